What follows belongs to an exercise in optimizing a design on an open flow for small area, a short achievable clock period and few clock cycles; a production flow would make more cautious choices. RTL that was checked went through simulation tests only; none was proved equivalent to the original. Order is by start time. A run may have started before the one above it ended, and the first run may already hold edits. Not every run is shown, and edits may drop behaviour that the tests do not exercise. Only the layout flow was run in runs 4 to 8 and 10 to 13; the RTL was not checked for function there. Power figures rest on the tool's default switching activity, not on a simulated workload.

==> design.v <==
`default_nettype none
package neocore_pkg;
  typedef enum logic [7:0] {
    OP_NOP  = 8'h00,
    OP_ADD  = 8'h01,
    OP_SUB  = 8'h02,
    OP_AND  = 8'h03,
    OP_OR   = 8'h04,
    OP_XOR  = 8'h05,
    OP_MOVI = 8'h10,
    OP_LD   = 8'h20,
    OP_ST   = 8'h21,
    OP_BEQ  = 8'h30,
    OP_BNE  = 8'h31,
    OP_BVS  = 8'h32,
    OP_JMP  = 8'h33,
    OP_HLT  = 8'hff
  } opcode_e;
  typedef enum logic [2:0] {
    ALU_ADD,
    ALU_SUB,
    ALU_AND,
    ALU_OR,
    ALU_XOR,
    ALU_PASS
  } alu_op_e;
  typedef enum logic [1:0] {
    FS_IDLE,
    FS_WAIT,
    FS_DROP
  } fetch_state_e;
  typedef struct packed {
    logic                   valid;
    logic [32-1:0] pc;
    logic [32-1:0] instr;
  } if_id_t;
  typedef struct packed {
    logic                   valid;
    logic [32-1:0] pc;
    opcode_e                opcode;
    alu_op_e                alu_op;
    logic [4-1:0] rs1;
    logic [4-1:0] rs2;
    logic [16-1:0]   rs1_val;
    logic [16-1:0]   rs2_val;
    logic [16-1:0]   imm;
    logic [4-1:0] rd;
    logic                   rd_we;
    logic                   mem_read;
    logic                   mem_write;
    logic                   is_branch;
    logic                   is_halt;
  } id_ex_t;
  typedef struct packed {
    logic                   valid;
    logic [32-1:0] pc;
    logic [16-1:0]   result;
    logic [16-1:0]   store_data;
    logic [4-1:0] rd;
    logic                   rd_we;
    logic                   mem_read;
    logic                   mem_write;
    logic                   is_halt;
  } ex_mem_t;
  typedef struct packed {
    logic                   valid;
    logic [32-1:0] pc;
    logic [16-1:0]   wb_data;
    logic [4-1:0] rd;
    logic                   rd_we;
    logic                   is_halt;
  } mem_wb_t;
endpackage
`default_nettype wire
`timescale 1ns/10ps
`default_nettype none
module fetch_unit
(
  input  logic                   clk,
  input  logic                   rst,
  input  logic                   redirect,
  input  logic [32-1:0] redirect_pc,
  input  logic                   id_hold,
  input  logic                   mem_busy,
  input  logic                   halted,
  output logic [32-1:0] if_addr,
  output logic                   if_req,
  input  logic [32-1:0] if_rdata,
  input  logic                   if_ack,
  output neocore_pkg::if_id_t                 if_id,
  output logic [32-1:0] fetch_pc
);
  neocore_pkg::fetch_state_e           state_q;
  logic [32-1:0] pc_q;
  logic [32-1:0] req_addr_q;
  neocore_pkg::if_id_t                 if_id_q;
  neocore_pkg::if_id_t                 pend_q;
  logic                   stall;
  logic                   can_start;
  logic                   ack_take;
  assign stall     = id_hold | mem_busy;
  assign can_start = !halted && !stall && !pend_q.valid && !redirect;
  assign ack_take  = (state_q == neocore_pkg::FS_WAIT) && if_ack && !redirect;
  assign if_req   = (state_q != neocore_pkg::FS_IDLE);
  assign if_addr  = req_addr_q;
  assign if_id    = if_id_q;
  assign fetch_pc = pc_q;
  always_ff @(posedge clk) begin
    if (rst) begin
      state_q <= neocore_pkg::FS_IDLE;
      pc_q    <= 32'h0000_0000;
    end else begin
      case (state_q)
        neocore_pkg::FS_IDLE: begin
          if (redirect) begin
            pc_q <= redirect_pc;
          end else if (can_start) begin
            req_addr_q <= pc_q;
            pc_q       <= pc_q + 32'(4);
            state_q    <= neocore_pkg::FS_WAIT;
          end
        end
        neocore_pkg::FS_WAIT: begin
          if (redirect) begin
            pc_q    <= redirect_pc;
            state_q <= if_ack ? neocore_pkg::FS_IDLE : neocore_pkg::FS_DROP;
          end else if (if_ack) begin
            state_q <= neocore_pkg::FS_IDLE;
          end
        end
        neocore_pkg::FS_DROP: begin
          if (redirect) begin
            pc_q <= redirect_pc;
          end
          if (if_ack) begin
            state_q <= neocore_pkg::FS_IDLE;
          end
        end
        default: state_q <= neocore_pkg::FS_IDLE;
      endcase
    end
  end
  always_ff @(posedge clk) begin
    if (rst || redirect) begin
      if_id_q.valid <= 1'b0;
      pend_q.valid  <= 1'b0;
    end else if (stall) begin
      if (ack_take) begin
        pend_q.valid <= 1'b1;
        pend_q.pc <= req_addr_q;
        pend_q.instr <= if_rdata;
      end
    end else if (pend_q.valid) begin
      if_id_q      <= pend_q;
      pend_q.valid <= 1'b0;
    end else if (ack_take) begin
      if_id_q.valid <= 1'b1;
      if_id_q.pc <= req_addr_q;
      if_id_q.instr <= if_rdata;
    end else begin
      if_id_q.valid <= 1'b0;
    end
  end
endmodule
`default_nettype wire
`timescale 1ns/10ps
`default_nettype none
module decode_unit
(
  input  logic    clk,
  input  logic    rst,
  input  neocore_pkg::if_id_t  if_id,
  input  neocore_pkg::mem_wb_t wb,
  input  logic    redirect,
  input  logic    mem_busy,
  output logic    id_hold,
  output neocore_pkg::id_ex_t  id_ex
);
  neocore_pkg::opcode_e                op;
  logic [4-1:0] rd;
  logic [4-1:0] rs1;
  logic [4-1:0] src_b;
  logic [16-1:0]   imm;
  neocore_pkg::alu_op_e                alu_op;
  logic                   rd_we;
  logic                   mem_read;
  logic                   mem_write;
  logic                   is_branch;
  logic                   is_halt;
  logic                   use_rs1;
  logic                   use_rs2;
  logic [16-1:0]   regs [16];
  logic [16-1:0]   rs1_val;
  logic [16-1:0]   rs2_val;
  logic                   wb_write;
  logic                   load_use;
  logic                   halt_pend_q;
  neocore_pkg::id_ex_t                 id_ex_q;
  assign op    = neocore_pkg::opcode_e'(if_id.instr[31:24]);
  assign rd    = if_id.instr[23:20];
  assign rs1   = if_id.instr[19:16];
  assign imm   = if_id.instr[15:0];
  assign src_b = (op == neocore_pkg::OP_ST) ? rd : if_id.instr[15:12];
  always_comb begin
    alu_op    = neocore_pkg::ALU_PASS;
    rd_we     = 1'b0;
    mem_read  = 1'b0;
    mem_write = 1'b0;
    is_branch = 1'b0;
    is_halt   = 1'b0;
    use_rs1   = 1'b0;
    use_rs2   = 1'b0;
    case (op)
      neocore_pkg::OP_ADD:  alu_op = neocore_pkg::ALU_ADD;
      neocore_pkg::OP_SUB:  alu_op = neocore_pkg::ALU_SUB;
      neocore_pkg::OP_AND:  alu_op = neocore_pkg::ALU_AND;
      neocore_pkg::OP_OR:   alu_op = neocore_pkg::ALU_OR;
      neocore_pkg::OP_XOR:  alu_op = neocore_pkg::ALU_XOR;
      neocore_pkg::OP_MOVI: rd_we = 1'b1;
      neocore_pkg::OP_LD: begin
        rd_we    = 1'b1;
        mem_read = 1'b1;
      end
      neocore_pkg::OP_ST: begin
        mem_write = 1'b1;
        use_rs2   = 1'b1;
      end
      neocore_pkg::OP_BEQ, neocore_pkg::OP_BNE, neocore_pkg::OP_BVS, neocore_pkg::OP_JMP: is_branch = 1'b1;
      neocore_pkg::OP_HLT:  is_halt = 1'b1;
      default: ;
    endcase
    if (alu_op != neocore_pkg::ALU_PASS) begin
      rd_we   = 1'b1;
      use_rs1 = 1'b1;
      use_rs2 = 1'b1;
    end
  end
  assign wb_write = wb.valid && wb.rd_we;
  assign rs1_val  = (wb_write && wb.rd == rs1) ? wb.wb_data : regs[rs1];
  assign rs2_val  = (wb_write && wb.rd == src_b) ? wb.wb_data : regs[src_b];
  always_ff @(posedge clk) begin
    if (wb_write) begin
      regs[wb.rd] <= wb.wb_data;
    end
  end
  assign load_use = if_id.valid && id_ex_q.valid && id_ex_q.mem_read &&
                    ((use_rs1 && rs1 == id_ex_q.rd) || (use_rs2 && src_b == id_ex_q.rd));
  assign id_hold  = load_use || halt_pend_q;
  assign id_ex    = id_ex_q;
  always_ff @(posedge clk) begin
    if (rst || redirect) begin
      id_ex_q.valid <= 1'b0;
      halt_pend_q   <= 1'b0;
    end else if (mem_busy) begin
      if (wb_write && wb.rd == id_ex_q.rs1) id_ex_q.rs1_val <= wb.wb_data;
      if (wb_write && wb.rd == id_ex_q.rs2) id_ex_q.rs2_val <= wb.wb_data;
    end else if (!if_id.valid || load_use || halt_pend_q) begin
      id_ex_q.valid <= 1'b0;
    end else begin
      id_ex_q.valid <= 1'b1;
      id_ex_q.pc <= if_id.pc;
      id_ex_q.opcode <= op;
      id_ex_q.alu_op <= alu_op;
      id_ex_q.rs1 <= rs1;
      id_ex_q.rs2 <= src_b;
      id_ex_q.rs1_val <= rs1_val;
      id_ex_q.rs2_val <= rs2_val;
      id_ex_q.imm <= imm;
      id_ex_q.rd <= rd;
      id_ex_q.rd_we <= rd_we;
      id_ex_q.mem_read <= mem_read;
      id_ex_q.mem_write <= mem_write;
      id_ex_q.is_branch <= is_branch;
      id_ex_q.is_halt <= is_halt;
      if (is_halt) halt_pend_q <= 1'b1;
    end
  end
endmodule
`default_nettype wire
`timescale 1ns/10ps
`default_nettype none
module execute_stage
(
  input  logic                   clk,
  input  logic                   rst,
  input  neocore_pkg::id_ex_t                 id_ex,
  input  logic                   mem_busy,
  input  neocore_pkg::mem_wb_t                wb,
  output neocore_pkg::ex_mem_t                ex_mem,
  output logic                   redirect,
  output logic [32-1:0] redirect_pc
);
  logic [16-1:0] op_a;
  logic [16-1:0] op_b;
  logic [16-1:0] alu_res;
  logic                 v_next;
  logic                 z_q;
  logic                 v_q;
  logic                 flag_we;
  logic                 cond;
  neocore_pkg::ex_mem_t              ex_mem_q;
  function automatic logic [16-1:0] fwd_sel(
    input logic [4-1:0] idx,
    input logic [16-1:0]   rf_val,
    input neocore_pkg::ex_mem_t                em,
    input neocore_pkg::mem_wb_t                mw
  );
    logic [16-1:0] val;
    val = rf_val;
    if (em.valid && em.rd_we && !em.mem_read && em.rd == idx) begin
      val = em.result;
    end else if (mw.valid && mw.rd_we && mw.rd == idx) begin
      val = mw.wb_data;
    end
    fwd_sel = val;
  endfunction
  assign op_a = fwd_sel(id_ex.rs1, id_ex.rs1_val, ex_mem_q, wb);
  assign op_b = fwd_sel(id_ex.rs2, id_ex.rs2_val, ex_mem_q, wb);
  always_comb begin
    v_next = 1'b0;
    case (id_ex.alu_op)
      neocore_pkg::ALU_ADD: begin
        alu_res = op_a + op_b;
        v_next  = (op_a[16-1] == op_b[16-1]) &&
                  (alu_res[16-1] != op_a[16-1]);
      end
      neocore_pkg::ALU_SUB: begin
        alu_res = op_a - op_b;
        v_next  = (op_a[16-1] != op_b[16-1]) &&
                  (alu_res[16-1] != op_a[16-1]);
      end
      neocore_pkg::ALU_AND: alu_res = op_a & op_b;
      neocore_pkg::ALU_OR:  alu_res = op_a | op_b;
      neocore_pkg::ALU_XOR: alu_res = op_a ^ op_b;
      default: alu_res = id_ex.imm;
    endcase
  end
  assign flag_we = id_ex.valid && !mem_busy && (id_ex.alu_op != neocore_pkg::ALU_PASS);
  always_ff @(posedge clk) begin
    if (rst) begin
      z_q <= 1'b0;
      v_q <= 1'b0;
    end else if (flag_we) begin
      z_q <= (alu_res == '0);
      v_q <= v_next;
    end
  end
  always_comb begin
    case (id_ex.opcode)
      neocore_pkg::OP_BEQ:  cond = z_q;
      neocore_pkg::OP_BNE:  cond = !z_q;
      neocore_pkg::OP_BVS:  cond = v_q;
      neocore_pkg::OP_JMP:  cond = 1'b1;
      default: cond = 1'b0;
    endcase
  end
  assign redirect    = id_ex.valid && id_ex.is_branch && cond && !mem_busy;
  assign redirect_pc = {{(32 - 16){1'b0}}, id_ex.imm};
  assign ex_mem      = ex_mem_q;
  always_ff @(posedge clk) begin
    if (rst) begin
      ex_mem_q.valid <= 1'b0;
    end else if (!mem_busy) begin
      ex_mem_q.valid <= id_ex.valid;
      ex_mem_q.pc <= id_ex.pc;
      ex_mem_q.result <= alu_res;
      ex_mem_q.store_data <= op_b;
      ex_mem_q.rd <= id_ex.rd;
      ex_mem_q.rd_we <= id_ex.rd_we;
      ex_mem_q.mem_read <= id_ex.mem_read;
      ex_mem_q.mem_write <= id_ex.mem_write;
      ex_mem_q.is_halt <= id_ex.is_halt;
    end
  end
endmodule
`default_nettype wire
`timescale 1ns/10ps
`default_nettype none
module memory_stage
(
  input  logic                   clk,
  input  logic                   rst,
  input  neocore_pkg::ex_mem_t                ex_mem,
  output logic [32-1:0] dm_addr,
  output logic [16-1:0]   dm_wdata,
  output logic                   dm_we,
  output logic                   dm_req,
  input  logic [16-1:0]   dm_rdata,
  input  logic                   dm_ack,
  output logic                   mem_busy,
  output neocore_pkg::mem_wb_t                mem_wb,
  output logic                   halted,
  output logic [32-1:0] halt_pc
);
  logic [16-1:0]   wb_data;
  neocore_pkg::mem_wb_t                mem_wb_q;
  logic                   halted_q;
  logic [32-1:0] halt_pc_q;
  logic                   hlt_retire;
  assign dm_req   = ex_mem.valid && (ex_mem.mem_read || ex_mem.mem_write);
  assign dm_addr  = {{(32 - 16){1'b0}}, ex_mem.result};
  assign dm_wdata = ex_mem.store_data;
  assign dm_we    = dm_req && ex_mem.mem_write;
  assign mem_busy = dm_req && !dm_ack;
  assign wb_data = ex_mem.mem_read ? dm_rdata : ex_mem.result;
  always_ff @(posedge clk) begin
    if (rst) begin
      mem_wb_q.valid <= 1'b0;
    end else if (mem_busy) begin
      mem_wb_q.valid <= 1'b0;
    end else begin
      mem_wb_q.valid <= ex_mem.valid;
      mem_wb_q.pc <= ex_mem.pc;
      mem_wb_q.wb_data <= wb_data;
      mem_wb_q.rd <= ex_mem.rd;
      mem_wb_q.rd_we <= ex_mem.rd_we;
      mem_wb_q.is_halt <= ex_mem.is_halt;
    end
  end
  assign hlt_retire = mem_wb_q.valid && mem_wb_q.is_halt;
  always_ff @(posedge clk) begin
    if (rst) begin
      halted_q <= 1'b0;
    end else if (hlt_retire) begin
      halted_q <= 1'b1;
    end
  end
  always_ff @(posedge clk) begin
    if (hlt_retire && !halted_q) begin
      halt_pc_q <= mem_wb_q.pc;
    end
  end
  assign mem_wb  = mem_wb_q;
  assign halted  = halted_q;
  assign halt_pc = halt_pc_q;
endmodule
`default_nettype wire
`timescale 1ns/10ps
`default_nettype none
module core_top
(
  input  logic                   clk,
  input  logic                   rst,
  output logic [32-1:0] mem_if_addr,
  output logic                   mem_if_req,
  input  logic [32-1:0] mem_if_rdata,
  input  logic                   mem_if_ack,
  output logic [32-1:0] mem_data_addr,
  output logic [16-1:0]   mem_data_wdata,
  output logic                   mem_data_we,
  output logic                   mem_data_req,
  input  logic [16-1:0]   mem_data_rdata,
  input  logic                   mem_data_ack,
  output logic                   halted,
  output logic [32-1:0] current_pc
);
  neocore_pkg::if_id_t                 if_id;
  neocore_pkg::id_ex_t                 id_ex;
  neocore_pkg::ex_mem_t                ex_mem;
  neocore_pkg::mem_wb_t                mem_wb;
  logic                   redirect;
  logic [32-1:0] redirect_pc;
  logic                   id_hold;
  logic                   mem_busy;
  logic [32-1:0] fetch_pc;
  logic [32-1:0] halt_pc;
  fetch_unit u_fetch (
    .clk         (clk),
    .rst         (rst),
    .redirect    (redirect),
    .redirect_pc (redirect_pc),
    .id_hold     (id_hold),
    .mem_busy    (mem_busy),
    .halted      (halted),
    .if_addr     (mem_if_addr),
    .if_req      (mem_if_req),
    .if_rdata    (mem_if_rdata),
    .if_ack      (mem_if_ack),
    .if_id       (if_id),
    .fetch_pc    (fetch_pc)
  );
  decode_unit u_decode (
    .clk      (clk),
    .rst      (rst),
    .if_id    (if_id),
    .wb       (mem_wb),
    .redirect (redirect),
    .mem_busy (mem_busy),
    .id_hold  (id_hold),
    .id_ex    (id_ex)
  );
  execute_stage u_execute (
    .clk         (clk),
    .rst         (rst),
    .id_ex       (id_ex),
    .mem_busy    (mem_busy),
    .wb          (mem_wb),
    .ex_mem      (ex_mem),
    .redirect    (redirect),
    .redirect_pc (redirect_pc)
  );
  memory_stage u_memory (
    .clk      (clk),
    .rst      (rst),
    .ex_mem   (ex_mem),
    .dm_addr  (mem_data_addr),
    .dm_wdata (mem_data_wdata),
    .dm_we    (mem_data_we),
    .dm_req   (mem_data_req),
    .dm_rdata (mem_data_rdata),
    .dm_ack   (mem_data_ack),
    .mem_busy (mem_busy),
    .mem_wb   (mem_wb),
    .halted   (halted),
    .halt_pc  (halt_pc)
  );
  assign current_pc = halted ? halt_pc : fetch_pc;
endmodule
`default_nettype wire
==> run.sh <==
#!/bin/bash
# synth_recipe.tcl (not shown) runs the flow's synth.tcl, then flattens the netlist and writes it again
# the make line also repeats each setting of config.mk as NAME=value (left out here)
make -C /OpenROAD-flow-scripts/flow DESIGN_CONFIG=/design/flow/config.mk WORK_HOME=/design/flow/orfs CLKGATE_MAP_FILE= SYNTH_SCRIPT=/design/flow/synth_recipe.tcl finish
==> config.mk <==
export PLATFORM = sky130hd
export DESIGN_NAME = core_top
export DESIGN_NICKNAME = core_top
export VERILOG_FILES = /design/flow/design.v
export SDC_FILE = /design/flow/constraint.sdc
export NUM_CORES = 4
export LEC_CHECK = 0
export CAP_MARGIN = 20
export CORE_MARGIN = 2
export CORE_UTILIZATION = 40
export PLACE_DENSITY = 0.6
export SLEW_MARGIN = 20
==> constraint.sdc <==
create_clock -name core_clock -period 5.5 [get_ports {clk}]
set_input_delay 1.1000 -clock core_clock [delete_from_list [all_inputs] [get_ports {clk}]]
set_output_delay 1.1000 -clock core_clock [all_outputs]
set_load 0.01 [all_outputs]
==> results of run 1 <==
-- per-layer routing --
layer,vias to the layer above,global-route usage
li1,9747,-
met1,11200,0.309
met2,915,0.340
met3,184,0.0355
met4,4,0.0768
met5,-,0
-- metrics by stage --
step                       util  setup slack [ns]
after floorplan               -             0.235
after global placement    0.435             0.692
after detailed placement  0.435             0.565
after CTS                 0.465             0.544
after global routing      0.466             0.159
final                     0.466             0.449
-- where the power goes --
group,internal [mW],switching [mW],total (mW)
Clock,2.92,2.27,5.19
Sequential,6.17,0.134,6.31
Combinational,0.279,0.352,0.630
Total,9.37,2.76,12.1
-- synth_stat cells (all sizes together), types with 6 or more instances --
master	n	share of area
or2	11	0.0020
nand2b	15	0.0028
and3	63	0.012
ha	55	0.020
a31oi	33	0.0061
xnor2	32	0.0083
or3	14	0.0029
nor4	10	0.0020
buf	120	0.023
a221oi	6	0.0016
nor2	122	0.014
o211ai	17	0.0038
nand3	63	0.0093
a221o	18	0.0053
dfxtp	47	0.028
o22ai	22	0.0041
o21a	20	0.0044
xor2	10	0.0026
o21ai	73	0.012
a21oi	58	0.0086
mux2i	47	0.015
or4	6	0.0013
nand4	15	0.0030
nand2	348	0.039
mux4	81	0.054
inv	71	0.0079
nor3	59	0.0093
mux2	115	0.038
a21o	6	0.0013
o2111ai	7	0.0018
a211oi	34	0.0077
a311oi	50	0.013
nor2b	13	0.0024
and2	6	0.0011
clkbuf	75	0.0083
edfxtp	682	0.60
-- area by class of cell --
class	instances	area, sq um	share of cell area
multi-input combinational	1519	11300	0.291
inverter	72	272	0.00696
antenna	4	10.0	0.000256
timing repair buffer	217	2010	0.0514
clock buffer	96	2080	0.0533
clock inverter	49	464	0.0119
tap	1134	1420	0.0364
sequential	729	21400	0.549
-- state kept, by name (all words and copies together) (netlist names), named ones only --
| name | count |
|---|---|
| u_execute.v_q | 1 |
| u_fetch.req_addr_q | 32 |
| u_memory.mem_wb_q | 55 |
| u_memory.halt_pc_q | 32 |
| u_fetch.if_id_q | 65 |
| u_fetch.pend_q | 65 |
| u_execute.z_q | 1 |
| u_memory.halted_q | 1 |
| u_fetch.pc_q | 32 |
| u_decode.halt_pend_q | 1 |
| u_decode.id_ex_q | 109 |
| u_execute.ex_mem_q | 73 |
| u_fetch.state_q | 2 |
| u_decode.regs | 256 |
-- logic make-up (layout without fill, tap and decap cells) --
logic type | Yosys count | count (layout) | synth area share
flip-flops | 729 | 729 | 0.632
AND/OR/NAND/NOR | 764 | 764 | 0.106
adder cells (fa/ha/maj) | 57 | 57 | 0.0215
AO/OA/AOI/OAI | 397 | 397 | 0.0845
multiplexers | 243 | 243 | 0.107
buffers and inverters | 267 | 434 | 0.0388
XOR/XNOR | 42 | 42 | 0.0109
other | 1 | 20 | 0.000111
-- final timing paths --
| path | start | end | slack (ns) |
|---|---|---|---|
| worst max-delay path | u_memory.mem_wb_q[4] | u_execute.v_q | 0.45 |
| worst max register to register | u_memory.mem_wb_q[4] | u_execute.v_q | 0.45 |
| worst min register to register | u_execute.ex_mem_q[0] | u_memory.mem_wb_q[0] | 0.39 |
| worst min-delay path | u_execute.ex_mem_q[0] | u_memory.mem_wb_q[0] | 0.39 |
==> impl_metrics.py, run 1 <==
metrics = {
    "critical_path": {
        "cp_top_family": "compound AO/OA/AOI/OAI gates",
        "cp.required_ns": 6.02,
        "cp_num_buf_inv": 2,
        "slowest_delay_ns": 0.51,
        "critPathCaptureType": "register",
        "reg2regPathDepth": 16,
        "cp-start-kind": "register",
        "path_cells": "inv_1 > a221oi_1 > o2111ai_2 > buf_4 > mux2i_1 > o21ai_0 > ha_1 > a21o_1 > and2_1 > or3_1 > o21ai_1 > a21oi_1 > a211oi_1 > xnor2_1 > and3_1 > o311a_1",
        "cp_max_fo": 13,
        "crit_slowest_cell": "edfxtp_1",
        "cp.depth": 16,
        "arrival_ns": 5.58,
        "critPathKind": "register to register",
    },
    "detailed_routing": {
        "wirelength_microns": 95700,
        "drt_drc_violations_left": 0,
        "num_vias": 22100,
        "wl_met1_microns": 42000,
        "wl_met3_microns": 6650,
        "vias_per_cell": 5.78,
        "wl_met2_microns": 43900,
        "post_drt_wl_per_cell_microns": 25.1,
        "firstDrtPassIters": 5,
        "ant_nets": 0,
        "drt_iter0_drc": 2081,
        "top_layer_used": "met5",
    },
    "clocking": {
        "cts.path.max_buffers": 3,
        "postCtsSetupRepairBufs": 0,
        "clock_sinks": 729,
        "cts.repair.resized": 0,
        "insertion_delay_ns": 0.66,
        "cts_tree": "built",
        "cts-hold-fix-buffers": 0,
        "numCtsBuffers": 79,
        "h-tree-depth": 3,
        "clkTransAtPathRegs_ns": 0.06,
        "cts-root-buf": "clkbuf_16",
    },
    "finish": {
        "most-common-layout-cells": "682 x edfxtp_1, 346 x nand2_1, 151 x clkdlybuf4s50_1",
        "postLayoutCellArea_sq_um": 39000,
        "finalNetCount": 2727,
        "area_delta_synth_final_pct": 15.1,
        "layout_commonest_cell": "edfxtp_1",
        "fin_cells": 3820,
        "drive_gt1_frac": 0.168,
        "fillers": 7355,
    },
    "sta": {
        "fmax_ghz": 0.198,
        "grt_setup_unrepaired": "false",
        "hold_violations": 0,
        "fin_crit_sh": 0.918,
        "fin_worst_skew_ns": 0.0563,
        "slew_headroom": 0.269,
        "worstMarginPinSlew_ns": 1.09,
        "period_needed_ns": 5.05,
        "tns_ns": 0,
        "maxSlewViolCount": 0,
        "fin_hold_ws_ns": 0.393,
        "setup_viol": 0,
    },
    "synth": {
        "ys_types": 93,
        "synth-seq-area-share": 0.632,
        "yosysWarnings": 4,
        "ys_ff_latch": 729,
        "synth_area_sq_um": 33900,
        "ys_async_sr_fraction": 0,
        "synthFlopType": "edfxtp_1",
        "synth-edff-count": 682,
        "netlist_instances": 2500,
        "postSynthAreaPerCell_sq_um": 13.6,
    },
    "grt": {
        "overflow": 0,
        "grt_pass1_wl_microns": 142000,
        "grt_pass1_vias": 21800,
        "grt_max_degree": 76,
        "antenna_found_initial": 9,
        "grtUsageTotal": 0.218,
    },
    "power_and_ir_drop": {
        "p_per_area_nw_per_um2": 311,
        "finalPower_mw": 12.1,
        "p_leak_nw": 13.4,
        "peakVddDrop_mv": 0.199,
    },
    "floorplan": {
        "core-area_sq_um": 83800,
        "die_area_sq_um": 87100,
        "die_w_microns": 295,
        "rows": 106,
        "start_util": 0.404,
        "ios": 168,
        "die_y_microns": 295,
    },
    "placed_design": {
        "dpl_cell_area_sq_um": 36500,
        "gp_congestion": 0.859,
        "placedCellCount": 3671,
        "portBuffers": 151,
        "dp_hpwl_microns": 62900,
    },
    "hold_path": {
        "hold_depth": 0,
        "hold_path_class": "register to register",
    },
    "status": {
        "status": "no timing/DRC/antenna violations",
    },
    "run": {
        "maxCapViolCount": 0,
    },
}
Testbench counts, summed over its fixed seeds: cycles 175,750.
==> run 2: changes to the inputs <==
==> design.v (replaced) <==
`timescale 1ns/10ps
`default_nettype none
module core_top
(
  input  logic        clk,
  input  logic        rst,
  output logic [31:0] mem_if_addr,
  output logic        mem_if_req,
  input  logic [31:0] mem_if_rdata,
  input  logic        mem_if_ack,
  output logic [31:0] mem_data_addr,
  output logic [15:0] mem_data_wdata,
  output logic        mem_data_we,
  output logic        mem_data_req,
  input  logic [15:0] mem_data_rdata,
  input  logic        mem_data_ack,
  output logic        halted,
  output logic [31:0] current_pc
);
  localparam logic [2:0] C_NOP = 3'd0, C_ALU = 3'd1, C_MOVI = 3'd2, C_LD = 3'd3,
                         C_ST = 3'd4, C_BR = 3'd5, C_HLT = 3'd6;
  logic [31:0] fa;         
  logic        freq;       
  logic        fstop;      
  logic        z_q, v_q;
  logic [15:0] rf [16];
  logic        iv;         
  logic [2:0]  icls;
  logic [2:0]  isub;
  logic [3:0]  ird;
  logic [3:0]  irs1;
  logic [15:0] iimm;
  logic        iav;        
  logic [15:0] opa;
  logic        fv;         
  logic [31:0] fw;
  logic        dreq, dwe;
  logic [15:0] daddr, dwdata;
  logic [3:0]  ldrd;
  logic        halted_q;
  function automatic logic [5:0] decode(input logic [7:0] op);
    logic [2:0] c, s;
    c = C_NOP;
    s = 3'd0;
    case (op)
      8'h01: begin c = C_ALU; s = 3'd0; end
      8'h02: begin c = C_ALU; s = 3'd1; end
      8'h03: begin c = C_ALU; s = 3'd2; end
      8'h04: begin c = C_ALU; s = 3'd3; end
      8'h05: begin c = C_ALU; s = 3'd4; end
      8'h10: c = C_MOVI;
      8'h20: c = C_LD;
      8'h21: c = C_ST;
      8'h30: begin c = C_BR; s = 3'd0; end
      8'h31: begin c = C_BR; s = 3'd1; end
      8'h32: begin c = C_BR; s = 3'd2; end
      8'h33: begin c = C_BR; s = 3'd3; end
      8'hff: c = C_HLT;
      default: ;
    endcase
    decode = {c, s};
  endfunction
  function automatic logic taken(input logic [1:0] s, input logic z, input logic v);
    case (s)
      2'd0: taken = z;
      2'd1: taken = !z;
      2'd2: taken = v;
      default: taken = 1'b1;
    endcase
  endfunction
  logic        ack;
  logic [31:0] nw;
  logic [2:0]  ncls, nsub;
  logic [3:0]  nsrc;
  assign ack = freq && mem_if_ack;
  assign nw  = ack ? mem_if_rdata : fw;
  assign {ncls, nsub} = decode(nw[31:24]);
  assign nsrc = (ncls == C_ST) ? nw[23:20] : nw[19:16];
  logic ldp, ldw, dfree;
  assign ldp   = dreq && !dwe;               
  assign ldw   = ldp && mem_data_ack;        
  assign dfree = !dreq || mem_data_ack;      
  logic        pre;        
  logic [3:0]  ridx;
  logic [15:0] rval;
  logic        rhaz, ahaz;
  logic [15:0] rfwd;
  logic [3:0]  isrc1;
  logic        ineed_a;
  assign isrc1   = (icls == C_ST) ? ird : irs1;
  assign ineed_a = (icls == C_ALU) || (icls == C_ST);
  assign pre     = ack && !iv;
  assign ridx    = pre ? nsrc : (iav ? iimm[15:12] : isrc1);
  assign rval    = rf[ridx];
  assign rhaz    = ldp && (ldrd == ridx);
  assign rfwd    = (ldw && ldrd == ridx) ? mem_data_rdata : rval;
  assign ahaz    = rhaz && !mem_data_ack;
  logic [15:0] b_in, sum, alu_res;
  logic        is_sub, v_res;
  assign is_sub = (isub == 3'd1);
  assign b_in   = is_sub ? ~rval : rval;
  assign sum    = opa + b_in + {15'd0, is_sub};
  assign v_res  = (opa[15] == b_in[15]) && (sum[15] != opa[15]) && (isub[2:1] == 2'b00);
  always_comb begin
    case (isub)
      3'd2:    alu_res = opa & rval;
      3'd3:    alu_res = opa | rval;
      3'd4:    alu_res = opa ^ rval;
      default: alu_res = sum;
    endcase
  end
  logic waw, ex_alu, ex_movi, ex_ld, ex_st, ex_br, ex_hlt, idone, ifree;
  assign waw     = ldp && (ldrd == ird);
  assign ex_alu  = iv && (icls == C_ALU) && iav && !rhaz && !waw && !ldw;
  assign ex_movi = iv && (icls == C_MOVI) && !waw && !ldw;
  assign ex_ld   = iv && (icls == C_LD) && dfree;
  assign ex_st   = iv && (icls == C_ST) && iav && dfree;
  assign ex_br   = iv && (icls == C_BR);
  assign ex_hlt  = iv && (icls == C_HLT) && dfree;
  assign idone   = ex_alu || ex_movi || ex_ld || ex_st || ex_br || (iv && (icls == C_NOP));
  assign ifree   = !iv || idone;
  logic nbr_now, nenter, ntaken;
  assign ntaken  = taken(nsub[1:0], z_q, v_q);
  assign nbr_now = ack && (ncls == C_BR) && (!iv || nsub[1:0] == 2'd3);
  assign nenter  = (ack && (ncls != C_NOP) && !nbr_now) || (!ack && fv);
  logic fv_n, fstop_n;
  always_comb begin
    fv_n = fv;
    if (ack && nenter && !ifree) fv_n = 1'b1;
    else if (!ack && fv && ifree) fv_n = 1'b0;
    fstop_n = fstop;
    if (ack && nenter && (ncls == C_BR || ncls == C_HLT)) fstop_n = 1'b1;
    if (ex_br) fstop_n = 1'b0;
  end
  always_ff @(posedge clk) begin
    if (rst) begin
      fa       <= 32'h0;
      freq     <= 1'b1;
      fstop    <= 1'b0;
      fv       <= 1'b0;
      iv       <= 1'b0;
      dreq     <= 1'b0;
      z_q      <= 1'b0;
      v_q      <= 1'b0;
      halted_q <= 1'b0;
    end else begin
      fv    <= fv_n;
      fstop <= fstop_n;
      if (ack) begin
        if (nbr_now) fa <= ntaken ? {16'h0, nw[15:0]} : fa + 32'd4;
        else if (ncls != C_BR && ncls != C_HLT) fa <= fa + 32'd4;
      end else if (ex_br) begin
        fa <= taken(isub[1:0], z_q, v_q) ? {16'h0, iimm} : fa + 32'd4;
      end
      if (freq && !mem_if_ack) freq <= 1'b1;
      else freq <= !fstop_n && !fv_n;
      if (iv && !iav && ineed_a && !ahaz) begin
        iav <= 1'b1;
        opa <= rfwd;
      end
      if (idone) iv <= 1'b0;
      if (nenter && ifree) begin
        iv   <= 1'b1;
        icls <= ncls;
        isub <= nsub;
        ird  <= nw[23:20];
        irs1 <= nw[19:16];
        iimm <= nw[15:0];
        iav  <= pre && !ahaz;
        opa  <= rfwd;
      end
      if (ack && nenter && !ifree) fw <= mem_if_rdata;
      if (ex_alu) begin
        z_q <= (alu_res == 16'h0);
        v_q <= v_res;
      end
      if (dreq && mem_data_ack) dreq <= 1'b0;
      if (ex_ld || ex_st) begin
        dreq   <= 1'b1;
        dwe    <= ex_st;
        daddr  <= iimm;
        dwdata <= opa;
        ldrd   <= ird;
      end
      if (ex_hlt) halted_q <= 1'b1;
    end
  end
  always_ff @(posedge clk) begin
    if (ldw) rf[ldrd] <= mem_data_rdata;
    else if (ex_alu) rf[ird] <= alu_res;
    else if (ex_movi) rf[ird] <= iimm;
  end
  assign mem_if_addr    = fa;
  assign mem_if_req     = freq;
  assign mem_data_addr  = {16'h0, daddr};
  assign mem_data_wdata = dwdata;
  assign mem_data_we    = dwe;
  assign mem_data_req   = dreq;
  assign halted         = halted_q;
  assign current_pc     = fa;
endmodule
`default_nettype wire
==> impl_metrics.py, run 2 <==
metrics = {
    "sta": {
        "maxSlewViolCount": 0,
        "fin_crit_sh": 1.03,
        "slew_headroom": 0.281,
        "fmax_ghz": 0.177,
        "period_needed_ns": 5.66,
        "hold_violations": 0,
        "fin_worst_skew_ns": 0.0276,
        "setup_viol": 81,
        "grt_setup_unrepaired": "true",
        "fin_ws_ns": -0.157,
        "tns_ns": -5.91,
        "worstMarginPinSlew_ns": 1.08,
    },
    "clocking": {
        "cts_tree": "built",
        "numCtsBuffers": 45,
        "insertion_delay_ns": 0.59,
        "h-tree-depth": 2,
        "cts-root-buf": "clkbuf_16",
        "cts.path.max_buffers": 3,
        "clock_sinks": 412,
        "clkTransAtPathRegs_ns": 0.06,
    },
    "synth": {
        "synth-edff-count": 372,
        "synth_top_area_cell": "edfxtp_1",
        "synth_common_cells": "379 x nand2_1, 372 x edfxtp_1, 122 x nor2_1",
        "synth-simple-area-share": 0.174,
        "ys_types": 90,
        "synth-xor-area-share": 0.0255,
        "yosysWarnings": 1,
        "synth_compound_gate_area_share": 0.0986,
        "postSynthAreaPerCell_sq_um": 11.1,
        "ys_async_sr_fraction": 0,
        "ys_top_cells_by_area": "edfxtp_1 55%, nand2_1 7.0%, dfxtp_1 4.0%",
        "netlist_instances": 1825,
        "synthFlopType": "edfxtp_1",
        "synth_area_sq_um": 20200,
        "synth_comb_area_leader": "simple AND/OR/NAND/NOR gates",
        "synthAdderAreaFrac": 0.0313,
        "muxShareOfSynthArea": 0.0318,
        "ys_ff_latch": 412,
        "synth_most_common_cell": "nand2_1",
        "synth-seq-area-share": 0.591,
        "yosysTopAreaCellShare": 0.552,
    },
    "grt": {
        "grt_pass1_wl_microns": 97000,
        "use_met1": 0.342,
        "grt-busiest-layer": "met2",
        "grtUsageTotal": 0.242,
        "antenna_found_initial": 0,
        "grt_pass1_vias": 16100,
        "grt_util_met3": 0.0357,
        "met2_usage": 0.378,
        "overflow": 0,
        "grt_max_degree": 39,
    },
    "critical_path": {
        "cp.required_ns": 5.98,
        "cp_num_buf_inv": 9,
        "endpoint": "z_q",
        "critPathLaunch": "mem_if_ack",
        "slowest_delay_ns": 0.43,
        "arrival_ns": 6.13,
        "r2r-end": "z_q",
        "crit_slowest_cell": "a2111oi_4",
        "reg2regPathDepth": 26,
        "cp-start-kind": "input pin",
        "cp_top_family": "compound AO/OA/AOI/OAI gates",
        "cp_max_fo": 7,
        "critPathCaptureType": "register",
        "critPathKind": "input pin to register",
        "cp.depth": 29,
        "rr_startpoint": "fw[26]",
        "worst-r2r-setup-slack_ns": 0.08,
    },
    "power_and_ir_drop": {
        "p_per_area_nw_per_um2": 280,
        "finalPower_mw": 7.79,
        "p_leak_nw": 10.6,
        "peakVddDrop_mv": 0.238,
    },
    "finish": {
        "area_delta_synth_final_pct": 37.3,
        "fillers": 4250,
        "finalNetCount": 2366,
        "most-common-layout-cells": "372 x nand2_1, 372 x edfxtp_1, 285 x buf_4",
        "largest_reg_flops": 256,
        "postLayoutCellArea_sq_um": 27800,
        "diodes": 0,
        "fin_cells": 2971,
        "reg.largest.list": "rf (256), fa (32), fw (32)",
        "largest-register": "rf",
        "drive_gt1_frac": 0.263,
    },
    "placed_design": {
        "dpl_cell_area_sq_um": 24600,
        "gp_congestion": 0.890,
        "dp_hpwl_microns": 42200,
        "placedCellCount": 2792,
        "portBuffers": 151,
        "pre_cts_ws_ns": -1.51,
    },
    "floorplan": {
        "start_util": 0.404,
        "die_w_microns": 229,
        "die_area_sq_um": 52400,
        "rows": 82,
        "die_y_microns": 229,
        "core-area_sq_um": 50100,
        "ios": 168,
    },
    "detailed_routing": {
        "firstDrtPassIters": 5,
        "post_drt_wl_per_cell_microns": 21.5,
        "drt_iter0_drc": 1555,
        "num_vias": 16200,
        "ant_nets": 0,
        "drt_drc_violations_left": 0,
        "wirelength_microns": 64000,
        "vias_per_cell": 5.46,
    },
    "status": {
        "so.violations": "setup timing",
        "status": "complete, but fails checks",
    },
    "run": {
        "maxCapViolCount": 0,
    },
    "hold_path": {
        "hold_path_class": "register to register",
    },
}
[run 2: changes by cell type after synthesis, moves of 33 or more]
| cell | delta |
|---|---|
| edfxtp_1 | -310 |
| mux2_2 | -93 |
| mux4_2 | -81 |
| nand3_1 | +50 |
| a311oi_1 | -35 |
| nand2_1 | +33 |
[run 2: kinds of logic after synthesis]
family | after synthesis
and+or+nand+nor | 773
DFF | 412
AOI/OAI and AO/OA | 276
buffers and inverters | 193
muxes | 61
xor gates and xnor gates | 59
adders and majority gates | 50
other | 1
[run 2: power breakdown]
| part | internal (mW) | total (mW) | switching [mW] |
|---|---|---|---|
| Sequential | 3.41 | 3.43 | 0.0119 |
| Clock | 1.84 | 3.12 | 1.28 |
| Combinational | 0.624 | 1.24 | 0.620 |
[run 2: final cells by class]
cell class | count | area, sq um | area share
clock inverters | 32 | 357 | 0.0128
inverters | 53 | 199 | 0.00716
well taps | 672 | 841 | 0.0302
clock buffers | 50 | 1140 | 0.0412
repair buffers | 515 | 5120 | 0.184
flip-flops and latches | 412 | 12000 | 0.431
multi-input cells | 1237 | 8160 | 0.294
[run 2: worst min-delay path by stage]
stage | from | end | slack (ns) | cells past startpoint
2_1_floorplan | fstop | fstop | 0.43 | 2
4_1_cts | fstop | fstop | 0.51 | 2
5_1_grt | fstop | fstop | 0.52 | 2
6_report | fstop | fstop | 0.51 | 2
3_5_place_dp | fstop | fstop | 0.47 | 2
3_3_place_gp | fstop | fstop | 0.46 | 2
[run 2: routing by layer]
| metal | share of wire | vias up | wire (microns) |
|---|---|---|---|
| met2 | 0.46 | 638 | 29300 |
| li1 | - | 7482 | - |
| met5 | 0 | - | 0 |
| met4 | 0.036 | 0 | 2290 |
| met1 | 0.44 | 7971 | 28000 |
| met3 | 0.069 | 120 | 4430 |
[run 2: worst reg2reg max path, stage by stage (launching register included)]
cell and delay, ns:
edfxtp_1 0.46, a211oi_4 0.31, o211ai_2 0.15, o32ai_4 0.38
buf_4 0.17, a31o_4 0.10, buf_12 0.14, bufbuf_16 0.27
nand2_1 0.05, and3_1 0.17, a31oi_1 0.21, a211oi_2 0.11
buf_4 0.15, a31oi_4 0.21, xnor2_1 0.10, ha_1 0.39
nand4_1 0.15, nor2_2 0.18, nand3_4 0.13, a2111oi_4 0.43
o311ai_2 0.16, and3_1 0.20, o31a_1 0.33, buf_4 0.16
buf_4 0.12, nand2_1 0.05, o21ai_1 0.05
[run 2: timing repair]
item | 4_1_cts | 5_1_grt
setup endpoints to repair | 210 | 194
setup buffers | 80 | 11
hold buffers | 0 | 0
gates resized for setup | 130 | 49
gates cloned | 10 | 2
endpoints found under the hold margin | 0 | 0
pin swaps | 61 | 21
[run 2: stage by stage]
stage,hold WS [ns],util
floorplan,0.434,-
global placement,0.465,0.491
detailed placement,0.468,0.491
CTS,0.506,0.549
global route,0.520,0.555
finish,0.505,0.555
Testbench counts for the RTL of run 2, summed over its fixed seeds: cycles 110,678.
==> run 3: changes to the inputs <==
--- a/design.v
+++ b/design.v
@@ -31,7 +31,5 @@
   logic [3:0]  irs1;
-  logic [15:0] iimm;
-  logic        iav;        
-  logic [15:0] opa;
-  logic        fv;         
-  logic [31:0] fw;
+  logic [15:0] iimm;       
+  logic        iov;        
+  logic [15:0] opa, opb;
   logic        dreq, dwe;
@@ -73,7 +71,5 @@
   logic [2:0]  ncls, nsub;
-  logic [3:0]  nsrc;
   assign ack = freq && mem_if_ack;
-  assign nw  = ack ? mem_if_rdata : fw;
+  assign nw  = mem_if_rdata;
   assign {ncls, nsub} = decode(nw[31:24]);
-  assign nsrc = (ncls == C_ST) ? nw[23:20] : nw[19:16];
   logic ldp, ldw, dfree;
@@ -82,21 +78,22 @@
   assign dfree = !dreq || mem_data_ack;      
-  logic        pre;        
-  logic [3:0]  ridx;
-  logic [15:0] rval;
-  logic        rhaz, ahaz;
-  logic [15:0] rfwd;
-  logic [3:0]  isrc1;
-  logic        ineed_a;
-  assign isrc1   = (icls == C_ST) ? ird : irs1;
-  assign ineed_a = (icls == C_ALU) || (icls == C_ST);
-  assign pre     = ack && !iv;
-  assign ridx    = pre ? nsrc : (iav ? iimm[15:12] : isrc1);
-  assign rval    = rf[ridx];
-  assign rhaz    = ldp && (ldrd == ridx);
-  assign rfwd    = (ldw && ldrd == ridx) ? mem_data_rdata : rval;
-  assign ahaz    = rhaz && !mem_data_ack;
+  logic [3:0]  ia, ib;
+  logic [15:0] ra, rb;
+  logic        ha, hb;
+  assign ia = iv ? irs1 : nw[19:16];
+  assign ib = iv ? ((icls == C_ST) ? ird : iimm[15:12]) : (nw[29] ? nw[23:20] : nw[15:12]);
+  assign ra = (ldw && ldrd == ia) ? mem_data_rdata : rf[ia];
+  assign rb = (ldw && ldrd == ib) ? mem_data_rdata : rf[ib];
+  assign ha = ldp && !mem_data_ack && (ldrd == ia);
+  assign hb = ldp && !mem_data_ack && (ldrd == ib);
+  logic ineed_a, ineed_b, nneed_a, nneed_b, iok, nok;
+  assign ineed_a = (icls == C_ALU);
+  assign ineed_b = (icls == C_ALU) || (icls == C_ST);
+  assign nneed_a = (ncls == C_ALU);
+  assign nneed_b = (ncls == C_ALU) || (ncls == C_ST);
+  assign iok = !(ineed_a && ha) && !(ineed_b && hb);
+  assign nok = !(nneed_a && ha) && !(nneed_b && hb);
   logic [15:0] b_in, sum, alu_res;
-  logic        is_sub, v_res;
+  logic        is_sub, v_res, z_res;
   assign is_sub = (isub == 3'd1);
-  assign b_in   = is_sub ? ~rval : rval;
+  assign b_in   = is_sub ? ~opb : opb;
   assign sum    = opa + b_in + {15'd0, is_sub};
@@ -105,5 +102,5 @@
     case (isub)
-      3'd2:    alu_res = opa & rval;
-      3'd3:    alu_res = opa | rval;
-      3'd4:    alu_res = opa ^ rval;
+      3'd2:    alu_res = opa & opb;
+      3'd3:    alu_res = opa | opb;
+      3'd4:    alu_res = opa ^ opb;
       default: alu_res = sum;
@@ -111,23 +108,25 @@
   end
+  assign z_res = (alu_res == 16'h0);
   logic waw, ex_alu, ex_movi, ex_ld, ex_st, ex_br, ex_hlt, idone, ifree;
   assign waw     = ldp && (ldrd == ird);
-  assign ex_alu  = iv && (icls == C_ALU) && iav && !rhaz && !waw && !ldw;
+  assign ex_alu  = iv && (icls == C_ALU) && iov && !waw && !ldw;
   assign ex_movi = iv && (icls == C_MOVI) && !waw && !ldw;
   assign ex_ld   = iv && (icls == C_LD) && dfree;
-  assign ex_st   = iv && (icls == C_ST) && iav && dfree;
+  assign ex_st   = iv && (icls == C_ST) && iov && dfree;
   assign ex_br   = iv && (icls == C_BR);
   assign ex_hlt  = iv && (icls == C_HLT) && dfree;
-  assign idone   = ex_alu || ex_movi || ex_ld || ex_st || ex_br || (iv && (icls == C_NOP));
+  assign idone   = ex_alu || ex_movi || ex_ld || ex_st || ex_br;
   assign ifree   = !iv || idone;
-  logic nbr_now, nenter, ntaken;
-  assign ntaken  = taken(nsub[1:0], z_q, v_q);
-  assign nbr_now = ack && (ncls == C_BR) && (!iv || nsub[1:0] == 2'd3);
-  assign nenter  = (ack && (ncls != C_NOP) && !nbr_now) || (!ack && fv);
-  logic fv_n, fstop_n;
+  logic nbr_now, nmem_now, nhlt_now, nenter, nreplay, ntaken;
+  assign ntaken   = taken(nsub[1:0], z_q, v_q);
+  assign nbr_now  = (ncls == C_BR) && (!iv || nsub[1:0] == 2'd3);
+  assign nmem_now = !iv && dfree && ((ncls == C_LD) || (ncls == C_ST && !hb));
+  assign nhlt_now = !iv && dfree && (ncls == C_HLT);
+  assign nenter   = ack && (ncls != C_NOP) && !nbr_now && !nmem_now && !nhlt_now;
+  assign nreplay  = nenter && !ifree;
+  logic fstop_n;
   always_comb begin
-    fv_n = fv;
-    if (ack && nenter && !ifree) fv_n = 1'b1;
-    else if (!ack && fv && ifree) fv_n = 1'b0;
     fstop_n = fstop;
-    if (ack && nenter && (ncls == C_BR || ncls == C_HLT)) fstop_n = 1'b1;
+    if (nenter && !nreplay && (ncls == C_BR || ncls == C_HLT)) fstop_n = 1'b1;
+    if (ack && nhlt_now) fstop_n = 1'b1;
     if (ex_br) fstop_n = 1'b0;
@@ -139,3 +138,2 @@
       fstop    <= 1'b0;
-      fv       <= 1'b0;
       iv       <= 1'b0;
@@ -146,3 +144,2 @@
     end else begin
-      fv    <= fv_n;
       fstop <= fstop_n;
@@ -150,3 +147,3 @@
         if (nbr_now) fa <= ntaken ? {16'h0, nw[15:0]} : fa + 32'd4;
-        else if (ncls != C_BR && ncls != C_HLT) fa <= fa + 32'd4;
+        else if (ncls != C_BR && ncls != C_HLT && !nreplay) fa <= fa + 32'd4;
       end else if (ex_br) begin
@@ -155,9 +152,6 @@
       if (freq && !mem_if_ack) freq <= 1'b1;
-      else freq <= !fstop_n && !fv_n;
-      if (iv && !iav && ineed_a && !ahaz) begin
-        iav <= 1'b1;
-        opa <= rfwd;
-      end
+      else freq <= !fstop_n;
+      if (iv && !iov && iok) iov <= 1'b1;
       if (idone) iv <= 1'b0;
-      if (nenter && ifree) begin
+      if (nenter && !nreplay) begin
         iv   <= 1'b1;
@@ -168,8 +162,10 @@
         iimm <= nw[15:0];
-        iav  <= pre && !ahaz;
-        opa  <= rfwd;
-      end
-      if (ack && nenter && !ifree) fw <= mem_if_rdata;
+        iov  <= !iv && nok;
+      end
+      if ((iv && !iov) || !iv) begin
+        opa <= ra;
+        opb <= rb;
+      end
       if (ex_alu) begin
-        z_q <= (alu_res == 16'h0);
+        z_q <= z_res;
         v_q <= v_res;
@@ -177,3 +173,9 @@
       if (dreq && mem_data_ack) dreq <= 1'b0;
-      if (ex_ld || ex_st) begin
+      if (ack && nmem_now) begin
+        dreq   <= 1'b1;
+        dwe    <= (ncls == C_ST);
+        daddr  <= nw[15:0];
+        dwdata <= rb;
+        ldrd   <= nw[23:20];
+      end else if (ex_ld || ex_st) begin
         dreq   <= 1'b1;
@@ -181,6 +183,6 @@
         daddr  <= iimm;
-        dwdata <= opa;
+        dwdata <= opb;
         ldrd   <= ird;
       end
-      if (ex_hlt) halted_q <= 1'b1;
+      if (ex_hlt || (ack && nhlt_now)) halted_q <= 1'b1;
     end
==> impl_metrics.py, run 3 <==
metrics = {
    "floorplan": {
        "die_y_microns": 239,
        "start_util": 0.407,
        "die_area_sq_um": 56900,
        "core-area_sq_um": 54100,
        "die_w_microns": 239,
        "ios": 168,
        "rows": 85,
    },
    "sta": {
        "setup_viol": 0,
        "hold_violations": 0,
        "maxSlewViolCount": 0,
        "fmax_ghz": 0.236,
        "tns_ns": 0,
        "fin_worst_skew_ns": 0.0111,
        "slew_headroom": 0.308,
        "period_needed_ns": 4.24,
        "grt_setup_unrepaired": "false",
        "worstMarginPinSlew_ns": 1.04,
        "fin_crit_sh": 0.771,
    },
    "finish": {
        "drive_gt1_frac": 0.208,
        "seqCellArea_sq_um": 12000,
        "fin_cells": 2454,
        "multi_input_area_sq_um": 9240,
        "largest_reg_flops": 256,
        "postLayoutCellArea_sq_um": 25800,
        "final_util": 0.476,
        "fillers": 4640,
        "largest-register": "rf",
        "layout_commonest_cell": "edfxtp_1",
        "area_delta_synth_final_pct": 17.1,
        "finalNetCount": 1819,
        "reg.largest.list": "rf (256), fa (32)",
        "most-common-layout-cells": "373 x edfxtp_1, 151 x clkdlybuf4s50_1, 128 x mux4_2",
    },
    "synth": {
        "ys_ff_latch": 412,
        "synth-seq-area-share": 0.544,
        "synth_common_cells": "373 x edfxtp_1, 128 x mux4_2, 101 x nor2_1",
        "postSynthAreaPerCell_sq_um": 13.9,
        "synth_top_area_cell": "edfxtp_1",
        "ys_top_cells_by_area": "edfxtp_1 51%, mux4_2 13%, mux2i_1 4.0%",
        "synthFlopType": "edfxtp_1",
        "yosysWarnings": 1,
        "yosysTopAreaCellShare": 0.509,
        "netlist_instances": 1588,
        "ys_async_sr_fraction": 0,
        "synth_area_sq_um": 22000,
        "synth_most_common_cell": "edfxtp_1",
        "ys_types": 75,
        "synth-edff-count": 373,
    },
    "hold_path": {
        "hold_path_class": "register to register",
    },
    "clocking": {
        "cts-root-buf": "clkbuf_16",
        "clock_sinks": 412,
        "cts_tree": "built",
        "h-tree-depth": 2,
        "cts.path.max_buffers": 3,
        "cts-hold-fix-buffers": 0,
        "insertion_delay_ns": 0.60,
        "clkTransAtPathRegs_ns": 0.06,
        "numCtsBuffers": 46,
        "postCtsSetupRepairBufs": 0,
        "cts.repair.resized": 0,
    },
    "critical_path": {
        "worst-r2r-setup-slack_ns": 1.26,
        "cp-start-kind": "register",
        "cp.required_ns": 5.93,
        "cp_max_fo": 17,
        "critPathCaptureType": "register",
        "arrival_ns": 4.67,
        "critPathKind": "register to register",
    },
    "detailed_routing": {
        "drt_iter0_drc": 1238,
        "num_vias": 14500,
        "vias_per_cell": 5.89,
        "post_drt_wl_per_cell_microns": 24.9,
        "wirelength_microns": 61100,
        "ant_nets": 0,
        "firstDrtPassIters": 5,
        "drt_drc_violations_left": 0,
    },
    "grt": {
        "overflow": 0,
        "grt_max_degree": 66,
        "grt_pass1_wl_microns": 90500,
        "grtUsageTotal": 0.212,
        "grt_pass1_vias": 14300,
        "antenna_found_initial": 1,
    },
    "run": {
        "maxCapViolCount": 0,
    },
    "power_and_ir_drop": {
        "p_leak_nw": 8.79,
        "peakVddDrop_mv": 0.222,
        "p_per_area_nw_per_um2": 294,
    },
    "placed_design": {
        "dp_hpwl_microns": 39900,
        "placedCellCount": 2367,
        "portBuffers": 151,
        "gp_congestion": 0.895,
        "dpl_cell_area_sq_um": 24300,
    },
    "status": {
        "status": "no timing/DRC/antenna violations",
    },
}
## run 3: power breakdown
part	total, mW	internal [mW]	switching, mW
Combinational	0.998	0.447	0.551
Clock	3.09	1.78	1.31
Sequential	3.50	3.47	0.0379
Total	7.59	5.69	1.89
## run 3: cells by family (layout without fill, tap and decap cells)
group                      count (synthesis)  in the layout  synth area share
AOI/OAI and AO/OA                        236            236            0.0710
DFF                                      412            412             0.544
muxes                                    260            260             0.195
buffers and inverters                    190            344            0.0461
and+or+nand+nor                          372            372            0.0883
xor gates and xnor gates                  69             69            0.0274
other                                      1             17          0.000170
adders and majority gates                 48             48            0.0276
## run 3: metrics by stage
step	worst slack, ns	hold slack [ns]	total power, mW
floorplan	0.417	0.477	4.26
global placement	0.809	0.513	4.54
detailed placement	0.743	0.534	4.56
CTS	1.29	0.548	7.64
global route	0.936	0.576	7.85
finish	1.26	0.547	7.59
## run 3: path summary, 6_finish.rpt
check	start	endpoint	depth (start not counted)
setup / recovery	isub[1]	rf[15][15]	13
hold / removal	fstop	fstop	2
setup reg to reg	isub[1]	rf[15][15]	13
hold reg to reg	fstop	fstop	2
## run 3: final cells by class
type	count	area share
flip-flops and latches	412	0.465
well taps	696	0.0338
multi-input cells	1001	0.358
clock buffers	61	0.0476
repair buffers	212	0.0783
diodes	1	0.0000970
inverters	46	0.00670
clock inverters	25	0.0106
## run 3: routing by layer
metal | global-route usage | vias up | routed length [microns]
met5 | 0 | - | 0
met4 | 0.0669 | 0 | 1620
li1 | - | 6349 | -
met1 | 0.278 | 7466 | 25000
met3 | 0.0358 | 107 | 3740
met2 | 0.360 | 540 | 30700
## run 3: worst max-delay path, stage by stage, from the launching register on
cell and delay (ns):
edfxtp_1 0.57, nor3b_2 0.25, buf_4 0.34, xnor2_1 0.17, ha_1 0.30, and2_1 0.17, and3_1 0.25, or3_1 0.41
a21oi_2 0.19, o21ai_1 0.16, a2111oi_0 0.46, and4b_1 0.28, o31ai_1 0.24, buf_4 0.25
Testbench counts for the RTL of run 3, summed over its fixed seeds: cycles 110,225.
==> run 4: changes to the inputs <==
--- a/design.v
+++ b/design.v
@@ -31,5 +31,5 @@
   logic [3:0]  irs1;
-  logic [15:0] iimm;       
-  logic        iov;        
-  logic [15:0] opa, opb;
+  logic [15:0] iimm;
+  logic        iav;        
+  logic [15:0] opa;
   logic        dreq, dwe;
@@ -71,2 +71,3 @@
   logic [2:0]  ncls, nsub;
+  logic [3:0]  nsrc;
   assign ack = freq && mem_if_ack;
@@ -74,2 +75,3 @@
   assign {ncls, nsub} = decode(nw[31:24]);
+  assign nsrc = (ncls == C_ST) ? nw[23:20] : nw[19:16];
   logic ldp, ldw, dfree;
@@ -78,22 +80,21 @@
   assign dfree = !dreq || mem_data_ack;      
-  logic [3:0]  ia, ib;
-  logic [15:0] ra, rb;
-  logic        ha, hb;
-  assign ia = iv ? irs1 : nw[19:16];
-  assign ib = iv ? ((icls == C_ST) ? ird : iimm[15:12]) : (nw[29] ? nw[23:20] : nw[15:12]);
-  assign ra = (ldw && ldrd == ia) ? mem_data_rdata : rf[ia];
-  assign rb = (ldw && ldrd == ib) ? mem_data_rdata : rf[ib];
-  assign ha = ldp && !mem_data_ack && (ldrd == ia);
-  assign hb = ldp && !mem_data_ack && (ldrd == ib);
-  logic ineed_a, ineed_b, nneed_a, nneed_b, iok, nok;
-  assign ineed_a = (icls == C_ALU);
-  assign ineed_b = (icls == C_ALU) || (icls == C_ST);
-  assign nneed_a = (ncls == C_ALU);
-  assign nneed_b = (ncls == C_ALU) || (ncls == C_ST);
-  assign iok = !(ineed_a && ha) && !(ineed_b && hb);
-  assign nok = !(nneed_a && ha) && !(nneed_b && hb);
+  logic        pre;        
+  logic [3:0]  ridx;
+  logic [15:0] rval;
+  logic        rhaz, ahaz;
+  logic [15:0] rfwd;
+  logic [3:0]  isrc1;
+  logic        ineed_a;
+  assign isrc1   = (icls == C_ST) ? ird : irs1;
+  assign ineed_a = (icls == C_ALU) || (icls == C_ST);
+  assign pre     = ack && !iv;
+  assign ridx    = !iv ? nsrc : (iav ? iimm[15:12] : isrc1);
+  assign rval    = rf[ridx];
+  assign rhaz    = ldp && (ldrd == ridx);
+  assign rfwd    = (ldw && ldrd == ridx) ? mem_data_rdata : rval;
+  assign ahaz    = rhaz && !mem_data_ack;
   logic [15:0] b_in, sum, alu_res;
-  logic        is_sub, v_res, z_res;
+  logic        is_sub, v_res;
   assign is_sub = (isub == 3'd1);
-  assign b_in   = is_sub ? ~opb : opb;
+  assign b_in   = is_sub ? ~rval : rval;
   assign sum    = opa + b_in + {15'd0, is_sub};
@@ -102,5 +103,5 @@
     case (isub)
-      3'd2:    alu_res = opa & opb;
-      3'd3:    alu_res = opa | opb;
-      3'd4:    alu_res = opa ^ opb;
+      3'd2:    alu_res = opa & rval;
+      3'd3:    alu_res = opa | rval;
+      3'd4:    alu_res = opa ^ rval;
       default: alu_res = sum;
@@ -108,12 +109,11 @@
   end
-  assign z_res = (alu_res == 16'h0);
   logic waw, ex_alu, ex_movi, ex_ld, ex_st, ex_br, ex_hlt, idone, ifree;
   assign waw     = ldp && (ldrd == ird);
-  assign ex_alu  = iv && (icls == C_ALU) && iov && !waw && !ldw;
+  assign ex_alu  = iv && (icls == C_ALU) && iav && !rhaz && !waw && !ldw;
   assign ex_movi = iv && (icls == C_MOVI) && !waw && !ldw;
   assign ex_ld   = iv && (icls == C_LD) && dfree;
-  assign ex_st   = iv && (icls == C_ST) && iov && dfree;
+  assign ex_st   = iv && (icls == C_ST) && iav && dfree;
   assign ex_br   = iv && (icls == C_BR);
   assign ex_hlt  = iv && (icls == C_HLT) && dfree;
-  assign idone   = ex_alu || ex_movi || ex_ld || ex_st || ex_br;
+  assign idone   = ex_alu || ex_movi || ex_ld || ex_st || ex_br || (iv && (icls == C_NOP));
   assign ifree   = !iv || idone;
@@ -122,3 +122,3 @@
   assign nbr_now  = (ncls == C_BR) && (!iv || nsub[1:0] == 2'd3);
-  assign nmem_now = !iv && dfree && ((ncls == C_LD) || (ncls == C_ST && !hb));
+  assign nmem_now = !iv && dfree && ((ncls == C_LD) || (ncls == C_ST && !ahaz));
   assign nhlt_now = !iv && dfree && (ncls == C_HLT);
@@ -153,3 +153,6 @@
       else freq <= !fstop_n;
-      if (iv && !iov && iok) iov <= 1'b1;
+      if (iv && !iav && ineed_a && !ahaz) begin
+        iav <= 1'b1;
+        opa <= rfwd;
+      end
       if (idone) iv <= 1'b0;
@@ -162,10 +165,7 @@
         iimm <= nw[15:0];
-        iov  <= !iv && nok;
-      end
-      if ((iv && !iov) || !iv) begin
-        opa <= ra;
-        opb <= rb;
+        iav  <= pre && !ahaz;
+        opa  <= rfwd;
       end
       if (ex_alu) begin
-        z_q <= z_res;
+        z_q <= (alu_res == 16'h0);
         v_q <= v_res;
@@ -177,3 +177,3 @@
         daddr  <= nw[15:0];
-        dwdata <= rb;
+        dwdata <= rfwd;
         ldrd   <= nw[23:20];
@@ -183,3 +183,3 @@
         daddr  <= iimm;
-        dwdata <= opb;
+        dwdata <= opa;
         ldrd   <= ird;
==> impl_metrics.py, run 4 <==
metrics = {
    "sta": {
        "fin_ws_ns": -0.227,
        "maxSlewViolCount": 0,
        "hold_violations": 0,
        "worstMarginPinSlew_ns": 0.958,
        "tns_ns": -6.04,
        "fin_worst_skew_ns": 0.0273,
        "grt_setup_unrepaired": "true",
        "fmax_ghz": 0.175,
        "setup_viol": 50,
        "fin_crit_sh": 1.04,
        "period_needed_ns": 5.73,
        "slew_headroom": 0.362,
    },
    "grt": {
        "overflow": 0,
        "grt_pass1_wl_microns": 87100,
        "grt_pass1_vias": 14600,
        "grt_max_degree": 36,
        "grtUsageTotal": 0.231,
        "antenna_found_initial": 1,
    },
    "critical_path": {
        "cp_max_fo": 8,
        "cp.required_ns": 5.81,
        "crit_slowest_cell": "ha_1",
        "arrival_ns": 6.04,
        "critPathLaunch": "mem_if_rdata[26]",
        "rr_startpoint": "icls[1]",
        "cp-start-kind": "input pin",
        "critPathKind": "input pin to register",
        "path_common_cell": "buf_12",
        "critPathCaptureType": "register",
        "slowest_delay_ns": 0.35,
    },
    "synth": {
        "synth_top_area_cell": "edfxtp_1",
        "synth-seq-area-share": 0.584,
        "synth_area_sq_um": 18800,
        "ys_ff_latch": 379,
        "synth-edff-count": 340,
        "ys_async_sr_fraction": 0,
        "postSynthAreaPerCell_sq_um": 11.4,
        "yosysWarnings": 1,
        "ys_types": 74,
        "synthFlopType": "edfxtp_1",
        "synth_common_cells": "340 x edfxtp_1, 290 x nand2_1, 106 x nor2_1",
        "synth_most_common_cell": "edfxtp_1",
        "netlist_instances": 1646,
        "yosysTopAreaCellShare": 0.543,
        "ys_top_cells_by_area": "edfxtp_1 54%, nand2_1 5.8%, dfxtp_1 4.1%",
    },
    "clocking": {
        "insertion_delay_ns": 0.58,
        "numCtsBuffers": 43,
        "cts-root-buf": "clkbuf_16",
        "cts.path.max_buffers": 3,
        "cts-hold-fix-buffers": 0,
        "clock_sinks": 379,
        "cts_tree": "built",
        "clkTransAtPathRegs_ns": 0.06,
        "h-tree-depth": 2,
    },
    "finish": {
        "most-common-layout-cells": "340 x edfxtp_1, 284 x nand2_1, 240 x buf_4",
        "largest_reg_flops": 256,
        "layout_commonest_cell": "edfxtp_1",
        "postLayoutCellArea_sq_um": 25200,
        "fin_cells": 2663,
        "reg.largest.list": "rf (256), fa (32)",
        "diodes": 0,
        "area_delta_synth_final_pct": 33.9,
        "finalNetCount": 2125,
        "drive_gt1_frac": 0.263,
        "largest-register": "rf",
        "final_util": 0.542,
    },
    "placed_design": {
        "placedCellCount": 2514,
        "portBuffers": 151,
        "gp_congestion": 0.829,
        "dpl_cell_area_sq_um": 22700,
        "dp_hpwl_microns": 37600,
    },
    "floorplan": {
        "ios": 168,
        "die_y_microns": 221,
        "start_util": 0.405,
        "rows": 79,
        "core-area_sq_um": 46500,
        "die_w_microns": 221,
        "die_area_sq_um": 48800,
    },
    "power_and_ir_drop": {
        "p_leak_nw": 9.36,
        "p_per_area_nw_per_um2": 273,
        "power_frac_clock": 0.401,
        "p_int_mw": 5.20,
        "seq_power_share": 0.459,
        "pwr-share-comb": 0.140,
        "finalPower_mw": 6.88,
        "peakVddDrop_mv": 0.189,
        "p_sw_frac": 0.243,
        "switchingPower_mw": 1.67,
    },
    "detailed_routing": {
        "vias_per_cell": 5.50,
        "post_drt_wl_per_cell_microns": 21.7,
        "drt_drc_violations_left": 0,
        "drt_iter0_drc": 1276,
        "ant_nets": 0,
        "num_vias": 14600,
        "wirelength_microns": 57700,
        "firstDrtPassIters": 5,
    },
    "status": {
        "status": "complete, but fails checks",
        "so.violations": "setup timing",
    },
    "hold_path": {
        "hold_path_class": "register to register",
        "min_from": "freq",
    },
    "run": {
        "maxCapViolCount": 0,
    },
}
[run 4: changes by cell type in the layout (fill, tap and decap cells not counted), moves of 29 or more]
cell,delta
nand3_1,+56
a21oi_1,-29
mux2i_1,-58
nand2_1,+194
edfxtp_1,-33
buf_4,+183
mux2_2,+33
buf_12,+29
mux4_2,-123
[run 4: critical path: cells and delay by family]
| family | cells | cell delay [ns] |
|---|---|---|
| muxes | 2 | 0.55 |
| AOI/OAI and AO/OA | 9 | 1.49 |
| and+or+nand+nor | 7 | 1.08 |
| buffers and inverters | 9 | 1.17 |
| adders and majority gates | 1 | 0.35 |
| xor gates and xnor gates | 2 | 0.30 |
[run 4: metal layers]
layer,vias to the layer above,wire length (microns),track usage
met5,-,0,0
met4,0,2200,0.0953
met3,120,3690,0.0374
met2,521,26900,0.370
met1,7259,25000,0.314
li1,6741,-,-
[run 4: final timing paths]
| path | to | slack (ns) | cells after the start |
|---|---|---|---|
| max reg2reg | rf[1][14] | 0.02 | 23 |
| max | rf[1][14] | -0.23 | 30 |
| min | freq | 0.50 | 2 |
| min reg2reg | freq | 0.50 | 2 |
[run 4: cell families (layout without fill, tap and decap cells)]
| kind of cell | after synthesis | in the layout | synth area share |
|---|---|---|---|
| mux | 104 | 104 | 0.0643 |
| flops | 379 | 379 | 0.584 |
| other cells | 1 | 16 | 0.000199 |
| simple gates | 603 | 604 | 0.145 |
| fa+ha+maj | 50 | 50 | 0.0336 |
| compound gates | 248 | 250 | 0.0931 |
| xor+xnor | 63 | 63 | 0.0293 |
| buf+inv | 198 | 590 | 0.0501 |
[run 4: layout make-up]
type	instances	area, sq um
Clock buffer	51	1110
Clock inverter	27	221
Fill cell	3951	21300
Inverter	60	225
Multi-Input combinational cell	1087	7550
Sequential cell	379	11000
Tap cell	607	759
Timing Repair Buffer	452	4340
[run 4: timing repair]
item	CTS	global route
hold endpoints to repair	0	0
resized for setup	80	51
cloned	5	1
setup endpoints to repair	178	148
pin swaps	37	21
setup buffers	61	8
[run 4: metrics by stage]
step	hold slack (ns)	worst slack (ns)
3_3_place_gp	0.469	-1.38
4_1_cts	0.500	-0.0230
3_5_place_dp	0.484	-1.41
5_1_grt	0.539	-0.467
6_report	0.497	-0.227
2_1_floorplan	0.483	-0.358
[run 4: power by group through the flow]
stage,logic [mW],registers (mW),clock network [mW]
4_1_cts,0.910,3.15,2.80
6_report,0.962,3.16,2.76
2_1_floorplan,0.454,3.21,0
5_1_grt,1.04,3.16,2.92
3_3_place_gp,0.816,3.22,0
3_5_place_dp,0.828,3.22,0
==> run 5: changes to the inputs <==
--- a/design.v
+++ b/design.v
@@ -29,7 +29,8 @@
   logic [2:0]  isub;
+  logic [4:0]  isub_oh;
   logic [3:0]  ird;
   logic [3:0]  irs1;
-  logic [15:0] iimm;
-  logic        iav;        
-  logic [15:0] opa;
+  logic [15:0] iimm;       
+  logic        iov;        
+  logic [15:0] opa, opb;
   logic        dreq, dwe;
@@ -71,3 +72,2 @@
   logic [2:0]  ncls, nsub;
-  logic [3:0]  nsrc;
   assign ack = freq && mem_if_ack;
@@ -75,3 +75,2 @@
   assign {ncls, nsub} = decode(nw[31:24]);
-  assign nsrc = (ncls == C_ST) ? nw[23:20] : nw[19:16];
   logic ldp, ldw, dfree;
@@ -80,40 +79,40 @@
   assign dfree = !dreq || mem_data_ack;      
-  logic        pre;        
-  logic [3:0]  ridx;
-  logic [15:0] rval;
-  logic        rhaz, ahaz;
-  logic [15:0] rfwd;
-  logic [3:0]  isrc1;
-  logic        ineed_a;
-  assign isrc1   = (icls == C_ST) ? ird : irs1;
-  assign ineed_a = (icls == C_ALU) || (icls == C_ST);
-  assign pre     = ack && !iv;
-  assign ridx    = !iv ? nsrc : (iav ? iimm[15:12] : isrc1);
-  assign rval    = rf[ridx];
-  assign rhaz    = ldp && (ldrd == ridx);
-  assign rfwd    = (ldw && ldrd == ridx) ? mem_data_rdata : rval;
-  assign ahaz    = rhaz && !mem_data_ack;
+  logic [3:0]  ia, ib;
+  logic [15:0] ra, rb;
+  logic        ha, hb;
+  assign ia = iv ? irs1 : nw[19:16];
+  assign ib = iv ? ((icls == C_ST) ? ird : iimm[15:12]) : (nw[29] ? nw[23:20] : nw[15:12]);
+  assign ra = rf[ia];
+  assign rb = rf[ib];
+  assign ha = ldp && (ldrd == ia);
+  assign hb = ldp && (ldrd == ib);
+  logic ineed_a, ineed_b, nneed_a, nneed_b, iok, nok;
+  assign ineed_a = (icls == C_ALU);
+  assign ineed_b = (icls == C_ALU) || (icls == C_ST);
+  assign nneed_a = (ncls == C_ALU);
+  assign nneed_b = (ncls == C_ALU) || (ncls == C_ST);
+  assign iok = !(ineed_a && ha) && !(ineed_b && hb);
+  assign nok = !(nneed_a && ha) && !(nneed_b && hb);
   logic [15:0] b_in, sum, alu_res;
-  logic        is_sub, v_res;
-  assign is_sub = (isub == 3'd1);
-  assign b_in   = is_sub ? ~rval : rval;
-  assign sum    = opa + b_in + {15'd0, is_sub};
-  assign v_res  = (opa[15] == b_in[15]) && (sum[15] != opa[15]) && (isub[2:1] == 2'b00);
-  always_comb begin
-    case (isub)
-      3'd2:    alu_res = opa & rval;
-      3'd3:    alu_res = opa | rval;
-      3'd4:    alu_res = opa ^ rval;
-      default: alu_res = sum;
-    endcase
-  end
+  logic [16:0] sum17;
+  logic        is_sub, is_arith, v_res, z_res, z_arith;
+  assign is_sub   = isub_oh[1];
+  assign is_arith = isub_oh[0] | isub_oh[1];
+  assign b_in     = opb ^ {16{is_sub}};
+  assign sum17    = {opa, 1'b1} + {b_in, is_sub};
+  assign sum      = sum17[16:1];
+  assign v_res    = is_arith && (opa[15] == b_in[15]) && (sum[15] != opa[15]);
+  assign alu_res  = ({16{is_arith}} & sum) | ({16{isub_oh[2]}} & (opa & opb)) |
+                    ({16{isub_oh[3]}} & (opa | opb)) | ({16{isub_oh[4]}} & (opa ^ opb));
+  assign z_arith  = ((opa ^ b_in) == {opa[14:0] | b_in[14:0], is_sub});
+  assign z_res    = is_arith ? z_arith : (alu_res == 16'h0);
   logic waw, ex_alu, ex_movi, ex_ld, ex_st, ex_br, ex_hlt, idone, ifree;
   assign waw     = ldp && (ldrd == ird);
-  assign ex_alu  = iv && (icls == C_ALU) && iav && !rhaz && !waw && !ldw;
+  assign ex_alu  = iv && (icls == C_ALU) && iov && !waw && !ldw;
   assign ex_movi = iv && (icls == C_MOVI) && !waw && !ldw;
   assign ex_ld   = iv && (icls == C_LD) && dfree;
-  assign ex_st   = iv && (icls == C_ST) && iav && dfree;
+  assign ex_st   = iv && (icls == C_ST) && iov && dfree;
   assign ex_br   = iv && (icls == C_BR);
   assign ex_hlt  = iv && (icls == C_HLT) && dfree;
-  assign idone   = ex_alu || ex_movi || ex_ld || ex_st || ex_br || (iv && (icls == C_NOP));
+  assign idone   = ex_alu || ex_movi || ex_ld || ex_st || ex_br;
   assign ifree   = !iv || idone;
@@ -122,3 +121,3 @@
   assign nbr_now  = (ncls == C_BR) && (!iv || nsub[1:0] == 2'd3);
-  assign nmem_now = !iv && dfree && ((ncls == C_LD) || (ncls == C_ST && !ahaz));
+  assign nmem_now = !iv && dfree && ((ncls == C_LD) || (ncls == C_ST && !hb));
   assign nhlt_now = !iv && dfree && (ncls == C_HLT);
@@ -153,6 +152,3 @@
       else freq <= !fstop_n;
-      if (iv && !iav && ineed_a && !ahaz) begin
-        iav <= 1'b1;
-        opa <= rfwd;
-      end
+      iov <= iv ? iok : nok;
       if (idone) iv <= 1'b0;
@@ -162,2 +158,3 @@
         isub <= nsub;
+        isub_oh <= 5'b1 << nsub;
         ird  <= nw[23:20];
@@ -165,7 +162,6 @@
         iimm <= nw[15:0];
-        iav  <= pre && !ahaz;
-        opa  <= rfwd;
+        iov  <= !iv && nok;
       end
       if (ex_alu) begin
-        z_q <= (alu_res == 16'h0);
+        z_q <= z_res;
         v_q <= v_res;
@@ -177,3 +173,3 @@
         daddr  <= nw[15:0];
-        dwdata <= rfwd;
+        dwdata <= rb;
         ldrd   <= nw[23:20];
@@ -183,3 +179,3 @@
         daddr  <= iimm;
-        dwdata <= opa;
+        dwdata <= opb;
         ldrd   <= ird;
@@ -188,2 +184,6 @@
     end
+  end
+  always_ff @(posedge clk) begin
+    opa <= ra;
+    opb <= rb;
   end
--- a/config.mk
+++ b/config.mk
@@ -11,2 +11,3 @@
 export PLACE_DENSITY = 0.6
+export SETUP_SLACK_MARGIN = 2.0
 export SLEW_MARGIN = 20
==> impl_metrics.py, run 5 <==
metrics = {
    "synth": {
        "synth_top_area_cell": "edfxtp_1",
        "synth_area_sq_um": 21200,
        "yosysWarnings": 1,
        "synth-seq-area-share": 0.532,
        "synth_common_cells": "328 x edfxtp_1, 129 x nand2_1, 96 x mux4_2",
        "netlist_instances": 1696,
        "ys_types": 82,
        "ys_async_sr_fraction": 0,
        "yosysTopAreaCellShare": 0.464,
        "ys_ff_latch": 399,
        "postSynthAreaPerCell_sq_um": 12.5,
        "ys_top_cells_by_area": "edfxtp_1 46%, mux4_2 10%, dfxtp_1 6.7%",
        "synth-edff-count": 328,
        "synth_most_common_cell": "edfxtp_1",
        "synthFlopType": "edfxtp_1",
    },
    "sta": {
        "worstMarginPinSlew_ns": 1.02,
        "fmax_ghz": 0.291,
        "setup_viol": 0,
        "hold_violations": 0,
        "grt_setup_unrepaired": "false",
        "maxSlewViolCount": 0,
        "tns_ns": 0,
        "fin_worst_skew_ns": 0.0342,
        "fin_crit_sh": 0.625,
        "slew_headroom": 0.322,
        "period_needed_ns": 3.44,
    },
    "finish": {
        "reg.largest.list": "rf (256), fa (32)",
        "final_util": 0.487,
        "area_delta_synth_final_pct": 20.6,
        "fillers": 4482,
        "diodes": 0,
        "largest-register": "rf",
        "largest_reg_flops": 256,
        "drive_gt1_frac": 0.186,
        "most-common-layout-cells": "328 x edfxtp_1, 141 x clkdlybuf4s50_1, 128 x nand2_1",
        "finalNetCount": 1974,
        "layout_commonest_cell": "edfxtp_1",
    },
    "critical_path": {
        "crit_slowest_cell": "clkdlybuf4s50_1",
        "cp_max_fo": 33,
        "arrival_ns": 3.69,
        "cp_top_family": "compound AO/OA/AOI/OAI gates",
        "cp.required_ns": 5.75,
        "slowest_delay_ns": 0.58,
        "critPathKind": "input pin to register",
        "cp-start-kind": "input pin",
        "cp_num_buf_inv": 3,
        "critPathCaptureType": "register",
        "path_cells": "clkdlybuf4s50_1 > mux2i_2 > nand2_1 > a21o_1 > o2111ai_2 > nor2_4 > a2111oi_4 > inv_4 > a21oi_4 > buf_12",
    },
    "run": {
        "maxCapViolCount": 0,
    },
    "clocking": {
        "insertion_delay_ns": 0.59,
        "numCtsBuffers": 43,
        "cts_tree": "built",
        "cts-root-buf": "clkbuf_16",
        "cts-hold-fix-buffers": 0,
        "clkTransAtPathRegs_ns": 0.06,
        "clock_sinks": 399,
        "cts.path.max_buffers": 3,
        "h-tree-depth": 2,
    },
    "hold_path": {
        "hold_path_class": "register to register",
    },
    "grt": {
        "grtUsageTotal": 0.233,
        "antenna_found_initial": 2,
        "overflow": 0,
        "grt_pass1_wl_microns": 94700,
        "grt_pass1_vias": 14700,
        "grt_max_degree": 34,
    },
    "detailed_routing": {
        "post_drt_wl_per_cell_microns": 25.0,
        "wirelength_microns": 64600,
        "drt_iter0_drc": 1644,
        "num_vias": 15500,
        "vias_per_cell": 5.99,
        "firstDrtPassIters": 5,
        "ant_nets": 0,
        "drt_drc_violations_left": 0,
    },
    "floorplan": {
        "core-area_sq_um": 52400,
        "die_area_sq_um": 54900,
        "die_y_microns": 234,
        "start_util": 0.404,
        "ios": 168,
        "die_w_microns": 234,
        "rows": 84,
    },
    "placed_design": {
        "portBuffers": 151,
        "gp_congestion": 0.882,
        "dp_hpwl_microns": 45100,
    },
    "power_and_ir_drop": {
        "finalPower_mw": 7.53,
        "peakVddDrop_mv": 0.233,
        "p_per_area_nw_per_um2": 294,
        "p_leak_nw": 8.97,
    },
    "status": {
        "status": "no timing/DRC/antenna violations",
    },
}
-- run 5: area by class of cell --
class / count / area (sq um) / area share
Tap cell: 688 / 861 / 0.0337
Timing Repair Buffer: 249 / 2450 / 0.0957
Clock inverter: 32 / 334 / 0.0131
Inverter: 64 / 246 / 0.00964
Sequential cell: 399 / 11300 / 0.441
Clock buffer: 48 / 1110 / 0.0436
Multi-Input combinational cell: 1102 / 9290 / 0.363
-- run 5: worst paths after layout --
kind,start,endpoint,slack (ns),cells past startpoint
worst max-delay path,mem_if_rdata[13],ldrd[0],2.06,10
worst min register to register,freq,freq,0.48,2
worst min-delay path,freq,freq,0.48,2
worst max register to register,isub_oh[1],rf[3][11],2.14,14
-- run 5: logic make-up (layout without fill, tap and decap cells) --
group | Yosys count | count (layout) | synth area share
adders and majority gates | 63 | 63 | 0.0372
DFF | 399 | 399 | 0.532
muxes | 201 | 201 | 0.153
xor gates and xnor gates | 67 | 67 | 0.0277
and+or+nand+nor | 402 | 402 | 0.0951
AOI/OAI and AO/OA | 353 | 353 | 0.108
other | 1 | 16 | 0.000177
buffers and inverters | 210 | 393 | 0.0478
-- run 5: per-stage QoR --
| stage | area, sq um | setup WS (ns) | instances | hold slack, ns |
|---|---|---|---|---|
| floorplan | 21300 | 1.68 | 1711 | 0.451 |
| global placement | 23600 | 1.00 | 2475 | 0.470 |
| detailed placement | 23700 | 0.833 | 2476 | 0.478 |
| CTS | 25300 | 1.95 | 2563 | 0.488 |
| global route | 25600 | 1.97 | 2582 | 0.522 |
| finish | 25600 | 2.06 | 2582 | 0.484 |
-- run 5: repair_timing --
item	in CTS	in global routing
setup endpoints to repair	285	276
endpoints found under the hold margin	0	0
pin swaps	3	5
setup buffers	7	19
gates resized for setup	17	36
-- run 5: power breakdown --
| group | internal, mW | switching [mW] | total [mW] | leakage, nW |
|---|---|---|---|---|
| sequential | 3.31 | 0.0809 | 3.40 | 3.56 |
| combinational | 0.518 | 0.653 | 1.17 | 4.71 |
| clock | 1.71 | 1.25 | 2.96 | 0.698 |
| total | 5.54 | 1.98 | 7.53 | 8.97 |
-- run 5: tightest hold or removal path, cell delays in order, from the launching register on --
cell and delay (ns):
dfxtp_1 0.33, inv_1 0.05, o21ai_0 0.06
-- run 5: metal layers --
metal | wire (microns) | share of wire | track usage
met1 | 26500 | 0.41 | 0.313
met2 | 31300 | 0.48 | 0.389
met3 | 5080 | 0.079 | 0.0390
met4 | 1760 | 0.027 | 0.0661
met5 | 0 | 0 | 0
==> run 6: changes to the inputs <==
--- a/config.mk
+++ b/config.mk
@@ -11,3 +11,2 @@
 export PLACE_DENSITY = 0.6
-export SETUP_SLACK_MARGIN = 2.0
 export SLEW_MARGIN = 20
==> impl_metrics.py, run 6 <==
metrics = {
    "placed_design": {
        "dpl_cell_area_sq_um": 23600,
        "gp_congestion": 0.898,
        "portBuffers": 151,
        "dp_hpwl_microns": 43800,
        "placedCellCount": 2468,
        "pre_cts_ws_ns": 0.943,
    },
    "grt": {
        "grt_pass1_wl_microns": 95100,
        "antenna_found_initial": 0,
        "grtUsageTotal": 0.235,
        "grt_max_degree": 66,
        "overflow": 0,
        "grt_pass1_vias": 14700,
    },
    "finish": {
        "layout_commonest_cell": "edfxtp_1",
        "multi_input_area_sq_um": 9130,
        "fin_cells": 2547,
        "diodes": 0,
        "area_delta_synth_final_pct": 17.7,
        "finalNetCount": 1940,
        "drive_gt1_frac": 0.154,
        "final_util": 0.476,
        "largest-register": "rf",
        "postLayoutCellArea_sq_um": 24900,
        "most-common-layout-cells": "328 x edfxtp_1, 151 x clkdlybuf4s50_1, 129 x nand2_1",
        "fillers": 4559,
        "seqCellArea_sq_um": 11300,
        "largest_reg_flops": 256,
        "reg.largest.list": "rf (256), fa (32)",
    },
    "critical_path": {
        "crit_slowest_cell": "nor3b_2",
        "path_cells": "clkdlybuf4s50_1 > buf_4 > nor4_2 > nand3_1 > o211ai_2 > nor3b_2 > nor3b_2 > nand2_1 > a211o_1 > a21oi_1",
        "path_common_cell": "nor3b_2",
        "worst-r2r-setup-slack_ns": 1.58,
        "critPathCaptureType": "register",
        "critPathKind": "input pin to register",
        "slowest_delay_ns": 0.69,
        "cp.required_ns": 6.00,
        "cp-start-kind": "input pin",
        "arrival_ns": 4.54,
        "cp_max_fo": 13,
    },
    "synth": {
        "synth-edff-count": 328,
        "ys_async_sr_fraction": 0,
        "synth_common_cells": "328 x edfxtp_1, 129 x nand2_1, 96 x mux4_2",
        "synth-xor-area-share": 0.0277,
        "ys_types": 82,
        "muxShareOfSynthArea": 0.153,
        "netlist_instances": 1696,
        "ys_ff_latch": 399,
        "synth-seq-area-share": 0.532,
        "synthAdderAreaFrac": 0.0372,
        "yosysWarnings": 1,
        "synth_top_area_cell": "edfxtp_1",
        "synth_comb_area_leader": "multiplexers",
        "synth_compound_gate_area_share": 0.108,
        "postSynthAreaPerCell_sq_um": 12.5,
        "ys_top_cells_by_area": "edfxtp_1 46%, mux4_2 10%, dfxtp_1 6.7%",
        "synth-simple-area-share": 0.0951,
        "synth_area_sq_um": 21200,
        "yosysTopAreaCellShare": 0.464,
        "synth_most_common_cell": "edfxtp_1",
        "synthFlopType": "edfxtp_1",
    },
    "sta": {
        "setup_viol": 0,
        "fin_crit_sh": 0.734,
        "slew_headroom": 0.351,
        "period_needed_ns": 4.04,
        "fin_ws_ns": 1.46,
        "tns_ns": 0,
        "grt_setup_unrepaired": "false",
        "maxSlewViolCount": 0,
        "fin_hold_ws_ns": 0.482,
        "worstMarginPinSlew_ns": 0.974,
        "fmax_ghz": 0.248,
        "fin_worst_skew_ns": 0.0287,
        "hold_violations": 0,
    },
    "clocking": {
        "cts.path.max_buffers": 3,
        "h-tree-depth": 2,
        "clock_sinks": 399,
        "cts-root-buf": "clkbuf_16",
        "clkTransAtPathRegs_ns": 0.06,
        "postCtsSetupRepairBufs": 0,
        "cts-hold-fix-buffers": 0,
        "cts_tree": "built",
        "numCtsBuffers": 43,
        "cts.repair.resized": 0,
        "insertion_delay_ns": 0.59,
    },
    "floorplan": {
        "die_y_microns": 234,
        "die_area_sq_um": 54900,
        "start_util": 0.404,
        "core-area_sq_um": 52400,
        "die_w_microns": 234,
        "rows": 84,
        "ios": 168,
    },
    "power_and_ir_drop": {
        "p_leak_nw": 8.64,
        "peakVddDrop_mv": 0.181,
        "finalPower_mw": 7.39,
        "p_per_area_nw_per_um2": 296,
    },
    "status": {
        "status": "no timing/DRC/antenna violations",
    },
    "detailed_routing": {
        "post_drt_wl_per_cell_microns": 25.4,
        "ant_nets": 0,
        "num_vias": 15300,
        "wirelength_microns": 64600,
        "vias_per_cell": 6.00,
        "drt_iter0_drc": 1890,
        "firstDrtPassIters": 5,
        "drt_drc_violations_left": 0,
    },
    "hold_path": {
        "hold_path_class": "register to register",
    },
    "run": {
        "maxCapViolCount": 0,
    },
}
==> run 6: worst max-delay path: cells and delay by family <==
kind | cells | cell delay (ns)
compound gates | 3 | 0.74
buf+inv | 2 | 0.80
simple gates | 5 | 1.89
==> run 6: final timing paths <==
path	from	end	depth (start not counted)
worst max-delay path	mem_if_rdata[29]	fa[10]	10
worst min-delay path	freq	freq	2
worst max register to register	isub_oh[1]	rf[10][12]	13
worst min register to register	freq	freq	2
==> run 6: layout make-up <==
cell class | instances | share of cell area
Sequential cell | 399 | 0.452
Multi-Input combinational cell | 1102 | 0.366
Timing Repair Buffer | 215 | 0.0828
Clock buffer | 56 | 0.0463
Tap cell | 688 | 0.0345
Inverter | 64 | 0.00963
Clock inverter | 23 | 0.00923
==> run 6: per-layer routing <==
metal	vias up	track usage	part of all wire
li1	6726	-	-
met1	7746	0.324	0.42
met2	714	0.385	0.48
met4	0	0.0698	0.025
met5	-	0	0
met3	90	0.0351	0.080
==> run 6: kinds of logic after synthesis <==
kind of cell	count (synthesis)
simple gates	402
flops	399
compound gates	353
buf+inv	210
mux	201
xor+xnor	67
fa+ha+maj	63
other cells	1
==> run 6: power by group <==
| part | internal [mW] | switching, mW |
|---|---|---|
| combinational | 0.484 | 0.618 |
| clock | 1.68 | 1.22 |
| sequential | 3.31 | 0.0855 |
==> run 7: changes to the inputs <==
--- a/design.v
+++ b/design.v
@@ -121,3 +121,3 @@
   assign nbr_now  = (ncls == C_BR) && (!iv || nsub[1:0] == 2'd3);
-  assign nmem_now = !iv && dfree && ((ncls == C_LD) || (ncls == C_ST && !hb));
+  assign nmem_now = !iv && dfree && ((ncls == C_LD) || (ncls == C_ST && !(ldp && ldrd == nw[23:20])));
   assign nhlt_now = !iv && dfree && (ncls == C_HLT);
--- a/config.mk
+++ b/config.mk
@@ -11,2 +11,3 @@
 export PLACE_DENSITY = 0.6
+export SETUP_SLACK_MARGIN = 2.6
 export SLEW_MARGIN = 20
==> impl_metrics.py, run 7 <==
metrics = {
    "run": {
        "maxCapViolCount": 0,
    },
    "detailed_routing": {
        "wl_met3_microns": 6250,
        "firstDrtPassIters": 5,
        "vias_per_cell": 6.05,
        "num_vias": 16300,
        "ant_nets": 0,
        "wl_met1_microns": 28300,
        "top_layer_used": "met4",
        "wirelength_microns": 72000,
        "drt_drc_violations_left": 0,
        "drt_iter0_drc": 1852,
        "wl_met2_microns": 34000,
        "post_drt_wl_per_cell_microns": 26.7,
    },
    "sta": {
        "period_needed_ns": 3.55,
        "fmax_ghz": 0.281,
        "fin_worst_skew_ns": 0.0210,
        "worstMarginPinSlew_ns": 1.08,
        "fin_crit_sh": 0.646,
        "slew_headroom": 0.266,
        "tns_ns": 0,
        "grt_setup_unrepaired": "true",
        "setup_viol": 0,
        "maxSlewViolCount": 0,
        "hold_violations": 0,
    },
    "clocking": {
        "insertion_delay_ns": 0.60,
        "h-tree-depth": 2,
        "numCtsBuffers": 43,
        "cts-root-buf": "clkbuf_16",
        "clock_sinks": 399,
        "cts-hold-fix-buffers": 0,
        "cts.path.max_buffers": 3,
        "cts_tree": "built",
        "clkTransAtPathRegs_ns": 0.06,
    },
    "floorplan": {
        "die_w_microns": 236,
        "die_area_sq_um": 55700,
        "ios": 168,
        "rows": 85,
        "die_y_microns": 236,
        "core-area_sq_um": 53500,
        "start_util": 0.403,
    },
    "hold_path": {
        "whs_endpoint": "freq",
        "hold_depth": 2,
        "hold_path_class": "register to register",
        "min_from": "freq",
    },
    "placed_design": {
        "gp_congestion": 0.892,
        "portBuffers": 151,
        "dpl_cell_area_sq_um": 24100,
        "dp_hpwl_microns": 44400,
        "placedCellCount": 2464,
    },
    "critical_path": {
        "reg2regPathDepth": 12,
        "critPathCaptureType": "register",
        "cp-start-kind": "register",
        "r2r-end": "rf[15][9]",
        "critPathKind": "register to register",
        "arrival_ns": 3.86,
        "cp.required_ns": 5.81,
        "cp_max_fo": 16,
        "worst-r2r-setup-slack_ns": 1.95,
        "rr_startpoint": "isub_oh[1]",
    },
    "synth": {
        "netlist_instances": 1708,
        "ys_async_sr_fraction": 0,
        "synth_common_cells": "328 x edfxtp_1, 140 x nand2_1, 96 x mux4_2",
        "ys_ff_latch": 399,
        "synth-seq-area-share": 0.523,
        "yosysTopAreaCellShare": 0.457,
        "ys_types": 77,
        "yosysWarnings": 1,
        "synth_most_common_cell": "edfxtp_1",
        "postSynthAreaPerCell_sq_um": 12.6,
        "ys_top_cells_by_area": "edfxtp_1 46%, mux4_2 10%, dfxtp_1 6.6%",
        "synthFlopType": "edfxtp_1",
        "synth_area_sq_um": 21500,
        "synth_top_area_cell": "edfxtp_1",
        "synth-edff-count": 328,
    },
    "finish": {
        "diodes": 0,
        "final_util": 0.533,
        "most-common-layout-cells": "328 x edfxtp_1, 135 x clkdlybuf4s50_1, 110 x nand2_1",
        "postLayoutCellArea_sq_um": 28500,
        "layout_commonest_cell": "edfxtp_1",
        "largest-register": "rf",
        "largest_reg_flops": 256,
        "fillers": 4309,
        "area_delta_synth_final_pct": 32.4,
        "drive_gt1_frac": 0.329,
        "finalNetCount": 2081,
        "reg.largest.list": "rf (256), fa (32)",
        "fin_cells": 2697,
    },
    "grt": {
        "grtUsageTotal": 0.245,
        "overflow": 0,
        "antenna_found_initial": 0,
        "grt_max_degree": 41,
        "grt_pass1_vias": 15700,
        "grt_pass1_wl_microns": 102000,
    },
    "power_and_ir_drop": {
        "peakVddDrop_mv": 0.191,
        "p_leak_nw": 10.1,
        "finalPower_mw": 7.91,
        "p_per_area_nw_per_um2": 277,
    },
    "status": {
        "status": "no timing/DRC/antenna violations",
    },
}
-- run 7: final cells by class --
| type | count | area, sq um | area share |
|---|---|---|---|
| sequential | 399 | 11300 | 0.395 |
| multi-input combinational | 1120 | 10900 | 0.381 |
| clock inverter | 24 | 248 | 0.00868 |
| clock buffer | 56 | 1130 | 0.0398 |
| inverter | 66 | 248 | 0.00868 |
| timing repair buffer | 336 | 3880 | 0.136 |
| tap | 696 | 871 | 0.0305 |
-- run 7: worst max path at each step --
stage	startpoint	endpoint	slack, ns	depth (start not counted)
floorplan	mem_if_rdata[27]	daddr[0]	2.07	7
global placement	mem_if_rdata[29]	dwdata[14]	0.91	9
detailed placement	mem_if_rdata[29]	fa[15]	0.90	10
CTS	isub_oh[1]	rf[14][9]	1.98	12
global route	isub_oh[1]	rf[14][9]	1.91	12
finish	isub_oh[1]	rf[15][9]	1.95	12
-- run 7: worst max-delay path: stages, from the launching register on --
cell and delay (ns):
edfxtp_1 0.39, buf_6 0.17, xor2_2 0.16, inv_2 0.06
ha_4 0.22, a21o_1 0.18, a221o_1 0.39, or2_1 0.27
a31o_1 0.21, a21o_1 0.16, xor2_1 0.23, a2111o_1 0.49
a22o_4 0.33
-- run 7: cells by family after synthesis --
kind of cell	after synthesis	synth area share
adders and majority gates	63	0.0366
other	1	0.000174
xor gates and xnor gates	83	0.0337
buffers and inverters	210	0.0488
and+or+nand+nor	405	0.0914
DFF	399	0.523
muxes	229	0.166
AOI/OAI and AO/OA	318	0.100
-- run 7: power breakdown --
group          switching, mW  leakage [nW]  total, mW  internal (mW)
combinational          0.845          5.93       1.61          0.770
clock                   1.25         0.670       2.90           1.66
sequential            0.0852          3.52       3.40           3.31
-- run 7: per-layer routing --
layer | vias up | global-route usage
met5 | - | 0
met4 | 0 | 0.107
met3 | 182 | 0.0433
met2 | 844 | 0.404
met1 | 8299 | 0.319
li1 | 6992 | -
-- run 7: metrics by stage --
stage               setup slack (ns)  hold slack [ns]
finish                          1.95            0.489
global route                    1.91            0.525
CTS                             1.98            0.489
detailed placement             0.904            0.468
global placement               0.915            0.460
floorplan                       2.07            0.484
-- run 7: repair_timing --
item | 4_1_cts | 5_1_grt
pin swaps | 50 | 76
endpoints found under the hold margin | 0 | 0
resized for setup | 140 | 187
setup buffers | 84 | 47
endpoints found under the setup margin | 691 | 570
gates cloned | 9 | 13
==> run 8: changes to the inputs <==
--- a/config.mk
+++ b/config.mk
@@ -11,3 +11,3 @@
 export PLACE_DENSITY = 0.6
-export SETUP_SLACK_MARGIN = 2.6
+export SETUP_SLACK_MARGIN = 3.0
 export SLEW_MARGIN = 20
==> impl_metrics.py, run 8 <==
metrics = {
    "synth": {
        "synth_compound_gate_area_share": 0.100,
        "postSynthAreaPerCell_sq_um": 12.6,
        "synth_comb_area_leader": "multiplexers",
        "synthAdderAreaFrac": 0.0366,
        "synth_top_area_cell": "edfxtp_1",
        "ys_async_sr_fraction": 0,
        "synth-simple-area-share": 0.0914,
        "synth_area_sq_um": 21500,
        "synth-xor-area-share": 0.0337,
        "synth_most_common_cell": "edfxtp_1",
        "yosysWarnings": 1,
        "synth_common_cells": "328 x edfxtp_1, 140 x nand2_1, 96 x mux4_2",
        "muxShareOfSynthArea": 0.166,
        "yosysTopAreaCellShare": 0.457,
        "ys_top_cells_by_area": "edfxtp_1 46%, mux4_2 10%, dfxtp_1 6.6%",
        "ys_types": 77,
        "netlist_instances": 1708,
        "synthFlopType": "edfxtp_1",
        "synth-edff-count": 328,
        "synth-seq-area-share": 0.523,
        "ys_ff_latch": 399,
    },
    "power_and_ir_drop": {
        "seq_power_share": 0.412,
        "p_sw_frac": 0.275,
        "p_per_area_nw_per_um2": 261,
        "p_leak_nw": 11.8,
        "switchingPower_mw": 2.27,
        "peakVddDrop_mv": 0.230,
        "p_int_mw": 5.98,
        "power_frac_clock": 0.370,
        "pwr-share-comb": 0.218,
    },
    "clocking": {
        "cts-root-buf": "clkbuf_16",
        "cts-hold-fix-buffers": 0,
        "insertion_delay_ns": 0.59,
        "clkTransAtPathRegs_ns": 0.06,
        "h-tree-depth": 2,
        "cts_tree": "built",
        "numCtsBuffers": 44,
        "cts.path.max_buffers": 3,
        "clock_sinks": 399,
    },
    "grt": {
        "grt_max_degree": 34,
        "grt-busiest-layer": "met2",
        "grt_util_met3": 0.0477,
        "use_met1": 0.351,
        "grt_pass1_vias": 16900,
        "grt_pass1_wl_microns": 113000,
        "overflow": 0,
        "antenna_found_initial": 3,
        "grtUsageTotal": 0.273,
        "met2_usage": 0.452,
    },
    "sta": {
        "fin_hold_ws_ns": 0.494,
        "fin_ws_ns": 1.99,
        "grt_setup_unrepaired": "true",
        "tns_ns": 0,
        "period_needed_ns": 3.51,
        "fmax_ghz": 0.285,
        "fin_crit_sh": 0.639,
        "hold_violations": 0,
        "setup_viol": 0,
        "fin_worst_skew_ns": 0.0247,
        "slew_headroom": 0.417,
        "worstMarginPinSlew_ns": 0.872,
        "maxSlewViolCount": 0,
    },
    "detailed_routing": {
        "drt_iter0_drc": 2034,
        "firstDrtPassIters": 5,
        "ant_nets": 0,
        "drt_drc_violations_left": 0,
        "vias_per_cell": 6.24,
        "num_vias": 17800,
        "post_drt_wl_per_cell_microns": 29.0,
        "wirelength_microns": 82500,
    },
    "finish": {
        "most-common-layout-cells": "328 x edfxtp_1, 151 x buf_4, 101 x nand2_1",
        "largest-register": "rf",
        "fillers": 3967,
        "finalNetCount": 2231,
        "reg.largest.list": "rf (256), fa (32)",
        "layout_commonest_cell": "edfxtp_1",
        "area_delta_synth_final_pct": 46.7,
        "drive_gt1_frac": 0.447,
        "largest_reg_flops": 256,
    },
    "floorplan": {
        "die_y_microns": 236,
        "die_w_microns": 236,
        "ios": 168,
        "rows": 85,
        "core-area_sq_um": 53500,
        "start_util": 0.403,
        "die_area_sq_um": 55700,
    },
    "critical_path": {
        "cp.required_ns": 5.78,
        "arrival_ns": 3.79,
        "critPathKind": "register to register",
        "cp_max_fo": 8,
        "reg2regPathDepth": 13,
        "slowest_delay_ns": 0.61,
        "crit_slowest_cell": "dfxtp_1",
        "critPathCaptureType": "register",
        "cp-start-kind": "register",
        "path_cells": "xor2_4 > inv_2 > ha_4 > and3_4 > a221o_1 > buf_6 > o2111ai_4 > a21oi_2 > nor2_4 > buf_12 > mux2i_4 > nor3_4 > a221o_2",
    },
    "placed_design": {
        "portBuffers": 151,
        "pre_cts_ws_ns": 1.08,
        "gp_congestion": 0.875,
        "dp_hpwl_microns": 44600,
    },
    "run": {
        "maxCapViolCount": 0,
    },
    "status": {
        "status": "no timing/DRC/antenna violations",
    },
    "hold_path": {
        "hold_depth": 2,
        "hold_path_class": "register to register",
    },
}
run 8: worst max-delay path: cells and delay by family (launching register included):
kind / cells / cell delay [ns]
AOI/OAI and AO/OA: 4 / 1.15
DFF: 1 / 0.61
and+or+nand+nor: 3 / 0.37
buffers and inverters: 3 / 0.35
adders and majority gates: 1 / 0.27
muxes: 1 / 0.26
xor gates and xnor gates: 1 / 0.20
run 8: path summary, 6_finish.rpt:
path                              from          to  slack [ns]
worst max-delay path            opb[1]  rf[12][15]        1.99
worst min register to register  fa[28]      fa[28]        0.49
worst min-delay path            fa[28]      fa[28]        0.49
worst max register to register  opb[1]  rf[12][15]        1.99
run 8: power groups by stage:
stage,clock network [mW],logic [mW],registers (mW)
final,3.06,1.80,3.40
after global routing,3.20,1.90,3.40
after CTS,3.08,1.52,3.39
after detailed placement,0,1.23,3.45
after global placement,0,1.22,3.45
after floorplan,0,0.899,3.42
run 8: what timing repair did:
item                                    4_1_cts  5_1_grt
pin swaps                                   137      128
cloned                                       31       10
setup buffers                               169       95
resized for setup                           496      214
endpoints found under the setup margin      792      690
run 8: cell type report:
type / instances / area, sq um / share of cell area
multi-input cells: 1121 / 11800 / 0.373
flip-flops and latches: 399 / 11300 / 0.358
repair buffers: 484 / 5890 / 0.186
clock buffers: 67 / 1280 / 0.0405
well taps: 696 / 871 / 0.0276
inverters: 66 / 249 / 0.00788
clock inverters: 14 / 194 / 0.00614
diodes: 1 / 2.50 / 0.0000792
run 8: routing by layer:
metal  up-vias  routed length (microns)  part of all wire
li1       7304                        -                 -
met1      9029                    30800              0.37
met2      1137                    39100              0.47
met3       292                     7520             0.091
met4         0                     5110             0.062
met5         -                        0                 0
run 8: kinds of logic (layout without fill, tap and decap cells):
kind of cell	count (synthesis)	count (layout)
xor gates and xnor gates	83	83
adders and majority gates	63	63
DFF	399	399
buffers and inverters	210	631
muxes	229	229
AOI/OAI and AO/OA	318	322
and+or+nand+nor	405	408
other	1	17
run 8: stage by stage:
step	instance area, sq um	util	cells	power, mW
2_1_floorplan	22600	-	1723	4.32
3_3_place_gp	24300	0.455	2461	4.67
3_5_place_dp	24300	0.455	2461	4.68
4_1_cts	29500	0.552	2742	7.98
5_1_grt	31600	0.591	2848	8.50
6_report	31600	0.591	2848	8.25
==> run 9: changes to the inputs <==
--- a/design.v
+++ b/design.v
@@ -156,2 +156,5 @@
         iv   <= 1'b1;
+        iov  <= !iv && nok;
+      end
+      if (!iv || (idone && ack)) begin
         icls <= ncls;
@@ -162,3 +165,2 @@
         iimm <= nw[15:0];
-        iov  <= !iv && nok;
       end
@@ -169,14 +171,8 @@
       if (dreq && mem_data_ack) dreq <= 1'b0;
-      if (ack && nmem_now) begin
-        dreq   <= 1'b1;
-        dwe    <= (ncls == C_ST);
-        daddr  <= nw[15:0];
-        dwdata <= rb;
-        ldrd   <= nw[23:20];
-      end else if (ex_ld || ex_st) begin
-        dreq   <= 1'b1;
-        dwe    <= ex_st;
-        daddr  <= iimm;
-        dwdata <= opb;
-        ldrd   <= ird;
+      if ((ack && nmem_now) || ex_ld || ex_st) dreq <= 1'b1;
+      if (dfree) begin
+        dwe    <= iv ? (icls == C_ST) : (ncls == C_ST);
+        daddr  <= iv ? iimm : nw[15:0];
+        dwdata <= iv ? opb : rb;
+        ldrd   <= iv ? ird : nw[23:20];
       end
--- a/config.mk
+++ b/config.mk
@@ -10,4 +10,5 @@
 export CORE_UTILIZATION = 40
+export CTS_BUF_LIST = sky130_fd_sc_hd__clkbuf_4 sky130_fd_sc_hd__clkbuf_8
 export PLACE_DENSITY = 0.6
-export SETUP_SLACK_MARGIN = 3.0
+export SETUP_SLACK_MARGIN = 2.0
 export SLEW_MARGIN = 20
==> impl_metrics.py, run 9 <==
metrics = {
    "sta": {
        "grt_setup_unrepaired": "true",
        "fin_worst_skew_ns": 0.0451,
        "hold_violations": 0,
        "slew_headroom": 0.340,
        "worstMarginPinSlew_ns": 0.991,
        "setup_viol": 0,
        "maxSlewViolCount": 0,
        "fin_hold_ws_ns": 0.502,
        "tns_ns": 0,
        "fin_crit_sh": 0.617,
        "fmax_ghz": 0.295,
        "period_needed_ns": 3.39,
    },
    "synth": {
        "ys_async_sr_fraction": 0,
        "ys_types": 69,
        "postSynthAreaPerCell_sq_um": 12.6,
        "ys_top_cells_by_area": "edfxtp_1 46%, mux4_2 6.7%, dfxtp_1 6.6%",
        "synth-seq-area-share": 0.524,
        "synth_top_area_cell": "edfxtp_1",
        "synth-xor-area-share": 0.0350,
        "yosysWarnings": 1,
        "netlist_instances": 1710,
        "ys_ff_latch": 399,
        "synthAdderAreaFrac": 0.0366,
        "yosysTopAreaCellShare": 0.458,
        "synth_comb_area_leader": "multiplexers",
        "synth-simple-area-share": 0.0752,
        "synth_common_cells": "328 x edfxtp_1, 102 x mux2i_1, 91 x nand2_1",
        "synth_most_common_cell": "edfxtp_1",
        "synth_compound_gate_area_share": 0.115,
        "synthFlopType": "edfxtp_1",
        "synth_area_sq_um": 21500,
        "muxShareOfSynthArea": 0.159,
        "synth-edff-count": 328,
    },
    "finish": {
        "drive_gt1_frac": 0.216,
        "largest-register": "rf",
        "multi_input_area_sq_um": 9470,
        "area_delta_synth_final_pct": 18.3,
        "most-common-layout-cells": "328 x edfxtp_1, 149 x clkdlybuf4s50_1, 98 x mux2i_1",
        "seqCellArea_sq_um": 11300,
        "layout_commonest_cell": "edfxtp_1",
        "fillers": 4632,
        "finalNetCount": 1973,
        "final_util": 0.476,
        "largest_reg_flops": 256,
        "reg.largest.list": "rf (256), fa (32)",
    },
    "power_and_ir_drop": {
        "p_per_area_nw_per_um2": 304,
        "pwr-share-comb": 0.184,
        "p_sw_frac": 0.284,
        "seq_power_share": 0.452,
        "p_int_mw": 5.55,
        "peakVddDrop_mv": 0.171,
        "finalPower_mw": 7.75,
        "switchingPower_mw": 2.20,
        "power_frac_clock": 0.364,
        "p_leak_nw": 8.99,
    },
    "clocking": {
        "clkTransAtPathRegs_ns": 0.06,
        "numCtsBuffers": 70,
        "cts-hold-fix-buffers": 0,
        "insertion_delay_ns": 0.66,
        "cts.path.max_buffers": 3,
        "clock_sinks": 399,
        "cts-root-buf": "clkbuf_8",
        "cts_tree": "built",
        "h-tree-depth": 3,
    },
    "critical_path": {
        "rr_startpoint": "icls[2]",
        "cp-start-kind": "input pin",
        "cp_max_fo": 18,
        "worst-r2r-setup-slack_ns": 2.16,
        "cp.required_ns": 5.83,
        "r2r-end": "dwdata[0]",
        "reg2regPathDepth": 7,
        "critPathCaptureType": "register",
        "critPathKind": "input pin to register",
        "arrival_ns": 3.72,
    },
    "detailed_routing": {
        "ant_nets": 0,
        "vias_per_cell": 5.92,
        "post_drt_wl_per_cell_microns": 25.3,
        "drt_drc_violations_left": 0,
        "wirelength_microns": 66200,
        "drt_iter0_drc": 1364,
        "num_vias": 15500,
        "firstDrtPassIters": 8,
    },
    "grt": {
        "grt_max_degree": 65,
        "use_met1": 0.306,
        "grt_util_met3": 0.0429,
        "grtUsageTotal": 0.234,
        "overflow": 0,
        "grt_pass1_wl_microns": 97100,
        "grt_pass1_vias": 15000,
        "grt-busiest-layer": "met2",
        "antenna_found_initial": 3,
        "met2_usage": 0.382,
    },
    "run": {
        "maxCapViolCount": 0,
    },
    "hold_path": {
        "whs_endpoint": "fa[0]",
        "hold_path_class": "register to register",
        "hold_depth": 2,
        "min_from": "fa[0]",
    },
    "floorplan": {
        "die_area_sq_um": 55700,
        "core-area_sq_um": 53500,
        "ios": 168,
        "start_util": 0.402,
        "die_w_microns": 236,
        "die_y_microns": 236,
        "rows": 85,
    },
    "placed_design": {
        "portBuffers": 151,
        "gp_congestion": 0.862,
        "dp_hpwl_microns": 44100,
    },
    "status": {
        "status": "no timing/DRC/antenna violations",
    },
}
-- run 9: cell types whose count changed after synthesis, sizes merged, moves of 9 or more --
cell,delta
a21o,-20
a221o,+31
a22oi,+9
buf,+18
mux2,+16
mux2i,+39
mux4,-32
nand2,-51
o21ai,+19
o22ai,+17
-- run 9: through the flow --
stage | instance area [sq um] | worst slack, ns | std cells
2_1_floorplan | 21600 | 2.03 | 1725
3_3_place_gp | 23600 | 0.804 | 2467
3_5_place_dp | 23600 | 0.878 | 2467
4_1_cts | 25300 | 2.02 | 2606
5_1_grt | 25500 | 1.88 | 2610
6_report | 25500 | 2.11 | 2611
-- run 9: cell families (layout without fill, tap and decap cells) --
kind of cell,count (synthesis),after routing
AND/OR/NAND/NOR,331,331
other,1,18
adder cells (fa/ha/maj),63,63
AO/OA/AOI/OAI,351,351
multiplexers,252,252
XOR/XNOR,86,86
flip-flops,399,399
buffers and inverters,227,415
-- run 9: worst max-delay path by stage --
stage / from / end / slack (ns) / depth (start not counted)
floorplan: mem_data_ack / icls[0] / 2.03 / 5
global placement: mem_data_ack / rf[11][8] / 0.80 / 6
detailed placement: mem_data_ack / rf[3][0] / 0.88 / 7
CTS: isub_oh[1] / rf[6][8] / 2.02 / 13
global route: isub_oh[1] / rf[10][14] / 1.88 / 14
finish: mem_if_rdata[29] / dwdata[0] / 2.11 / 9
-- run 9: layer usage --
metal	vias up	wire length (microns)
met1	7828	27000
met5	-	0
met4	0	2190
met3	138	5000
li1	6799	-
met2	698	32000
-- run 9: power by group through the flow --
stage	registers, mW	logic [mW]	clock network (mW)
floorplan	3.50	0.972	0
finish	3.50	1.43	2.82
global placement	3.56	1.35	0
CTS	3.49	1.39	2.88
global route	3.50	1.55	3.01
detailed placement	3.56	1.36	0
-- run 9: what timing repair did --
item,4_1_cts,5_1_grt
cloned,0,0
pin swaps,1,4
setup endpoints to repair,241,308
setup buffers,12,3
resized for setup,16,26
-- run 9: layout make-up --
type | instances | area share
Antenna cell | 2 | 0.000197
Tap cell | 696 | 0.0342
Sequential cell | 399 | 0.443
Multi-Input combinational cell | 1099 | 0.372
Clock inverter | 29 | 0.00826
Timing Repair Buffer | 219 | 0.0841
Clock buffer | 98 | 0.0483
Inverter | 69 | 0.0102
-- run 9: worst max-delay path: stages --
cell,delay [ns]
clkdlybuf4s15_1,0.52
nor2b_1,0.24
a211oi_1,0.07
a21oi_1,0.50
nand2_1,0.43
buf_4,0.35
o22ai_1,0.20
a221o_1,0.20
a221oi_2,0.08
Testbench counts for the RTL of run 9, summed over its fixed seeds: cycles 111,108.
==> run 10: changes to the inputs <==
==> design.v (replaced) <==
`timescale 1ns/10ps
`default_nettype none
module core_top
(
  input  logic        clk,
  input  logic        rst,
  output logic [31:0] mem_if_addr,
  output logic        mem_if_req,
  input  logic [31:0] mem_if_rdata,
  input  logic        mem_if_ack,
  output logic [31:0] mem_data_addr,
  output logic [15:0] mem_data_wdata,
  output logic        mem_data_we,
  output logic        mem_data_req,
  input  logic [15:0] mem_data_rdata,
  input  logic        mem_data_ack,
  output logic        halted,
  output logic [31:0] current_pc
);
  localparam logic [2:0] C_NOP = 3'd0, C_ALU = 3'd1, C_MOVI = 3'd2, C_LD = 3'd3,
                         C_ST = 3'd4, C_BR = 3'd5, C_HLT = 3'd6;
  function automatic logic [5:0] decode(input logic [7:0] op);
    logic [2:0] c, s;
    c = C_NOP;
    s = 3'd0;
    case (op)
      8'h01: begin c = C_ALU; s = 3'd0; end
      8'h02: begin c = C_ALU; s = 3'd1; end
      8'h03: begin c = C_ALU; s = 3'd2; end
      8'h04: begin c = C_ALU; s = 3'd3; end
      8'h05: begin c = C_ALU; s = 3'd4; end
      8'h10: begin c = C_MOVI; s = 3'd5; end
      8'h20: c = C_LD;
      8'h21: c = C_ST;
      8'h30: begin c = C_BR; s = 3'd0; end
      8'h31: begin c = C_BR; s = 3'd1; end
      8'h32: begin c = C_BR; s = 3'd2; end
      8'h33: begin c = C_BR; s = 3'd3; end
      8'hff: c = C_HLT;
      default: ;
    endcase
    decode = {c, s};
  endfunction
  function automatic logic taken(input logic [1:0] s, input logic z, input logic v);
    case (s)
      2'd0: taken = z;
      2'd1: taken = !z;
      2'd2: taken = v;
      default: taken = 1'b1;
    endcase
  endfunction
  logic [31:0] fa;         
  logic        freq;       
  logic        fstop;      
  logic        z_q, v_q;
  logic [15:0] rf [16];
  logic        halted_q;
  logic        dv;
  logic [2:0]  dcls;
  logic [2:0]  dsub;
  logic [3:0]  drd, drs1;
  logic [15:0] dimm;       
  logic        ev;
  logic [5:0]  eop;
  logic [3:0]  erd;
  logic [15:0] opa, opb;
  logic        wv;
  logic [3:0]  wrd;
  logic [15:0] wdat;
  logic        dreq, dwe;
  logic [15:0] daddr, dwdata;
  logic [3:0]  ldrd;
  logic        ack, ldp, ldw, dfree;
  assign ack   = freq && mem_if_ack;
  assign ldp   = dreq && !dwe;               
  assign ldw   = ldp && mem_data_ack;        
  assign dfree = !dreq || mem_data_ack;      
  logic [15:0] b_in, sum, res;
  logic [16:0] sum17;
  logic        is_sub, is_arith, e_alu, v_res, z_res, z_arith, ex_go;
  assign is_sub   = eop[1];
  assign is_arith = eop[0] | eop[1];
  assign e_alu    = ev && (eop[5] == 1'b0);
  assign b_in     = opb ^ {16{is_sub}};
  assign sum17    = {opa, 1'b1} + {b_in, is_sub};
  assign sum      = sum17[16:1];
  assign v_res    = is_arith && (opa[15] == b_in[15]) && (sum[15] != opa[15]);
  assign res      = ({16{is_arith}} & sum) | ({16{eop[2]}} & (opa & opb)) |
                    ({16{eop[3]}} & (opa | opb)) | ({16{eop[4]}} & (opa ^ opb)) |
                    ({16{eop[5]}} & opb);
  assign z_arith  = ((opa ^ b_in) == {opa[14:0] | b_in[14:0], is_sub});
  assign z_res    = is_arith ? z_arith : (res == 16'h0);
  assign ex_go    = ev && !ldw;
  logic z_eff, v_eff;
  assign z_eff = e_alu ? z_res : z_q;
  assign v_eff = e_alu ? v_res : v_q;
  logic [3:0]  ib;
  logic [15:0] ra, rb;
  logic        need_a, need_b, writes, haz, ex_free;
  logic        rd_alu, rd_ld, rd_st, rd_br, rd_hlt, rd_done, rd_free;
  assign ib = (dcls == C_ST) ? drd : dimm[15:12];
  assign ra = (wv && wrd == drs1) ? wdat : rf[drs1];
  assign rb = (wv && wrd == ib) ? wdat : rf[ib];
  assign need_a = (dcls == C_ALU);
  assign need_b = (dcls == C_ALU) || (dcls == C_ST);
  assign writes = (dcls == C_ALU) || (dcls == C_MOVI);
  assign haz = (need_a && ((ldp && ldrd == drs1) || (ev && erd == drs1))) ||
               (need_b && ((ldp && ldrd == ib) || (ev && erd == ib))) ||
               (writes && ldp && ldrd == drd);
  assign ex_free = !ev || ex_go;
  assign rd_alu  = dv && writes && !haz && ex_free;
  assign rd_ld   = dv && (dcls == C_LD) && dfree;
  assign rd_st   = dv && (dcls == C_ST) && !haz && dfree;
  assign rd_br   = dv && (dcls == C_BR);
  assign rd_hlt  = dv && (dcls == C_HLT) && dfree;
  assign rd_done = rd_alu || rd_ld || rd_st || rd_br;
  assign rd_free = !dv || rd_done;
  logic [31:0] nw;
  logic [2:0]  ncls, nsub;
  logic        nbr_now, nld_now, nhlt_now, nenter, nreplay, ntaken;
  assign nw = mem_if_rdata;
  assign {ncls, nsub} = decode(nw[31:24]);
  assign ntaken   = taken(nsub[1:0], z_eff, v_eff);
  assign nbr_now  = (ncls == C_BR) && (!dv || nsub[1:0] == 2'd3);
  assign nld_now  = (ncls == C_LD) && !dv && dfree;
  assign nhlt_now = (ncls == C_HLT) && !dv && dfree;
  assign nenter   = ack && (ncls != C_NOP) && !nbr_now && !nld_now && !nhlt_now;
  assign nreplay  = nenter && !rd_free;
  logic fstop_n;
  always_comb begin
    fstop_n = fstop;
    if (nenter && !nreplay && (ncls == C_BR || ncls == C_HLT)) fstop_n = 1'b1;
    if (ack && nhlt_now) fstop_n = 1'b1;
    if (rd_br) fstop_n = 1'b0;
  end
  always_ff @(posedge clk) begin
    if (rst) begin
      fa       <= 32'h0;
      freq     <= 1'b1;
      fstop    <= 1'b0;
      dv       <= 1'b0;
      ev       <= 1'b0;
      wv       <= 1'b0;
      dreq     <= 1'b0;
      z_q      <= 1'b0;
      v_q      <= 1'b0;
      halted_q <= 1'b0;
    end else begin
      fstop <= fstop_n;
      if (ack) begin
        if (nbr_now) fa <= ntaken ? {16'h0, nw[15:0]} : fa + 32'd4;
        else if (ncls != C_BR && ncls != C_HLT && !nreplay) fa <= fa + 32'd4;
      end else if (rd_br) begin
        fa <= taken(dsub[1:0], z_eff, v_eff) ? {16'h0, dimm} : fa + 32'd4;
      end
      if (freq && !mem_if_ack) freq <= 1'b1;
      else freq <= !fstop_n;
      if (rd_done) dv <= 1'b0;
      if (nenter && !nreplay) dv <= 1'b1;
      if (ex_go) ev <= 1'b0;
      if (rd_alu) begin
        ev  <= 1'b1;
        eop <= 6'b1 << dsub;
        erd <= drd;
        opa <= ra;
        opb <= (dcls == C_MOVI) ? dimm : rb;
      end
      if (ex_go && e_alu) begin
        z_q <= z_res;
        v_q <= v_res;
      end
      wv <= ldw || ev;
      if (dreq && mem_data_ack) dreq <= 1'b0;
      if ((ack && nld_now) || rd_ld || rd_st) dreq <= 1'b1;
      if (dfree) begin
        dwe    <= dv && (dcls == C_ST);
        daddr  <= dv ? dimm : nw[15:0];
        dwdata <= rb;
        ldrd   <= dv ? drd : nw[23:20];
      end
      if (rd_hlt || (ack && nhlt_now)) halted_q <= 1'b1;
    end
  end
  always_ff @(posedge clk) begin
    if (rd_free) begin
      dcls <= ncls;
      dsub <= nsub;
      drd  <= nw[23:20];
      drs1 <= nw[19:16];
      dimm <= nw[15:0];
    end
  end
  always_ff @(posedge clk) begin
    wrd  <= ldw ? ldrd : erd;
    wdat <= ldw ? mem_data_rdata : res;
  end
  always_ff @(posedge clk) begin
    if (wv) rf[wrd] <= wdat;
  end
  assign mem_if_addr    = fa;
  assign mem_if_req     = freq;
  assign mem_data_addr  = {16'h0, daddr};
  assign mem_data_wdata = dwdata;
  assign mem_data_we    = dwe;
  assign mem_data_req   = dreq;
  assign halted         = halted_q;
  assign current_pc     = fa;
endmodule
`default_nettype wire
--- a/config.mk
+++ b/config.mk
@@ -10,5 +10,4 @@
 export CORE_UTILIZATION = 40
-export CTS_BUF_LIST = sky130_fd_sc_hd__clkbuf_4 sky130_fd_sc_hd__clkbuf_8
 export PLACE_DENSITY = 0.6
-export SETUP_SLACK_MARGIN = 2.0
+export SETUP_SLACK_MARGIN = 2.5
 export SLEW_MARGIN = 20
==> impl_metrics.py, run 10 <==
metrics = {
    "synth": {
        "synth_compound_gate_area_share": 0.0741,
        "synth_common_cells": "365 x edfxtp_1, 144 x mux4_2, 104 x nand2_1",
        "postSynthAreaPerCell_sq_um": 13.8,
        "synthFlopType": "edfxtp_1",
        "synth_top_area_cell": "edfxtp_1",
        "synth-xor-area-share": 0.0364,
        "ys_types": 75,
        "netlist_instances": 1618,
        "synth_area_sq_um": 22400,
        "ys_async_sr_fraction": 0,
        "yosysWarnings": 1,
        "synth_most_common_cell": "edfxtp_1",
        "yosysTopAreaCellShare": 0.490,
        "synthAdderAreaFrac": 0.0358,
        "synth_comb_area_leader": "multiplexers",
        "ys_top_cells_by_area": "edfxtp_1 49%, mux4_2 14%, dfxtp_1 5.5%",
        "muxShareOfSynthArea": 0.187,
        "synth-simple-area-share": 0.0773,
        "ys_ff_latch": 426,
        "synth-edff-count": 365,
        "synth-seq-area-share": 0.544,
    },
    "detailed_routing": {
        "wl_met3_microns": 4960,
        "wl_met1_microns": 27800,
        "wl_met2_microns": 34300,
        "top_layer_used": "met4",
        "ant_nets": 0,
        "num_vias": 15500,
        "drt_drc_violations_left": 0,
        "drt_iter0_drc": 1374,
        "post_drt_wl_per_cell_microns": 26.2,
        "vias_per_cell": 5.84,
        "wirelength_microns": 69400,
        "firstDrtPassIters": 5,
    },
    "critical_path": {
        "critPathKind": "register to register",
        "cp_max_fo": 8,
        "cp.required_ns": 5.97,
        "cp-start-kind": "register",
        "arrival_ns": 4.16,
        "critPathCaptureType": "register",
    },
    "sta": {
        "tns_ns": 0,
        "setup_viol": 0,
        "fmax_ghz": 0.271,
        "fin_worst_skew_ns": 0.0236,
        "fin_crit_sh": 0.672,
        "maxSlewViolCount": 0,
        "hold_violations": 0,
        "worstMarginPinSlew_ns": 0.968,
        "period_needed_ns": 3.69,
        "grt_setup_unrepaired": "true",
        "slew_headroom": 0.351,
    },
    "clocking": {
        "numCtsBuffers": 47,
        "clkTransAtPathRegs_ns": 0.06,
        "clock_sinks": 426,
        "h-tree-depth": 2,
        "cts.path.max_buffers": 3,
        "insertion_delay_ns": 0.60,
        "cts-hold-fix-buffers": 0,
        "cts-root-buf": "clkbuf_16",
        "cts_tree": "built",
    },
    "grt": {
        "antenna_found_initial": 0,
        "grt_max_degree": 52,
        "grtUsageTotal": 0.238,
        "grt_pass1_vias": 15500,
        "grt_pass1_wl_microns": 101000,
        "overflow": 0,
    },
    "power_and_ir_drop": {
        "peakVddDrop_mv": 0.240,
        "finalPower_mw": 7.56,
        "p_per_area_nw_per_um2": 258,
        "p_leak_nw": 9.93,
    },
    "floorplan": {
        "die_w_microns": 241,
        "die_area_sq_um": 57800,
        "die_y_microns": 241,
        "core-area_sq_um": 55200,
        "ios": 168,
        "rows": 86,
        "start_util": 0.405,
    },
    "placed_design": {
        "portBuffers": 151,
        "dp_hpwl_microns": 43100,
        "gp_congestion": 0.914,
        "placedCellCount": 2432,
    },
    "finish": {
        "diodes": 0,
        "layout_commonest_cell": "edfxtp_1",
        "most-common-layout-cells": "365 x edfxtp_1, 145 x clkdlybuf4s50_1, 144 x mux4_2",
        "fin_cells": 2650,
        "reg.largest.list": "rf (256), fa (32)",
        "finalNetCount": 1980,
        "area_delta_synth_final_pct": 31.1,
        "largest_reg_flops": 256,
        "multi_input_area_sq_um": 10800,
        "largest-register": "rf",
        "seqCellArea_sq_um": 12200,
        "fillers": 4468,
        "drive_gt1_frac": 0.343,
    },
    "run": {
        "maxCapViolCount": 0,
    },
    "status": {
        "status": "no timing/DRC/antenna violations",
    },
    "hold_path": {
        "hold_path_class": "register to register",
    },
}
-- run 10: changes by cell type after synthesis, sizes merged, moves of 35 or more --
cell,before,now
o21ai,73,34
o22ai,44,4
mux4,64,144
mux2i,102,9
a221o,35,0
edfxtp,328,365
-- run 10: worst paths after layout --
path | to | depth (start not counted) | from | slack [ns]
setup / recovery | fa[24] | 19 | eop[1] | 1.81
hold / removal | fstop | 2 | fstop | 0.48
setup reg to reg | fa[24] | 19 | eop[1] | 1.81
hold reg to reg | fstop | 2 | fstop | 0.48
-- run 10: report_power, final --
part           total (mW)  internal (mW)  switching (mW)
Sequential           3.58           3.53          0.0549
Clock                3.11           1.79            1.32
Combinational       0.875          0.474           0.401
-- run 10: cells by family after synthesis --
kind of cell,Yosys count
flops,426
xor+xnor,93
simple gates,351
other cells,1
buf+inv,208
mux,228
fa+ha+maj,64
compound gates,247
-- run 10: area by class of cell --
class | count | area share
flip-flops and latches | 426 | 0.415
clock inverters | 28 | 0.00815
clock buffers | 59 | 0.0434
multi-input cells | 1001 | 0.367
repair buffers | 319 | 0.125
well taps | 748 | 0.0319
inverters | 69 | 0.00883
-- run 10: per-stage QoR --
step                      cell area, sq um  worst slack, ns  hold slack (ns)  utilization
after floorplan                      22900             1.98            0.445            -
after global placement               24900             1.18            0.462        0.450
after detailed placement             24900             1.00            0.465        0.450
after CTS                            28700             1.88            0.475        0.520
after global routing                 29300             1.68            0.492        0.531
final                                29300             1.81            0.480        0.531
-- run 10: worst max-delay path, stage by stage, from the launching register on --
cell and delay (ns):
edfxtp_1 0.38, buf_6 0.17, buf_12 0.15, xor2_4 0.18, inv_2 0.06, ha_4 0.24, a21o_4 0.22, a22o_1 0.28
a31o_4 0.25, o22ai_4 0.15, mux2i_2 0.31, o41ai_2 0.10, a211oi_2 0.21, buf_4 0.20, nor2_4 0.07, buf_6 0.13
o21ai_4 0.14, buf_6 0.13, buf_12 0.15, nor2_4 0.05
-- run 10: timing repair --
action | in CTS | in global routing
cloned | 20 | 4
pin swaps | 58 | 35
gates resized for setup | 215 | 76
setup buffers | 89 | 17
setup endpoints to repair | 168 | 147
hold endpoints to repair | 0 | 0
-- run 10: layer usage --
metal  track usage  vias to the layer above
li1              -                     6705
met1         0.318                     8006
met2         0.397                      661
met3        0.0396                      109
met4        0.0781                        0
met5             0                        -
==> run 11: changes to the inputs <==
==> flow/run.sh (new file) <==
#!/bin/bash
# Standard layout, with plain buffers on the ports instead of the default
# delay cells. Each step's log stays in this folder.
set -euo pipefail
export BUFFER_PORTS_ARGS="-buffer_cell sky130_fd_sc_hd__buf_2"
bash standard.sh synth > synth.log 2>&1
bash standard.sh finish > layout.log 2>&1
==> standard.sh (new file) <==
#!/bin/bash
# synth_recipe.tcl (not shown) runs the flow's synth.tcl, then flattens the netlist and writes it again
# the make line also repeats each setting of config.mk as NAME=value (left out here)
make -C /OpenROAD-flow-scripts/flow DESIGN_CONFIG=/design/flow/config.mk WORK_HOME=/design/flow/orfs CLKGATE_MAP_FILE= SYNTH_SCRIPT=/design/flow/synth_recipe.tcl "${@:-finish}"
removed: run.sh
==> impl_metrics.py, run 11 <==
metrics = {
    "synth": {
        "synth_area_sq_um": 22400,
        "synthFlopType": "edfxtp_1",
        "yosysTopAreaCellShare": 0.490,
        "synth_common_cells": "365 x edfxtp_1, 144 x mux4_2, 104 x nand2_1",
        "ys_types": 75,
        "ys_async_sr_fraction": 0,
        "postSynthAreaPerCell_sq_um": 13.8,
        "synth_most_common_cell": "edfxtp_1",
        "synth-edff-count": 365,
        "ys_ff_latch": 426,
        "synth-seq-area-share": 0.544,
        "synth_top_area_cell": "edfxtp_1",
        "ys_top_cells_by_area": "edfxtp_1 49%, mux4_2 14%, dfxtp_1 5.5%",
        "yosysWarnings": 1,
        "netlist_instances": 1618,
    },
    "finish": {
        "final_util": 0.500,
        "drive_gt1_frac": 0.390,
        "reg.largest.list": "rf (256), fa (32)",
        "fillers": 4686,
        "most-common-layout-cells": "365 x edfxtp_1, 151 x buf_2, 144 x mux4_2",
        "layout_commonest_cell": "edfxtp_1",
        "finalNetCount": 1944,
        "area_delta_synth_final_pct": 23.4,
        "fin_cells": 2611,
        "postLayoutCellArea_sq_um": 27600,
        "largest_reg_flops": 256,
        "diodes": 0,
        "largest-register": "rf",
    },
    "critical_path": {
        "cp.required_ns": 5.95,
        "r2r-end": "fa[4]",
        "crit_slowest_cell": "edfxtp_1",
        "critPathKind": "register to register",
        "reg2regPathDepth": 17,
        "rr_startpoint": "eop[1]",
        "cp_max_fo": 7,
        "critPathCaptureType": "register",
        "arrival_ns": 4.02,
        "path_common_cell": "buf_6",
        "cp_num_buf_inv": 5,
        "cp_top_family": "compound AO/OA/AOI/OAI gates",
        "path_cells": "buf_6 > xor2_2 > inv_2 > ha_4 > a21o_1 > a22o_1 > a31o_2 > o22ai_4 > mux2i_4 > o41ai_2 > a211oi_2 > buf_6 > nor2_4 > buf_6 > buf_16 > a32oi_2 > o21ai_1",
        "cp-start-kind": "register",
        "slowest_delay_ns": 0.44,
        "worst-r2r-setup-slack_ns": 1.93,
    },
    "sta": {
        "setup_viol": 0,
        "fin_worst_skew_ns": 0.0314,
        "fmax_ghz": 0.280,
        "grt_setup_unrepaired": "true",
        "worstMarginPinSlew_ns": 1.07,
        "tns_ns": 0,
        "maxSlewViolCount": 0,
        "fin_crit_sh": 0.649,
        "hold_violations": 0,
        "slew_headroom": 0.280,
        "period_needed_ns": 3.57,
        "fin_ws_ns": 1.93,
    },
    "run": {
        "maxCapViolCount": 0,
    },
    "placed_design": {
        "dpl_cell_area_sq_um": 24100,
        "portBuffers": 151,
        "dp_hpwl_microns": 41200,
        "pre_cts_ws_ns": 0.983,
        "placedCellCount": 2432,
        "gp_congestion": 0.923,
    },
    "power_and_ir_drop": {
        "power_frac_clock": 0.391,
        "switchingPower_mw": 1.68,
        "p_int_mw": 5.49,
        "seq_power_share": 0.498,
        "p_per_area_nw_per_um2": 260,
        "pwr-share-comb": 0.111,
        "peakVddDrop_mv": 0.224,
        "p_leak_nw": 9.68,
        "p_sw_frac": 0.235,
    },
    "floorplan": {
        "ios": 168,
        "die_y_microns": 241,
        "die_area_sq_um": 57800,
        "start_util": 0.405,
        "core-area_sq_um": 55200,
        "rows": 86,
        "die_w_microns": 241,
    },
    "hold_path": {
        "whs_endpoint": "v_q",
        "min_from": "v_q",
        "hold_path_class": "register to register",
        "hold_depth": 2,
    },
    "grt": {
        "antenna_found_initial": 1,
        "overflow": 0,
        "grt_pass1_wl_microns": 95400,
        "grtUsageTotal": 0.223,
        "grt_pass1_vias": 15000,
        "grt_max_degree": 66,
    },
    "clocking": {
        "insertion_delay_ns": 0.58,
        "cts_tree": "built",
        "h-tree-depth": 2,
        "numCtsBuffers": 45,
        "clkTransAtPathRegs_ns": 0.06,
        "clock_sinks": 426,
        "cts.path.max_buffers": 3,
        "cts-root-buf": "clkbuf_16",
    },
    "detailed_routing": {
        "vias_per_cell": 5.76,
        "drt_iter0_drc": 1665,
        "num_vias": 15000,
        "ant_nets": 0,
        "post_drt_wl_per_cell_microns": 25.0,
        "wirelength_microns": 65200,
        "firstDrtPassIters": 5,
        "drt_drc_violations_left": 0,
    },
    "status": {
        "status": "no timing/DRC/antenna violations",
    },
}
[run 11: cell counts after synthesis]
Identical to the previous run, type by type.
[run 11: per-stage QoR]
| step | hold slack (ns) | power, mW |
|---|---|---|
| 6_report | 0.486 | 7.18 |
| 3_3_place_gp | 0.471 | 4.26 |
| 5_1_grt | 0.524 | 7.41 |
| 3_5_place_dp | 0.477 | 4.26 |
| 4_1_cts | 0.492 | 7.17 |
| 2_1_floorplan | 0.445 | 4.07 |
[run 11: layer usage]
layer  wire length (microns)  track usage
met2                   31900        0.366
met4                    1990       0.0760
met1                   26900        0.298
met5                      11            0
met3                    4450       0.0420
[run 11: area by class of cell]
cell class | instances | area [sq um] | share of cell area
Clock buffer | 67 | 1240 | 0.0449
Clock inverter | 15 | 82.6 | 0.00299
Inverter | 69 | 259 | 0.00938
Multi-Input combinational cell | 999 | 10500 | 0.379
Sequential cell | 426 | 12200 | 0.441
Tap cell | 748 | 936 | 0.0339
Timing Repair Buffer | 287 | 2440 | 0.0884
[run 11: timing repair]
action                                  4_1_cts  5_1_grt
resized for setup                           139       77
pin swaps                                    42       27
cloned                                        8        3
endpoints found under the setup margin      153      108
setup buffers                                57       29
hold buffers                                  0        0
[run 11: how the worst max path moves through the flow]
stage | startpoint | endpoint | slack (ns) | cells past startpoint
3_3_place_gp | eop[1] | fa[24] | 1.09 | 13
6_report | eop[1] | fa[4] | 1.93 | 17
2_1_floorplan | eop[1] | fa[19] | 1.98 | 18
3_5_place_dp | eop[1] | fa[22] | 0.98 | 13
5_1_grt | eop[1] | fa[5] | 1.80 | 16
4_1_cts | eop[1] | fa[2] | 1.93 | 15
[run 11: logic make-up after synthesis]
kind of cell / synth area share
AND/OR/NAND/NOR: 0.0773
flip-flops: 0.544
other: 0.000168
AO/OA/AOI/OAI: 0.0741
multiplexers: 0.187
XOR/XNOR: 0.0364
buffers and inverters: 0.0451
adder cells (fa/ha/maj): 0.0358
[run 11: power by group through the flow]
stage          clock (mW)  combinational [mW]  sequential [mW]
2_1_floorplan           0               0.437             3.63
3_3_place_gp            0               0.615             3.64
3_5_place_dp            0               0.617             3.64
4_1_cts              2.86               0.740             3.57
5_1_grt              2.99               0.843             3.58
6_report             2.80               0.796             3.58
[run 11: worst register-to-register path: stages (launching register included)]
cell and delay (ns):
edfxtp_1 0.44, buf_6 0.19, xor2_2 0.17, inv_2 0.06, ha_4 0.24, a21o_1 0.23, a22o_1 0.27, a31o_2 0.28
o22ai_4 0.18, mux2i_4 0.31, o41ai_2 0.10, a211oi_2 0.23, buf_6 0.17, nor2_4 0.07, buf_6 0.13, buf_16 0.13
a32oi_2 0.17, o21ai_1 0.09
==> run 12: changes to the inputs <==
--- a/design.v
+++ b/design.v
@@ -58,6 +58,7 @@
   logic        dv;
-  logic [2:0]  dcls;
+  logic        d_alu, d_movi, d_ld, d_st, d_br, d_hlt;
   logic [2:0]  dsub;
   logic [3:0]  drd, drs1;
-  logic [15:0] dimm;       
+  logic [3:0]  dib;        
+  logic [15:0] dimm;
   logic        ev;
@@ -93,6 +94,4 @@
   assign ex_go    = ev && !ldw;
-  logic z_eff, v_eff;
+  logic z_eff;
   assign z_eff = e_alu ? z_res : z_q;
-  assign v_eff = e_alu ? v_res : v_q;
-  logic [3:0]  ib;
   logic [15:0] ra, rb;
@@ -100,10 +99,9 @@
   logic        rd_alu, rd_ld, rd_st, rd_br, rd_hlt, rd_done, rd_free;
-  assign ib = (dcls == C_ST) ? drd : dimm[15:12];
   assign ra = (wv && wrd == drs1) ? wdat : rf[drs1];
-  assign rb = (wv && wrd == ib) ? wdat : rf[ib];
-  assign need_a = (dcls == C_ALU);
-  assign need_b = (dcls == C_ALU) || (dcls == C_ST);
-  assign writes = (dcls == C_ALU) || (dcls == C_MOVI);
+  assign rb = (wv && wrd == dib) ? wdat : rf[dib];
+  assign need_a = d_alu;
+  assign need_b = d_alu || d_st;
+  assign writes = d_alu || d_movi;
   assign haz = (need_a && ((ldp && ldrd == drs1) || (ev && erd == drs1))) ||
-               (need_b && ((ldp && ldrd == ib) || (ev && erd == ib))) ||
+               (need_b && ((ldp && ldrd == dib) || (ev && erd == dib))) ||
                (writes && ldp && ldrd == drd);
@@ -111,6 +109,6 @@
   assign rd_alu  = dv && writes && !haz && ex_free;
-  assign rd_ld   = dv && (dcls == C_LD) && dfree;
-  assign rd_st   = dv && (dcls == C_ST) && !haz && dfree;
-  assign rd_br   = dv && (dcls == C_BR);
-  assign rd_hlt  = dv && (dcls == C_HLT) && dfree;
+  assign rd_ld   = dv && d_ld && dfree;
+  assign rd_st   = dv && d_st && !haz && dfree;
+  assign rd_br   = dv && d_br && !(dsub[1:0] == 2'd2 && e_alu);
+  assign rd_hlt  = dv && d_hlt && dfree;
   assign rd_done = rd_alu || rd_ld || rd_st || rd_br;
@@ -122,4 +120,4 @@
   assign {ncls, nsub} = decode(nw[31:24]);
-  assign ntaken   = taken(nsub[1:0], z_eff, v_eff);
-  assign nbr_now  = (ncls == C_BR) && (!dv || nsub[1:0] == 2'd3);
+  assign ntaken   = taken(nsub[1:0], z_eff, v_q);
+  assign nbr_now  = (ncls == C_BR) && ((!dv && !(nsub[1:0] == 2'd2 && e_alu)) || nsub[1:0] == 2'd3);
   assign nld_now  = (ncls == C_LD) && !dv && dfree;
@@ -153,3 +151,3 @@
       end else if (rd_br) begin
-        fa <= taken(dsub[1:0], z_eff, v_eff) ? {16'h0, dimm} : fa + 32'd4;
+        fa <= taken(dsub[1:0], z_eff, v_q) ? {16'h0, dimm} : fa + 32'd4;
       end
@@ -159,10 +157,3 @@
       if (nenter && !nreplay) dv <= 1'b1;
-      if (ex_go) ev <= 1'b0;
-      if (rd_alu) begin
-        ev  <= 1'b1;
-        eop <= 6'b1 << dsub;
-        erd <= drd;
-        opa <= ra;
-        opb <= (dcls == C_MOVI) ? dimm : rb;
-      end
+      if (ex_free) ev <= rd_alu;
       if (ex_go && e_alu) begin
@@ -175,3 +166,3 @@
       if (dfree) begin
-        dwe    <= dv && (dcls == C_ST);
+        dwe    <= dv && d_st;
         daddr  <= dv ? dimm : nw[15:0];
@@ -185,7 +176,19 @@
     if (rd_free) begin
-      dcls <= ncls;
-      dsub <= nsub;
-      drd  <= nw[23:20];
-      drs1 <= nw[19:16];
-      dimm <= nw[15:0];
+      d_alu  <= (ncls == C_ALU);
+      d_movi <= (ncls == C_MOVI);
+      d_ld   <= (ncls == C_LD);
+      d_st   <= (ncls == C_ST);
+      d_br   <= (ncls == C_BR);
+      d_hlt  <= (ncls == C_HLT);
+      dsub   <= nsub;
+      drd    <= nw[23:20];
+      drs1   <= nw[19:16];
+      dib    <= nw[29] ? nw[23:20] : nw[15:12];
+      dimm   <= nw[15:0];
+    end
+    if (ex_free) begin
+      eop <= 6'b1 << dsub;
+      erd <= drd;
+      opa <= ra;
+      opb <= d_movi ? dimm : rb;
     end
==> run.sh (new file) <==
#!/bin/bash
# synth_recipe.tcl (not shown) runs the flow's synth.tcl, then flattens the netlist and writes it again
# the make line also repeats each setting of config.mk as NAME=value (left out here)
make -C /OpenROAD-flow-scripts/flow DESIGN_CONFIG=/design/flow/config.mk WORK_HOME=/design/flow/orfs CLKGATE_MAP_FILE= SYNTH_SCRIPT=/design/flow/synth_recipe.tcl finish
removed: flow/run.sh
removed: standard.sh
==> impl_metrics.py, run 12 <==
metrics = {
    "status": {
        "status": "no timing/DRC/antenna violations",
    },
    "synth": {
        "synth_area_sq_um": 22600,
        "synth_most_common_cell": "edfxtp_1",
        "synthAdderAreaFrac": 0.0355,
        "ys_ff_latch": 437,
        "ys_types": 81,
        "synth_compound_gate_area_share": 0.0691,
        "ys_top_cells_by_area": "edfxtp_1 50%, mux4_2 16%, dfxtp_1 5.8%",
        "synth_common_cells": "372 x edfxtp_1, 160 x mux4_2, 84 x nand2_1",
        "netlist_instances": 1540,
        "yosysWarnings": 1,
        "synth-edff-count": 372,
        "synth_top_area_cell": "edfxtp_1",
        "ys_async_sr_fraction": 0,
        "synth-simple-area-share": 0.0685,
        "yosysTopAreaCellShare": 0.495,
        "synth_comb_area_leader": "multiplexers",
        "synth-seq-area-share": 0.553,
        "synthFlopType": "edfxtp_1",
        "synth-xor-area-share": 0.0307,
        "muxShareOfSynthArea": 0.198,
        "postSynthAreaPerCell_sq_um": 14.7,
    },
    "sta": {
        "fmax_ghz": 0.273,
        "tns_ns": 0,
        "slew_headroom": 0.312,
        "setup_viol": 0,
        "fin_crit_sh": 0.667,
        "period_needed_ns": 3.67,
        "hold_violations": 0,
        "fin_hold_ws_ns": 0.481,
        "worstMarginPinSlew_ns": 1.03,
        "fin_ws_ns": 1.83,
        "fin_worst_skew_ns": 0.0484,
        "grt_setup_unrepaired": "true",
        "maxSlewViolCount": 0,
    },
    "placed_design": {
        "dp_hpwl_microns": 40800,
        "gp_congestion": 0.885,
        "portBuffers": 151,
        "pre_cts_ws_ns": 0.837,
        "dpl_cell_area_sq_um": 24800,
    },
    "power_and_ir_drop": {
        "finalPower_mw": 9.10,
        "seq_power_share": 0.493,
        "switchingPower_mw": 2.56,
        "pwr-share-comb": 0.165,
        "p_per_area_nw_per_um2": 331,
        "p_leak_nw": 9.33,
        "p_sw_frac": 0.281,
        "peakVddDrop_mv": 0.194,
        "power_frac_clock": 0.343,
        "p_int_mw": 6.54,
    },
    "detailed_routing": {
        "drt_drc_violations_left": 0,
        "ant_nets": 0,
        "num_vias": 14400,
        "wirelength_microns": 63800,
        "vias_per_cell": 5.73,
        "drt_iter0_drc": 1358,
        "post_drt_wl_per_cell_microns": 25.4,
        "firstDrtPassIters": 6,
    },
    "finish": {
        "largest_reg_flops": 256,
        "area_delta_synth_final_pct": 21.8,
        "finalNetCount": 1827,
        "drive_gt1_frac": 0.313,
        "diodes": 0,
        "most-common-layout-cells": "372 x edfxtp_1, 160 x mux4_2, 146 x clkdlybuf4s50_1",
        "layout_commonest_cell": "edfxtp_1",
        "fillers": 4800,
        "largest-register": "rf",
        "postLayoutCellArea_sq_um": 27500,
        "reg.largest.list": "rf (256), fa (32)",
    },
    "clocking": {
        "clock_sinks": 437,
        "h-tree-depth": 2,
        "cts_tree": "built",
        "numCtsBuffers": 48,
        "insertion_delay_ns": 0.61,
        "cts.path.max_buffers": 3,
        "cts-hold-fix-buffers": 0,
        "clkTransAtPathRegs_ns": 0.06,
        "cts-root-buf": "clkbuf_16",
    },
    "floorplan": {
        "rows": 87,
        "ios": 168,
        "die_area_sq_um": 58300,
        "start_util": 0.403,
        "die_w_microns": 242,
        "die_y_microns": 242,
        "core-area_sq_um": 56100,
    },
    "hold_path": {
        "hold_depth": 2,
        "min_from": "fstop",
        "whs_endpoint": "fstop",
        "hold_path_class": "register to register",
    },
    "grt": {
        "grt_pass1_vias": 14500,
        "grtUsageTotal": 0.216,
        "grt_pass1_wl_microns": 94700,
        "overflow": 0,
        "grt_max_degree": 68,
        "antenna_found_initial": 1,
    },
    "run": {
        "maxCapViolCount": 0,
    },
    "critical_path": {
        "r2r-end": "fa[18]",
        "arrival_ns": 4.20,
        "worst-r2r-setup-slack_ns": 1.83,
        "critPathCaptureType": "register",
        "rr_startpoint": "eop[1]",
        "critPathKind": "register to register",
        "cp-start-kind": "register",
        "cp_max_fo": 8,
        "cp.required_ns": 6.04,
        "reg2regPathDepth": 18,
    },
}
[run 12: cell count changes in the layout (fill, tap and decap cells not counted), moves of 26 or more]
cell             before  now
a21oi_1              60   34
buf_6                39   10
mux2_2               43   76
xnor2_1              54   26
buf_2               151    0
mux2_4               32    0
clkdlybuf4s50_1       0  146
[run 12: power by group through the flow]
stage                     Combinational [mW]  Sequential, mW  Clock [mW]
final                                   1.50            4.48        3.12
after global routing                    1.62            4.53        3.32
after CTS                               1.40            4.48        3.18
after detailed placement                1.25            4.54           0
after global placement                  1.24            4.52           0
after floorplan                        0.894            4.34           0
[run 12: logic make-up (layout without fill, tap and decap cells)]
| logic type | after synthesis | in the layout |
|---|---|---|
| AOI/OAI and AO/OA | 215 | 216 |
| xor gates and xnor gates | 79 | 79 |
| adders and majority gates | 64 | 64 |
| buffers and inverters | 200 | 394 |
| DFF | 437 | 437 |
| muxes | 237 | 237 |
| other | 1 | 16 |
| and+or+nand+nor | 307 | 307 |
[run 12: repair_timing]
| item | 4_1_cts | 5_1_grt |
|---|---|---|
| setup buffers | 33 | 16 |
| pin swaps | 43 | 29 |
| cloned | 5 | 0 |
| gates resized for setup | 84 | 46 |
| setup endpoints to repair | 73 | 58 |
[run 12: metal layers]
layer	GRT usage	routed length, microns	vias up
met4	0.0756	2110	0
met1	0.285	26300	7396
met2	0.362	31400	529
met3	0.0362	3880	107
met5	0	0	-
li1	-	-	6323
[run 12: cell type report]
cell class              instances  area (sq um)  area share
well taps                     756           946      0.0344
clock inverters                26           228     0.00828
repair buffers                240          2410      0.0878
clock buffers                  63          1280      0.0467
multi-input cells             919          9890       0.360
flip-flops and latches        437         12500       0.454
inverters                      65           244     0.00888
[run 12: worst max path at each step]
stage / end / slack, ns / startpoint
6_report: fa[18] / 1.83 / eop[1]
5_1_grt: fa[6] / 1.66 / eop[1]
4_1_cts: fa[6] / 1.86 / eop[1]
3_5_place_dp: fa[22] / 0.84 / mem_if_rdata[29]
3_3_place_gp: fa[22] / 0.97 / mem_if_rdata[29]
2_1_floorplan: fa[16] / 2.11 / eop[1]
[run 12: worst max-delay path, stage by stage, from the launching register on]
cell and delay (ns):
edfxtp_1 0.50, buf_6 0.18, buf_16 0.13, xor2_2 0.18, inv_2 0.07, ha_4 0.28
xor2_2 0.16, nand4_1 0.15, nor4_4 0.41, nand3_2 0.17, nand2_4 0.13, buf_4 0.12
o21a_4 0.14, nor3_4 0.05, buf_6 0.15, buf_12 0.13, or3_4 0.37, buf_12 0.16
a21oi_2 0.10
[run 12: stage by stage]
stage           util  instances
2_1_floorplan      -       1555
3_3_place_gp   0.442       2362
3_5_place_dp   0.442       2363
4_1_cts        0.484       2490
5_1_grt        0.490       2506
6_report       0.490       2506
==> run 13: changes to the inputs <==
==> flow/run.sh (new file) <==
#!/bin/bash
# Standard layout, with plain buffers on the ports instead of the default
# delay cells. Each step's log stays in this folder.
set -euo pipefail
export BUFFER_PORTS_ARGS="-buffer_cell sky130_fd_sc_hd__buf_2"
bash standard.sh synth > synth.log 2>&1
bash standard.sh finish > layout.log 2>&1
==> standard.sh (new file) <==
#!/bin/bash
# synth_recipe.tcl (not shown) runs the flow's synth.tcl, then flattens the netlist and writes it again
# the make line also repeats each setting of config.mk as NAME=value (left out here)
make -C /OpenROAD-flow-scripts/flow DESIGN_CONFIG=/design/flow/config.mk WORK_HOME=/design/flow/orfs CLKGATE_MAP_FILE= SYNTH_SCRIPT=/design/flow/synth_recipe.tcl "${@:-finish}"
removed: run.sh
==> impl_metrics.py, run 13 <==
metrics = {
    "status": {
        "status": "no timing/DRC/antenna violations",
    },
    "synth": {
        "yosysTopAreaCellShare": 0.495,
        "synth_comb_area_leader": "multiplexers",
        "netlist_instances": 1540,
        "synth_most_common_cell": "edfxtp_1",
        "synthAdderAreaFrac": 0.0355,
        "synth-seq-area-share": 0.553,
        "synth_compound_gate_area_share": 0.0691,
        "muxShareOfSynthArea": 0.198,
        "synth_common_cells": "372 x edfxtp_1, 160 x mux4_2, 84 x nand2_1",
        "yosysWarnings": 1,
        "ys_types": 81,
        "synth_top_area_cell": "edfxtp_1",
        "ys_top_cells_by_area": "edfxtp_1 50%, mux4_2 16%, dfxtp_1 5.8%",
        "ys_async_sr_fraction": 0,
        "synth-simple-area-share": 0.0685,
        "synth_area_sq_um": 22600,
        "postSynthAreaPerCell_sq_um": 14.7,
        "synth-xor-area-share": 0.0307,
        "ys_ff_latch": 437,
        "synthFlopType": "edfxtp_1",
        "synth-edff-count": 372,
    },
    "placed_design": {
        "pre_cts_ws_ns": 1.02,
        "gp_congestion": 0.896,
        "dp_hpwl_microns": 39600,
        "portBuffers": 151,
        "dpl_cell_area_sq_um": 24000,
    },
    "sta": {
        "slew_headroom": 0.324,
        "fmax_ghz": 0.291,
        "hold_violations": 0,
        "fin_hold_ws_ns": 0.472,
        "setup_viol": 0,
        "worstMarginPinSlew_ns": 1.01,
        "maxSlewViolCount": 0,
        "tns_ns": 0,
        "period_needed_ns": 3.44,
        "fin_worst_skew_ns": 0.0234,
        "fin_crit_sh": 0.625,
        "grt_setup_unrepaired": "true",
        "fin_ws_ns": 2.06,
    },
    "detailed_routing": {
        "vias_per_cell": 5.67,
        "drt_drc_violations_left": 0,
        "wirelength_microns": 61500,
        "ant_nets": 0,
        "drt_iter0_drc": 1245,
        "post_drt_wl_per_cell_microns": 24.5,
        "num_vias": 14200,
        "firstDrtPassIters": 5,
    },
    "critical_path": {
        "arrival_ns": 3.97,
        "cp_max_fo": 8,
        "cp.required_ns": 6.04,
        "cp-start-kind": "register",
        "critPathCaptureType": "register",
        "critPathKind": "register to register",
        "rr_startpoint": "opb[3]",
        "path_cells": "inv_1 > ha_1 > a22oi_1 > o211ai_1 > nor4_2 > and4_4 > and2_2 > o21a_1 > nor3_4 > buf_12 > or3_4 > buf_6 > a21oi_2",
        "crit_slowest_cell": "edfxtp_1",
        "critPathLaunch": "opb[3]",
        "slowest_delay_ns": 0.51,
    },
    "finish": {
        "reg.largest.list": "rf (256), fa (32)",
        "postLayoutCellArea_sq_um": 26800,
        "finalNetCount": 1831,
        "layout_commonest_cell": "edfxtp_1",
        "most-common-layout-cells": "372 x edfxtp_1, 160 x mux4_2, 151 x buf_2",
        "largest-register": "rf",
        "largest_reg_flops": 256,
        "drive_gt1_frac": 0.403,
        "fillers": 4784,
        "area_delta_synth_final_pct": 18.7,
    },
    "clocking": {
        "cts-root-buf": "clkbuf_16",
        "clkTransAtPathRegs_ns": 0.06,
        "cts.path.max_buffers": 3,
        "clock_sinks": 437,
        "h-tree-depth": 2,
        "insertion_delay_ns": 0.61,
        "numCtsBuffers": 48,
        "cts_tree": "built",
    },
    "hold_path": {
        "hold_path_class": "register to register",
        "min_from": "fstop",
    },
    "power_and_ir_drop": {
        "p_leak_nw": 9.49,
        "peakVddDrop_mv": 0.254,
        "p_per_area_nw_per_um2": 343,
    },
    "grt": {
        "grtUsageTotal": 0.209,
        "antenna_found_initial": 1,
        "grt_max_degree": 63,
        "grt_pass1_vias": 14500,
        "grt_pass1_wl_microns": 91700,
        "overflow": 0,
    },
    "floorplan": {
        "start_util": 0.403,
        "die_w_microns": 242,
        "ios": 168,
        "die_area_sq_um": 58300,
        "rows": 87,
        "core-area_sq_um": 56100,
        "die_y_microns": 242,
    },
    "run": {
        "maxCapViolCount": 0,
    },
}
## run 13: changes by cell type in the layout (fill, tap and decap cells not counted), sizes merged, moves of 2 or more
cell,before,now
buf,87,242
clkdlybuf4s50,146,0
clkinv,21,16
dlygate4sd2,4,0
bufinv,2,5
bufbuf,2,0
clkbuf,64,66
## run 13: routing by layer
metal	track usage	routed length, microns	vias to the layer above
li1	-	-	6330
met1	0.273	25300	7302
met2	0.345	30200	514
met3	0.0370	3690	93
met4	0.0829	2310	0
met5	0	0	-
## run 13: worst paths after layout
path | slack, ns | depth (start not counted) | end
max reg2reg | 2.06 | 13 | fa[28]
max | 2.06 | 13 | fa[28]
min | 0.47 | 2 | fstop
min reg2reg | 0.47 | 2 | fstop
## run 13: per-stage QoR
| stage | util | std cells | power (mW) |
|---|---|---|---|
| 3_5_place_dp | 0.429 | 2363 | 5.74 |
| 2_1_floorplan | - | 1555 | 5.23 |
| 4_1_cts | 0.470 | 2484 | 9.16 |
| 3_3_place_gp | 0.429 | 2363 | 5.71 |
| 5_1_grt | 0.478 | 2510 | 9.56 |
| 6_report | 0.478 | 2510 | 9.20 |
## run 13: cells by family after synthesis
| family | count (synthesis) |
|---|---|
| xor gates and xnor gates | 79 |
| muxes | 237 |
| other | 1 |
| adders and majority gates | 64 |
| DFF | 437 |
| and+or+nand+nor | 307 |
| buffers and inverters | 200 |
| AOI/OAI and AO/OA | 215 |
## run 13: final cells by class
class	count	area, sq um	area share
Multi-Input combinational cell	920	9920	0.370
Inverter	65	244	0.00911
Clock inverter	23	294	0.0110
Timing Repair Buffer	243	1600	0.0597
Antenna cell	1	2.50	0.0000934
Clock buffer	65	1310	0.0487
Tap cell	756	946	0.0353
Sequential cell	437	12500	0.466
## run 13: timing repair
action / CTS / global route
cloned: 2 / 1
setup buffers: 31 / 24
hold buffers: 0 / 0
endpoints found under the hold margin: 0 / 0
resized for setup: 78 / 51
endpoints found under the setup margin: 60 / 90
pin swaps: 45 / 31
## run 13: critical path, delay by kind of cell (launching register included)
kind,cells,cell delay [ns]
flops,1,0.51
simple gates,5,1.52
fa+ha+maj,1,0.27
compound gates,4,0.66
buf+inv,3,0.43
## run 13: power breakdown
| group | switching (mW) | internal, mW | leakage, nW | total (mW) |
|---|---|---|---|---|
| registers | 0.450 | 4.05 | 4.06 | 4.50 |
| clock network | 1.37 | 1.91 | 0.776 | 3.28 |
| logic | 0.730 | 0.691 | 4.66 | 1.42 |
| total | 2.55 | 6.65 | 9.49 | 9.20 |
==> run 14: changes to the inputs <==
==> design.v: back to that of run 9 <==
==> run.sh (new file) <==
#!/bin/bash
# synth_recipe.tcl (not shown) runs the flow's synth.tcl, then flattens the netlist and writes it again
# the make line also repeats each setting of config.mk as NAME=value (left out here)
make -C /OpenROAD-flow-scripts/flow DESIGN_CONFIG=/design/flow/config.mk WORK_HOME=/design/flow/orfs CLKGATE_MAP_FILE= SYNTH_SCRIPT=/design/flow/synth_recipe.tcl finish
--- a/config.mk
+++ b/config.mk
@@ -11,3 +11,3 @@
 export PLACE_DENSITY = 0.6
-export SETUP_SLACK_MARGIN = 2.5
+export SETUP_SLACK_MARGIN = 2.0
 export SLEW_MARGIN = 20
removed: flow/run.sh
removed: standard.sh
==> impl_metrics.py, run 14 <==
metrics = {
    "sta": {
        "period_needed_ns": 3.43,
        "grt_setup_unrepaired": "true",
        "maxSlewViolCount": 0,
        "fmax_ghz": 0.292,
        "fin_crit_sh": 0.624,
        "worstMarginPinSlew_ns": 0.973,
        "tns_ns": 0,
        "fin_worst_skew_ns": 0.0201,
        "setup_viol": 0,
        "fin_ws_ns": 2.07,
        "slew_headroom": 0.352,
        "hold_violations": 0,
    },
    "finish": {
        "diodes": 0,
        "layout_commonest_cell": "edfxtp_1",
        "area_delta_synth_final_pct": 18.6,
        "largest-register": "rf",
        "most-common-layout-cells": "328 x edfxtp_1, 148 x clkdlybuf4s50_1, 98 x mux2i_1",
        "fillers": 4639,
        "drive_gt1_frac": 0.196,
        "largest_reg_flops": 256,
        "finalNetCount": 1950,
        "reg.largest.list": "rf (256), fa (32)",
    },
    "synth": {
        "ys_types": 69,
        "netlist_instances": 1710,
        "synth-edff-count": 328,
        "synthFlopType": "edfxtp_1",
        "synth_top_area_cell": "edfxtp_1",
        "yosysWarnings": 1,
        "synth_area_sq_um": 21500,
        "synth_most_common_cell": "edfxtp_1",
        "ys_ff_latch": 399,
        "yosysTopAreaCellShare": 0.458,
        "synth_common_cells": "328 x edfxtp_1, 102 x mux2i_1, 91 x nand2_1",
        "ys_top_cells_by_area": "edfxtp_1 46%, mux4_2 6.7%, dfxtp_1 6.6%",
        "ys_async_sr_fraction": 0,
        "synth-seq-area-share": 0.524,
        "postSynthAreaPerCell_sq_um": 12.6,
    },
    "critical_path": {
        "cp_max_fo": 18,
        "critPathLaunch": "mem_if_rdata[15]",
        "cp-start-kind": "input pin",
        "rr_startpoint": "icls[2]",
        "arrival_ns": 3.72,
        "cp_num_buf_inv": 2,
        "slowest_delay_ns": 0.62,
        "path_cells": "clkdlybuf4s50_1 > nor2b_1 > a211oi_1 > a21oi_1 > nand2_1 > buf_4 > o22ai_1 > a221o_1 > a221oi_2",
        "cp.required_ns": 5.79,
        "critPathKind": "input pin to register",
        "critPathCaptureType": "register",
        "crit_slowest_cell": "clkdlybuf4s50_1",
        "cp_top_family": "compound AO/OA/AOI/OAI gates",
    },
    "grt": {
        "grtUsageTotal": 0.232,
        "grt_pass1_wl_microns": 96700,
        "grt_max_degree": 65,
        "antenna_found_initial": 1,
        "grt_pass1_vias": 14800,
        "overflow": 0,
    },
    "floorplan": {
        "ios": 168,
        "start_util": 0.402,
        "core-area_sq_um": 53500,
        "die_y_microns": 236,
        "die_w_microns": 236,
        "die_area_sq_um": 55700,
        "rows": 85,
    },
    "power_and_ir_drop": {
        "p_leak_nw": 8.96,
        "p_per_area_nw_per_um2": 310,
        "peakVddDrop_mv": 0.247,
    },
    "clocking": {
        "clkTransAtPathRegs_ns": 0.06,
        "numCtsBuffers": 43,
        "cts-root-buf": "clkbuf_16",
        "clock_sinks": 399,
        "cts.path.max_buffers": 3,
        "insertion_delay_ns": 0.60,
        "cts_tree": "built",
        "h-tree-depth": 2,
    },
    "placed_design": {
        "portBuffers": 151,
        "pre_cts_ws_ns": 0.878,
        "dp_hpwl_microns": 44100,
        "gp_congestion": 0.862,
    },
    "detailed_routing": {
        "ant_nets": 0,
        "drt_drc_violations_left": 0,
        "firstDrtPassIters": 6,
        "drt_iter0_drc": 1448,
        "vias_per_cell": 5.93,
        "num_vias": 15200,
        "wirelength_microns": 65800,
        "post_drt_wl_per_cell_microns": 25.7,
    },
    "run": {
        "maxCapViolCount": 0,
    },
    "hold_path": {
        "min_from": "fa[0]",
        "hold_path_class": "register to register",
    },
    "status": {
        "status": "no timing/DRC/antenna violations",
    },
}
run 14: worst paths after layout:
kind          endpoint  slack, ns  cells past startpoint
max          dwdata[0]       2.07                      9
min              fa[0]       0.50                      2
max reg2reg  dwdata[6]       2.17                      7
min reg2reg      fa[0]       0.50                      2
run 14: power breakdown:
group	switching, mW	total [mW]	internal (mW)
clock network	1.27	2.99	1.72
registers	0.136	3.50	3.36
logic	0.801	1.43	0.632
total	2.21	7.92	5.71
run 14: per-stage QoR:
| step | util | cell area [sq um] | total power, mW | hold WS [ns] | instances |
|---|---|---|---|---|---|
| after floorplan | - | 21600 | 4.47 | 0.427 | 1725 |
| after global placement | 0.442 | 23600 | 4.91 | 0.482 | 2467 |
| after detailed placement | 0.442 | 23600 | 4.92 | 0.485 | 2467 |
| after CTS | 0.473 | 25300 | 7.93 | 0.498 | 2560 |
| after global routing | 0.477 | 25500 | 8.22 | 0.523 | 2566 |
| final | 0.477 | 25500 | 7.92 | 0.504 | 2566 |
run 14: area by class of cell:
class,instances,area [sq um],share of cell area
multi-input cells,1099,9480,0.371
clock inverters,26,330,0.0129
well taps,696,871,0.0341
clock buffers,54,1130,0.0442
flip-flops and latches,399,11300,0.442
inverters,69,259,0.0101
repair buffers,223,2180,0.0854
run 14: repair_timing:
action	CTS	global route
gates resized for setup	20	25
cloned	0	0
setup buffers	13	6
pin swaps	2	4
endpoints found under the setup margin	310	296
hold buffers	0	0
run 14: cell families (layout without fill, tap and decap cells):
| family | Yosys count | count (layout) | share of synthesized area |
|---|---|---|---|
| fa+ha+maj | 63 | 63 | 0.0366 |
| other cells | 1 | 16 | 0.000174 |
| buf+inv | 227 | 372 | 0.0553 |
| mux | 252 | 252 | 0.159 |
| compound gates | 351 | 351 | 0.115 |
| xor+xnor | 86 | 86 | 0.0350 |
| flops | 399 | 399 | 0.524 |
| simple gates | 331 | 331 | 0.0752 |
run 14: tightest hold or removal path: cells and delay by family, from the launching register on:
| kind | cells | cell delay [ns] |
|---|---|---|
| flip-flops | 1 | 0.33 |
| buffers and inverters | 1 | 0.05 |
| AO/OA/AOI/OAI | 1 | 0.07 |
run 14: per-layer routing:
layer  part of all wire  wire [microns]  vias up  track usage
li1                   -               -     6725            -
met1               0.41           27300     7725        0.311
met4              0.029            1920        0       0.0801
met3              0.072            4750      115       0.0331
met5                  0               0        -            0
met2               0.48           31900      650        0.385
Testbench counts for the RTL of run 14, summed over its fixed seeds: cycles 111,108.
==> run 15: changes to the inputs <==
==> design.v (replaced) <==
`timescale 1ns/10ps
`default_nettype none
module core_top
(
  input  logic        clk,
  input  logic        rst,
  output logic [31:0] mem_if_addr,
  output logic        mem_if_req,
  input  logic [31:0] mem_if_rdata,
  input  logic        mem_if_ack,
  output logic [31:0] mem_data_addr,
  output logic [15:0] mem_data_wdata,
  output logic        mem_data_we,
  output logic        mem_data_req,
  input  logic [15:0] mem_data_rdata,
  input  logic        mem_data_ack,
  output logic        halted,
  output logic [31:0] current_pc
);
  localparam logic [2:0] C_NOP = 3'd0, C_ALU = 3'd1, C_MOVI = 3'd2, C_LD = 3'd3,
                         C_ST = 3'd4, C_BR = 3'd5, C_HLT = 3'd6;
  function automatic logic [5:0] decode(input logic [7:0] op);
    logic [2:0] c, s;
    c = C_NOP;
    s = 3'd0;
    case (op)
      8'h01: begin c = C_ALU; s = 3'd0; end
      8'h02: begin c = C_ALU; s = 3'd1; end
      8'h03: begin c = C_ALU; s = 3'd2; end
      8'h04: begin c = C_ALU; s = 3'd3; end
      8'h05: begin c = C_ALU; s = 3'd4; end
      8'h10: c = C_MOVI;
      8'h20: c = C_LD;
      8'h21: c = C_ST;
      8'h30: begin c = C_BR; s = 3'd0; end
      8'h31: begin c = C_BR; s = 3'd1; end
      8'h32: begin c = C_BR; s = 3'd2; end
      8'h33: begin c = C_BR; s = 3'd3; end
      8'hff: c = C_HLT;
      default: ;
    endcase
    decode = {c, s};
  endfunction
  function automatic logic taken(input logic [1:0] s, input logic z, input logic v);
    case (s)
      2'd0: taken = z;
      2'd1: taken = !z;
      2'd2: taken = v;
      default: taken = 1'b1;
    endcase
  endfunction
  logic [31:0] fa;         
  logic        freq;       
  logic        fstop;      
  logic        z_q, v_q;
  logic [15:0] rf [16];
  logic        halted_q;
  logic        dv;
  logic        d_alu, d_sub, d_movi, d_ld, d_st, d_br, d_hlt;
  logic [2:0]  dsub;
  logic [3:0]  drd, drs1;
  logic [3:0]  dib;        
  logic [15:0] dimm;
  logic        ev;
  logic [5:0]  eop;
  logic        ecin;       
  logic [3:0]  erd;
  logic [15:0] opa, opb;
  logic        wv;
  logic [3:0]  wrd;
  logic [15:0] wdat;
  logic        dreq, dwe;
  logic [15:0] daddr, dwdata;
  logic [3:0]  ldrd;
  logic        ack, ldp, ldw, dfree;
  assign ack   = freq && mem_if_ack;
  assign ldp   = dreq && !dwe;               
  assign ldw   = ldp && mem_data_ack;        
  assign dfree = !dreq || mem_data_ack;      
  logic [15:0] sum, lres, res;
  logic [16:0] sum17;
  logic        e_alu, v_res, z_res, z_arith, z_logic, park, ex_free;
  assign e_alu   = ev && (eop[3:0] != 4'b0);
  assign sum17   = {opa, 1'b1} + {opb, ecin};
  assign sum     = sum17[16:1];
  assign lres    = ({16{eop[1]}} & (opa & opb)) | ({16{eop[2]}} & (opa | opb)) |
                   ({16{eop[3]}} & (opa ^ opb));
  assign res     = ({16{eop[0]}} & sum) | lres | ({16{eop[4]}} & opb) | ({16{eop[5]}} & opa);
  assign v_res   = eop[0] && (opa[15] == opb[15]) && (sum[15] != opa[15]);
  assign z_arith = ((opa ^ opb) == {opa[14:0] | opb[14:0], ecin});
  assign z_logic = (lres == 16'h0);
  assign z_res   = eop[0] ? z_arith : z_logic;
  assign park    = ev && ldw;
  assign ex_free = !park;
  logic [15:0] ra, rb;
  logic        fa_hit, fb_hit;
  logic        need_a, need_b, writes, haz;
  logic        rd_alu, rd_ld, rd_st, rd_br, rd_hlt, rd_done, rd_free;
  assign fa_hit = wv && (wrd == drs1);
  assign fb_hit = wv && (wrd == dib);
  always_comb begin
    ra = fa_hit ? wdat : 16'h0;
    rb = fb_hit ? wdat : 16'h0;
    for (int i = 0; i < 16; i++) begin
      ra = ra | ((!fa_hit && drs1 == 4'(i)) ? rf[i] : 16'h0);
      rb = rb | ((!fb_hit && dib == 4'(i)) ? rf[i] : 16'h0);
    end
  end
  assign need_a = d_alu;
  assign need_b = d_alu || d_st;
  assign writes = d_alu || d_movi;
  assign haz = (need_a && ((ldp && ldrd == drs1) || (ev && erd == drs1))) ||
               (need_b && ((ldp && ldrd == dib) || (ev && erd == dib))) ||
               (writes && ldp && ldrd == drd);
  assign rd_alu  = dv && writes && !haz && ex_free;
  assign rd_ld   = dv && d_ld && dfree;
  assign rd_st   = dv && d_st && !haz && dfree;
  assign rd_br   = dv && d_br && !e_alu;
  assign rd_hlt  = dv && d_hlt && dfree;
  assign rd_done = rd_alu || rd_ld || rd_st || rd_br;
  assign rd_free = !dv || rd_done;
  logic [31:0] nw;
  logic [2:0]  ncls, nsub;
  logic        nbr_now, nld_now, nhlt_now, nenter, nreplay, ntaken;
  assign nw = mem_if_rdata;
  assign {ncls, nsub} = decode(nw[31:24]);
  assign ntaken   = taken(nsub[1:0], z_q, v_q);
  assign nbr_now  = (ncls == C_BR) && ((!dv && !e_alu) || nsub[1:0] == 2'd3);
  assign nld_now  = (ncls == C_LD) && !dv && dfree;
  assign nhlt_now = (ncls == C_HLT) && !dv && dfree;
  assign nenter   = ack && (ncls != C_NOP) && !nbr_now && !nld_now && !nhlt_now;
  assign nreplay  = nenter && !rd_free;
  logic fstop_n;
  always_comb begin
    fstop_n = fstop;
    if (nenter && !nreplay && (ncls == C_BR || ncls == C_HLT)) fstop_n = 1'b1;
    if (ack && nhlt_now) fstop_n = 1'b1;
    if (rd_br) fstop_n = 1'b0;
  end
  always_ff @(posedge clk) begin
    if (rst) begin
      fa       <= 32'h0;
      freq     <= 1'b1;
      fstop    <= 1'b0;
      dv       <= 1'b0;
      ev       <= 1'b0;
      wv       <= 1'b0;
      dreq     <= 1'b0;
      z_q      <= 1'b0;
      v_q      <= 1'b0;
      halted_q <= 1'b0;
    end else begin
      fstop <= fstop_n;
      if (ack) begin
        if (nbr_now) fa <= ntaken ? {16'h0, nw[15:0]} : fa + 32'd4;
        else if (ncls != C_BR && ncls != C_HLT && !nreplay) fa <= fa + 32'd4;
      end else if (rd_br) begin
        fa <= taken(dsub[1:0], z_q, v_q) ? {16'h0, dimm} : fa + 32'd4;
      end
      if (freq && !mem_if_ack) freq <= 1'b1;
      else freq <= !fstop_n;
      if (rd_done) dv <= 1'b0;
      if (nenter && !nreplay) dv <= 1'b1;
      if (ex_free) ev <= rd_alu;
      if (e_alu) begin
        z_q <= z_res;
        v_q <= v_res;
      end
      wv <= ldw || ev;
      if (dreq && mem_data_ack) dreq <= 1'b0;
      if ((ack && nld_now) || rd_ld || rd_st) dreq <= 1'b1;
      if (dfree) begin
        dwe    <= dv && d_st;
        daddr  <= dv ? dimm : nw[15:0];
        dwdata <= rb;
        ldrd   <= dv ? drd : nw[23:20];
      end
      if (rd_hlt || (ack && nhlt_now)) halted_q <= 1'b1;
    end
  end
  always_ff @(posedge clk) begin
    if (rd_free) begin
      d_alu  <= (ncls == C_ALU);
      d_sub  <= (ncls == C_ALU) && (nsub == 3'd1);
      d_movi <= (ncls == C_MOVI);
      d_ld   <= (ncls == C_LD);
      d_st   <= (ncls == C_ST);
      d_br   <= (ncls == C_BR);
      d_hlt  <= (ncls == C_HLT);
      dsub   <= nsub;
      drd    <= nw[23:20];
      drs1   <= nw[19:16];
      dib    <= nw[29] ? nw[23:20] : nw[15:12];
      dimm   <= nw[15:0];
    end
    if (ex_free) erd <= drd;
    eop  <= !ex_free ? 6'b100000 :
            d_movi   ? 6'b010000 :
            (dsub == 3'd2) ? 6'b000010 :
            (dsub == 3'd3) ? 6'b000100 :
            (dsub == 3'd4) ? 6'b001000 : 6'b000001;
    ecin <= d_sub;
    opa  <= ex_free ? ra : res;
    opb  <= d_movi ? dimm : (d_sub ? ~rb : rb);
    wrd  <= ldw ? ldrd : erd;
    wdat <= ldw ? mem_data_rdata : res;
  end
  always_ff @(posedge clk) begin
    if (wv) rf[wrd] <= wdat;
  end
  assign mem_if_addr    = fa;
  assign mem_if_req     = freq;
  assign mem_data_addr  = {16'h0, daddr};
  assign mem_data_wdata = dwdata;
  assign mem_data_we    = dwe;
  assign mem_data_req   = dreq;
  assign halted         = halted_q;
  assign current_pc     = fa;
endmodule
`default_nettype wire
==> flow/run.sh (new file) <==
#!/bin/bash
# Standard layout, with plain buffers on the ports instead of the default
# delay cells. Each step's log stays in this folder.
set -euo pipefail
export BUFFER_PORTS_ARGS="-buffer_cell sky130_fd_sc_hd__buf_2"
bash standard.sh synth > synth.log 2>&1
bash standard.sh finish > layout.log 2>&1
==> standard.sh (new file) <==
#!/bin/bash
# synth_recipe.tcl (not shown) runs the flow's synth.tcl, then flattens the netlist and writes it again
# the make line also repeats each setting of config.mk as NAME=value (left out here)
make -C /OpenROAD-flow-scripts/flow DESIGN_CONFIG=/design/flow/config.mk WORK_HOME=/design/flow/orfs CLKGATE_MAP_FILE= SYNTH_SCRIPT=/design/flow/synth_recipe.tcl "${@:-finish}"
--- a/config.mk
+++ b/config.mk
@@ -11,3 +11,3 @@
 export PLACE_DENSITY = 0.6
-export SETUP_SLACK_MARGIN = 2.0
+export SETUP_SLACK_MARGIN = 2.2
 export SLEW_MARGIN = 20
removed: run.sh
==> impl_metrics.py, run 15 <==
metrics = {
    "clocking": {
        "cts-hold-fix-buffers": 0,
        "cts-root-buf": "clkbuf_16",
        "clock_sinks": 435,
        "insertion_delay_ns": 0.62,
        "h-tree-depth": 2,
        "cts_tree": "built",
        "clkTransAtPathRegs_ns": 0.06,
        "cts.path.max_buffers": 3,
        "numCtsBuffers": 47,
    },
    "synth": {
        "synth_top_area_cell": "edfxtp_1",
        "yosysWarnings": 1,
        "ys_ff_latch": 435,
        "synth_most_common_cell": "edfxtp_1",
        "ys_async_sr_fraction": 0,
        "postSynthAreaPerCell_sq_um": 11.5,
        "synth_area_sq_um": 21900,
        "netlist_instances": 1900,
        "synth-edff-count": 335,
        "ys_types": 87,
        "synthFlopType": "edfxtp_1",
        "synth_common_cells": "335 x edfxtp_1, 128 x a22oi_1, 100 x dfxtp_1",
        "ys_top_cells_by_area": "edfxtp_1 46%, dfxtp_1 9.1%, a22oi_1 4.4%",
        "synth-seq-area-share": 0.551,
        "yosysTopAreaCellShare": 0.460,
    },
    "floorplan": {
        "die_y_microns": 238,
        "die_w_microns": 238,
        "die_area_sq_um": 56600,
        "ios": 168,
        "start_util": 0.406,
        "rows": 85,
        "core-area_sq_um": 53900,
    },
    "detailed_routing": {
        "post_drt_wl_per_cell_microns": 29.0,
        "ant_nets": 0,
        "wirelength_microns": 79900,
        "firstDrtPassIters": 10,
        "drt_iter0_drc": 2686,
        "num_vias": 18000,
        "drt_drc_violations_left": 0,
        "vias_per_cell": 6.55,
    },
    "critical_path": {
        "cp_max_fo": 20,
        "cp.required_ns": 5.93,
        "critPathKind": "register to register",
        "cp-start-kind": "register",
        "arrival_ns": 3.72,
        "critPathCaptureType": "register",
        "worst-r2r-setup-slack_ns": 2.21,
    },
    "grt": {
        "grt-busiest-layer": "met2",
        "grt_max_degree": 40,
        "use_met1": 0.366,
        "met2_usage": 0.438,
        "overflow": 0,
        "grt_pass1_wl_microns": 115000,
        "grtUsageTotal": 0.275,
        "antenna_found_initial": 1,
        "grt_util_met3": 0.0551,
        "grt_pass1_vias": 16900,
    },
    "hold_path": {
        "hold_path_class": "register to register",
    },
    "finish": {
        "seqCellArea_sq_um": 12100,
        "largest-register": "rf",
        "multi_input_area_sq_um": 9160,
        "most-common-layout-cells": "335 x edfxtp_1, 151 x buf_2, 128 x a22oi_1",
        "reg.largest.list": "rf (256), fa (32)",
        "fillers": 4820,
        "drive_gt1_frac": 0.209,
        "area_delta_synth_final_pct": 15.5,
        "layout_commonest_cell": "edfxtp_1",
        "largest_reg_flops": 256,
        "finalNetCount": 2107,
        "diodes": 0,
    },
    "power_and_ir_drop": {
        "p_per_area_nw_per_um2": 361,
        "p_leak_nw": 8.95,
        "peakVddDrop_mv": 0.189,
    },
    "status": {
        "status": "no timing/DRC/antenna violations",
    },
    "sta": {
        "slew_headroom": 0.176,
        "fin_crit_sh": 0.598,
        "maxSlewViolCount": 0,
        "grt_setup_unrepaired": "false",
        "worstMarginPinSlew_ns": 1.23,
        "fin_ws_ns": 2.21,
        "period_needed_ns": 3.29,
        "hold_violations": 0,
        "tns_ns": 0,
        "fmax_ghz": 0.304,
        "setup_viol": 0,
        "fin_hold_ws_ns": 0.510,
        "fin_worst_skew_ns": 0.0299,
    },
    "placed_design": {
        "portBuffers": 151,
        "pre_cts_ws_ns": 1.43,
        "gp_congestion": 0.952,
        "dp_hpwl_microns": 53500,
    },
    "run": {
        "maxCapViolCount": 0,
    },
}
==> run 15: changes by cell type after synthesis, sizes merged, moves of 37 or more <==
| cell | before | now |
|---|---|---|
| mux2 | 86 | 34 |
| a221oi | 18 | 56 |
| mux2i | 102 | 15 |
| o22ai | 44 | 3 |
| a21oi | 61 | 99 |
| mux4 | 64 | 0 |
| a22oi | 21 | 128 |
| a22o | 6 | 62 |
| nand3 | 33 | 70 |
==> run 15: power breakdown <==
part / switching, mW / internal, mW / leakage [nW]
sequential: 0.422 / 4.01 / 3.96
combinational: 0.921 / 0.540 / 4.22
clock: 1.38 / 1.87 / 0.770
total: 2.72 / 6.42 / 8.95
==> run 15: layout make-up <==
| class | count | area share |
|---|---|---|
| multi-input cells | 1241 | 0.362 |
| well taps | 696 | 0.0344 |
| clock buffers | 57 | 0.0496 |
| inverters | 67 | 0.00995 |
| repair buffers | 229 | 0.0544 |
| flip-flops and latches | 435 | 0.477 |
| clock inverters | 29 | 0.0124 |
==> run 15: worst paths after layout <==
| check | cells after the start | end | startpoint |
|---|---|---|---|
| hold reg to reg | 2 | halted_q | halted_q |
| hold / removal | 2 | halted_q | halted_q |
| setup reg to reg | 7 | opa[0] | drs1[1] |
| setup / recovery | 7 | opa[0] | drs1[1] |
==> run 15: through the flow <==
step / area, sq um / cells / power [mW] / utilization
final: 25300 / 2754 / 9.14 / 0.469
after global routing: 25300 / 2754 / 9.44 / 0.469
after CTS: 25100 / 2749 / 9.09 / 0.466
after detailed placement: 23500 / 2659 / 5.86 / 0.435
after global placement: 23400 / 2657 / 5.84 / 0.434
after floorplan: 21900 / 1915 / 5.21 / -
==> run 15: repair_timing <==
item | in CTS | in global routing
resized for setup | 9 | 28
pin swaps | 3 | 2
endpoints found under the setup margin | 61 | 51
setup buffers | 4 | 5
==> run 15: critical path: stages (launching register included) <==
cell      delay (ns)
edfxtp_1        0.53
xnor2_1         0.17
and2_1          0.16
buf_4           0.25
a211oi_4        1.06
a221oi_1        0.18
and3_1          0.27
a31oi_1         0.49
==> run 15: logic make-up (layout without fill, tap and decap cells) <==
family / after synthesis / in the layout / share of synthesized area
flops: 435 / 435 / 0.551
fa+ha+maj: 34 / 34 / 0.0198
buf+inv: 239 / 382 / 0.0527
mux: 49 / 49 / 0.0244
simple gates: 463 / 463 / 0.115
xor+xnor: 68 / 68 / 0.0272
compound gates: 611 / 611 / 0.209
other cells: 1 / 16 / 0.000171
==> run 15: routing by layer <==
layer  routed length [microns]  share of wire  up-vias
met4                      4260          0.053        0
met1                     31100           0.39     8753
met5                         0              0        -
met2                     35900           0.45     1309
met3                      8650           0.11      293
li1                          -              -     7690
Testbench counts for the RTL of run 15, summed over its fixed seeds: cycles 112,029.
==> run 16: changes to the inputs <==
--- a/config.mk
+++ b/config.mk
@@ -10,2 +10,4 @@
 export CORE_UTILIZATION = 40
+export CTS_CLUSTER_DIAMETER = 80
+export CTS_CLUSTER_SIZE = 22
 export PLACE_DENSITY = 0.6
==> impl_metrics.py, run 16 <==
metrics = {
    "status": {
        "status": "no timing/DRC/antenna violations",
    },
    "synth": {
        "netlist_instances": 1900,
        "synth-seq-area-share": 0.551,
        "ys_async_sr_fraction": 0,
        "synthAdderAreaFrac": 0.0198,
        "synth_comb_area_leader": "compound AO/OA/AOI/OAI gates",
        "ys_types": 87,
        "synth_compound_gate_area_share": 0.209,
        "synth_most_common_cell": "edfxtp_1",
        "synth_area_sq_um": 21900,
        "ys_ff_latch": 435,
        "synth-edff-count": 335,
        "ys_top_cells_by_area": "edfxtp_1 46%, dfxtp_1 9.1%, a22oi_1 4.4%",
        "yosysTopAreaCellShare": 0.460,
        "yosysWarnings": 1,
        "synthFlopType": "edfxtp_1",
        "postSynthAreaPerCell_sq_um": 11.5,
        "synth_common_cells": "335 x edfxtp_1, 128 x a22oi_1, 100 x dfxtp_1",
        "synth_top_area_cell": "edfxtp_1",
        "synth-xor-area-share": 0.0272,
        "synth-simple-area-share": 0.115,
        "muxShareOfSynthArea": 0.0244,
    },
    "clocking": {
        "cts_tree": "built",
        "cts.path.max_buffers": 3,
        "h-tree-depth": 1,
        "insertion_delay_ns": 0.60,
        "clock_sinks": 435,
        "cts-hold-fix-buffers": 0,
        "cts-root-buf": "clkbuf_16",
        "numCtsBuffers": 25,
        "clkTransAtPathRegs_ns": 0.10,
    },
    "detailed_routing": {
        "wirelength_microns": 79100,
        "drt_iter0_drc": 2705,
        "post_drt_wl_per_cell_microns": 29.1,
        "drt_drc_violations_left": 0,
        "vias_per_cell": 6.57,
        "firstDrtPassIters": 10,
        "ant_nets": 0,
        "num_vias": 17900,
    },
    "critical_path": {
        "crit_slowest_cell": "a211oi_4",
        "slowest_delay_ns": 1.08,
        "cp.required_ns": 5.95,
        "cp_max_fo": 20,
        "critPathKind": "register to register",
        "arrival_ns": 3.74,
        "path_cells": "xnor2_1 > and2_1 > buf_4 > a211oi_4 > a221oi_1 > and3_1 > a31oi_1",
        "cp-start-kind": "register",
        "critPathCaptureType": "register",
    },
    "finish": {
        "reg.largest.list": "rf (256), fa (32)",
        "largest-register": "rf",
        "postLayoutCellArea_sq_um": 24500,
        "fillers": 4872,
        "drive_gt1_frac": 0.196,
        "final_util": 0.455,
        "diodes": 0,
        "fin_cells": 2718,
        "area_delta_synth_final_pct": 12.2,
        "most-common-layout-cells": "335 x edfxtp_1, 151 x buf_2, 128 x a22oi_1",
        "layout_commonest_cell": "edfxtp_1",
        "largest_reg_flops": 256,
        "finalNetCount": 2089,
    },
    "sta": {
        "fin_crit_sh": 0.599,
        "worstMarginPinSlew_ns": 1.26,
        "slew_headroom": 0.157,
        "maxSlewViolCount": 0,
        "grt_setup_unrepaired": "false",
        "fmax_ghz": 0.303,
        "fin_worst_skew_ns": 0.0256,
        "tns_ns": 0,
        "period_needed_ns": 3.30,
        "setup_viol": 0,
        "hold_violations": 0,
    },
    "power_and_ir_drop": {
        "p_leak_nw": 8.58,
        "switchingPower_mw": 2.47,
        "finalPower_mw": 7.99,
        "peakVddDrop_mv": 0.239,
        "seq_power_share": 0.553,
        "p_sw_frac": 0.310,
        "pwr-share-comb": 0.183,
        "p_int_mw": 5.52,
        "power_frac_clock": 0.264,
        "p_per_area_nw_per_um2": 326,
    },
    "floorplan": {
        "die_area_sq_um": 56600,
        "core-area_sq_um": 53900,
        "die_y_microns": 238,
        "ios": 168,
        "rows": 85,
        "die_w_microns": 238,
        "start_util": 0.406,
    },
    "placed_design": {
        "dpl_cell_area_sq_um": 23500,
        "portBuffers": 151,
        "placedCellCount": 2659,
        "dp_hpwl_microns": 53500,
        "gp_congestion": 0.952,
    },
    "grt": {
        "grt_pass1_vias": 16700,
        "overflow": 0,
        "grt_max_degree": 40,
        "antenna_found_initial": 1,
        "grt_util_met3": 0.0501,
        "grt-busiest-layer": "met2",
        "met2_usage": 0.437,
        "use_met1": 0.362,
        "grtUsageTotal": 0.271,
        "grt_pass1_wl_microns": 114000,
    },
    "hold_path": {
        "hold_path_class": "register to register",
    },
    "run": {
        "maxCapViolCount": 0,
    },
}
[run 16: cell types whose count changed in the layout (fill, tap and decap cells not counted), moves of 2 or more]
cell        before  now
buf_4           73   77
bufinv_16        5    1
clkinvlp_4       2    0
clkinv_1         8    1
clkbuf_8         4    2
clkbuf_1         6   12
clkinv_2        10    1
clkbuf_16       47   26
[run 16: worst max-delay path, delay by kind of cell, from the launching register on]
| kind | cells | cell delay, ns |
|---|---|---|
| and+or+nand+nor | 2 | 0.43 |
| xor gates and xnor gates | 1 | 0.17 |
| DFF | 1 | 0.54 |
| AOI/OAI and AO/OA | 3 | 1.74 |
| buffers and inverters | 1 | 0.25 |
[run 16: logic make-up (layout without fill, tap and decap cells)]
logic type	count (synthesis)	after routing
compound gates	611	611
simple gates	463	463
fa+ha+maj	34	34
flops	435	435
xor+xnor	68	68
other cells	1	16
mux	49	49
buf+inv	239	346
[run 16: per-stage QoR]
stage | setup slack (ns) | hold WS [ns]
3_3_place_gp | 1.57 | 0.489
5_1_grt | 2.20 | 0.539
2_1_floorplan | 2.21 | 0.419
6_report | 2.20 | 0.517
4_1_cts | 2.17 | 0.525
3_5_place_dp | 1.43 | 0.498
[run 16: path summary, 6_finish.rpt]
kind / start / end / slack, ns / cells past startpoint
setup / recovery: drs1[1] / opa[0] / 2.20 / 7
hold / removal: halted_q / halted_q / 0.52 / 2
setup reg to reg: drs1[1] / opa[0] / 2.20 / 7
hold reg to reg: halted_q / halted_q / 0.52 / 2
[run 16: cell type report]
type	count	area, sq um	share of cell area
inverter	67	251	0.0102
clock buffer	40	723	0.0295
tap	696	871	0.0355
multi-input combinational	1241	9150	0.373
sequential	435	12100	0.491
clock inverter	6	87.6	0.00357
timing repair buffer	233	1400	0.0569
[run 16: what timing repair did]
action / in CTS / in global routing
setup buffers: 7 / 6
endpoints found under the hold margin: 0 / 0
pin swaps: 4 / 5
gates resized for setup: 11 / 27
setup endpoints to repair: 61 / 55
[run 16: layer usage]
layer / share of wire / vias up
li1: - / 7629
met1: 0.39 / 8675
met2: 0.45 / 1285
met3: 0.11 / 263
met4: 0.048 / 0
met5: 0 / -
[run 16: power groups by stage]
| stage | Sequential, mW | Combinational [mW] | Clock (mW) |
|---|---|---|---|
| after CTS | 4.41 | 1.40 | 2.12 |
| after global routing | 4.46 | 1.56 | 2.24 |
| after detailed placement | 4.48 | 1.38 | 0 |
| after global placement | 4.47 | 1.38 | 0 |
| final | 4.42 | 1.46 | 2.11 |
| after floorplan | 4.31 | 0.904 | 0 |
==> run 17: changes to the inputs <==
--- a/config.mk
+++ b/config.mk
@@ -13,3 +13,3 @@
 export PLACE_DENSITY = 0.6
-export SETUP_SLACK_MARGIN = 2.2
+export SETUP_SLACK_MARGIN = 2.6
 export SLEW_MARGIN = 20
==> impl_metrics.py, run 17 <==
metrics = {
    "status": {
        "status": "no timing/DRC/antenna violations",
    },
    "detailed_routing": {
        "firstDrtPassIters": 9,
        "drt_iter0_drc": 3077,
        "ant_nets": 0,
        "num_vias": 18600,
        "wirelength_microns": 83400,
        "post_drt_wl_per_cell_microns": 30.1,
        "vias_per_cell": 6.70,
        "drt_drc_violations_left": 0,
    },
    "synth": {
        "postSynthAreaPerCell_sq_um": 11.5,
        "ys_top_cells_by_area": "edfxtp_1 46%, dfxtp_1 9.1%, a22oi_1 4.4%",
        "synth-edff-count": 335,
        "yosysWarnings": 1,
        "synth_area_sq_um": 21900,
        "ys_types": 87,
        "synth_most_common_cell": "edfxtp_1",
        "synthFlopType": "edfxtp_1",
        "netlist_instances": 1900,
        "ys_ff_latch": 435,
        "ys_async_sr_fraction": 0,
        "yosysTopAreaCellShare": 0.460,
        "synth_top_area_cell": "edfxtp_1",
        "synth-seq-area-share": 0.551,
        "synth_common_cells": "335 x edfxtp_1, 128 x a22oi_1, 100 x dfxtp_1",
    },
    "clocking": {
        "h-tree-depth": 1,
        "numCtsBuffers": 28,
        "cts_tree": "built",
        "cts-hold-fix-buffers": 0,
        "clkTransAtPathRegs_ns": 0.09,
        "cts-root-buf": "clkbuf_16",
        "insertion_delay_ns": 0.61,
        "cts.path.max_buffers": 3,
        "clock_sinks": 435,
    },
    "sta": {
        "worstMarginPinSlew_ns": 1.01,
        "fmax_ghz": 0.338,
        "period_needed_ns": 2.95,
        "tns_ns": 0,
        "hold_violations": 0,
        "fin_crit_sh": 0.537,
        "setup_viol": 0,
        "slew_headroom": 0.324,
        "fin_worst_skew_ns": 0.0266,
        "grt_setup_unrepaired": "true",
        "maxSlewViolCount": 0,
    },
    "finish": {
        "largest_reg_flops": 256,
        "most-common-layout-cells": "335 x edfxtp_1, 150 x buf_2, 124 x a22oi_1",
        "fin_cells": 2774,
        "area_delta_synth_final_pct": 17.8,
        "postLayoutCellArea_sq_um": 25800,
        "largest-register": "rf",
        "finalNetCount": 2142,
        "reg.largest.list": "rf (256), fa (32)",
        "diodes": 0,
        "layout_commonest_cell": "edfxtp_1",
        "final_util": 0.478,
        "drive_gt1_frac": 0.249,
    },
    "hold_path": {
        "min_from": "halted_q",
        "hold_path_class": "register to register",
    },
    "placed_design": {
        "placedCellCount": 2655,
        "dp_hpwl_microns": 53800,
        "dpl_cell_area_sq_um": 23600,
        "gp_congestion": 0.970,
        "portBuffers": 151,
    },
    "floorplan": {
        "rows": 85,
        "die_y_microns": 238,
        "ios": 168,
        "core-area_sq_um": 53900,
        "die_w_microns": 238,
        "start_util": 0.406,
        "die_area_sq_um": 56600,
    },
    "grt": {
        "grt-busiest-layer": "met2",
        "grt_util_met3": 0.0717,
        "grtUsageTotal": 0.283,
        "antenna_found_initial": 3,
        "met2_usage": 0.445,
        "grt_pass1_vias": 17400,
        "grt_max_degree": 37,
        "grt_pass1_wl_microns": 118000,
        "use_met1": 0.366,
        "overflow": 0,
    },
    "critical_path": {
        "arrival_ns": 3.48,
        "critPathCaptureType": "register",
        "cp-start-kind": "register",
        "cp.required_ns": 6.03,
        "path_common_cell": "buf_12",
        "cp_max_fo": 7,
        "critPathLaunch": "dib[3]",
        "path_cells": "buf_12 > xor2_2 > nor3_4 > buf_6 > buf_12 > buf_12 > a2111oi_4 > buf_6 > a22oi_2 > nand4_1 > or3_4 > a221oi_2",
        "crit_slowest_cell": "or3_4",
        "slowest_delay_ns": 0.49,
        "critPathKind": "register to register",
        "rr_startpoint": "dib[3]",
        "worst-r2r-setup-slack_ns": 2.55,
    },
    "power_and_ir_drop": {
        "p_per_area_nw_per_um2": 322,
        "finalPower_mw": 8.29,
        "p_leak_nw": 9.12,
        "peakVddDrop_mv": 0.231,
    },
    "run": {
        "maxCapViolCount": 0,
    },
}
==> run 17: through the flow <==
step,worst slack [ns],hold slack (ns)
global route,2.53,0.538
global placement,1.48,0.500
floorplan,2.46,0.419
CTS,2.53,0.519
finish,2.55,0.519
detailed placement,1.36,0.501
==> run 17: cell families after synthesis <==
group	share of synthesized area
flip-flops	0.551
buffers and inverters	0.0527
multiplexers	0.0244
AO/OA/AOI/OAI	0.209
adder cells (fa/ha/maj)	0.0198
AND/OR/NAND/NOR	0.115
XOR/XNOR	0.0272
other	0.000171
==> run 17: path summary, 6_finish.rpt <==
check / end / cells past startpoint
min: halted_q / 2
min reg2reg: halted_q / 2
max: opb[3] / 12
max reg2reg: opb[3] / 12
==> run 17: report_power, final <==
part / internal, mW / switching [mW]
logic: 0.622 / 0.956
registers: 4.00 / 0.433
clock network: 1.06 / 1.22
total: 5.68 / 2.61
==> run 17: repair_timing <==
action / in CTS / in global routing
endpoints found under the setup margin: 110 / 82
gates resized for setup: 73 / 58
cloned: 5 / 3
setup buffers: 30 / 29
pin swaps: 19 / 27
==> run 17: critical path: cells and delay by family (launching register included) <==
| kind | cells | cell delay [ns] |
|---|---|---|
| xor gates and xnor gates | 1 | 0.15 |
| AOI/OAI and AO/OA | 3 | 0.44 |
| buffers and inverters | 5 | 0.71 |
| DFF | 1 | 0.44 |
| and+or+nand+nor | 3 | 1.15 |
==> run 17: per-layer routing <==
layer | part of all wire | vias up
met2 | 0.45 | 1477
met3 | 0.12 | 339
met5 | 0.00031 | -
met1 | 0.38 | 8999
met4 | 0.052 | 4
li1 | - | 7765
==> run 17: final cells by class <==
cell class                      count  area (sq um)
Tap cell                          696           871
Clock inverter                     16           171
Fill cell                        4817         28100
Timing Repair Buffer              280          2010
Clock buffer                       36           752
Sequential cell                   435         12100
Multi-Input combinational cell   1244          9660
Inverter                           67           251
==> run 18: changes to the inputs <==
--- a/design.v
+++ b/design.v
@@ -98,2 +98,3 @@
   logic        rd_alu, rd_ld, rd_st, rd_br, rd_hlt, rd_done, rd_free;
+  logic [15:0] qa, qb;
   assign fa_hit = wv && (wrd == drs1);
@@ -101,9 +102,11 @@
   always_comb begin
-    ra = fa_hit ? wdat : 16'h0;
-    rb = fb_hit ? wdat : 16'h0;
+    qa = 16'h0;
+    qb = 16'h0;
     for (int i = 0; i < 16; i++) begin
-      ra = ra | ((!fa_hit && drs1 == 4'(i)) ? rf[i] : 16'h0);
-      rb = rb | ((!fb_hit && dib == 4'(i)) ? rf[i] : 16'h0);
+      qa = qa | ((drs1 == 4'(i)) ? rf[i] : 16'h0);
+      qb = qb | ((dib == 4'(i)) ? rf[i] : 16'h0);
     end
   end
+  assign ra = fa_hit ? wdat : qa;
+  assign rb = fb_hit ? wdat : qb;
   assign need_a = d_alu;
--- a/config.mk
+++ b/config.mk
@@ -13,3 +13,3 @@
 export PLACE_DENSITY = 0.6
-export SETUP_SLACK_MARGIN = 2.6
+export SETUP_SLACK_MARGIN = 3.0
 export SLEW_MARGIN = 20
==> impl_metrics.py, run 18 <==
metrics = {
    "status": {
        "status": "no timing/DRC/antenna violations",
    },
    "sta": {
        "fmax_ghz": 0.343,
        "worstMarginPinSlew_ns": 1.03,
        "fin_crit_sh": 0.531,
        "tns_ns": 0,
        "period_needed_ns": 2.92,
        "hold_violations": 0,
        "setup_viol": 0,
        "fin_worst_skew_ns": 0.0294,
        "grt_setup_unrepaired": "true",
        "slew_headroom": 0.310,
        "fin_hold_ws_ns": 0.500,
        "maxSlewViolCount": 0,
    },
    "clocking": {
        "cts.path.max_buffers": 3,
        "cts-hold-fix-buffers": 0,
        "cts_tree": "built",
        "clock_sinks": 435,
        "numCtsBuffers": 25,
        "insertion_delay_ns": 0.58,
        "clkTransAtPathRegs_ns": 0.09,
        "h-tree-depth": 1,
        "cts-root-buf": "clkbuf_16",
    },
    "synth": {
        "yosysWarnings": 1,
        "synth_area_sq_um": 20800,
        "synthAdderAreaFrac": 0.0208,
        "ys_async_sr_fraction": 0,
        "synth_top_area_cell": "edfxtp_1",
        "yosysTopAreaCellShare": 0.483,
        "synth-edff-count": 335,
        "netlist_instances": 1716,
        "synth-seq-area-share": 0.579,
        "muxShareOfSynthArea": 0.0301,
        "synth_comb_area_leader": "compound AO/OA/AOI/OAI gates",
        "ys_ff_latch": 435,
        "synth-simple-area-share": 0.0935,
        "synthFlopType": "edfxtp_1",
        "ys_types": 76,
        "synth_common_cells": "335 x edfxtp_1, 127 x a221oi_1, 118 x a22o_1",
        "synth_most_common_cell": "edfxtp_1",
        "postSynthAreaPerCell_sq_um": 12.1,
        "synth_compound_gate_area_share": 0.194,
        "ys_top_cells_by_area": "edfxtp_1 48%, dfxtp_1 9.6%, a221oi_1 5.3%",
        "synth-xor-area-share": 0.0370,
    },
    "critical_path": {
        "path_cells": "buf_8 > or3b_1 > a211o_1 > a2111oi_4 > a211oi_4 > buf_6 > or2_4 > buf_4 > nor3_4 > a221oi_2 > o32ai_1",
        "cp_max_fo": 7,
        "cp-start-kind": "input pin",
        "critPathCaptureType": "register",
        "cp_num_buf_inv": 3,
        "slowest_delay_ns": 0.42,
        "cp.required_ns": 5.97,
        "worst-r2r-setup-slack_ns": 2.79,
        "cp.depth": 11,
        "critPathLaunch": "mem_if_rdata[28]",
        "arrival_ns": 3.39,
        "rr_startpoint": "dib[3]",
        "r2r-end": "fa[11]",
        "critPathKind": "input pin to register",
        "crit_slowest_cell": "a2111oi_4",
        "cp_top_family": "compound AO/OA/AOI/OAI gates",
        "reg2regPathDepth": 12,
        "endpoint": "fa[15]",
    },
    "finish": {
        "largest_reg_flops": 256,
        "reg.largest.list": "rf (256), fa (32)",
        "layout_commonest_cell": "edfxtp_1",
        "finalNetCount": 2071,
        "most-common-layout-cells": "335 x edfxtp_1, 146 x buf_2, 138 x buf_4",
        "largest-register": "rf",
        "drive_gt1_frac": 0.357,
        "diodes": 0,
        "postLayoutCellArea_sq_um": 26400,
        "fillers": 4353,
        "area_delta_synth_final_pct": 26.9,
    },
    "floorplan": {
        "start_util": 0.405,
        "core-area_sq_um": 51400,
        "rows": 83,
        "ios": 168,
        "die_w_microns": 232,
        "die_y_microns": 232,
        "die_area_sq_um": 53900,
    },
    "grt": {
        "antenna_found_initial": 1,
        "grt_max_degree": 47,
        "grt_pass1_wl_microns": 107000,
        "overflow": 0,
        "grt_pass1_vias": 16200,
        "grtUsageTotal": 0.270,
    },
    "detailed_routing": {
        "wirelength_microns": 76800,
        "firstDrtPassIters": 7,
        "drt_drc_violations_left": 0,
        "vias_per_cell": 6.48,
        "drt_iter0_drc": 3023,
        "num_vias": 17400,
        "post_drt_wl_per_cell_microns": 28.6,
        "ant_nets": 0,
    },
    "hold_path": {
        "hold_path_class": "register to register",
    },
    "placed_design": {
        "gp_congestion": 0.945,
        "dp_hpwl_microns": 46000,
        "portBuffers": 151,
        "dpl_cell_area_sq_um": 22400,
    },
    "power_and_ir_drop": {
        "seq_power_share": 0.542,
        "peakVddDrop_mv": 0.229,
        "p_sw_frac": 0.301,
        "power_frac_clock": 0.253,
        "switchingPower_mw": 2.46,
        "p_per_area_nw_per_um2": 308,
        "p_int_mw": 5.69,
        "finalPower_mw": 8.15,
        "pwr-share-comb": 0.204,
        "p_leak_nw": 9.44,
    },
    "run": {
        "maxCapViolCount": 0,
    },
}
==> run 18: changes by cell type in the layout (fill, tap and decap cells not counted), sizes merged, moves of 23 or more <==
cell | previous run | this run
a211oi | 36 | 13
a221oi | 56 | 127
a22o | 62 | 118
a22oi | 128 | 37
buf | 276 | 367
nand2 | 99 | 72
nand3 | 70 | 26
nor2 | 70 | 106
==> run 18: worst register-to-register path: stages, from the launching register on <==
cell and delay (ns):
edfxtp_1 0.39, buf_4 0.18, xor2_1 0.16, nor3_1 0.29, a32oi_1 0.17, a32oi_2 0.33
o31ai_4 0.12, buf_12 0.16, o21bai_4 0.14, buf_4 0.15, buf_8 0.19, a21oi_1 0.08
a221oi_2 0.26
==> run 18: layer usage <==
layer,vias up,wire length (microns),share of wire,track usage
met1,8548,31000,0.40,0.387
met2,1327,32600,0.42,0.389
met5,-,13,0.00017,0
li1,7269,-,-,-
met3,245,9750,0.13,0.0704
met4,2,3510,0.046,0.105
==> run 18: cell type report <==
| class | instances | area [sq um] | area share |
|---|---|---|---|
| inverter | 53 | 214 | 0.00809 |
| multi-input combinational | 1098 | 9480 | 0.358 |
| timing repair buffer | 372 | 3040 | 0.115 |
| clock buffer | 35 | 673 | 0.0255 |
| sequential | 435 | 12100 | 0.457 |
| tap | 680 | 851 | 0.0322 |
| clock inverter | 11 | 113 | 0.00426 |
==> run 18: how the worst min path moves through the flow <==
stage                 from      to  slack, ns  cells past startpoint
floorplan            d_sub    ecin       0.35                      0
global placement    drd[3]  erd[3]       0.49                      0
detailed placement    freq    freq       0.49                      2
CTS                   freq    freq       0.50                      2
global route        drd[3]  erd[3]       0.53                      0
finish              drd[2]  erd[2]       0.50                      0
==> run 18: cell families after synthesis <==
kind of cell,Yosys count
compound gates,524
mux,57
other cells,1
simple gates,377
xor+xnor,88
buf+inv,200
flops,435
fa+ha+maj,34
==> run 18: repair_timing <==
action	CTS	global route
pin swaps	81	117
setup buffers	121	38
resized for setup	217	195
setup endpoints to repair	130	85
gates cloned	4	2
==> run 18: power groups by stage <==
stage | registers, mW | logic, mW | clock network, mW
after floorplan | 4.30 | 0.841 | 0
after global placement | 4.48 | 1.20 | 0
after detailed placement | 4.50 | 1.21 | 0
after CTS | 4.40 | 1.46 | 2.08
after global routing | 4.45 | 1.77 | 2.18
final | 4.42 | 1.67 | 2.06
==> run 18: through the flow <==
step / setup slack, ns / instances / util
finish: 2.58 / 2684 / 0.514
global route: 2.51 / 2684 / 0.514
global placement: 1.59 / 2470 / 0.436
CTS: 2.59 / 2642 / 0.490
detailed placement: 1.39 / 2471 / 0.436
floorplan: 1.88 / 1731 / -
Testbench counts for the RTL of run 18, summed over its fixed seeds: cycles 112,029.
==> run 19: changes to the inputs <==
--- a/config.mk
+++ b/config.mk
@@ -13,3 +13,3 @@
 export PLACE_DENSITY = 0.6
-export SETUP_SLACK_MARGIN = 3.0
+export SETUP_SLACK_MARGIN = 2.2
 export SLEW_MARGIN = 20
==> impl_metrics.py, run 19 <==
metrics = {
    "status": {
        "status": "no timing/DRC/antenna violations",
    },
    "sta": {
        "fin_worst_skew_ns": 0.0411,
        "fmax_ghz": 0.317,
        "grt_setup_unrepaired": "false",
        "slew_headroom": 0.229,
        "tns_ns": 0,
        "fin_crit_sh": 0.574,
        "setup_viol": 0,
        "worstMarginPinSlew_ns": 1.15,
        "hold_violations": 0,
        "maxSlewViolCount": 0,
        "fin_hold_ws_ns": 0.510,
        "period_needed_ns": 3.16,
    },
    "floorplan": {
        "start_util": 0.405,
        "ios": 168,
        "die_area_sq_um": 53900,
        "core-area_sq_um": 51400,
        "die_y_microns": 232,
        "die_w_microns": 232,
        "rows": 83,
    },
    "synth": {
        "synthFlopType": "edfxtp_1",
        "postSynthAreaPerCell_sq_um": 12.1,
        "synth-edff-count": 335,
        "ys_top_cells_by_area": "edfxtp_1 48%, dfxtp_1 9.6%, a221oi_1 5.3%",
        "ys_async_sr_fraction": 0,
        "synth_most_common_cell": "edfxtp_1",
        "netlist_instances": 1716,
        "yosysWarnings": 1,
        "synth-seq-area-share": 0.579,
        "synth_top_area_cell": "edfxtp_1",
        "synth_area_sq_um": 20800,
        "ys_ff_latch": 435,
        "ys_types": 76,
        "yosysTopAreaCellShare": 0.483,
        "synth_common_cells": "335 x edfxtp_1, 127 x a221oi_1, 118 x a22o_1",
    },
    "grt": {
        "grt_util_met3": 0.0610,
        "overflow": 0,
        "grt_max_degree": 47,
        "grt_pass1_vias": 15500,
        "met2_usage": 0.384,
        "grt-busiest-layer": "met2",
        "antenna_found_initial": 2,
        "use_met1": 0.378,
        "grtUsageTotal": 0.261,
        "grt_pass1_wl_microns": 104000,
    },
    "critical_path": {
        "cp-start-kind": "register",
        "arrival_ns": 3.68,
        "cp_max_fo": 16,
        "cp.required_ns": 6.02,
        "crit_slowest_cell": "nor3_4",
        "worst-r2r-setup-slack_ns": 2.34,
        "critPathKind": "register to register",
        "critPathCaptureType": "register",
        "cp_num_buf_inv": 0,
        "path_cells": "nand2_1 > nor3_4 > a22o_1 > a221oi_1 > nand4_1 > mux2i_1 > mux2i_1 > o21bai_1",
        "path_common_cell": "mux2i_1",
        "cp_top_family": "simple AND/OR/NAND/NOR gates",
        "slowest_delay_ns": 0.94,
    },
    "clocking": {
        "cts_tree": "built",
        "cts-root-buf": "clkbuf_16",
        "clkTransAtPathRegs_ns": 0.09,
        "numCtsBuffers": 27,
        "insertion_delay_ns": 0.59,
        "cts-hold-fix-buffers": 0,
        "clock_sinks": 435,
        "cts.path.max_buffers": 3,
        "h-tree-depth": 1,
    },
    "hold_path": {
        "hold_path_class": "register to register",
    },
    "placed_design": {
        "dpl_cell_area_sq_um": 22400,
        "portBuffers": 151,
        "gp_congestion": 0.952,
        "dp_hpwl_microns": 46200,
    },
    "finish": {
        "reg.largest.list": "rf (256), fa (32)",
        "postLayoutCellArea_sq_um": 23500,
        "diodes": 0,
        "finalNetCount": 1924,
        "layout_commonest_cell": "edfxtp_1",
        "most-common-layout-cells": "335 x edfxtp_1, 151 x buf_2, 127 x a221oi_1",
        "drive_gt1_frac": 0.205,
        "largest_reg_flops": 256,
        "largest-register": "rf",
        "fillers": 4692,
        "area_delta_synth_final_pct": 12.8,
    },
    "detailed_routing": {
        "vias_per_cell": 6.52,
        "wirelength_microns": 72100,
        "firstDrtPassIters": 8,
        "num_vias": 16600,
        "ant_nets": 0,
        "drt_drc_violations_left": 0,
        "drt_iter0_drc": 2504,
        "post_drt_wl_per_cell_microns": 28.4,
    },
    "power_and_ir_drop": {
        "finalPower_mw": 7.86,
        "p_per_area_nw_per_um2": 334,
        "p_leak_nw": 8.17,
        "peakVddDrop_mv": 0.258,
    },
    "run": {
        "maxCapViolCount": 0,
    },
}
run 19: logic make-up after synthesis:
kind of cell,count (synthesis),share of synthesized area
adder cells (fa/ha/maj),34,0.0208
AND/OR/NAND/NOR,377,0.0935
multiplexers,57,0.0301
other,1,0.000180
XOR/XNOR,88,0.0370
buffers and inverters,200,0.0462
AO/OA/AOI/OAI,524,0.194
flip-flops,435,0.579
run 19: worst paths after layout:
path | end | cells past startpoint | startpoint
min reg2reg | erd[2] | 0 | drd[2]
min | erd[2] | 0 | drd[2]
max | opa[13] | 8 | drs1[1]
max reg2reg | opa[13] | 8 | drs1[1]
run 19: what timing repair did:
item | in CTS | in global routing
cloned | 1 | 0
endpoints found under the setup margin | 31 | 51
pin swaps | 2 | 3
hold endpoints to repair | 0 | 0
setup buffers | 7 | 11
resized for setup | 3 | 10
run 19: through the flow:
step                      worst slack, ns   util  std cells
final                                2.34  0.457       2538
after global routing                 2.20  0.457       2538
after CTS                            2.14  0.455       2527
after detailed placement             1.45  0.436       2470
after global placement               1.62  0.436       2470
after floorplan                      1.88      -       1731
run 19: layout make-up:
class	instances	area, sq um	area share
inverter	53	201	0.00857
tap	680	851	0.0362
clock buffer	36	709	0.0302
timing repair buffer	224	1330	0.0567
multi-input combinational	1097	8200	0.349
sequential	435	12100	0.513
clock inverter	13	144	0.00612
run 19: per-layer routing:
layer | part of all wire | up-vias
li1 | - | 6970
met1 | 0.41 | 8193
met2 | 0.43 | 1171
met3 | 0.12 | 218
met4 | 0.040 | 0
met5 | 0 | -
run 19: power breakdown:
part | total (mW) | internal [mW] | switching, mW
sequential | 4.43 | 4.00 | 0.433
clock | 2.16 | 0.993 | 1.17
combinational | 1.26 | 0.506 | 0.759
total | 7.86 | 5.49 | 2.36
==> run 20: changes to the inputs <==
--- a/config.mk
+++ b/config.mk
@@ -13,3 +13,3 @@
 export PLACE_DENSITY = 0.6
-export SETUP_SLACK_MARGIN = 2.2
+export SETUP_SLACK_MARGIN = 2.6
 export SLEW_MARGIN = 20
==> impl_metrics.py, run 20 <==
metrics = {
    "status": {
        "status": "no timing/DRC/antenna violations",
    },
    "floorplan": {
        "die_y_microns": 232,
        "start_util": 0.405,
        "ios": 168,
        "die_w_microns": 232,
        "die_area_sq_um": 53900,
        "rows": 83,
        "core-area_sq_um": 51400,
    },
    "synth": {
        "synth_area_sq_um": 20800,
        "ys_top_cells_by_area": "edfxtp_1 48%, dfxtp_1 9.6%, a221oi_1 5.3%",
        "synth_top_area_cell": "edfxtp_1",
        "ys_ff_latch": 435,
        "ys_async_sr_fraction": 0,
        "postSynthAreaPerCell_sq_um": 12.1,
        "synth_most_common_cell": "edfxtp_1",
        "yosysWarnings": 1,
        "synth-seq-area-share": 0.579,
        "netlist_instances": 1716,
        "yosysTopAreaCellShare": 0.483,
        "synth-edff-count": 335,
        "ys_types": 76,
        "synth_common_cells": "335 x edfxtp_1, 127 x a221oi_1, 118 x a22o_1",
        "synthFlopType": "edfxtp_1",
    },
    "critical_path": {
        "cp-start-kind": "input pin",
        "worst-r2r-setup-slack_ns": 2.69,
        "critPathKind": "input pin to register",
        "arrival_ns": 3.35,
        "cp.required_ns": 6.00,
        "cp_max_fo": 7,
        "critPathCaptureType": "register",
    },
    "finish": {
        "drive_gt1_frac": 0.238,
        "reg.largest.list": "rf (256), fa (32)",
        "largest-register": "rf",
        "largest_reg_flops": 256,
        "layout_commonest_cell": "edfxtp_1",
        "finalNetCount": 1967,
        "most-common-layout-cells": "335 x edfxtp_1, 147 x buf_2, 126 x a221oi_1",
        "area_delta_synth_final_pct": 15.7,
    },
    "grt": {
        "grt_pass1_wl_microns": 105000,
        "grt_max_degree": 47,
        "antenna_found_initial": 2,
        "grtUsageTotal": 0.264,
        "overflow": 0,
        "grt_pass1_vias": 15700,
    },
    "detailed_routing": {
        "num_vias": 16700,
        "drt_drc_violations_left": 0,
        "post_drt_wl_per_cell_microns": 28.4,
        "drt_iter0_drc": 2433,
        "firstDrtPassIters": 6,
        "vias_per_cell": 6.48,
        "ant_nets": 0,
        "wirelength_microns": 73300,
    },
    "placed_design": {
        "portBuffers": 151,
        "dp_hpwl_microns": 46600,
        "gp_congestion": 0.965,
    },
    "sta": {
        "worstMarginPinSlew_ns": 0.997,
        "tns_ns": 0,
        "fmax_ghz": 0.352,
        "fin_worst_skew_ns": 0.0281,
        "period_needed_ns": 2.84,
        "grt_setup_unrepaired": "true",
        "maxSlewViolCount": 0,
        "slew_headroom": 0.334,
        "hold_violations": 0,
        "setup_viol": 0,
        "fin_crit_sh": 0.517,
    },
    "clocking": {
        "insertion_delay_ns": 0.60,
        "cts.path.max_buffers": 3,
        "cts-hold-fix-buffers": 0,
        "numCtsBuffers": 27,
        "cts_tree": "built",
        "cts-root-buf": "clkbuf_16",
        "clock_sinks": 435,
        "h-tree-depth": 1,
        "clkTransAtPathRegs_ns": 0.09,
    },
    "power_and_ir_drop": {
        "p_leak_nw": 8.44,
        "p_per_area_nw_per_um2": 330,
        "peakVddDrop_mv": 0.268,
        "finalPower_mw": 7.96,
    },
    "run": {
        "maxCapViolCount": 0,
    },
    "hold_path": {
        "hold_path_class": "register to register",
    },
}
-- run 20: cell types whose count changed in the layout (fill, tap and decap cells not counted), sizes merged --
cell / previous run / this run
buf: 224 / 265
clkinvlp: 1 / 2
diode: 0 / 3
inv: 60 / 59
clkbuf: 36 / 38
clkinv: 4 / 3
nand3: 25 / 26
-- run 20: critical path: stages --
cell and delay [ns]:
buf_12 0.10, or3b_1 0.36, a211o_1 0.32, buf_4 0.15
a21o_4 0.23, a211oi_4 0.27, buf_6 0.18, nor2_1 0.05
or3_1 0.35, a221oi_2 0.22
-- run 20: area by class of cell --
type / instances / area (sq um)
tap: 680 / 851
timing repair buffer: 266 / 1730
clock inverter: 12 / 130
fill: 4639 / 27300
clock buffer: 37 / 756
inverter: 53 / 206
sequential: 435 / 12100
multi-input combinational: 1098 / 8370
antenna: 3 / 7.51
-- run 20: power breakdown --
group | total (mW) | switching (mW) | internal, mW
clock | 2.21 | 1.17 | 1.04
sequential | 4.41 | 0.419 | 4.00
combinational | 1.34 | 0.792 | 0.545
-- run 20: path summary, 6_finish.rpt --
| kind | startpoint | endpoint | cells after the start |
|---|---|---|---|
| max reg2reg | dib[3] | opb[8] | 10 |
| min reg2reg | freq | freq | 2 |
| min | freq | freq | 2 |
| max | mem_if_rdata[29] | fa[11] | 10 |
-- run 20: logic make-up (layout without fill, tap and decap cells) --
family                     after synthesis  in the layout  synth area share
and+or+nand+nor                        377            378            0.0935
xor gates and xnor gates                88             88            0.0370
buffers and inverters                  200            368            0.0462
adders and majority gates               34             34            0.0208
AOI/OAI and AO/OA                      524            525             0.194
other                                    1             19          0.000180
muxes                                   57             57            0.0301
DFF                                    435            435             0.579
-- run 20: timing repair --
item / in CTS / in global routing
gates cloned: 1 / 1
setup buffers: 43 / 14
pin swaps: 8 / 17
gates resized for setup: 37 / 38
endpoints found under the setup margin: 120 / 50
-- run 20: stage by stage --
stage	cell area (sq um)	instances	utilization	worst slack (ns)	hold slack (ns)
after floorplan	20900	1731	-	1.88	0.346
after global placement	22400	2473	0.436	1.48	0.484
after detailed placement	22400	2473	0.436	1.35	0.478
after CTS	23900	2566	0.464	2.57	0.497
after global routing	24100	2581	0.469	2.59	0.516
final	24100	2584	0.469	2.66	0.499
-- run 20: layer usage --
| metal | part of all wire | wire [microns] | up-vias | global-route usage |
|---|---|---|---|---|
| met4 | 0.045 | 3280 | 2 | 0.101 |
| met5 | 0.00018 | 13 | - | 0 |
| li1 | - | - | 7053 | - |
| met1 | 0.41 | 29900 | 8268 | 0.377 |
| met3 | 0.12 | 8800 | 216 | 0.0599 |
| met2 | 0.43 | 31300 | 1208 | 0.388 |
==> run 21: changes to the inputs <==
--- a/config.mk
+++ b/config.mk
@@ -9,6 +9,6 @@
 export CORE_MARGIN = 2
-export CORE_UTILIZATION = 40
+export CORE_UTILIZATION = 55
 export CTS_CLUSTER_DIAMETER = 80
 export CTS_CLUSTER_SIZE = 22
-export PLACE_DENSITY = 0.6
+export PLACE_DENSITY = 0.7
 export SETUP_SLACK_MARGIN = 2.6
==> impl_metrics.py, run 21 <==
metrics = {
    "status": {
        "status": "no timing/DRC/antenna violations",
    },
    "grt": {
        "antenna_found_initial": 2,
        "grt_max_degree": 47,
        "grt_pass1_wl_microns": 101000,
        "grtUsageTotal": 0.351,
        "grt_pass1_vias": 15900,
        "overflow": 0,
    },
    "power_and_ir_drop": {
        "pwr-share-comb": 0.175,
        "p_int_mw": 5.51,
        "p_per_area_nw_per_um2": 327,
        "switchingPower_mw": 2.38,
        "seq_power_share": 0.560,
        "power_frac_clock": 0.266,
        "peakVddDrop_mv": 0.253,
        "p_leak_nw": 8.53,
        "p_sw_frac": 0.301,
    },
    "finish": {
        "area_delta_synth_final_pct": 15.7,
        "fillers": 2857,
        "layout_commonest_cell": "edfxtp_1",
        "largest-register": "rf",
        "finalNetCount": 1978,
        "largest_reg_flops": 256,
        "reg.largest.list": "rf (256), fa (32)",
        "most-common-layout-cells": "335 x edfxtp_1, 148 x buf_2, 127 x a221oi_1",
        "final_util": 0.643,
        "drive_gt1_frac": 0.245,
    },
    "critical_path": {
        "critPathKind": "register to register",
        "crit_slowest_cell": "nor2_2",
        "cp_num_buf_inv": 2,
        "cp_max_fo": 10,
        "critPathCaptureType": "register",
        "cp.required_ns": 5.93,
        "path_cells": "buf_6 > nand2b_1 > nor2_2 > buf_4 > a22o_1 > a221oi_1 > and4_1 > a21oi_1 > xnor2_1 > o21ai_0",
        "arrival_ns": 3.37,
        "slowest_delay_ns": 0.46,
        "cp-start-kind": "register",
        "cp_top_family": "simple AND/OR/NAND/NOR gates",
    },
    "placed_design": {
        "portBuffers": 151,
        "gp_congestion": 0.967,
        "dp_hpwl_microns": 43400,
    },
    "detailed_routing": {
        "num_vias": 16900,
        "drt_iter0_drc": 2625,
        "drt_drc_violations_left": 0,
        "wirelength_microns": 70600,
        "firstDrtPassIters": 8,
        "post_drt_wl_per_cell_microns": 29.1,
        "ant_nets": 0,
        "vias_per_cell": 6.98,
    },
    "sta": {
        "fin_worst_skew_ns": 0.0503,
        "fin_crit_sh": 0.534,
        "tns_ns": 0,
        "hold_violations": 0,
        "setup_viol": 0,
        "maxSlewViolCount": 0,
        "grt_setup_unrepaired": "true",
        "slew_headroom": 0.414,
        "period_needed_ns": 2.94,
        "fmax_ghz": 0.341,
        "worstMarginPinSlew_ns": 0.877,
    },
    "clocking": {
        "cts.path.max_buffers": 3,
        "clkTransAtPathRegs_ns": 0.08,
        "cts_tree": "built",
        "cts-root-buf": "clkbuf_16",
        "numCtsBuffers": 26,
        "h-tree-depth": 1,
        "clock_sinks": 435,
        "insertion_delay_ns": 0.61,
    },
    "synth": {
        "synth_most_common_cell": "edfxtp_1",
        "ys_async_sr_fraction": 0,
        "netlist_instances": 1716,
        "synthFlopType": "edfxtp_1",
        "synth-seq-area-share": 0.579,
        "yosysTopAreaCellShare": 0.483,
        "ys_types": 76,
        "synth_area_sq_um": 20800,
        "yosysWarnings": 1,
        "ys_top_cells_by_area": "edfxtp_1 48%, dfxtp_1 9.6%, a221oi_1 5.3%",
        "synth_top_area_cell": "edfxtp_1",
        "postSynthAreaPerCell_sq_um": 12.1,
        "ys_ff_latch": 435,
        "synth-edff-count": 335,
        "synth_common_cells": "335 x edfxtp_1, 127 x a221oi_1, 118 x a22o_1",
    },
    "run": {
        "maxCapViolCount": 0,
    },
    "floorplan": {
        "core-area_sq_um": 37500,
        "rows": 71,
        "die_w_microns": 199,
        "die_y_microns": 199,
        "ios": 168,
        "start_util": 0.556,
        "die_area_sq_um": 39500,
    },
    "hold_path": {
        "hold_path_class": "register to register",
    },
}
==> run 21: path summary, 6_finish.rpt <==
path / start / endpoint / slack, ns / cells past startpoint
setup / recovery: dib[2] / opb[7] / 2.56 / 10
hold / removal: freq / freq / 0.48 / 2
setup reg to reg: dib[2] / opb[7] / 2.56 / 10
hold reg to reg: freq / freq / 0.48 / 2
==> run 21: per-stage QoR <==
step	hold slack [ns]	instance area [sq um]	setup slack [ns]	total power, mW	cells
floorplan	0.346	20900	1.88	5.14	1731
global placement	0.465	22200	1.37	5.66	2300
detailed placement	0.472	22200	1.22	5.69	2300
CTS	0.490	23700	2.58	7.78	2407
global route	0.528	24100	2.47	8.12	2423
finish	0.480	24100	2.56	7.89	2424
==> run 21: kinds of logic (layout without fill, tap and decap cells) <==
logic type / after synthesis / in the layout / share of synthesized area
AO/OA/AOI/OAI: 524 / 528 / 0.194
XOR/XNOR: 88 / 88 / 0.0370
adder cells (fa/ha/maj): 34 / 34 / 0.0208
buffers and inverters: 200 / 377 / 0.0462
flip-flops: 435 / 435 / 0.579
multiplexers: 57 / 57 / 0.0301
other: 1 / 17 / 0.000180
AND/OR/NAND/NOR: 377 / 377 / 0.0935
==> run 21: final cells by class <==
class | instances | area, sq um | area share
clock buffer | 40 | 733 | 0.0304
sequential | 435 | 12100 | 0.500
antenna | 1 | 2.50 | 0.000104
multi-input combinational | 1100 | 8440 | 0.350
clock inverter | 8 | 96.3 | 0.00400
tap | 511 | 639 | 0.0265
timing repair buffer | 276 | 1930 | 0.0799
inverter | 53 | 206 | 0.00856
==> run 21: timing repair <==
item / CTS / global route
resized for setup: 32 / 50
hold buffers: 0 / 0
gates cloned: 4 / 1
pin swaps: 12 / 21
setup buffers: 55 / 15
endpoints found under the setup margin: 125 / 57
==> run 21: power groups by stage <==
stage / sequential (mW) / combinational, mW / clock (mW)
2_1_floorplan: 4.30 / 0.840 / 0
3_3_place_gp: 4.47 / 1.19 / 0
3_5_place_dp: 4.49 / 1.20 / 0
4_1_cts: 4.40 / 1.29 / 2.10
5_1_grt: 4.45 / 1.47 / 2.21
6_report: 4.42 / 1.38 / 2.10
==> run 21: layer usage <==
layer  up-vias  part of all wire  global-route usage
met5         -           0.00088                   0
met4         2             0.056               0.160
met3       269              0.14              0.0870
met2      1347              0.43               0.516
met1      8203              0.38               0.493
li1       7088                 -                   -
==> run 21: tightest hold or removal path, delay by kind of cell, from the launching register on <==
kind	cells	cell delay [ns]
flip-flops	1	0.34
buffers and inverters	1	0.06
AO/OA/AOI/OAI	1	0.05
==> run 22: changes to the inputs <==
--- a/config.mk
+++ b/config.mk
@@ -9,7 +9,7 @@
 export CORE_MARGIN = 2
-export CORE_UTILIZATION = 55
+export CORE_UTILIZATION = 40
 export CTS_CLUSTER_DIAMETER = 80
 export CTS_CLUSTER_SIZE = 22
-export PLACE_DENSITY = 0.7
-export SETUP_SLACK_MARGIN = 2.6
+export PLACE_DENSITY = 0.6
+export SETUP_SLACK_MARGIN = 2.75
 export SLEW_MARGIN = 20
==> impl_metrics.py, run 22 <==
metrics = {
    "grt": {
        "overflow": 0,
        "antenna_found_initial": 1,
        "grt_pass1_vias": 15900,
        "grt_pass1_wl_microns": 106000,
        "grt_max_degree": 47,
        "grtUsageTotal": 0.266,
    },
    "detailed_routing": {
        "post_drt_wl_per_cell_microns": 28.6,
        "num_vias": 16900,
        "wirelength_microns": 74000,
        "vias_per_cell": 6.53,
        "drt_iter0_drc": 2511,
        "drt_drc_violations_left": 0,
        "firstDrtPassIters": 6,
        "ant_nets": 0,
    },
    "finish": {
        "layout_commonest_cell": "edfxtp_1",
        "finalNetCount": 1974,
        "fin_cells": 2588,
        "drive_gt1_frac": 0.261,
        "largest_reg_flops": 256,
        "reg.largest.list": "rf (256), fa (32)",
        "postLayoutCellArea_sq_um": 24500,
        "most-common-layout-cells": "335 x edfxtp_1, 148 x buf_2, 120 x a221oi_1",
        "final_util": 0.476,
        "diodes": 0,
        "largest-register": "rf",
        "area_delta_synth_final_pct": 17.4,
    },
    "placed_design": {
        "gp_congestion": 0.943,
        "portBuffers": 151,
        "dpl_cell_area_sq_um": 22400,
        "dp_hpwl_microns": 46700,
        "pre_cts_ws_ns": 1.42,
        "placedCellCount": 2470,
    },
    "synth": {
        "synthFlopType": "edfxtp_1",
        "ys_types": 76,
        "yosysTopAreaCellShare": 0.483,
        "synth_area_sq_um": 20800,
        "yosysWarnings": 1,
        "synth-edff-count": 335,
        "netlist_instances": 1716,
        "postSynthAreaPerCell_sq_um": 12.1,
        "ys_async_sr_fraction": 0,
        "synth_most_common_cell": "edfxtp_1",
        "ys_ff_latch": 435,
        "synth_top_area_cell": "edfxtp_1",
        "synth_common_cells": "335 x edfxtp_1, 127 x a221oi_1, 118 x a22o_1",
        "ys_top_cells_by_area": "edfxtp_1 48%, dfxtp_1 9.6%, a221oi_1 5.3%",
        "synth-seq-area-share": 0.579,
    },
    "floorplan": {
        "ios": 168,
        "core-area_sq_um": 51400,
        "die_w_microns": 232,
        "start_util": 0.405,
        "die_area_sq_um": 53900,
        "die_y_microns": 232,
        "rows": 83,
    },
    "critical_path": {
        "r2r-end": "fa[17]",
        "cp-start-kind": "input pin",
        "critPathCaptureType": "register",
        "crit_slowest_cell": "or4_1",
        "slowest_delay_ns": 0.49,
        "cp_max_fo": 6,
        "critPathKind": "input pin to register",
        "rr_startpoint": "dib[3]",
        "reg2regPathDepth": 11,
        "cp_num_buf_inv": 2,
        "worst-r2r-setup-slack_ns": 2.75,
        "arrival_ns": 3.38,
        "cp.required_ns": 6.01,
        "cp_top_family": "simple AND/OR/NAND/NOR gates",
        "path_cells": "buf_12 > or3b_1 > a211o_1 > a2111oi_4 > buf_4 > a211oi_4 > or2_4 > or4_1 > a21oi_2",
    },
    "hold_path": {
        "min_from": "freq",
        "hold_path_class": "register to register",
        "hold_depth": 2,
        "whs_endpoint": "freq",
    },
    "clocking": {
        "h-tree-depth": 1,
        "insertion_delay_ns": 0.60,
        "numCtsBuffers": 27,
        "cts_tree": "built",
        "clkTransAtPathRegs_ns": 0.08,
        "clock_sinks": 435,
        "cts-root-buf": "clkbuf_16",
        "cts.path.max_buffers": 3,
        "cts-hold-fix-buffers": 0,
    },
    "sta": {
        "period_needed_ns": 2.87,
        "hold_violations": 0,
        "fin_worst_skew_ns": 0.0238,
        "grt_setup_unrepaired": "true",
        "fmax_ghz": 0.349,
        "tns_ns": 0,
        "slew_headroom": 0.287,
        "fin_hold_ws_ns": 0.497,
        "setup_viol": 0,
        "worstMarginPinSlew_ns": 1.07,
        "maxSlewViolCount": 0,
        "fin_ws_ns": 2.63,
        "fin_crit_sh": 0.521,
    },
    "power_and_ir_drop": {
        "p_leak_nw": 8.58,
        "finalPower_mw": 8.01,
        "p_per_area_nw_per_um2": 327,
        "peakVddDrop_mv": 0.235,
    },
    "status": {
        "status": "no timing/DRC/antenna violations",
    },
    "run": {
        "maxCapViolCount": 0,
    },
}
[run 22: cell types whose count changed in the layout (fill, tap and decap cells not counted), moves of 4 or more]
cell      before  now
a21oi_1       76   69
a21oi_2        8   14
a221oi_1     127  120
a221oi_2       0    7
buf_12        15    9
buf_4        107   97
buf_6          5   17
clkbuf_1      11    6
o21ai_0       41   37
[run 22: cell families after synthesis]
family,Yosys count,share of synthesized area
xor gates and xnor gates,88,0.0370
AOI/OAI and AO/OA,524,0.194
DFF,435,0.579
muxes,57,0.0301
and+or+nand+nor,377,0.0935
adders and majority gates,34,0.0208
buffers and inverters,200,0.0462
other,1,0.000180
[run 22: final cells by class]
cell class / instances / area (sq um)
Fill cell: 4549 / 26900
Clock inverter: 14 / 128
Inverter: 53 / 211
Clock buffer: 35 / 748
Sequential cell: 435 / 12100
Multi-Input combinational cell: 1099 / 8620
Timing Repair Buffer: 272 / 1850
Tap cell: 680 / 851
[run 22: power breakdown]
part	internal (mW)	switching [mW]	leakage, nW	total (mW)
Sequential	4.00	0.419	3.96	4.42
Clock	1.02	1.18	0.434	2.19
Combinational	0.575	0.823	4.19	1.40
Total	5.59	2.42	8.58	8.01
[run 22: what timing repair did]
action	in CTS	in global routing
setup buffers	50	14
pin swaps	27	35
cloned	3	2
setup endpoints to repair	127	60
resized for setup	74	60
[run 22: worst register-to-register path, delay by kind of cell (launching register included)]
kind	cells	cell delay (ns)
AND/OR/NAND/NOR	2	0.58
AO/OA/AOI/OAI	5	0.88
flip-flops	1	0.54
XOR/XNOR	1	0.17
buffers and inverters	3	0.51
[run 22: worst max path at each step]
stage                          start     end  slack, ns  cells after the start
global route        mem_if_rdata[29]  fa[16]       2.57                      9
CTS                 mem_if_rdata[29]  fa[17]       2.62                      9
floorplan               mem_data_ack  fa[18]       1.88                      9
finish              mem_if_rdata[29]  fa[16]       2.63                      9
global placement    mem_if_rdata[27]  fa[12]       1.51                     10
detailed placement  mem_if_rdata[27]  fa[11]       1.42                     10
[run 22: layer usage]
| layer | GRT usage | share of wire | routed length, microns |
|---|---|---|---|
| met1 | 0.390 | 0.41 | 30300 |
| met2 | 0.387 | 0.43 | 31800 |
| met3 | 0.0518 | 0.11 | 8490 |
| met4 | 0.100 | 0.047 | 3450 |
| met5 | 0 | 0.00018 | 13 |

## static timing again, ports no longer ideal
How much do the figures lean on ideal ports? The routed layouts below were timed once more, with nothing changed but the port constraints. Step 1 sets driving cells, clkbuf_16 on the clock port and buf_2 on the other inputs (assumed; they add their load-dependent delay and slew). Step 2 adds t to the input delays and takes it off the output delays; t is the mean of the earliest and latest rising clock arrival at the registers after step 1. Input paths then give back, and output paths get back, about the clock's delay inside the block. Three values: no drivers, after step 1, after step 2; two values: the first two.
run	t, ns	setup WS [ns]	worst slew at a driven data input, ns
run 1	0.689	0.449 / 0.449 / 0.449	0.09
run 2	0.642	-0.157 / -0.133 / -0.775	0.05
run 3	0.651	1.258 / 1.258 / 0.730	0.08
run 4	0.631	-0.227 / -0.200 / -0.831	0.06
run 5	0.630	2.060 / 2.093 / 1.463	0.06
run 6	0.634	1.461 / 1.497 / 0.863	0.05
run 7	0.648	1.947 / 1.947 / 1.888	0.08
run 8	0.641	1.986 / 1.986 / 1.688	0.10
run 9	0.707	2.106 / 2.144 / 1.437	0.06
run 10	0.645	1.807 / 1.807 / 1.260	0.06
run 11	0.622	1.930 / 1.930 / 1.564	0.06
run 12	0.647	1.832 / 1.832 / 1.217	0.08
run 13	0.653	2.062 / 2.062 / 1.561	0.11
run 14	0.655	2.070 / 2.106 / 1.451	0.06
run 15	0.659	2.211 / 2.211 / 1.709	0.05
run 16	0.651	2.204 / 2.204 / 1.711	0.05
run 17	0.661	2.546 / 2.546 / 2.023	0.05
run 18	0.631	2.581 / 2.604 / 1.972	0.07
run 19	0.638	2.342 / 2.342 / 1.752	0.05
run 20	0.645	2.656 / 2.671 / 2.026	0.07
run 21	0.642	2.564 / 2.564 / 1.993	0.06
run 22	0.651	2.634 / 2.651 / 2.000	0.07
The setup slack of run 9, which loses most, moves by +0.038 ns with the drivers and by -0.669 ns with both steps.
